From an optimization exercise on the open Yosys and OpenROAD flow, aimed at small area, a short achievable clock period and few clock cycles per item; shortcuts taken in it are not production practice.
RTL that was checked went through simulation tests only; none was proved equivalent to the original.
The runs stand in the order in which they began. Some may have run side by side, so a run need not build on the results above it, and the first need not be the original design.
Not every run is shown, and edits may drop behaviour that the tests do not exercise.
Function not checked in runs 2, 7, 8, 10 to 12, 14 and 21: the RTL went through the layout flow alone.

[flow/design.v]
package ldpc_pkg;
    localparam int Z     = 4;
    localparam int BR    = 2;
    localparam int BC    = 4;
    localparam int N_VAR = BC * Z;
    localparam int N_CHK = BR * Z;
    localparam int N_EDGE = N_CHK * BC;    
    localparam int LLR_W   = 5;
    localparam int MSG_MAX = 15;
    localparam int SUM_W   = 8;
    localparam int CIDX_W  = $clog2(BC);
    localparam logic [2*BR*BC-1:0] SHIFT = 16'b01_11_00_10_11_10_01_00;
    function automatic int shift_of(int row, int col);
        shift_of = 0;
        shift_of[1:0] = SHIFT[(row * BC + col) * 2 +: 2];
    endfunction
    localparam int MAX_ITER = 8;
    localparam int ITER_W   = 4;
    localparam int IN_CREDITS  = 2;
    localparam int OUT_CREDITS = 2;
    localparam int Q_PTR_W     = $clog2(IN_CREDITS);
    localparam int Q_CNT_W     = $clog2(IN_CREDITS + 1);
    localparam int OCR_W       = $clog2(OUT_CREDITS + 1);
    function automatic int var_of(int chk, int col);
        var_of = col * Z + ((chk % Z) + shift_of(chk / Z, col)) % Z;
    endfunction
    function automatic int edge_of(int vidx, int row);
        int col;
        int t;
        col = vidx / Z;
        t = vidx % Z;
        edge_of = (row * Z + (t - shift_of(row, col) + Z) % Z) * BC + col;
    endfunction
endpackage
`timescale 1ns/1ps
module cnu (
    input  logic [ldpc_pkg::BC*ldpc_pkg::LLR_W-1:0] v2c_in,
    output logic [ldpc_pkg::BC*ldpc_pkg::LLR_W-1:0] c2v_out
);
    logic signed [ldpc_pkg::LLR_W-1:0] msg [ldpc_pkg::BC];
    logic [ldpc_pkg::LLR_W-1:0] mag [ldpc_pkg::BC];
    logic [ldpc_pkg::BC-1:0] sgn;
    logic [ldpc_pkg::LLR_W-1:0] min1;
    logic [ldpc_pkg::LLR_W-1:0] min2;
    logic [ldpc_pkg::CIDX_W-1:0] min_idx;
    logic parity;
    always_comb begin
        for (int k = 0; k < ldpc_pkg::BC; k++) begin
            msg[k] = v2c_in[k*ldpc_pkg::LLR_W +: ldpc_pkg::LLR_W];
            sgn[k] = msg[k][ldpc_pkg::LLR_W-1];
            mag[k] = sgn[k] ? -msg[k] : msg[k];    
        end
    end
    always_comb begin
        min1 = '1;
        min2 = '1;
        min_idx = '0;
        for (int k = 0; k < ldpc_pkg::BC; k++) begin
            if (mag[k] < min1) begin
                min2 = min1;
                min1 = mag[k];
                min_idx = ldpc_pkg::CIDX_W'(k);
            end else if (mag[k] < min2) begin
                min2 = mag[k];
            end
        end
    end
    assign parity = ^sgn;
    always_comb begin
        logic [ldpc_pkg::LLR_W-1:0] sel;
        for (int k = 0; k < ldpc_pkg::BC; k++) begin
            sel = (ldpc_pkg::CIDX_W'(k) == min_idx) ? min2 : min1;    
            if (sel > ldpc_pkg::MSG_MAX)
                sel = ldpc_pkg::LLR_W'(ldpc_pkg::MSG_MAX);
            c2v_out[k*ldpc_pkg::LLR_W +: ldpc_pkg::LLR_W] = (parity ^ sgn[k]) ? -sel : sel;
        end
    end
endmodule
`timescale 1ns/1ps
module cnu_bank (
    input  logic clk,
    input  logic rst,
    input  logic start,
    input  logic step,
    input  logic [ldpc_pkg::N_EDGE*ldpc_pkg::LLR_W-1:0] v2c,
    output logic [ldpc_pkg::N_EDGE*ldpc_pkg::LLR_W-1:0] c2v
);
    logic [ldpc_pkg::N_EDGE*ldpc_pkg::LLR_W-1:0] c2v_next;
    logic [ldpc_pkg::N_EDGE*ldpc_pkg::LLR_W-1:0] c2v_q;    
    for (genvar c = 0; c < ldpc_pkg::N_CHK; c++) begin : g_chk
        cnu u_cnu (
            .v2c_in  (v2c[c*ldpc_pkg::BC*ldpc_pkg::LLR_W +: ldpc_pkg::BC*ldpc_pkg::LLR_W]),
            .c2v_out (c2v_next[c*ldpc_pkg::BC*ldpc_pkg::LLR_W +: ldpc_pkg::BC*ldpc_pkg::LLR_W])
        );
    end
    always_ff @(posedge clk or posedge rst) begin
        if (rst) begin
            c2v_q <= '0;
        end else if (start) begin
            c2v_q <= '0;    
        end else if (step) begin
            c2v_q <= c2v_next;
        end
    end
    for (genvar v = 0; v < ldpc_pkg::N_VAR; v++) begin : g_var
        for (genvar i = 0; i < ldpc_pkg::BR; i++) begin : g_row
            assign c2v[(v*ldpc_pkg::BR+i)*ldpc_pkg::LLR_W +: ldpc_pkg::LLR_W] =
                c2v_q[ldpc_pkg::edge_of(v, i)*ldpc_pkg::LLR_W +: ldpc_pkg::LLR_W];
        end
    end
endmodule
`timescale 1ns/1ps
module vnu (
    input  logic signed [ldpc_pkg::LLR_W-1:0] llr,
    input  logic [ldpc_pkg::BR*ldpc_pkg::LLR_W-1:0] c2v_in,
    output logic [ldpc_pkg::BR*ldpc_pkg::LLR_W-1:0] v2c_out,
    output logic dec
);
    logic signed [ldpc_pkg::LLR_W-1:0] cin [ldpc_pkg::BR];
    logic signed [ldpc_pkg::SUM_W-1:0] total;
    logic signed [ldpc_pkg::SUM_W-1:0] ext [ldpc_pkg::BR];
    always_comb begin
        total = ldpc_pkg::SUM_W'(llr);
        for (int k = 0; k < ldpc_pkg::BR; k++) begin
            cin[k] = c2v_in[k*ldpc_pkg::LLR_W +: ldpc_pkg::LLR_W];
            total = total + ldpc_pkg::SUM_W'(cin[k]);
        end
    end
    assign dec = total[ldpc_pkg::SUM_W-1];    
    always_comb begin
        for (int k = 0; k < ldpc_pkg::BR; k++) begin
            ext[k] = total - ldpc_pkg::SUM_W'(cin[k]);
            if (ext[k] > ldpc_pkg::MSG_MAX)
                ext[k] = ldpc_pkg::SUM_W'(ldpc_pkg::MSG_MAX);
            else if (ext[k] < -ldpc_pkg::MSG_MAX)
                ext[k] = ldpc_pkg::SUM_W'(-ldpc_pkg::MSG_MAX);
            v2c_out[k*ldpc_pkg::LLR_W +: ldpc_pkg::LLR_W] = ldpc_pkg::LLR_W'(ext[k]);
        end
    end
endmodule
`timescale 1ns/1ps
module vnu_bank (
    input  logic [ldpc_pkg::N_VAR*ldpc_pkg::LLR_W-1:0] chan_llr,
    input  logic [ldpc_pkg::N_EDGE*ldpc_pkg::LLR_W-1:0] c2v,
    output logic [ldpc_pkg::N_EDGE*ldpc_pkg::LLR_W-1:0] v2c,
    output logic [ldpc_pkg::N_VAR-1:0] dec
);
    for (genvar v = 0; v < ldpc_pkg::N_VAR; v++) begin : g_var
        logic [ldpc_pkg::BR*ldpc_pkg::LLR_W-1:0] v_out;
        vnu u_vnu (
            .llr     (chan_llr[v*ldpc_pkg::LLR_W +: ldpc_pkg::LLR_W]),
            .c2v_in  (c2v[v*ldpc_pkg::BR*ldpc_pkg::LLR_W +: ldpc_pkg::BR*ldpc_pkg::LLR_W]),
            .v2c_out (v_out),
            .dec     (dec[v])
        );
        for (genvar i = 0; i < ldpc_pkg::BR; i++) begin : g_row
            assign v2c[ldpc_pkg::edge_of(v, i)*ldpc_pkg::LLR_W +: ldpc_pkg::LLR_W] =
                v_out[i*ldpc_pkg::LLR_W +: ldpc_pkg::LLR_W];
        end
    end
endmodule
`timescale 1ns/1ps
module syndrome_check (
    input  logic [ldpc_pkg::N_VAR-1:0] dec,
    output logic syn_zero
);
    logic [ldpc_pkg::N_CHK-1:0] parity;
    for (genvar c = 0; c < ldpc_pkg::N_CHK; c++) begin : g_chk
        logic [ldpc_pkg::BC-1:0] bits;
        for (genvar j = 0; j < ldpc_pkg::BC; j++) begin : g_col
            assign bits[j] = dec[ldpc_pkg::var_of(c, j)];
        end
        assign parity[c] = ^bits;
    end
    assign syn_zero = ~|parity;    
endmodule
`timescale 1ns/1ps
module ldpc_decoder (
    input  logic clk,
    input  logic rst,
    input  logic in_valid,
    input  logic [ldpc_pkg::N_VAR*ldpc_pkg::LLR_W-1:0] in_llr,
    output logic in_credit,
    output logic out_valid,
    output logic [ldpc_pkg::N_VAR-1:0] out_bits,
    output logic [ldpc_pkg::ITER_W-1:0] out_iters,
    output logic out_ok,
    input  logic out_credit
);
    logic [ldpc_pkg::N_VAR*ldpc_pkg::LLR_W-1:0] q_mem [ldpc_pkg::IN_CREDITS];
    logic [ldpc_pkg::Q_PTR_W-1:0] q_wr;
    logic [ldpc_pkg::Q_PTR_W-1:0] q_rd;
    logic [ldpc_pkg::Q_CNT_W-1:0] q_cnt;
    logic busy;
    logic hold;     
    logic [ldpc_pkg::ITER_W-1:0] iter;
    logic [ldpc_pkg::OCR_W-1:0] out_cnt;
    logic [ldpc_pkg::N_VAR*ldpc_pkg::LLR_W-1:0] chan_llr;
    logic [ldpc_pkg::N_EDGE*ldpc_pkg::LLR_W-1:0] v2c;
    logic [ldpc_pkg::N_EDGE*ldpc_pkg::LLR_W-1:0] c2v;
    logic [ldpc_pkg::N_VAR-1:0] dec;
    logic syn_zero;
    logic load;
    logic finish;
    logic step;
    logic issue;
    assign load   = !busy && !hold && !out_valid && (q_cnt != '0);
    assign finish = busy && (syn_zero || iter == ldpc_pkg::ITER_W'(ldpc_pkg::MAX_ITER));
    assign step   = busy && !finish;
    assign issue  = (finish || hold) && (out_cnt != '0);
    assign in_credit = load;
    always_ff @(posedge clk) begin
        if (in_valid)
            q_mem[q_wr] <= in_llr;
    end
    always_ff @(posedge clk or posedge rst) begin
        if (rst) begin
            q_wr  <= '0;
            q_rd  <= '0;
            q_cnt <= '0;
        end else begin
            if (in_valid)
                q_wr <= q_wr + 1'b1;
            if (load)
                q_rd <= q_rd + 1'b1;
            q_cnt <= q_cnt + ldpc_pkg::Q_CNT_W'(in_valid) - ldpc_pkg::Q_CNT_W'(load);
        end
    end
    always_ff @(posedge clk or posedge rst) begin
        if (rst) begin
            busy      <= 1'b0;
            hold      <= 1'b0;
            iter      <= '0;
            out_valid <= 1'b0;
            out_cnt   <= ldpc_pkg::OCR_W'(ldpc_pkg::OUT_CREDITS);
        end else begin
            out_valid <= issue;
            out_cnt   <= out_cnt - ldpc_pkg::OCR_W'(issue) + ldpc_pkg::OCR_W'(out_credit);
            if (load) begin
                busy <= 1'b1;
                iter <= '0;
            end else if (step) begin
                iter <= iter + 1'b1;
            end else if (finish) begin
                busy <= 1'b0;
                hold <= !issue;
            end else if (hold && issue) begin
                hold <= 1'b0;
            end
        end
    end
    always_ff @(posedge clk) begin
        if (load)
            chan_llr <= q_mem[q_rd];
        if (finish) begin
            out_bits  <= dec;
            out_iters <= iter;    
            out_ok    <= syn_zero;
        end
    end
    cnu_bank u_cnu_bank (
        .clk   (clk),
        .rst   (rst),
        .start (load),
        .step  (step),
        .v2c   (v2c),
        .c2v   (c2v)
    );
    vnu_bank u_vnu_bank (
        .chan_llr (chan_llr),
        .c2v      (c2v),
        .v2c      (v2c),
        .dec      (dec)
    );
    syndrome_check u_syndrome_check (
        .dec      (dec),
        .syn_zero (syn_zero)
    );
endmodule
[flow/run.sh]
#!/bin/bash
# synth_recipe.tcl (not shown) runs the flow's synth.tcl, then flattens the netlist and writes it again
# the make line also repeats each setting of config.mk as NAME=value (left out here)
make -C /OpenROAD-flow-scripts/flow DESIGN_CONFIG=/design/flow/config.mk WORK_HOME=/design/flow/orfs CLKGATE_MAP_FILE= SYNTH_SCRIPT=/design/flow/synth_recipe.tcl finish
[flow/config.mk]
export PLATFORM = sky130hd
export DESIGN_NAME = ldpc_decoder
export DESIGN_NICKNAME = ldpc_decoder
export VERILOG_FILES = /design/flow/design.v
export SDC_FILE = /design/flow/constraint.sdc
export NUM_CORES = 4
export LEC_CHECK = 0
export CAP_MARGIN = 20
export CORE_MARGIN = 2
export CORE_UTILIZATION = 40
export SLEW_MARGIN = 20
[flow/constraint.sdc]
create_clock -name core_clock -period 14.0 [get_ports {clk}]
set_input_delay 2.8000 -clock core_clock [delete_from_list [all_inputs] [get_ports {clk}]]
set_output_delay 2.8000 -clock core_clock [all_outputs]
set_load 0.01 [all_outputs]
==> results of run 1 <==
[per-stage QoR]
stage	util (%)	worst slack (ns)	hold slack, ns
2_1_floorplan	-	3.27	0.425
3_3_place_gp	42.6	1.27	0.461
3_5_place_dp	42.6	1.25	0.463
4_1_cts	44.3	1.21	0.475
5_1_grt	44.3	0.0878	0.513
6_report	44.3	1.17	0.482
[Yosys cell counts (all sizes together) (36+ instances only)]
cell / number / area (sq um)
nor2b: 112 / 716
a21o: 147 / 1100
o31ai: 57 / 443
and2: 76 / 475
a21oi: 309 / 1570
nor3: 110 / 561
o211ai: 51 / 383
a211oi: 42 / 325
nor3b: 38 / 285
nand2: 278 / 1040
mux2: 145 / 1640
or3: 42 / 268
ha: 538 / 6730
o21a: 88 / 661
or2: 36 / 225
o21ai: 346 / 1740
clkbuf: 104 / 392
edfxtp: 261 / 7840
xnor2: 210 / 1840
mux2i: 132 / 1320
inv: 430 / 1610
nand3: 165 / 826
fa: 128 / 2560
dfrtp: 172 / 4300
nor2: 388 / 1460
xor2: 110 / 963
a31oi: 71 / 472
o22ai: 66 / 413
nand2b: 65 / 407
[worst reg2reg max path, delay by kind of cell (launching register included)]
kind	cells	cell delay [ns]
AOI/OAI and AO/OA	18	4.89
xor gates and xnor gates	1	0.08
adders and majority gates	8	2.51
buffers and inverters	6	0.99
DFF	1	0.40
muxes	2	0.97
and+or+nand+nor	13	2.89
[sequential cells by signal, summed over array words and instances (netlist names)]
| signal | cells |
|---|---|
| q_wr | 1 |
| u_cnu_bank.c2v_q | 160 |
| q_rd | 1 |
| q_cnt | 2 |
| out_valid | 1 |
| chan_llr | 80 |
| out_bits | 16 |
| iter | 4 |
| out_ok | 1 |
| busy | 1 |
| out_iters | 4 |
| q_mem | 160 |
| hold | 1 |
| out_cnt | 2 |
[worst paths after layout]
check / from / end / slack, ns
setup reg to reg: chan_llr[22] / u_cnu_bank.c2v_q[89] / 1.17
max in group asynchronous: rst / q_rd / 9.41
hold reg to reg: q_cnt[1] / q_cnt[1] / 0.48
setup / recovery: chan_llr[22] / u_cnu_bank.c2v_q[89] / 1.17
min in group asynchronous: rst / u_cnu_bank.c2v_q[119] / 2.59
hold / removal: q_cnt[1] / q_cnt[1] / 0.48
[cells by family after synthesis]
logic type / count (synthesis)
fa+ha+maj: 666
flops: 434
simple gates: 1487
buf+inv: 562
xor+xnor: 320
compound gates: 1563
mux: 277
[metal layers]
| metal | up-vias | track usage (%) |
|---|---|---|
| met5 | - | 0 |
| met4 | 0 | 6.22 |
| met3 | 179 | 2.33 |
| met2 | 1065 | 35.5 |
| met1 | 19400 | 30.2 |
| li1 | 19800 | - |
[layout make-up]
class / count / area, sq um
clock buffers: 59 / 1410
clock inverters: 47 / 583
fillers: 11400 / 65800
inverters: 432 / 1640
multi-input cells: 4313 / 33300
flip-flops and latches: 434 / 12200
well taps: 1536 / 1920
repair buffers: 134 / 1270
==> results.sh, run 1 <==
export IMPL_grt_max_degree=88
export IMPL_area_growth_pct=9.86
export IMPL_dr_pass1_iters=6
export IMPL_drive_gt1_share_pct=7.22
export IMPL_wl_met2_mm=61.3
export IMPL_timing_final_crit_share_pct=91.6
export IMPL_num_io_pins=107
export IMPL_synth_comb_area_leader="compound AO/OA/AOI/OAI gates"
export IMPL_antenna_left=0
export IMPL_placedCellCount=6849
export IMPL_wl_per_cell_um=19.4
export IMPL_antenna_cells=0
export IMPL_fin_area_sq_um=52300
export IMPL_critical_path_most_common_cell="ha_1"
export IMPL_drv_cap=0
export IMPL_synthArstFlopShare_pct=39.9
export IMPL_synth_cell_types=122
export IMPL_cts_tree="built"
export IMPL_synth_compound_area_share_pct=22.3
export IMPL_synthXorXnorAreaFrac_pct=5.88
export IMPL_path_clk_slew_ns=0.06
export IMPL_tightest_slew_ns=1.10
export IMPL_synth_seq_cells=434
export IMPL_fin_worst_skew_ns=0.0321
export IMPL_synthSimpleGateAreaFrac_pct=16.0
export IMPL_rsz0062_at_grt="no"
export IMPL_grt_pass1_vias=39000
export IMPL_dieArea_sq_um=122000
export IMPL_slew_headroom_pct=26.6
export IMPL_hpwl_mm=104
export IMPL_maxSlewViolCount=0
export IMPL_num_vias=40400
export IMPL_crit_slowest_cell="o21ai_0"
export IMPL_cp_depth=48
export IMPL_synthCells=5309
export IMPL_rows=126
export IMPL_yosysSeqAreaShare_pct=25.5
export IMPL_antenna_found_initial=4
export IMPL_place_gp_congestion=0.929
export IMPL_setup_violations=0
export IMPL_placed_area_sq_um=50300
export IMPL_highest_layer="met4"
export IMPL_fp_dieH_um=349
export IMPL_core_area_sq_um=118000
export IMPL_status="timing/DRC/antenna clean"
export IMPL_synth_area_sq_um=47600
export IMPL_wl_met1_mm=63.4
export IMPL_wl_met3_mm=6.70
export IMPL_wl_mm=135
export IMPL_worst_setup_path_end_kind="flop"
export IMPL_final_common_cell="ha_1"
export IMPL_path_delay_family="compound AO/OA/AOI/OAI gates"
export IMPL_synth_ff_type="edfxtp_1"
export IMPL_critPathArrivalTime_ns=13.41
export IMPL_fin_cells=6955
export IMPL_yosysWarnings=8
export IMPL_crit_path_start_kind="flop"
export IMPL_drc=0
export IMPL_port_buffers=106
export IMPL_vias_per_cell=5.81
export IMPL_clk_latency_ns=0.69
export IMPL_period_needed_ns=12.83
export IMPL_hold_violations=0
export IMPL_numCtsBuffers=56
export IMPL_layout_common_cells="ha_1, inv_1, nor2_1"
export IMPL_grt_pass1_wl_mm=214
export IMPL_path_max_fanout=14
export IMPL_drt_iter0_markers=3117
export IMPL_synthMuxAreaShare_pct=6.23
export IMPL_criticalPathCategory="reg2reg"
export IMPL_gr_total_overflow=0
export IMPL_synth_fp_nets=6059
export IMPL_rr_worst_depth=48
export IMPL_hp_class="reg2reg"
export IMPL_cts_root_buf="clkbuf_16"
export IMPL_fin_tns_setup_ns=0
export IMPL_nets=6121
export IMPL_postCtsHoldBufs=0
export IMPL_min_path_cells=1
export IMPL_syn_avg_cell_area_sq_um=8.97
export IMPL_critPathMaxStageDelay_ns=0.71
export IMPL_die_x_um=349
export IMPL_clockBufferDepth=3
export IMPL_ctsResizeCount=0
export IMPL_synth_edf_count=261
export IMPL_fmax_mhz=77.9
export IMPL_synthAdderAreaFrac_pct=19.5
export IMPL_cts_setup_buffers=0
export IMPL_path_buf_inv=6
export IMPL_cts_htree_levels=2
export IMPL_start_util_pct=40.3
export IMPL_cp_required_ns=14.58
export IMPL_grt_usage_pct=21.7
export IMPL_clkSinkCount=434
Testbench counts, summed over its fixed seeds: cycles 5,298, items 1,200.
Power of run 1 is left out: the tool's default activity adds up to more than one toggle a clock period on the data nets, which glitch-free logic cannot reach.
==> run 2, diff against run 1 <==
==> flow/design.v (replaced) <==
package ldpc_pkg;
    localparam int Z     = 4;
    localparam int BR    = 2;
    localparam int BC    = 4;
    localparam int N_VAR = BC * Z;
    localparam int N_CHK = BR * Z;
    localparam int N_EDGE = N_CHK * BC;    
    localparam int LLR_W   = 5;
    localparam int MSG_MAX = 15;
    localparam int SUM_W   = 8;
    localparam int CIDX_W  = $clog2(BC);
    localparam logic [2*BR*BC-1:0] SHIFT = 16'b01_11_00_10_11_10_01_00;
    function automatic int shift_of(int row, int col);
        shift_of = 0;
        shift_of[1:0] = SHIFT[(row * BC + col) * 2 +: 2];
    endfunction
    localparam int MAX_ITER = 8;
    localparam int ITER_W   = 4;
    localparam int IN_CREDITS  = 2;
    localparam int OUT_CREDITS = 2;
    localparam int Q_PTR_W     = $clog2(IN_CREDITS);
    localparam int Q_CNT_W     = $clog2(IN_CREDITS + 1);
    localparam int OCR_W       = $clog2(OUT_CREDITS + 1);
    function automatic int var_of(int chk, int col);
        var_of = col * Z + ((chk % Z) + shift_of(chk / Z, col)) % Z;
    endfunction
    function automatic int edge_of(int vidx, int row);
        int col;
        int t;
        col = vidx / Z;
        t = vidx % Z;
        edge_of = (row * Z + (t - shift_of(row, col) + Z) % Z) * BC + col;
    endfunction
endpackage
`timescale 1ns/1ps
module cnu (
    input  logic [ldpc_pkg::BC-1:0]   sgn_in,     
    input  logic [ldpc_pkg::BC*4-1:0] mag_in,     
    output logic [3:0] min1,
    output logic [3:0] min2,
    output logic [1:0] min_idx
);
    logic [3:0] a, b, c, d;
    logic cab, ccd, cx;
    logic [3:0] lo_ab, hi_ab, lo_cd, hi_cd, other_lo, other_hi;
    assign a = mag_in[3:0];
    assign b = mag_in[7:4];
    assign c = mag_in[11:8];
    assign d = mag_in[15:12];
    assign cab   = b < a;
    assign lo_ab = cab ? b : a;
    assign hi_ab = cab ? a : b;
    assign ccd   = d < c;
    assign lo_cd = ccd ? d : c;
    assign hi_cd = ccd ? c : d;
    assign cx       = lo_cd < lo_ab;
    assign min1     = cx ? lo_cd : lo_ab;
    assign min_idx  = cx ? {1'b1, ccd} : {1'b0, cab};
    assign other_lo = cx ? lo_ab : lo_cd;
    assign other_hi = cx ? hi_cd : hi_ab;
    assign min2     = (other_hi < other_lo) ? other_hi : other_lo;
endmodule
`timescale 1ns/1ps
module cnu_bank (
    input  logic clk,
    input  logic clear,       
    input  logic [ldpc_pkg::N_EDGE-1:0]   v2c_sgn,    
    input  logic [ldpc_pkg::N_EDGE*4-1:0] v2c_mag,
    output logic [ldpc_pkg::N_EDGE-1:0]   c2v_sgn,    
    output logic [ldpc_pkg::N_EDGE*4-1:0] c2v_mag
);
    localparam int NC = ldpc_pkg::N_CHK;
    localparam int BC = ldpc_pkg::BC;
    logic [3:0] m1_q [NC];
    logic [3:0] m2_q [NC];
    logic [1:0] ix_q [NC];
    logic [BC-1:0] sg_q [NC];
    for (genvar c = 0; c < NC; c++) begin : g_chk
        logic [3:0] m1, m2;
        logic [1:0] ix;
        cnu u_cnu (
            .sgn_in  (v2c_sgn[c*BC +: BC]),
            .mag_in  (v2c_mag[c*BC*4 +: BC*4]),
            .min1    (m1),
            .min2    (m2),
            .min_idx (ix)
        );
        always_ff @(posedge clk) begin
            m1_q[c] <= clear ? 4'd0 : m1;
            m2_q[c] <= clear ? 4'd0 : m2;
            ix_q[c] <= ix;
            sg_q[c] <= v2c_sgn[c*BC +: BC];
        end
        for (genvar j = 0; j < BC; j++) begin : g_col
            assign c2v_mag[(c*BC+j)*4 +: 4] = (ix_q[c] == 2'(j)) ? m2_q[c] : m1_q[c];
            assign c2v_sgn[c*BC+j] = ^sg_q[c] ^ sg_q[c][j];
        end
    end
endmodule
`timescale 1ns/1ps
module vnu (
    input  logic signed [ldpc_pkg::LLR_W-1:0] llr,
    input  logic       s0,       
    input  logic [3:0] m0,       
    input  logic       s1,
    input  logic [3:0] m1,
    output logic       vs0,      
    output logic [3:0] vm0,
    output logic       vs1,
    output logic [3:0] vm1,
    output logic       dec
);
    logic signed [6:0] c0, c1, l;
    logic signed [6:0] e0, e1, tot;
    assign l  = 7'(llr);
    assign c0 = s0 ? -$signed({3'b000, m0}) : $signed({3'b000, m0});
    assign c1 = s1 ? -$signed({3'b000, m1}) : $signed({3'b000, m1});
    assign e0  = l + c1;          
    assign e1  = l + c0;
    assign tot = l + c0 + c1;
    assign dec = tot[6];
    function automatic logic [4:0] sat(logic signed [6:0] x);
        logic [6:0] ax;
        ax = x[6] ? 7'(-x) : 7'(x);
        sat[4]   = x[6];
        sat[3:0] = (ax > 7'd15) ? 4'd15 : ax[3:0];
    endfunction
    assign {vs0, vm0} = sat(e0);
    assign {vs1, vm1} = sat(e1);
endmodule
`timescale 1ns/1ps
module vnu_bank (
    input  logic [ldpc_pkg::N_VAR*ldpc_pkg::LLR_W-1:0] chan_llr,
    input  logic [ldpc_pkg::N_EDGE-1:0]   c2v_sgn,    
    input  logic [ldpc_pkg::N_EDGE*4-1:0] c2v_mag,
    output logic [ldpc_pkg::N_EDGE-1:0]   v2c_sgn,    
    output logic [ldpc_pkg::N_EDGE*4-1:0] v2c_mag,
    output logic [ldpc_pkg::N_VAR-1:0] dec
);
    for (genvar v = 0; v < ldpc_pkg::N_VAR; v++) begin : g_var
        localparam int E0 = ldpc_pkg::edge_of(v, 0);
        localparam int E1 = ldpc_pkg::edge_of(v, 1);
        vnu u_vnu (
            .llr (chan_llr[v*ldpc_pkg::LLR_W +: ldpc_pkg::LLR_W]),
            .s0  (c2v_sgn[E0]),
            .m0  (c2v_mag[E0*4 +: 4]),
            .s1  (c2v_sgn[E1]),
            .m1  (c2v_mag[E1*4 +: 4]),
            .vs0 (v2c_sgn[E0]),
            .vm0 (v2c_mag[E0*4 +: 4]),
            .vs1 (v2c_sgn[E1]),
            .vm1 (v2c_mag[E1*4 +: 4]),
            .dec (dec[v])
        );
    end
endmodule
`timescale 1ns/1ps
module syndrome_check (
    input  logic [ldpc_pkg::N_VAR-1:0] dec,
    output logic syn_zero
);
    logic [ldpc_pkg::N_CHK-1:0] parity;
    for (genvar c = 0; c < ldpc_pkg::N_CHK; c++) begin : g_chk
        logic [ldpc_pkg::BC-1:0] bits;
        for (genvar j = 0; j < ldpc_pkg::BC; j++) begin : g_col
            assign bits[j] = dec[ldpc_pkg::var_of(c, j)];
        end
        assign parity[c] = ^bits;
    end
    assign syn_zero = ~|parity;    
endmodule
`timescale 1ns/1ps
module ldpc_decoder (
    input  logic clk,
    input  logic rst,
    input  logic in_valid,
    input  logic [ldpc_pkg::N_VAR*ldpc_pkg::LLR_W-1:0] in_llr,
    output logic in_credit,
    output logic out_valid,
    output logic [ldpc_pkg::N_VAR-1:0] out_bits,
    output logic [ldpc_pkg::ITER_W-1:0] out_iters,
    output logic out_ok,
    input  logic out_credit
);
    localparam int FW = ldpc_pkg::N_VAR * ldpc_pkg::LLR_W;
    logic [FW-1:0] slot0, slot1;
    logic v0, v1;
    logic [ldpc_pkg::ITER_W-1:0] iter;
    logic full;                        
    logic [ldpc_pkg::OCR_W-1:0] out_cnt;
    logic [ldpc_pkg::N_EDGE-1:0]   v2c_sgn, c2v_sgn;
    logic [ldpc_pkg::N_EDGE*4-1:0] v2c_mag, c2v_mag;
    logic [ldpc_pkg::N_VAR-1:0] dec;
    logic syn_zero;
    logic done, pop, restart;
    assign done      = v0 && (syn_zero || iter[3]);    
    assign out_valid = full && (out_cnt != '0);
    assign pop       = done && (!full || out_valid);
    assign restart   = done || !v0;    
    always_ff @(posedge clk) begin
        if (pop || !v0)
            slot0 <= v1 ? slot1 : in_llr;
        if (in_valid)
            slot1 <= in_llr;
    end
    always_ff @(posedge clk or posedge rst) begin
        if (rst) begin
            v0        <= 1'b0;
            v1        <= 1'b0;
            iter      <= '0;
            full      <= 1'b0;
            out_cnt   <= ldpc_pkg::OCR_W'(ldpc_pkg::OUT_CREDITS);
            in_credit <= 1'b0;
        end else begin
            if (pop) begin
                v0 <= v1 || in_valid;
                v1 <= v1 && in_valid;
            end else begin
                v0 <= v0 || in_valid;
                v1 <= v1 || (v0 && in_valid);
            end
            iter      <= restart ? '0 : iter + 1'b1;
            in_credit <= pop;
            out_cnt   <= out_cnt - ldpc_pkg::OCR_W'(out_valid) + ldpc_pkg::OCR_W'(out_credit);
            if (pop)
                full <= 1'b1;
            else if (out_valid)
                full <= 1'b0;
        end
    end
    always_ff @(posedge clk) begin
        if (pop) begin
            out_bits  <= dec;
            out_iters <= iter;
            out_ok    <= syn_zero;
        end
    end
    cnu_bank u_cnu_bank (
        .clk     (clk),
        .clear   (restart),
        .v2c_sgn (v2c_sgn),
        .v2c_mag (v2c_mag),
        .c2v_sgn (c2v_sgn),
        .c2v_mag (c2v_mag)
    );
    vnu_bank u_vnu_bank (
        .chan_llr (slot0),
        .c2v_sgn  (c2v_sgn),
        .c2v_mag  (c2v_mag),
        .v2c_sgn  (v2c_sgn),
        .v2c_mag  (v2c_mag),
        .dec      (dec)
    );
    syndrome_check u_syndrome_check (
        .dec      (dec),
        .syn_zero (syn_zero)
    );
endmodule
==> results.sh, run 2 <==
export IMPL_cts_tree="built"
export IMPL_hpwl_mm=79.5
export IMPL_hp_class="reg2reg"
export IMPL_antenna_left=0
export IMPL_synthArstFlopShare_pct=3.30
export IMPL_grt_max_degree=55
export IMPL_min_path_cells=1
export IMPL_criticalPathCategory="reg2reg"
export IMPL_rows=111
export IMPL_antenna_cells=0
export IMPL_gr_total_overflow=0
export IMPL_wl_per_cell_um=17.9
export IMPL_cts_setup_buffers=0
export IMPL_synth_ff_type="edfxtp_1"
export IMPL_core_area_sq_um=91500
export IMPL_synth_common_cells="ha_1, nor2_1, inv_1"
export IMPL_timing_final_crit_share_pct=59.5
export IMPL_pre_cts_ws_ns=5.78
export IMPL_r2r_slack_ns=5.67
export IMPL_dr_pass1_iters=8
export IMPL_slew_headroom_pct=38.0
export IMPL_postCtsHoldBufs=0
export IMPL_rsz0062_at_grt="no"
export IMPL_synth_area_top_cells="ha_1, edfxtp_1, dfxtp_1, mux2i_1, xnor2_1"
export IMPL_path_clk_slew_ns=0.06
export IMPL_cts_root_buf="clkbuf_16"
export IMPL_vias_per_cell=5.74
export IMPL_die_x_um=308
export IMPL_fin_worst_skew_ns=0.0257
export IMPL_startpoint="u_cnu_bank.ix_q[0][1]"
export IMPL_yosysTopAreaCell="ha_1"
export IMPL_cp_required_ns=14.51
export IMPL_antenna_found_initial=3
export IMPL_num_io_pins=107
export IMPL_fp_dieH_um=308
export IMPL_syn_avg_cell_area_sq_um=8.72
export IMPL_start_util_pct=40.4
export IMPL_synth_top_cell_area_share_pct=16.6
export IMPL_hold_violations=0
export IMPL_period_needed_ns=8.33
export IMPL_nFillCells=8934
export IMPL_status="timing/DRC/antenna clean"
export IMPL_setup_slack_ns=5.67
export IMPL_worst_setup_path_end_kind="flop"
export IMPL_crit_path_start_kind="flop"
export IMPL_final_common_cell="ha_1"
export IMPL_yosysMostFrequentCell="ha_1"
export IMPL_tightest_slew_ns=0.906
export IMPL_critical_path_most_common_cell="ha_1"
export IMPL_place_gp_congestion=0.892
export IMPL_synth_fp_nets=4844
export IMPL_cts_htree_levels=2
export IMPL_yosysWarnings=7
export IMPL_setup_violations=0
export IMPL_synthCells=4237
export IMPL_fmax_mhz=120
export IMPL_holdPathEnd="out_cnt[1]"
export IMPL_drv_cap=0
export IMPL_rr_worst_depth=34
export IMPL_area_growth_pct=10.1
export IMPL_hold_path_startpoint="out_cnt[1]"
export IMPL_wl_mm=99.3
export IMPL_ctsResizeCount=0
export IMPL_timing_rr_end="u_cnu_bank.m2_q[6][2]"
export IMPL_nets=4947
export IMPL_fin_tns_setup_ns=0
export IMPL_clk_latency_ns=0.60
export IMPL_drc=0
export IMPL_maxSlewViolCount=0
export IMPL_layout_common_cells="ha_1, nor2_1, inv_1"
export IMPL_drt_iter0_markers=2105
export IMPL_critPathArrivalTime_ns=8.83
export IMPL_grt_usage_pct=20.6
export IMPL_clockBufferDepth=3
export IMPL_critPathMaxStageDelay_ns=0.58
export IMPL_numCtsBuffers=41
export IMPL_synth_area_sq_um=36900
export IMPL_synth_cell_types=120
export IMPL_clkSinkCount=303
export IMPL_reg_top3="slot0 (80), slot1 (80)"
export IMPL_path_max_fanout=8
export IMPL_grt_pass1_wl_mm=159
export IMPL_synth_seq_cells=303
export IMPL_r2r_start="u_cnu_bank.ix_q[0][1]"
export IMPL_port_buffers=106
export IMPL_drive_gt1_share_pct=7.64
export IMPL_num_vias=31900
export IMPL_yosysSeqAreaShare_pct=21.5
export IMPL_crit_slowest_cell="fa_1"
export IMPL_synth_edf_count=181
export IMPL_grt_pass1_vias=30100
export IMPL_dieArea_sq_um=94800
run 2: changes by cell type in the layout (fill, tap and decap cells not counted), moves of 49 or more:
cell,before,now
dfxtp_1,0,112
fa_1,128,32
nand2_1,277,208
inv_1,425,308
nand3_1,165,66
mux2i_1,131,192
o22ai_1,66,17
o21a_1,88,37
o21ai_0,322,167
edfxtp_1,261,181
dfrtp_1,171,8
run 2: kinds of logic after synthesis:
kind of cell	after synthesis	share of synthesized area (%)
AO/OA/AOI/OAI	1247	23.9
XOR/XNOR	288	6.99
adder cells (fa/ha/maj)	532	18.6
buffers and inverters	366	3.75
flip-flops	303	21.5
multiplexers	305	8.65
AND/OR/NAND/NOR	1196	16.7
run 2: worst max path at each step:
stage / endpoint / slack, ns / cells past startpoint
after detailed placement: u_cnu_bank.m2_q[3][2] / 5.78 / 32
after global placement: u_cnu_bank.m2_q[6][2] / 5.84 / 34
after CTS: u_cnu_bank.m2_q[3][2] / 5.72 / 32
final: u_cnu_bank.m2_q[6][2] / 5.67 / 34
after global routing: u_cnu_bank.m2_q[1][1] / 4.81 / 34
after floorplan: u_cnu_bank.m2_q[1][1] / 6.72 / 34
run 2: routing by layer:
layer | global-route usage (%) | wire length (um)
met5 | 0 | 0
met4 | 5.51 | 2360
met3 | 2.54 | 4470
met2 | 32.7 | 43200
met1 | 29.4 | 49200
run 2: final cells by class:
| class | instances | area [sq um] | area share [%] |
|---|---|---|---|
| Clock buffer | 52 | 1100 | 2.71 |
| Clock inverter | 21 | 195 | 0.480 |
| Inverter | 314 | 1180 | 2.91 |
| Multi-Input combinational cell | 3568 | 27600 | 68.0 |
| Sequential cell | 303 | 7930 | 19.5 |
| Tap cell | 1186 | 1480 | 3.65 |
| Timing Repair Buffer | 112 | 1120 | 2.76 |
run 2: critical path: cells and delay by family, from the launching register on:
kind	cells	cell delay [ns]
AOI/OAI and AO/OA	11	2.59
adders and majority gates	6	1.65
buffers and inverters	3	0.27
DFF	1	0.33
muxes	3	1.19
and+or+nand+nor	11	2.20
run 2: per-stage QoR:
step	cell area [sq um]	util, %	std cells	hold WS (ns)
2_1_floorplan	36900	-	4237	0.450
3_3_place_gp	39300	43.0	5482	0.471
3_5_place_dp	39400	43.0	5483	0.480
4_1_cts	40700	44.4	5556	0.489
5_1_grt	40700	44.4	5556	0.508
6_report	40700	44.4	5556	0.486
Power of run 2 is left out for the same reason.
==> run 3, diff against run 2 <==
--- a/flow/design.v
+++ b/flow/design.v
@@ -34,31 +34,41 @@
 endpackage
 `timescale 1ns/1ps
 module cnu (
-    input  logic [ldpc_pkg::BC-1:0]   sgn_in,     
-    input  logic [ldpc_pkg::BC*4-1:0] mag_in,     
+    input  logic [3:0]  sgn_in,
+    input  logic [15:0] mag_in,
     output logic [3:0] min1,
     output logic [3:0] min2,
     output logic [1:0] min_idx
 );
-    logic [3:0] a, b, c, d;
-    logic cab, ccd, cx;
-    logic [3:0] lo_ab, hi_ab, lo_cd, hi_cd, other_lo, other_hi;
-    assign a = mag_in[3:0];
-    assign b = mag_in[7:4];
-    assign c = mag_in[11:8];
-    assign d = mag_in[15:12];
-    assign cab   = b < a;
-    assign lo_ab = cab ? b : a;
-    assign hi_ab = cab ? a : b;
-    assign ccd   = d < c;
-    assign lo_cd = ccd ? d : c;
-    assign hi_cd = ccd ? c : d;
-    assign cx       = lo_cd < lo_ab;
-    assign min1     = cx ? lo_cd : lo_ab;
-    assign min_idx  = cx ? {1'b1, ccd} : {1'b0, cab};
-    assign other_lo = cx ? lo_ab : lo_cd;
-    assign other_hi = cx ? hi_cd : hi_ab;
-    assign min2     = (other_hi < other_lo) ? other_hi : other_lo;
+    logic [3:0] m [4];
+    logic bt [4][4];           
+    logic [3:0] first, second;
+    always_comb begin
+        for (int i = 0; i < 4; i++) m[i] = mag_in[4*i +: 4];
+        for (int i = 0; i < 4; i++)
+            for (int j = i + 1; j < 4; j++) begin
+                bt[i][j] = !(m[j] < m[i]);    
+                bt[j][i] = !bt[i][j];
+            end
+        for (int i = 0; i < 4; i++) begin
+            logic [1:0] wins;
+            wins = 0;
+            first[i] = 1'b1;
+            for (int j = 0; j < 4; j++)
+                if (j != i) begin
+                    first[i] = first[i] & bt[i][j];
+                    wins = wins + 2'(bt[i][j]);
+                end
+            second[i] = (wins == 2'd2);
+        end
+        min1 = '0;
+        min2 = '0;
+        for (int i = 0; i < 4; i++) begin
+            min1 = min1 | (m[i] & {4{first[i]}});
+            min2 = min2 | (m[i] & {4{second[i]}});
+        end
+        min_idx = {first[2] | first[3], first[1] | first[3]};
+    end
 endmodule
 `timescale 1ns/1ps
 module cnu_bank (
@@ -99,34 +109,51 @@
 endmodule
 `timescale 1ns/1ps
 module vnu (
-    input  logic signed [ldpc_pkg::LLR_W-1:0] llr,
-    input  logic       s0,       
-    input  logic [3:0] m0,       
-    input  logic       s1,
-    input  logic [3:0] m1,
-    output logic       vs0,      
-    output logic [3:0] vm0,
-    output logic       vs1,
-    output logic [3:0] vm1,
+    input  logic signed [4:0] llr,
+    input  logic       s0, input logic [3:0] m0,
+    input  logic       s1, input logic [3:0] m1,
+    output logic       vs0, output logic [3:0] vm0,
+    output logic       vs1, output logic [3:0] vm1,
     output logic       dec
 );
-    logic signed [6:0] c0, c1, l;
-    logic signed [6:0] e0, e1, tot;
-    assign l  = 7'(llr);
-    assign c0 = s0 ? -$signed({3'b000, m0}) : $signed({3'b000, m0});
-    assign c1 = s1 ? -$signed({3'b000, m1}) : $signed({3'b000, m1});
-    assign e0  = l + c1;          
-    assign e1  = l + c0;
-    assign tot = l + c0 + c1;
-    assign dec = tot[6];
-    function automatic logic [4:0] sat(logic signed [6:0] x);
-        logic [6:0] ax;
-        ax = x[6] ? 7'(-x) : 7'(x);
-        sat[4]   = x[6];
-        sat[3:0] = (ax > 7'd15) ? 4'd15 : ax[3:0];
-    endfunction
-    assign {vs0, vm0} = sat(e0);
-    assign {vs1, vm1} = sat(e1);
+    function automatic logic [5:0] add5(logic [4:0] a, logic [4:0] b, logic cin);
+        logic c;
+        c = cin;
+        for (int i = 0; i < 5; i++) begin
+            add5[i] = a[i] ^ b[i] ^ c;
+            c = (a[i] & b[i]) | (c & (a[i] ^ b[i]));
+        end
+        add5[5] = a[4] ^ b[4] ^ c;
+    endfunction
+    function automatic logic sgn65(logic [5:0] a, logic [4:0] b, logic cin);
+        logic c;
+        logic [5:0] bb;
+        bb = {b[4], b};
+        c = cin;
+        for (int i = 0; i < 6; i++)
+            c = (a[i] & bb[i]) | (c & (a[i] ^ bb[i]));
+        sgn65 = a[5] ^ bb[5] ^ c;    
+    endfunction
+    function automatic logic [4:0] satmag(logic [5:0] e);
+        logic n;
+        logic [5:0] t;
+        logic [3:0] inc;
+        logic sat;
+        n = e[5];
+        t = e ^ {6{n}};
+        inc = t[3:0] + 4'(n);
+        sat = t[4] | (t[3:0] == 4'd15) | (n & (t[3:0] == 4'd14));
+        satmag = {n, sat ? 4'd15 : inc};
+    endfunction
+    logic [4:0] b0, b1;
+    logic [5:0] e0, e1;
+    assign b0 = {s0, m0 ^ {4{s0}}};
+    assign b1 = {s1, m1 ^ {4{s1}}};
+    assign e0 = add5(llr, b1, s1);
+    assign e1 = add5(llr, b0, s0);
+    assign dec = sgn65(e0, b0, s0);
+    assign {vs0, vm0} = satmag(e0);
+    assign {vs1, vm1} = satmag(e1);
 endmodule
 `timescale 1ns/1ps
 module vnu_bank (
==> results.sh, run 3 <==
export IMPL_hpwl_mm=57.7
export IMPL_path_max_fanout=60
export IMPL_cts_htree_levels=2
export IMPL_nFillCells=6301
export IMPL_crit_path_start_kind="flop"
export IMPL_criticalPathCategory="reg2reg"
export IMPL_slew_headroom_pct=29.3
export IMPL_rows=95
export IMPL_core_area_sq_um=67400
export IMPL_clockBufferDepth=3
export IMPL_wl_mm=72.2
export IMPL_synth_edf_count=181
export IMPL_cts_root_buf="clkbuf_16"
export IMPL_fin_worst_skew_ns=0.0248
export IMPL_synth_seq_cells=303
export IMPL_drt_iter0_markers=1569
export IMPL_num_vias=20200
export IMPL_synthArstFlopShare_pct=3.30
export IMPL_grt_pass1_wl_mm=116
export IMPL_fmax_mhz=137
export IMPL_postCtsHoldBufs=0
export IMPL_nets=3305
export IMPL_synth_cell_types=85
export IMPL_top_usage_layer="met2"
export IMPL_wl_per_cell_um=19.3
export IMPL_place_gp_congestion=0.911
export IMPL_multi_input_area_sq_um=18000
export IMPL_fin_tns_setup_ns=0
export IMPL_reg_top3="slot0 (80), slot1 (80)"
export IMPL_antenna_cells=0
export IMPL_use_met2_pct=34.8
export IMPL_fp_dieH_um=265
export IMPL_rsz0062_at_grt="no"
export IMPL_period_needed_ns=7.29
export IMPL_synthCells=2723
export IMPL_maxSlewViolCount=0
export IMPL_gr_total_overflow=0
export IMPL_die_x_um=265
export IMPL_grt_max_degree=69
export IMPL_synth_common_cells="inv_1, xnor2_1, ha_1"
export IMPL_vias_per_cell=5.41
export IMPL_tightest_slew_ns=1.05
export IMPL_yosysMostFrequentCell="inv_1"
export IMPL_path_clk_slew_ns=0.06
export IMPL_final_common_cell="inv_1"
export IMPL_synth_area_top_cells="edfxtp_1, fa_1, ha_1, dfxtp_1, xnor2_1"
export IMPL_yosysSeqAreaShare_pct=29.0
export IMPL_layout_common_cells="inv_1, xnor2_1, ha_1"
export IMPL_dr_pass1_iters=9
export IMPL_clk_latency_ns=0.58
export IMPL_grt_usage_pct=20.6
export IMPL_critPathArrivalTime_ns=7.47
export IMPL_cp_required_ns=14.18
export IMPL_drv_cap=0
export IMPL_status="timing/DRC/antenna clean"
export IMPL_grt_pass1_vias=21300
export IMPL_synth_area_sq_um=27300
export IMPL_hp_class="reg2reg"
export IMPL_port_buffers=106
export IMPL_antenna_left=0
export IMPL_timing_final_crit_share_pct=52.1
export IMPL_area_growth_pct=11.9
export IMPL_synth_fp_nets=3191
export IMPL_clkSinkCount=303
export IMPL_antenna_found_initial=1
export IMPL_dieArea_sq_um=70500
export IMPL_syn_avg_cell_area_sq_um=10.0
export IMPL_setup_violations=0
export IMPL_cts_tree="built"
export IMPL_met3_usage_pct=1.93
export IMPL_cts_setup_buffers=0
export IMPL_numCtsBuffers=39
export IMPL_num_io_pins=107
export IMPL_seqCellArea_sq_um=7930
export IMPL_synth_ff_type="edfxtp_1"
export IMPL_synth_top_cell_area_share_pct=19.9
export IMPL_start_util_pct=40.6
export IMPL_drc=0
export IMPL_yosysTopAreaCell="edfxtp_1"
export IMPL_drive_gt1_share_pct=7.50
export IMPL_worst_setup_path_end_kind="flop"
export IMPL_grt_util_met1_pct=28.0
export IMPL_hold_violations=0
export IMPL_ctsResizeCount=0
export IMPL_yosysWarnings=10
[run 3: cell count changes after synthesis, sizes merged, moves of 51 or more]
cell / delta
nor2: -272
ha: -267
a211oi: -61
o211ai: -51
a31oi: -78
o21ai: -97
a21o: -53
a21oi: -156
fa: +128
[run 3: layout make-up]
class	instances	area share [%]
multi-input cells	2063	58.9
flip-flops and latches	303	25.9
inverters	320	3.93
well taps	873	3.57
repair buffers	110	3.56
clock buffers	48	3.40
clock inverters	24	0.707
[run 3: worst paths after layout]
path,endpoint,start,slack [ns],cells after the start
worst max-delay path,slot0[70],u_cnu_bank.sg_q[4][0],6.71,21
worst min-delay path,iter[0],iter[0],0.51,1
worst max register to register,slot0[70],u_cnu_bank.sg_q[4][0],6.71,21
min in group asynchronous,v0,rst,2.53,2
worst min register to register,iter[0],iter[0],0.51,1
max in group asynchronous,v1,rst,11.14,2
[run 3: logic make-up (layout without fill, tap and decap cells)]
| family | after synthesis | after routing | synth area share, % |
|---|---|---|---|
| AO/OA/AOI/OAI | 516 | 516 | 12.8 |
| AND/OR/NAND/NOR | 576 | 576 | 10.5 |
| buffers and inverters | 357 | 502 | 5.12 |
| adder cells (fa/ha/maj) | 417 | 417 | 23.2 |
| XOR/XNOR | 308 | 308 | 10.0 |
| multiplexers | 246 | 246 | 9.40 |
| flip-flops | 303 | 303 | 29.0 |
[run 3: critical path: stages, from the launching register on]
cell and delay (ns):
dfxtp_1 0.32, xor2_1 0.19, xnor2_1 0.57, mux2i_1 0.21, fa_1 0.43, fa_1 0.37, inv_1 0.07, fa_1 0.16
inv_1 0.05, fa_1 0.49, ha_1 0.31, a21oi_1 0.23, nand2_1 0.09, maj3_1 0.35, o21ai_1 0.28, xor2_1 0.14
or4_1 0.43, a211oi_2 0.23, o221a_2 0.28, a21oi_1 0.16, o21ai_4 0.64, buf_4 0.83
[run 3: metrics by stage]
step | util (%) | hold WS, ns | cells | worst slack, ns | cell area, sq um
detailed placement | 43.5 | 0.501 | 3669 | 6.63 | 29300
CTS | 45.4 | 0.512 | 3741 | 6.59 | 30600
finish | 45.4 | 0.509 | 3741 | 6.71 | 30600
global route | 45.4 | 0.528 | 3741 | 6.18 | 30600
floorplan | - | 0.447 | 2723 | 2.96 | 27300
global placement | 43.5 | 0.477 | 3669 | 6.79 | 29300
[run 3: per-layer routing]
| metal | vias up | wire [um] | share of wire (%) |
|---|---|---|---|
| met1 | 9859 | 33600 | 46 |
| met2 | 508 | 34100 | 47 |
| met4 | 0 | 1880 | 2.6 |
| met3 | 105 | 2710 | 3.7 |
| li1 | 9768 | - | - |
| met5 | - | 0 | 0 |
Testbench counts for the RTL of run 3, summed over its fixed seeds: cycles 3,199, items 1,200.
Power of run 3 is left out for the same reason.
==> run 4, diff against run 3 <==
--- a/flow/config.mk
+++ b/flow/config.mk
@@ -5,6 +5,7 @@
 export SDC_FILE = /design/flow/constraint.sdc
 export NUM_CORES = 4
 export LEC_CHECK = 0
+export ABC_AREA = 1
 export CAP_MARGIN = 20
 export CORE_MARGIN = 2
 export CORE_UTILIZATION = 40
==> results.sh, run 4 <==
export IMPL_die_x_um=272
export IMPL_top_usage_layer="met2"
export IMPL_critPathArrivalTime_ns=7.13
export IMPL_synthMuxAreaShare_pct=0.105
export IMPL_nets=4358
export IMPL_area_growth_pct=11.9
export IMPL_synthCells=3795
export IMPL_yosysTopAreaCell="edfxtp_1"
export IMPL_pre_cts_ws_ns=7.29
export IMPL_hold_violations=0
export IMPL_yosysWarnings=10
export IMPL_drive_gt1_share_pct=4.75
export IMPL_hp_class="reg2reg"
export IMPL_drc=0
export IMPL_yosysSeqAreaShare_pct=27.7
export IMPL_layout_common_cells="nand2_1, inv_1, nor2_1"
export IMPL_period_needed_ns=6.70
export IMPL_synth_seq_cells=303
export IMPL_hpwl_mm=60.7
export IMPL_yosysMostFrequentCell="nand2_1"
export IMPL_synthSimpleGateAreaFrac_pct=22.8
export IMPL_drv_cap=0
export IMPL_synth_common_cells="nand2_1, inv_1, nor2_1"
export IMPL_synthXorXnorAreaFrac_pct=8.48
export IMPL_core_area_sq_um=71100
export IMPL_wl_mm=75.9
export IMPL_syn_avg_cell_area_sq_um=7.54
export IMPL_criticalPathCategory="reg2reg"
export IMPL_antenna_cells=0
export IMPL_setup_slack_ns=7.30
export IMPL_grt_pass1_wl_mm=122
export IMPL_maxSlewViolCount=0
export IMPL_fmax_mhz=149
export IMPL_met3_usage_pct=2.34
export IMPL_num_io_pins=107
export IMPL_setup_violations=0
export IMPL_num_vias=23800
export IMPL_path_clk_slew_ns=0.06
export IMPL_port_buffers=106
export IMPL_cts_setup_buffers=0
export IMPL_fin_cells=4869
export IMPL_clockBufferDepth=3
export IMPL_grt_max_degree=83
export IMPL_grt_pass1_vias=22900
export IMPL_path_max_fanout=8
export IMPL_timing_rr_end="u_cnu_bank.m2_q[2][3]"
export IMPL_r2r_slack_ns=7.30
export IMPL_worst_setup_path_end_kind="flop"
export IMPL_setup_worst_path_end="u_cnu_bank.m2_q[2][3]"
export IMPL_synth_comb_area_leader="simple AND/OR/NAND/NOR gates"
export IMPL_r2r_start="u_cnu_bank.sg_q[7][1]"
export IMPL_dr_pass1_iters=6
export IMPL_synth_area_sq_um=28600
export IMPL_postCtsHoldBufs=0
export IMPL_reg_top3="slot0 (80), slot1 (80)"
export IMPL_clkSinkCount=303
export IMPL_wl_per_cell_um=15.6
export IMPL_slew_headroom_pct=27.1
export IMPL_synth_area_top_cells="edfxtp_1, nand2_1, fa_1, ha_1, inv_1"
export IMPL_grt_usage_pct=20.6
export IMPL_synthArstFlopShare_pct=3.30
export IMPL_tightest_slew_ns=1.09
export IMPL_nFillCells=7185
export IMPL_grt_util_met1_pct=28.8
export IMPL_use_met2_pct=33.2
export IMPL_gr_total_overflow=0
export IMPL_synth_cell_types=53
export IMPL_rows=98
export IMPL_clk_latency_ns=0.57
export IMPL_place_gp_congestion=0.911
export IMPL_synth_top_cell_area_share_pct=19.0
export IMPL_fp_dieH_um=272
export IMPL_synth_edf_count=181
export IMPL_ctsResizeCount=0
export IMPL_cts_root_buf="clkbuf_16"
export IMPL_synth_fp_nets=4263
export IMPL_drt_iter0_markers=1661
export IMPL_placedCellCount=4800
export IMPL_antenna_found_initial=0
export IMPL_timing_final_crit_share_pct=47.8
export IMPL_fin_tns_setup_ns=0
export IMPL_fin_worst_skew_ns=0.0264
export IMPL_start_util_pct=40.2
export IMPL_status="timing/DRC/antenna clean"
export IMPL_crit_path_start_kind="flop"
export IMPL_synth_compound_area_share_pct=10.2
export IMPL_vias_per_cell=4.89
export IMPL_cts_htree_levels=2
export IMPL_antenna_left=0
export IMPL_final_common_cell="nand2_1"
export IMPL_synthAdderAreaFrac_pct=21.0
export IMPL_rr_worst_depth=26
export IMPL_dieArea_sq_um=73700
export IMPL_startpoint="u_cnu_bank.sg_q[7][1]"
export IMPL_cts_tree="built"
export IMPL_rsz0062_at_grt="no"
export IMPL_numCtsBuffers=38
export IMPL_cp_required_ns=14.43
export IMPL_synth_ff_type="edfxtp_1"
[run 4: worst min path at each step]
stage               startpoint  cells past startpoint           end  slack (ns)
finish                 iter[1]                      0  out_iters[1]        0.48
global route           iter[1]                      0  out_iters[1]        0.51
CTS                    iter[1]                      0  out_iters[1]        0.48
detailed placement     iter[1]                      0  out_iters[1]        0.48
global placement       iter[1]                      0  out_iters[1]        0.47
floorplan              iter[3]                      0  out_iters[3]        0.42
[run 4: through the flow]
stage	cell area (sq um)	hold WS (ns)	utilization (%)
6_report	32000	0.479	45.0
5_1_grt	32000	0.506	45.0
4_1_cts	32000	0.481	45.0
3_5_place_dp	30700	0.479	43.1
3_3_place_gp	30700	0.466	43.1
2_1_floorplan	28600	0.425	-
[run 4: logic make-up (layout without fill, tap and decap cells)]
group                    count (synthesis)  count (layout)
AO/OA/AOI/OAI                          494             494
XOR/XNOR                               277             277
adder cells (fa/ha/maj)                384             384
buffers and inverters                  731             855
flip-flops                             303             303
multiplexers                             3               3
AND/OR/NAND/NOR                       1603            1603
[run 4: cell type report]
cell class	count	area (sq um)	share of cell area, %
repair buffers	112	1100	3.45
flip-flops and latches	303	7930	24.8
inverters	674	2530	7.90
multi-input cells	2761	17900	55.9
clock inverters	26	374	1.17
clock buffers	43	991	3.09
well taps	950	1190	3.71
[run 4: metal layers]
metal | part of all wire [%] | wire length (um)
met5 | 0 | 0
met4 | 3.0 | 2310
met3 | 4.8 | 3650
met2 | 44 | 33600
met1 | 48 | 36300
[run 4: worst max-delay path, cell delays in order, from the launching register on]
cell and delay, ns:
dfxtp_1 0.36, xor2_1 0.34, xnor2_1 0.17, xnor2_1 0.52, xor2_1 0.18, fa_1 0.44
fa_1 0.37, inv_1 0.08, fa_1 0.16, inv_1 0.05, fa_1 0.53, inv_1 0.24
ha_1 0.21, ha_1 0.23, nor2_1 0.29, inv_1 0.11, ha_1 0.30, a21oi_1 0.16
o21ai_0 0.12, a31oi_1 0.30, inv_1 0.16, fa_1 0.55, nor2_1 0.08, inv_1 0.08
o22ai_1 0.07, a221oi_1 0.38, nor2_2 0.07
Power of run 4 is left out for the same reason.
==> run 5, diff against run 4 <==
--- a/flow/design.v
+++ b/flow/design.v
@@ -99,11 +99,11 @@
             m1_q[c] <= clear ? 4'd0 : m1;
             m2_q[c] <= clear ? 4'd0 : m2;
             ix_q[c] <= ix;
-            sg_q[c] <= v2c_sgn[c*BC +: BC];
+            sg_q[c] <= {BC{^v2c_sgn[c*BC +: BC]}} ^ v2c_sgn[c*BC +: BC];    
         end
         for (genvar j = 0; j < BC; j++) begin : g_col
             assign c2v_mag[(c*BC+j)*4 +: 4] = (ix_q[c] == 2'(j)) ? m2_q[c] : m1_q[c];
-            assign c2v_sgn[c*BC+j] = ^sg_q[c] ^ sg_q[c][j];
+            assign c2v_sgn[c*BC+j] = sg_q[c][j];
         end
     end
 endmodule
--- a/flow/config.mk
+++ b/flow/config.mk
@@ -8,5 +8,5 @@
 export ABC_AREA = 1
 export CAP_MARGIN = 20
 export CORE_MARGIN = 2
-export CORE_UTILIZATION = 40
+export CORE_UTILIZATION = 65
 export SLEW_MARGIN = 20
==> results.sh, run 5 <==
export IMPL_final_util_pct=72.4
export IMPL_hp_class="reg2reg"
export IMPL_drv_cap=0
export IMPL_wl_mm=83.3
export IMPL_yosysSeqAreaShare_pct=27.0
export IMPL_critPathMaxStageDelay_ns=0.57
export IMPL_fin_worst_skew_ns=0.0213
export IMPL_timing_final_crit_share_pct=45.2
export IMPL_final_common_cell="nand2_1"
export IMPL_synth_edf_count=181
export IMPL_antenna_cells=0
export IMPL_dr_pass1_iters=8
export IMPL_slew_headroom_pct=30.5
export IMPL_grt_pass1_wl_mm=134
export IMPL_vias_per_cell=5.77
export IMPL_die_x_um=216
export IMPL_min_path_cells=0
export IMPL_hpwl_mm=65.9
export IMPL_rows=77
export IMPL_worst_setup_path_end_kind="flop"
export IMPL_synthCells=3922
export IMPL_num_io_pins=107
export IMPL_yosysTopAreaCell="edfxtp_1"
export IMPL_cts_htree_levels=2
export IMPL_layout_common_cells="nand2_1, inv_1, nor2_1"
export IMPL_core_area_sq_um=44400
export IMPL_synth_area_top_cells="edfxtp_1, nand2_1, fa_1, ha_1, inv_1"
export IMPL_synth_ff_type="edfxtp_1"
export IMPL_antenna_found_initial=0
export IMPL_nFillCells=3511
export IMPL_timing_rr_end="u_cnu_bank.m2_q[7][0]"
export IMPL_start_util_pct=66.0
export IMPL_fp_dieH_um=216
export IMPL_synth_area_sq_um=29300
export IMPL_fmax_mhz=158
export IMPL_area_growth_pct=9.65
export IMPL_fin_tns_setup_ns=0
export IMPL_tightest_slew_ns=1.04
export IMPL_path_buf_inv=6
export IMPL_place_gp_congestion=1.00
export IMPL_antenna_left=0
export IMPL_reg_top3="slot0 (80), slot1 (80)"
export IMPL_r2r_start="u_cnu_bank.ix_q[2][0]"
export IMPL_gr_total_overflow=0
export IMPL_drt_iter0_markers=2618
export IMPL_crit_slowest_cell="fa_1"
export IMPL_crit_path_start_kind="flop"
export IMPL_path_delay_family="adder cells"
export IMPL_rsz0062_at_grt="no"
export IMPL_critical_path_most_common_cell="inv_1"
export IMPL_cts_setup_buffers=0
export IMPL_period_needed_ns=6.33
export IMPL_num_vias=26800
export IMPL_yosysWarnings=10
export IMPL_fin_hold_ws_ns=0.449
export IMPL_syn_avg_cell_area_sq_um=7.48
export IMPL_fin_area_sq_um=32200
export IMPL_drive_gt1_share_pct=3.91
export IMPL_path_max_fanout=8
export IMPL_dieArea_sq_um=46800
export IMPL_port_buffers=106
export IMPL_synth_top_cell_area_share_pct=18.5
export IMPL_critPathArrivalTime_ns=6.81
export IMPL_status="timing/DRC/antenna clean"
export IMPL_hold_violations=0
export IMPL_maxSlewViolCount=0
export IMPL_clockBufferDepth=3
export IMPL_path_clk_slew_ns=0.06
export IMPL_synthArstFlopShare_pct=3.30
export IMPL_wl_per_cell_um=18.0
export IMPL_r2r_slack_ns=7.67
export IMPL_hold_path_startpoint="iter[3]"
export IMPL_cts_root_buf="clkbuf_16"
export IMPL_holdPathEnd="out_iters[3]"
export IMPL_drc=0
export IMPL_grt_pass1_vias=26900
export IMPL_rr_worst_depth=25
export IMPL_postCtsHoldBufs=0
export IMPL_grt_max_degree=83
export IMPL_clk_latency_ns=0.57
export IMPL_synth_fp_nets=4401
export IMPL_synth_common_cells="nand2_1, inv_1, nor2_1"
export IMPL_numCtsBuffers=38
export IMPL_synth_cell_types=55
export IMPL_setup_violations=0
export IMPL_synth_seq_cells=303
export IMPL_ctsResizeCount=0
export IMPL_nets=4493
export IMPL_yosysMostFrequentCell="nand2_1"
export IMPL_clkSinkCount=303
export IMPL_grt_usage_pct=35.8
export IMPL_cts_tree="built"
export IMPL_criticalPathCategory="reg2reg"
export IMPL_placed_area_sq_um=30900
export IMPL_cp_required_ns=14.48
==> run 5: changes by cell type after synthesis, sizes merged, moves of 15 or more <==
cell and delta:
o211ai +16, nand2 +32, xor2 +78, nand3 +52, o22ai -25, a31oi -15
nor2 +19, a21oi -32, xnor2 -46, nand4 +23
==> run 5: per-layer routing <==
layer | up-vias | wire length (um) | track usage, %
li1 | 12600 | - | -
met4 | 0 | 3860 | 16.1
met5 | - | 0 | 0
met3 | 289 | 6610 | 5.31
met2 | 1295 | 39100 | 60.4
met1 | 12600 | 33700 | 45.6
==> run 5: worst max path at each step <==
stage / from / end / depth (start not counted)
2_1_floorplan: u_cnu_bank.ix_q[7][1] / slot0[0] / 25
3_3_place_gp: u_cnu_bank.ix_q[2][0] / u_cnu_bank.m2_q[7][0] / 25
3_5_place_dp: u_cnu_bank.ix_q[2][0] / u_cnu_bank.m2_q[7][1] / 23
4_1_cts: u_cnu_bank.ix_q[2][0] / u_cnu_bank.m2_q[7][1] / 23
5_1_grt: u_cnu_bank.ix_q[2][1] / u_cnu_bank.m2_q[4][0] / 27
6_report: u_cnu_bank.ix_q[2][0] / u_cnu_bank.m2_q[7][0] / 25
==> run 5: through the flow <==
step                setup slack (ns)  std cells
floorplan                       8.04       3922
global placement                7.96       4566
detailed placement              7.80       4566
CTS                             7.75       4636
global route                    7.23       4636
finish                          7.67       4636
==> run 5: layout make-up <==
type | count | area [sq um] | share of cell area [%]
inverters | 692 | 2600 | 8.08
repair buffers | 112 | 1100 | 3.43
clock inverters | 22 | 173 | 0.537
well taps | 592 | 741 | 2.30
flip-flops and latches | 303 | 7930 | 24.7
clock buffers | 48 | 1070 | 3.34
multi-input cells | 2867 | 18500 | 57.6
==> run 5: logic make-up after synthesis <==
group / count (synthesis) / synth area share (%)
AO/OA/AOI/OAI: 425 / 8.77
XOR/XNOR: 309 / 9.23
adder cells (fa/ha/maj): 395 / 21.0
buffers and inverters: 752 / 9.78
flip-flops: 303 / 27.0
AND/OR/NAND/NOR: 1738 / 24.2
==> run 5: worst reg2reg max path, delay by kind of cell, from the launching register on <==
| kind | cells | cell delay (ns) |
|---|---|---|
| compound gates | 5 | 1.07 |
| flops | 1 | 0.46 |
| simple gates | 6 | 1.15 |
| xor+xnor | 2 | 0.62 |
| buf+inv | 6 | 0.56 |
| fa+ha+maj | 6 | 2.38 |
Testbench counts for the RTL of run 5, summed over its fixed seeds: cycles 3,199, items 1,200.
Power of run 5 is left out for the same reason.
==> run 6, diff against run 5 <==
--- a/flow/config.mk
+++ b/flow/config.mk
@@ -8,5 +8,5 @@
 export ABC_AREA = 1
 export CAP_MARGIN = 20
 export CORE_MARGIN = 2
-export CORE_UTILIZATION = 65
+export CORE_UTILIZATION = 40
 export SLEW_MARGIN = 20
==> results.sh, run 6 <==
export IMPL_place_gp_congestion=0.949
export IMPL_synth_area_sq_um=29300
export IMPL_synthMuxAreaShare_pct=0
export IMPL_nets=4497
export IMPL_fin_hold_ws_ns=0.461
export IMPL_synth_compound_area_share_pct=8.77
export IMPL_setup_violations=0
export IMPL_synth_common_cells="nand2_1, inv_1, nor2_1"
export IMPL_postCtsHoldBufs=0
export IMPL_yosysWarnings=10
export IMPL_clkSinkCount=303
export IMPL_yosysMostFrequentCell="nand2_1"
export IMPL_final_common_cell="nand2_1"
export IMPL_nFillCells=7304
export IMPL_grt_pass1_vias=23200
export IMPL_critPathMaxStageDelay_ns=0.56
export IMPL_clk_latency_ns=0.58
export IMPL_fin_cells=5008
export IMPL_antenna_left=0
export IMPL_antenna_found_initial=0
export IMPL_synthArstFlopShare_pct=3.30
export IMPL_fin_worst_skew_ns=0.0281
export IMPL_synth_cell_types=55
export IMPL_final_util_pct=45.0
export IMPL_synth_fp_nets=4401
export IMPL_path_clk_slew_ns=0.06
export IMPL_tightest_slew_ns=1.03
export IMPL_synthSimpleGateAreaFrac_pct=24.2
export IMPL_cts_htree_levels=2
export IMPL_rows=99
export IMPL_layout_common_cells="nand2_1, inv_1, nor2_1"
export IMPL_fmax_mhz=163
export IMPL_hp_class="reg2reg"
export IMPL_synth_edf_count=181
export IMPL_syn_avg_cell_area_sq_um=7.48
export IMPL_fp_dieH_um=275
export IMPL_crit_slowest_cell="o21bai_1"
export IMPL_drv_cap=0
export IMPL_yosysSeqAreaShare_pct=27.0
export IMPL_synthAdderAreaFrac_pct=21.0
export IMPL_wl_per_cell_um=15.8
export IMPL_critical_path_most_common_cell="inv_1"
export IMPL_synth_seq_cells=303
export IMPL_wl_mm=79.1
export IMPL_maxSlewViolCount=0
export IMPL_hold_violations=0
export IMPL_placedCellCount=4933
export IMPL_start_util_pct=40.3
export IMPL_cts_setup_buffers=0
export IMPL_drt_iter0_markers=1940
export IMPL_synth_top_cell_area_share_pct=18.5
export IMPL_criticalPathCategory="reg2reg"
export IMPL_vias_per_cell=4.88
export IMPL_path_max_fanout=8
export IMPL_slew_headroom_pct=30.5
export IMPL_clockBufferDepth=3
export IMPL_reg_top3="slot0 (80), slot1 (80)"
export IMPL_num_vias=24500
export IMPL_synth_comb_area_leader="simple AND/OR/NAND/NOR gates"
export IMPL_rsz0062_at_grt="no"
export IMPL_port_buffers=106
export IMPL_drive_gt1_share_pct=4.00
export IMPL_ctsResizeCount=0
export IMPL_fin_tns_setup_ns=0
export IMPL_area_growth_pct=11.7
export IMPL_synthCells=3922
export IMPL_antenna_cells=0
export IMPL_dr_pass1_iters=6
export IMPL_grt_usage_pct=21.0
export IMPL_synth_area_top_cells="edfxtp_1, nand2_1, fa_1, ha_1, inv_1"
export IMPL_synth_ff_type="edfxtp_1"
export IMPL_die_x_um=275
export IMPL_num_io_pins=107
export IMPL_grt_pass1_wl_mm=126
export IMPL_drc=0
export IMPL_core_area_sq_um=72700
export IMPL_period_needed_ns=6.15
export IMPL_grt_max_degree=65
export IMPL_numCtsBuffers=41
export IMPL_cts_root_buf="clkbuf_16"
export IMPL_status="timing/DRC/antenna clean"
export IMPL_cp_required_ns=14.44
export IMPL_synthXorXnorAreaFrac_pct=9.23
export IMPL_crit_path_start_kind="flop"
export IMPL_hpwl_mm=63.2
export IMPL_gr_total_overflow=0
export IMPL_dieArea_sq_um=75500
export IMPL_timing_final_crit_share_pct=43.9
export IMPL_worst_setup_path_end_kind="flop"
export IMPL_cts_tree="built"
export IMPL_yosysTopAreaCell="edfxtp_1"
export IMPL_critPathArrivalTime_ns=6.59
-- run 6: cell count changes in the layout (fill, tap and decap cells not counted), moves of 2 or more --
| cell | before | now |
|---|---|---|
| clkbuf_1 | 5 | 9 |
| bufinv_16 | 2 | 4 |
| clkbuf_16 | 41 | 43 |
| clkinv_1 | 12 | 10 |
| inv_6 | 2 | 0 |
-- run 6: cell type report --
class / instances / area [sq um] / area share, %
sequential: 303 / 7930 / 24.2
tap: 959 / 1200 / 3.66
clock buffer: 54 / 1140 / 3.47
timing repair buffer: 113 / 1130 / 3.45
multi-input combinational: 2867 / 18500 / 56.6
clock inverter: 20 / 220 / 0.672
inverter: 692 / 2600 / 7.93
-- run 6: path summary, 6_finish.rpt --
path | from | endpoint | slack [ns] | cells past startpoint
min reg2reg | iter[3] | out_iters[3] | 0.46 | 0
max | u_cnu_bank.ix_q[5][0] | u_cnu_bank.m2_q[0][0] | 7.85 | 25
max reg2reg | u_cnu_bank.ix_q[5][0] | u_cnu_bank.m2_q[0][0] | 7.85 | 25
max in group asynchronous | rst | out_cnt[1] | 11.16 | 2
min | iter[3] | out_iters[3] | 0.46 | 0
min in group asynchronous | rst | full | 2.51 | 2
-- run 6: worst max-delay path: cells and delay by family (launching register included) --
family | cells | cell delay, ns
AOI/OAI and AO/OA | 5 | 1.35
xor gates and xnor gates | 1 | 0.13
adders and majority gates | 8 | 2.74
buffers and inverters | 6 | 0.69
DFF | 1 | 0.44
and+or+nand+nor | 5 | 0.67
-- run 6: stage by stage --
stage | instance area, sq um | setup WS (ns)
floorplan | 29300 | 8.04
global placement | 31400 | 7.91
detailed placement | 31400 | 7.87
CTS | 32700 | 7.86
global route | 32800 | 7.32
finish | 32800 | 7.85
-- run 6: cells by family after synthesis --
| kind of cell | count (synthesis) |
|---|---|
| compound gates | 425 |
| xor+xnor | 309 |
| fa+ha+maj | 395 |
| buf+inv | 752 |
| flops | 303 |
| simple gates | 1738 |
-- run 6: layer usage --
metal / share of wire [%] / vias up / track usage (%)
met2: 44 / 532 / 33.2
li1: - / 12600 / -
met3: 4.8 / 102 / 2.77
met4: 2.6 / 0 / 5.69
met5: 0 / - / 0
met1: 49 / 11200 / 30.1
Power of run 6 is left out for the same reason.
==> run 7, diff against run 6 <==
--- a/flow/design.v
+++ b/flow/design.v
@@ -210,56 +210,98 @@
     input  logic out_credit
 );
     localparam int FW = ldpc_pkg::N_VAR * ldpc_pkg::LLR_W;
+    localparam int NV = ldpc_pkg::N_VAR;
     logic [FW-1:0] slot0, slot1;
     logic v0, v1;
+    logic [NV-1:0] sm0;
+    logic s0;
+    logic [3:0] tag;
+    logic [2:0] tcnt;
     logic [ldpc_pkg::ITER_W-1:0] iter;
     logic full;                        
     logic [ldpc_pkg::OCR_W-1:0] out_cnt;
+    logic [1:0] cred;                  
     logic [ldpc_pkg::N_EDGE-1:0]   v2c_sgn, c2v_sgn;
     logic [ldpc_pkg::N_EDGE*4-1:0] v2c_mag, c2v_mag;
-    logic [ldpc_pkg::N_VAR-1:0] dec;
-    logic syn_zero;
-    logic done, pop, restart;
+    logic [NV-1:0] dec, in_sgn;
+    logic syn_zero, in_ok;
+    logic done, can_take, take_eng, take_sm, take, restart, to_sm, push_eng;
+    for (genvar v = 0; v < NV; v++) begin : g_sgn
+        assign in_sgn[v] = in_llr[v*ldpc_pkg::LLR_W + ldpc_pkg::LLR_W - 1];
+    end
+    syndrome_check u_in_check (
+        .dec      (in_sgn),
+        .syn_zero (in_ok)
+    );
+    assign to_sm     = in_valid && in_ok && (!s0 || take_sm);
+    assign push_eng  = in_valid && !to_sm;
     assign done      = v0 && (syn_zero || iter[3]);    
     assign out_valid = full && (out_cnt != '0);
-    assign pop       = done && (!full || out_valid);
+    assign can_take  = !full || out_valid;
+    assign take_sm   = can_take && (tcnt != '0) && tag[0];
+    assign take_eng  = can_take && done && !tag[0];
+    assign take      = take_sm || take_eng;
     assign restart   = done || !v0;    
     always_ff @(posedge clk) begin
-        if (pop || !v0)
+        if (take_eng || !v0)
             slot0 <= v1 ? slot1 : in_llr;
-        if (in_valid)
+        if (push_eng)
             slot1 <= in_llr;
+        if (to_sm)
+            sm0 <= in_sgn;
     end
     always_ff @(posedge clk or posedge rst) begin
         if (rst) begin
             v0        <= 1'b0;
             v1        <= 1'b0;
+            s0        <= 1'b0;
+            tag       <= '0;
+            tcnt      <= '0;
             iter      <= '0;
             full      <= 1'b0;
             out_cnt   <= ldpc_pkg::OCR_W'(ldpc_pkg::OUT_CREDITS);
+            cred      <= '0;
             in_credit <= 1'b0;
         end else begin
-            if (pop) begin
-                v0 <= v1 || in_valid;
-                v1 <= v1 && in_valid;
+            if (take_eng) begin
+                v0 <= v1 || push_eng;
+                v1 <= v1 && push_eng;
             end else begin
-                v0 <= v0 || in_valid;
-                v1 <= v1 || (v0 && in_valid);
+                v0 <= v0 || push_eng;
+                v1 <= v1 || (v0 && push_eng);
+            end
+            s0 <= (s0 && !take_sm) || to_sm;
+            begin
+                logic [3:0] tq;
+                logic [2:0] tn;
+                tq = take ? {1'b0, tag[3:1]} : tag;
+                tn = tcnt - 3'(take);
+                if (in_valid) begin
+                    tq[tn[1:0]] = to_sm;
+                    tn = tn + 3'd1;
+                end
+                tag  <= tq;
+                tcnt <= tn;
             end
             iter      <= restart ? '0 : iter + 1'b1;
-            in_credit <= pop;
             out_cnt   <= out_cnt - ldpc_pkg::OCR_W'(out_valid) + ldpc_pkg::OCR_W'(out_credit);
-            if (pop)
+            if (take)
                 full <= 1'b1;
             else if (out_valid)
                 full <= 1'b0;
+            begin
+                logic [1:0] cn;
+                cn = cred + 2'(take_eng) + 2'(to_sm);
+                in_credit <= (cn != '0);
+                cred      <= cn - 2'(cn != '0);
+            end
         end
     end
     always_ff @(posedge clk) begin
-        if (pop) begin
-            out_bits  <= dec;
-            out_iters <= iter;
-            out_ok    <= syn_zero;
+        if (take) begin
+            out_bits  <= take_sm ? sm0 : dec;
+            out_iters <= take_sm ? '0 : iter;
+            out_ok    <= take_sm || syn_zero;
         end
     end
     cnu_bank u_cnu_bank (
==> results.sh, run 7 <==
export IMPL_status="timing/DRC/antenna clean"
export IMPL_path_clk_slew_ns=0.06
export IMPL_worst_setup_path_end_kind="flop"
export IMPL_reg_top3="slot0 (80), slot1 (80)"
export IMPL_setup_violations=0
export IMPL_fin_tns_setup_ns=0
export IMPL_rr_worst_depth=35
export IMPL_antenna_left=0
export IMPL_synth_edf_count=197
export IMPL_critPathArrivalTime_ns=6.78
export IMPL_critical_path_most_common_cell="nand2_1"
export IMPL_gr_total_overflow=0
export IMPL_antenna_cells=0
export IMPL_cp_required_ns=14.47
export IMPL_num_io_pins=107
export IMPL_drive_gt1_share_pct=3.78
export IMPL_fin_worst_skew_ns=0.0301
export IMPL_synth_ff_type="edfxtp_1"
export IMPL_timing_final_crit_share_pct=45.1
export IMPL_drv_cap=0
export IMPL_hold_path_startpoint="s0"
export IMPL_timing_rr_end="tag[2]"
export IMPL_layout_common_cells="nand2_1, inv_1, ha_1"
export IMPL_core_area_sq_um=75800
export IMPL_rows=101
export IMPL_postCtsHoldBufs=0
export IMPL_synth_seq_cells=329
export IMPL_min_path_cells=2
export IMPL_tightest_slew_ns=1.01
export IMPL_die_x_um=280
export IMPL_synth_common_cells="nand2_1, inv_1, ha_1"
export IMPL_drc=0
export IMPL_synthArstFlopShare_pct=6.08
export IMPL_cts_htree_levels=2
export IMPL_area_growth_pct=11.4
export IMPL_fp_dieH_um=280
export IMPL_period_needed_ns=6.31
export IMPL_grt_usage_pct=21.1
export IMPL_antenna_found_initial=3
export IMPL_yosysTopAreaCell="edfxtp_1"
export IMPL_drt_iter0_markers=1982
export IMPL_num_vias=24900
export IMPL_start_util_pct=40.3
export IMPL_wl_met1_mm=38.6
export IMPL_crit_path_start_kind="flop"
export IMPL_numCtsBuffers=42
export IMPL_highest_layer="met4"
export IMPL_synthCells=3925
export IMPL_synth_cell_types=54
export IMPL_maxSlewViolCount=0
export IMPL_cts_root_buf="clkbuf_16"
export IMPL_hold_violations=0
export IMPL_clk_latency_ns=0.59
export IMPL_clkSinkCount=329
export IMPL_cts_tree="built"
export IMPL_wl_met3_mm=5.42
export IMPL_final_common_cell="nand2_1"
export IMPL_yosysSeqAreaShare_pct=28.3
export IMPL_holdPathEnd="s0"
export IMPL_fmax_mhz=159
export IMPL_yosysMostFrequentCell="nand2_1"
export IMPL_wl_met2_mm=35.6
export IMPL_r2r_start="u_cnu_bank.ix_q[7][0]"
export IMPL_grt_pass1_wl_mm=131
export IMPL_wl_mm=81.4
export IMPL_crit_slowest_cell="ha_1"
export IMPL_synth_area_top_cells="edfxtp_1, nand2_1, ha_1, fa_1, inv_1"
export IMPL_synth_fp_nets=4445
export IMPL_rsz0062_at_grt="no"
export IMPL_syn_avg_cell_area_sq_um=7.79
export IMPL_path_max_fanout=26
export IMPL_port_buffers=106
export IMPL_vias_per_cell=4.95
export IMPL_placedCellCount=4954
export IMPL_critPathMaxStageDelay_ns=0.64
export IMPL_yosysWarnings=10
export IMPL_criticalPathCategory="reg2reg"
export IMPL_r2r_slack_ns=7.69
export IMPL_hp_class="reg2reg"
export IMPL_clockBufferDepth=3
export IMPL_nets=4540
export IMPL_fin_cells=5030
export IMPL_hpwl_mm=65.0
export IMPL_grt_max_degree=67
export IMPL_grt_pass1_vias=24200
export IMPL_fin_hold_ws_ns=0.499
export IMPL_cts_setup_buffers=0
export IMPL_ctsResizeCount=0
export IMPL_place_gp_congestion=0.909
export IMPL_wl_per_cell_um=16.2
export IMPL_slew_headroom_pct=32.7
export IMPL_dr_pass1_iters=5
export IMPL_dieArea_sq_um=78700
export IMPL_synth_top_cell_area_share_pct=19.3
export IMPL_synth_area_sq_um=30600
run 7: cell types whose count changed after synthesis, moves of 21 or more:
cell / before / now
a21o_1: 20 / 47
a21oi_1: 78 / 56
a22oi_1: 8 / 31
a31oi_1: 20 / 72
ha_1: 235 / 275
inv_1: 661 / 682
nand3_1: 198 / 140
nor2_1: 293 / 218
run 7: critical path: cells and delay by family, from the launching register on:
kind / cells / cell delay (ns)
simple gates: 18 / 1.96
fa+ha+maj: 7 / 2.65
flops: 1 / 0.49
buf+inv: 8 / 0.65
compound gates: 2 / 0.46
run 7: cells by family (layout without fill, tap and decap cells):
logic type	count (synthesis)	in the layout	synth area share, %
buffers and inverters	757	884	9.48
XOR/XNOR	347	347	9.96
flip-flops	329	329	28.3
AND/OR/NAND/NOR	1593	1593	21.1
adder cells (fa/ha/maj)	436	436	21.8
AO/OA/AOI/OAI	463	463	9.33
run 7: area by class of cell:
class | instances | area [sq um]
repair buffers | 113 | 1110
clock inverters | 23 | 240
clock buffers | 53 | 1170
flip-flops and latches | 329 | 8660
well taps | 978 | 1220
fillers | 7529 | 41800
inverters | 695 | 2610
multi-input cells | 2839 | 19000
run 7: worst max-delay path by stage:
stage / to / depth (start not counted) / start
2_1_floorplan: slot1[0] / 8 / in_llr[34]
3_3_place_gp: slot1[63] / 10 / in_llr[9]
3_5_place_dp: tag[2] / 35 / u_cnu_bank.ix_q[7][0]
4_1_cts: tag[2] / 35 / u_cnu_bank.ix_q[7][0]
5_1_grt: tag[2] / 35 / u_cnu_bank.ix_q[7][0]
6_report: tag[2] / 35 / u_cnu_bank.ix_q[7][0]
run 7: per-layer routing:
metal | global-route usage (%) | vias to the layer above
li1 | - | 12700
met1 | 30.0 | 11500
met2 | 33.3 | 678
met3 | 3.60 | 100
met4 | 4.85 | 0
met5 | 0 | -
run 7: per-stage QoR:
stage,area [sq um],setup slack (ns),util (%)
final,34100,7.69,44.9
after global routing,34100,7.11,44.9
after CTS,34100,7.73,44.9
after detailed placement,32600,7.73,43.1
after global placement,32600,7.77,43.1
after floorplan,30600,6.25,-
Power of run 7 is left out for the same reason.
==> run 8, diff against run 7 <==
--- a/flow/design.v
+++ b/flow/design.v
@@ -51,15 +51,17 @@
                 bt[j][i] = !bt[i][j];
             end
         for (int i = 0; i < 4; i++) begin
-            logic [1:0] wins;
-            wins = 0;
-            first[i] = 1'b1;
+            logic [2:0] w;
+            int k;
+            k = 0;
+            w = '0;
             for (int j = 0; j < 4; j++)
                 if (j != i) begin
-                    first[i] = first[i] & bt[i][j];
-                    wins = wins + 2'(bt[i][j]);
+                    w[k] = bt[i][j];
+                    k++;
                 end
-            second[i] = (wins == 2'd2);
+            first[i]  = &w;
+            second[i] = (w[0] & w[1] & ~w[2]) | (w[0] & ~w[1] & w[2]) | (~w[0] & w[1] & w[2]);
         end
         min1 = '0;
         min2 = '0;
==> results.sh, run 8 <==
export IMPL_status="timing/DRC/antenna clean"
export IMPL_synth_common_cells="nand2_1, inv_1, ha_1"
export IMPL_crit_slowest_cell="fa_1"
export IMPL_drc=0
export IMPL_critPathMaxStageDelay_ns=0.45
export IMPL_yosysSeqAreaShare_pct=28.3
export IMPL_clkSinkCount=329
export IMPL_antenna_found_initial=2
export IMPL_fmax_mhz=162
export IMPL_crit_path_start_kind="flop"
export IMPL_cts_tree="built"
export IMPL_hpwl_mm=65.3
export IMPL_core_area_sq_um=75800
export IMPL_wl_mm=81.8
export IMPL_critPathArrivalTime_ns=6.67
export IMPL_port_buffers=106
export IMPL_drv_cap=0
export IMPL_grt_pass1_vias=24400
export IMPL_wl_met1_mm=39.2
export IMPL_worst_setup_path_end_kind="flop"
export IMPL_tightest_slew_ns=0.985
export IMPL_synth_area_sq_um=30600
export IMPL_rr_worst_depth=34
export IMPL_path_clk_slew_ns=0.06
export IMPL_min_path_cells=1
export IMPL_antenna_cells=0
export IMPL_cp_required_ns=14.49
export IMPL_rsz0062_at_grt="no"
export IMPL_wl_per_cell_um=16.0
export IMPL_dr_pass1_iters=6
export IMPL_rows=101
export IMPL_antenna_left=0
export IMPL_fin_tns_setup_ns=0
export IMPL_synth_top_cell_area_share_pct=19.3
export IMPL_ctsResizeCount=0
export IMPL_r2r_start="u_cnu_bank.ix_q[7][1]"
export IMPL_setup_violations=0
export IMPL_startpoint="u_cnu_bank.ix_q[7][1]"
export IMPL_place_gp_congestion=0.913
export IMPL_die_x_um=281
export IMPL_nFillCells=7659
export IMPL_period_needed_ns=6.17
export IMPL_timing_rr_end="tag[3]"
export IMPL_drive_gt1_share_pct=4.75
export IMPL_cts_root_buf="clkbuf_16"
export IMPL_setup_worst_path_end="tag[3]"
export IMPL_dieArea_sq_um=78800
export IMPL_numCtsBuffers=40
export IMPL_wl_met2_mm=35.7
export IMPL_reg_top3="slot0 (80), slot1 (80)"
export IMPL_synth_ff_type="edfxtp_1"
export IMPL_clockBufferDepth=3
export IMPL_criticalPathCategory="reg2reg"
export IMPL_maxSlewViolCount=0
export IMPL_synth_cell_types=59
export IMPL_grt_max_degree=74
export IMPL_area_growth_pct=11.2
export IMPL_start_util_pct=40.4
export IMPL_seqCellArea_sq_um=8660
export IMPL_yosysTopAreaCell="edfxtp_1"
export IMPL_layout_common_cells="nand2_1, inv_1, ha_1"
export IMPL_grt_usage_pct=21.0
export IMPL_drt_iter0_markers=1759
export IMPL_r2r_slack_ns=7.83
export IMPL_synth_area_top_cells="edfxtp_1, nand2_1, ha_1, fa_1, inv_1"
export IMPL_fin_worst_skew_ns=0.0307
export IMPL_grt_pass1_wl_mm=131
export IMPL_yosysWarnings=10
export IMPL_synthArstFlopShare_pct=6.08
export IMPL_hold_violations=0
export IMPL_slew_headroom_pct=34.3
export IMPL_hp_class="reg2reg"
export IMPL_critical_path_most_common_cell="nand2_1"
export IMPL_synth_fp_nets=4525
export IMPL_path_buf_inv=5
export IMPL_highest_layer="met5"
export IMPL_clk_latency_ns=0.59
export IMPL_gr_total_overflow=0
export IMPL_wl_met3_mm=4.51
export IMPL_nets=4623
export IMPL_path_max_fanout=26
export IMPL_final_common_cell="nand2_1"
export IMPL_cts_setup_buffers=0
export IMPL_fp_dieH_um=281
export IMPL_multi_input_area_sq_um=19000
export IMPL_syn_avg_cell_area_sq_um=7.62
export IMPL_synth_seq_cells=329
export IMPL_cp_depth=34
export IMPL_vias_per_cell=4.92
export IMPL_path_delay_family="adder cells"
export IMPL_synth_edf_count=197
export IMPL_cts_htree_levels=2
export IMPL_num_vias=25200
export IMPL_num_io_pins=107
export IMPL_yosysMostFrequentCell="nand2_1"
export IMPL_timing_final_crit_share_pct=44.1
export IMPL_synthCells=4017
export IMPL_postCtsHoldBufs=0
[run 8: cell types whose count changed in the layout (fill, tap and decap cells not counted), moves of 12 or more]
| cell | before | now |
|---|---|---|
| xor2_1 | 253 | 229 |
| inv_2 | 12 | 24 |
| a21oi_2 | 5 | 23 |
| nor2_1 | 217 | 166 |
| ha_1 | 275 | 295 |
| a22oi_1 | 31 | 17 |
| a21oi_1 | 56 | 81 |
| o21ai_0 | 166 | 205 |
| fa_1 | 161 | 129 |
| xnor2_1 | 93 | 81 |
| nand2_1 | 1113 | 1197 |
| o22ai_1 | 8 | 22 |
[run 8: layout make-up]
class	count	area share, %
clock buffers	54	3.38
clock inverters	19	0.613
inverters	713	7.86
multi-input cells	2918	55.9
flip-flops and latches	329	25.4
well taps	978	3.59
repair buffers	113	3.27
[run 8: worst min-delay path by stage]
stage	from	to
4_1_cts	iter[0]	iter[0]
3_5_place_dp	iter[0]	iter[0]
5_1_grt	iter[0]	iter[0]
6_report	iter[0]	iter[0]
3_3_place_gp	iter[0]	iter[0]
2_1_floorplan	iter[0]	iter[0]
[run 8: kinds of logic after synthesis]
logic type	count (synthesis)	share of synthesized area (%)
multiplexers	1	0.0327
buffers and inverters	770	9.68
XOR/XNOR	312	8.97
adder cells (fa/ha/maj)	424	20.5
AO/OA/AOI/OAI	556	11.1
flip-flops	329	28.3
AND/OR/NAND/NOR	1625	21.5
[run 8: routing by layer]
layer	vias to the layer above	global-route usage (%)
li1	13000	-
met5	-	0
met1	11500	29.7
met4	4	6.76
met3	106	2.69
met2	623	33.3
[run 8: worst register-to-register path, delay by kind of cell (launching register included)]
kind                       cells  cell delay [ns]
DFF                            1             0.42
buffers and inverters          5             0.52
AOI/OAI and AO/OA              3             0.39
adders and majority gates      8             2.67
and+or+nand+nor               18             2.10
[run 8: metrics by stage]
step           hold slack [ns]  cell area [sq um]  utilization [%]  cells  setup WS, ns
6_report                 0.492              34100             44.9   5124          7.83
5_1_grt                  0.520              34100             44.9   5124          7.20
4_1_cts                  0.497              34100             44.9   5124          7.82
3_5_place_dp             0.489              32700             43.1   5051          7.83
3_3_place_gp             0.491              32700             43.1   5051          7.94
2_1_floorplan            0.455              30600                -   4017          6.19
Power of run 8 is left out for the same reason.
==> run 9, diff against run 8 <==
--- a/flow/design.v
+++ b/flow/design.v
@@ -212,98 +212,56 @@
     input  logic out_credit
 );
     localparam int FW = ldpc_pkg::N_VAR * ldpc_pkg::LLR_W;
-    localparam int NV = ldpc_pkg::N_VAR;
     logic [FW-1:0] slot0, slot1;
     logic v0, v1;
-    logic [NV-1:0] sm0;
-    logic s0;
-    logic [3:0] tag;
-    logic [2:0] tcnt;
     logic [ldpc_pkg::ITER_W-1:0] iter;
     logic full;                        
     logic [ldpc_pkg::OCR_W-1:0] out_cnt;
-    logic [1:0] cred;                  
     logic [ldpc_pkg::N_EDGE-1:0]   v2c_sgn, c2v_sgn;
     logic [ldpc_pkg::N_EDGE*4-1:0] v2c_mag, c2v_mag;
-    logic [NV-1:0] dec, in_sgn;
-    logic syn_zero, in_ok;
-    logic done, can_take, take_eng, take_sm, take, restart, to_sm, push_eng;
-    for (genvar v = 0; v < NV; v++) begin : g_sgn
-        assign in_sgn[v] = in_llr[v*ldpc_pkg::LLR_W + ldpc_pkg::LLR_W - 1];
-    end
-    syndrome_check u_in_check (
-        .dec      (in_sgn),
-        .syn_zero (in_ok)
-    );
-    assign to_sm     = in_valid && in_ok && (!s0 || take_sm);
-    assign push_eng  = in_valid && !to_sm;
+    logic [ldpc_pkg::N_VAR-1:0] dec;
+    logic syn_zero;
+    logic done, pop, restart;
     assign done      = v0 && (syn_zero || iter[3]);    
     assign out_valid = full && (out_cnt != '0);
-    assign can_take  = !full || out_valid;
-    assign take_sm   = can_take && (tcnt != '0) && tag[0];
-    assign take_eng  = can_take && done && !tag[0];
-    assign take      = take_sm || take_eng;
+    assign pop       = done && (!full || out_valid);
     assign restart   = done || !v0;    
     always_ff @(posedge clk) begin
-        if (take_eng || !v0)
+        if (pop || !v0)
             slot0 <= v1 ? slot1 : in_llr;
-        if (push_eng)
+        if (in_valid)
             slot1 <= in_llr;
-        if (to_sm)
-            sm0 <= in_sgn;
     end
     always_ff @(posedge clk or posedge rst) begin
         if (rst) begin
             v0        <= 1'b0;
             v1        <= 1'b0;
-            s0        <= 1'b0;
-            tag       <= '0;
-            tcnt      <= '0;
             iter      <= '0;
             full      <= 1'b0;
             out_cnt   <= ldpc_pkg::OCR_W'(ldpc_pkg::OUT_CREDITS);
-            cred      <= '0;
             in_credit <= 1'b0;
         end else begin
-            if (take_eng) begin
-                v0 <= v1 || push_eng;
-                v1 <= v1 && push_eng;
+            if (pop) begin
+                v0 <= v1 || in_valid;
+                v1 <= v1 && in_valid;
             end else begin
-                v0 <= v0 || push_eng;
-                v1 <= v1 || (v0 && push_eng);
-            end
-            s0 <= (s0 && !take_sm) || to_sm;
-            begin
-                logic [3:0] tq;
-                logic [2:0] tn;
-                tq = take ? {1'b0, tag[3:1]} : tag;
-                tn = tcnt - 3'(take);
-                if (in_valid) begin
-                    tq[tn[1:0]] = to_sm;
-                    tn = tn + 3'd1;
-                end
-                tag  <= tq;
-                tcnt <= tn;
+                v0 <= v0 || in_valid;
+                v1 <= v1 || (v0 && in_valid);
             end
             iter      <= restart ? '0 : iter + 1'b1;
+            in_credit <= pop;
             out_cnt   <= out_cnt - ldpc_pkg::OCR_W'(out_valid) + ldpc_pkg::OCR_W'(out_credit);
-            if (take)
+            if (pop)
                 full <= 1'b1;
             else if (out_valid)
                 full <= 1'b0;
-            begin
-                logic [1:0] cn;
-                cn = cred + 2'(take_eng) + 2'(to_sm);
-                in_credit <= (cn != '0);
-                cred      <= cn - 2'(cn != '0);
-            end
         end
     end
     always_ff @(posedge clk) begin
-        if (take) begin
-            out_bits  <= take_sm ? sm0 : dec;
-            out_iters <= take_sm ? '0 : iter;
-            out_ok    <= take_sm || syn_zero;
+        if (pop) begin
+            out_bits  <= dec;
+            out_iters <= iter;
+            out_ok    <= syn_zero;
         end
     end
     cnu_bank u_cnu_bank (
==> results.sh, run 9 <==
export IMPL_status="timing/DRC/antenna clean"
export IMPL_grt_max_degree=83
export IMPL_tightest_slew_ns=1.06
export IMPL_period_needed_ns=6.01
export IMPL_synth_fp_nets=4327
export IMPL_postCtsHoldBufs=0
export IMPL_seqCellArea_sq_um=7930
export IMPL_yosysWarnings=10
export IMPL_hpwl_mm=61.4
export IMPL_num_io_pins=107
export IMPL_crit_slowest_cell="buf_4"
export IMPL_vias_per_cell=4.90
export IMPL_reg_top3="slot0 (80), slot1 (80)"
export IMPL_grt_usage_pct=20.8
export IMPL_synth_cell_types=57
export IMPL_dr_pass1_iters=5
export IMPL_hold_violations=0
export IMPL_drive_gt1_share_pct=4.94
export IMPL_crit_path_start_kind="flop"
export IMPL_rsz0062_at_grt="no"
export IMPL_port_buffers=106
export IMPL_wl_mm=76.8
export IMPL_clkSinkCount=303
export IMPL_clk_latency_ns=0.58
export IMPL_layout_common_cells="nand2_1, inv_1, nor2_1"
export IMPL_path_buf_inv=4
export IMPL_timing_final_crit_share_pct=42.9
export IMPL_path_cells="nand2_1, o21ai_0, xor2_1, fa_1, fa_1, fa_1, inv_1, fa_1, inv_1, ha_1, inv_1, nor3_1, a21oi_1, nand2_1, nand2_1, nand2_1, nand2_1, nand3_1, nor2_1, nand2_2, nand2_1, nand3_2, nand2_4, buf_4"
export IMPL_synth_edf_count=181
export IMPL_dieArea_sq_um=73900
export IMPL_worst_setup_path_end_kind="flop"
export IMPL_criticalPathCategory="reg2reg"
export IMPL_gr_total_overflow=0
export IMPL_path_clk_slew_ns=0.06
export IMPL_die_x_um=272
export IMPL_antenna_left=0
export IMPL_synth_seq_cells=303
export IMPL_numCtsBuffers=39
export IMPL_drc=0
export IMPL_syn_avg_cell_area_sq_um=7.39
export IMPL_start_util_pct=40.3
export IMPL_synth_area_sq_um=28700
export IMPL_cts_tree="built"
export IMPL_hold_path_startpoint="iter[3]"
export IMPL_r2r_start="u_cnu_bank.ix_q[7][1]"
export IMPL_fin_worst_skew_ns=0.0268
export IMPL_synth_top_cell_area_share_pct=19.0
export IMPL_drv_cap=0
export IMPL_place_gp_congestion=0.956
export IMPL_critical_path_most_common_cell="nand2_1"
export IMPL_multi_input_area_sq_um=17900
export IMPL_startpoint="u_cnu_bank.ix_q[7][1]"
export IMPL_maxSlewViolCount=0
export IMPL_cts_htree_levels=2
export IMPL_path_delay_family="adder cells"
export IMPL_nFillCells=7193
export IMPL_wl_per_cell_um=15.5
export IMPL_critPathMaxStageDelay_ns=0.77
export IMPL_area_growth_pct=11.6
export IMPL_hp_class="reg2reg"
export IMPL_cts_setup_buffers=0
export IMPL_yosysMostFrequentCell="nand2_1"
export IMPL_drt_iter0_markers=1649
export IMPL_synth_area_top_cells="edfxtp_1, nand2_1, ha_1, fa_1, inv_1"
export IMPL_fin_tns_setup_ns=0
export IMPL_final_common_cell="nand2_1"
export IMPL_core_area_sq_um=71200
export IMPL_synthCells=3880
export IMPL_grt_pass1_vias=23300
export IMPL_antenna_cells=0
export IMPL_synthArstFlopShare_pct=3.30
export IMPL_synth_common_cells="nand2_1, inv_1, nor2_1"
export IMPL_yosysTopAreaCell="edfxtp_1"
export IMPL_num_vias=24300
export IMPL_fmax_mhz=167
export IMPL_setup_violations=0
export IMPL_cts_root_buf="clkbuf_16"
export IMPL_ctsResizeCount=0
export IMPL_critPathArrivalTime_ns=6.20
export IMPL_rows=98
export IMPL_clockBufferDepth=3
export IMPL_fp_dieH_um=272
export IMPL_slew_headroom_pct=29.5
export IMPL_nets=4424
export IMPL_yosysSeqAreaShare_pct=27.6
export IMPL_synth_ff_type="edfxtp_1"
export IMPL_cp_required_ns=14.19
export IMPL_path_max_fanout=62
export IMPL_antenna_found_initial=1
export IMPL_grt_pass1_wl_mm=123
-- run 9: metal layers --
layer  up-vias  global-route usage (%)  wire, um
met5         -                       0         0
met4         0                    7.01      2490
met3       140                    2.31      3500
met2       549                    33.7     34300
met1     11100                    28.7     36500
li1      12500                       -         -
-- run 9: cell type report --
type                    instances  share of cell area [%]
well taps                     950                    3.71
inverters                     682                    8.00
repair buffers                112                    3.45
multi-input cells            2839                    56.0
clock buffers                  48                    3.27
clock inverters                24                   0.766
flip-flops and latches        303                    24.8
-- run 9: path summary, 6_finish.rpt --
kind	slack, ns	cells past startpoint	end
worst max register to register	7.99	24	slot0[15]
min in group asynchronous	2.53	2	in_credit
worst min-delay path	0.46	0	out_iters[3]
worst min register to register	0.46	0	out_iters[3]
max in group asynchronous	11.11	2	v1
worst max-delay path	7.99	24	slot0[15]
-- run 9: logic make-up (layout without fill, tap and decap cells) --
logic type | after synthesis | in the layout | share of synthesized area (%)
AOI/OAI and AO/OA | 448 | 448 | 8.97
adders and majority gates | 363 | 363 | 19.2
DFF | 303 | 303 | 27.6
and+or+nand+nor | 1717 | 1717 | 24.8
buffers and inverters | 738 | 866 | 9.89
xor gates and xnor gates | 311 | 311 | 9.55
-- run 9: stage by stage --
| step | util, % | hold WS (ns) | std cells | setup slack [ns] | instance area [sq um] |
|---|---|---|---|---|---|
| global route | 44.9 | 0.482 | 4958 | 7.43 | 32000 |
| global placement | 43.1 | 0.431 | 4886 | 8.08 | 30700 |
| CTS | 44.9 | 0.466 | 4958 | 7.98 | 32000 |
| finish | 44.9 | 0.463 | 4958 | 7.99 | 32000 |
| detailed placement | 43.1 | 0.446 | 4886 | 7.98 | 30700 |
| floorplan | - | 0.425 | 3880 | 7.99 | 28700 |
Testbench counts for the RTL of run 9, summed over its fixed seeds: cycles 3,199, items 1,200.
Power of run 9 is left out for the same reason.
==> run 10, diff against run 9 <==
--- a/flow/design.v
+++ b/flow/design.v
@@ -87,6 +87,9 @@
     logic [3:0] m2_q [NC];
     logic [1:0] ix_q [NC];
     logic [BC-1:0] sg_q [NC];
+    logic fresh;    
+    always_ff @(posedge clk)
+        fresh <= clear;
     for (genvar c = 0; c < NC; c++) begin : g_chk
         logic [3:0] m1, m2;
         logic [1:0] ix;
@@ -98,13 +101,13 @@
             .min_idx (ix)
         );
         always_ff @(posedge clk) begin
-            m1_q[c] <= clear ? 4'd0 : m1;
-            m2_q[c] <= clear ? 4'd0 : m2;
+            m1_q[c] <= m1;
+            m2_q[c] <= m2;
             ix_q[c] <= ix;
             sg_q[c] <= {BC{^v2c_sgn[c*BC +: BC]}} ^ v2c_sgn[c*BC +: BC];    
         end
         for (genvar j = 0; j < BC; j++) begin : g_col
-            assign c2v_mag[(c*BC+j)*4 +: 4] = (ix_q[c] == 2'(j)) ? m2_q[c] : m1_q[c];
+            assign c2v_mag[(c*BC+j)*4 +: 4] = fresh ? 4'd0 : (ix_q[c] == 2'(j)) ? m2_q[c] : m1_q[c];
             assign c2v_sgn[c*BC+j] = sg_q[c][j];
         end
     end
@@ -212,56 +215,93 @@
     input  logic out_credit
 );
     localparam int FW = ldpc_pkg::N_VAR * ldpc_pkg::LLR_W;
-    logic [FW-1:0] slot0, slot1;
-    logic v0, v1;
+    localparam int NV = ldpc_pkg::N_VAR;
+    logic [FW-1:0] slot [2];
+    logic [1:0] vld;
+    logic wr, rd;
+    logic [FW-1:0] llr;
+    logic [NV-1:0] sm0;
+    logic s0;
+    logic [1:0] ahead;
     logic [ldpc_pkg::ITER_W-1:0] iter;
     logic full;                        
     logic [ldpc_pkg::OCR_W-1:0] out_cnt;
+    logic [1:0] cred;                  
     logic [ldpc_pkg::N_EDGE-1:0]   v2c_sgn, c2v_sgn;
     logic [ldpc_pkg::N_EDGE*4-1:0] v2c_mag, c2v_mag;
-    logic [ldpc_pkg::N_VAR-1:0] dec;
-    logic syn_zero;
-    logic done, pop, restart;
-    assign done      = v0 && (syn_zero || iter[3]);    
+    logic [NV-1:0] dec, in_sgn;
+    logic syn_zero, in_ok;
+    logic done, can_take, take_eng, take_sm, take, restart, to_sm, push_eng;
+    for (genvar v = 0; v < NV; v++) begin : g_sgn
+        assign in_sgn[v] = in_llr[v*ldpc_pkg::LLR_W + ldpc_pkg::LLR_W - 1];
+    end
+    syndrome_check u_in_check (
+        .dec      (in_sgn),
+        .syn_zero (in_ok)
+    );
+    assign to_sm     = in_valid && in_ok && (!s0 || take_sm);
+    assign push_eng  = in_valid && !to_sm;
+    assign llr       = slot[rd];
+    assign done      = vld[rd] && (syn_zero || iter[3]);    
     assign out_valid = full && (out_cnt != '0);
-    assign pop       = done && (!full || out_valid);
-    assign restart   = done || !v0;    
+    assign can_take  = !full || out_valid;
+    assign take_sm   = can_take && s0 && (ahead == '0);
+    assign take_eng  = can_take && done && !(s0 && (ahead == '0));
+    assign take      = take_sm || take_eng;
+    assign restart   = done || !vld[rd];    
     always_ff @(posedge clk) begin
-        if (pop || !v0)
-            slot0 <= v1 ? slot1 : in_llr;
-        if (in_valid)
-            slot1 <= in_llr;
+        for (int i = 0; i < 2; i++)
+            if (!vld[i])
+                slot[i] <= in_llr;
+        if (to_sm)
+            sm0 <= in_sgn;
     end
     always_ff @(posedge clk or posedge rst) begin
         if (rst) begin
-            v0        <= 1'b0;
-            v1        <= 1'b0;
+            vld       <= '0;
+            wr        <= 1'b0;
+            rd        <= 1'b0;
+            s0        <= 1'b0;
+            ahead     <= '0;
             iter      <= '0;
             full      <= 1'b0;
             out_cnt   <= ldpc_pkg::OCR_W'(ldpc_pkg::OUT_CREDITS);
+            cred      <= '0;
             in_credit <= 1'b0;
         end else begin
-            if (pop) begin
-                v0 <= v1 || in_valid;
-                v1 <= v1 && in_valid;
-            end else begin
-                v0 <= v0 || in_valid;
-                v1 <= v1 || (v0 && in_valid);
+            if (push_eng) begin
+                vld[wr] <= 1'b1;
+                wr      <= !wr;
+            end
+            if (take_eng) begin
+                vld[rd] <= 1'b0;
+                rd      <= !rd;
             end
+            s0 <= (s0 && !take_sm) || to_sm;
+            if (to_sm)
+                ahead <= 2'(vld[0]) + 2'(vld[1]) - 2'(take_eng);
+            else if (take_eng)
+                ahead <= ahead - 2'(s0);
             iter      <= restart ? '0 : iter + 1'b1;
-            in_credit <= pop;
             out_cnt   <= out_cnt - ldpc_pkg::OCR_W'(out_valid) + ldpc_pkg::OCR_W'(out_credit);
-            if (pop)
+            if (take)
                 full <= 1'b1;
             else if (out_valid)
                 full <= 1'b0;
+            begin
+                logic [1:0] cn0, cn1;
+                cn0 = cred + 2'(to_sm);
+                cn1 = cn0 + 2'd1;
+                in_credit <= take_eng || (cn0 != '0);
+                cred      <= take_eng ? cn1 - 2'd1 : cn0 - 2'(cn0 != '0);
+            end
         end
     end
     always_ff @(posedge clk) begin
-        if (pop) begin
-            out_bits  <= dec;
-            out_iters <= iter;
-            out_ok    <= syn_zero;
+        if (take) begin
+            out_bits  <= take_sm ? sm0 : dec;
+            out_iters <= take_sm ? '0 : iter;
+            out_ok    <= take_sm || syn_zero;
         end
     end
     cnu_bank u_cnu_bank (
@@ -273,7 +313,7 @@
         .c2v_mag (c2v_mag)
     );
     vnu_bank u_vnu_bank (
-        .chan_llr (slot0),
+        .chan_llr (llr),
         .c2v_sgn  (c2v_sgn),
         .c2v_mag  (c2v_mag),
         .v2c_sgn  (v2c_sgn),
==> results.sh, run 10 <==
export IMPL_status="timing/DRC/antenna clean"
export IMPL_synth_edf_count=197
export IMPL_fmax_mhz=148
export IMPL_synth_cell_types=67
export IMPL_yosysSeqAreaShare_pct=28.7
export IMPL_synthArstFlopShare_pct=5.20
export IMPL_timing_final_crit_share_pct=48.2
export IMPL_num_vias=25000
export IMPL_wl_mm=83.5
export IMPL_area_growth_pct=11.2
export IMPL_drv_cap=0
export IMPL_start_util_pct=40.3
export IMPL_critPathArrivalTime_ns=7.20
export IMPL_crit_path_start_kind="flop"
export IMPL_rows=100
export IMPL_postCtsHoldBufs=0
export IMPL_vias_per_cell=5.01
export IMPL_path_clk_slew_ns=0.06
export IMPL_clkSinkCount=327
export IMPL_grt_pass1_wl_mm=129
export IMPL_nets=4446
export IMPL_synth_area_sq_um=30000
export IMPL_clockBufferDepth=3
export IMPL_fin_tns_setup_ns=0
export IMPL_num_io_pins=107
export IMPL_rr_worst_depth=24
export IMPL_clk_latency_ns=0.57
export IMPL_hp_class="reg2reg"
export IMPL_hpwl_mm=66.1
export IMPL_syn_avg_cell_area_sq_um=7.67
export IMPL_layout_common_cells="nand2_1, inv_1, o21ai_0"
export IMPL_cp_required_ns=14.45
export IMPL_synth_common_cells="nand2_1, inv_1, o21ai_0"
export IMPL_numCtsBuffers=41
export IMPL_min_path_cells=1
export IMPL_grt_usage_pct=21.4
export IMPL_synthCells=3906
export IMPL_criticalPathCategory="reg2reg"
export IMPL_setup_slack_ns=7.25
export IMPL_fin_hold_ws_ns=0.496
export IMPL_ctsResizeCount=0
export IMPL_drt_iter0_markers=1878
export IMPL_synth_ff_type="edfxtp_1"
export IMPL_cts_setup_buffers=0
export IMPL_drc=0
export IMPL_synth_fp_nets=4357
export IMPL_fin_area_sq_um=33300
export IMPL_wl_per_cell_um=16.7
export IMPL_place_gp_congestion=0.955
export IMPL_setup_violations=0
export IMPL_pre_cts_ws_ns=7.09
export IMPL_yosysWarnings=11
export IMPL_period_needed_ns=6.75
export IMPL_dr_pass1_iters=6
export IMPL_slew_headroom_pct=28.3
export IMPL_worst_setup_path_end_kind="flop"
export IMPL_largest_register_ffs=160
export IMPL_cts_htree_levels=2
export IMPL_drive_gt1_share_pct=6.80
export IMPL_synth_top_cell_area_share_pct=19.7
export IMPL_rsz0062_at_grt="no"
export IMPL_tightest_slew_ns=1.08
export IMPL_port_buffers=106
export IMPL_antenna_found_initial=3
export IMPL_cts_tree="built"
export IMPL_cts_root_buf="clkbuf_16"
export IMPL_grt_pass1_vias=23200
export IMPL_grt_max_degree=63
export IMPL_maxSlewViolCount=0
export IMPL_gr_total_overflow=0
export IMPL_antenna_cells=0
export IMPL_nFillCells=7492
export IMPL_placed_area_sq_um=32000
export IMPL_fp_dieH_um=278
export IMPL_fin_worst_skew_ns=0.0181
export IMPL_yosysTopAreaCell="edfxtp_1"
export IMPL_regMostFlops="slot"
export IMPL_hold_violations=0
export IMPL_yosysMostFrequentCell="nand2_1"
export IMPL_synth_area_top_cells="edfxtp_1, nand2_1, ha_1, fa_1, inv_1"
export IMPL_synth_seq_cells=327
export IMPL_antenna_left=0
export IMPL_core_area_sq_um=74300
export IMPL_dieArea_sq_um=77100
export IMPL_final_common_cell="nand2_1"
export IMPL_die_x_um=278
export IMPL_path_max_fanout=39
-- run 10: changes by cell type in the layout (fill, tap and decap cells not counted), moves of 38 or more --
cell / delta
o21ai_0: +72
or2_2: +48
nand2_1: -153
a21oi_1: +114
nor2_1: -66
nand3_1: -38
-- run 10: area by class of cell --
class	count	area, sq um	area share (%)
Multi-Input combinational cell	2834	18500	55.5
Clock inverter	23	200	0.601
Timing Repair Buffer	114	1130	3.39
Sequential cell	327	8610	25.8
Inverter	677	2550	7.65
Clock buffer	53	1140	3.43
Tap cell	969	1210	3.64
-- run 10: metrics by stage --
step | std cells | util [%]
floorplan | 3906 | -
global placement | 4920 | 43.0
detailed placement | 4920 | 43.0
CTS | 4996 | 44.8
global route | 4997 | 44.9
finish | 4997 | 44.9
-- run 10: cells by family (layout without fill, tap and decap cells) --
kind of cell	Yosys count	after routing	share of synthesized area (%)
and+or+nand+nor	1504	1504	21.5
buffers and inverters	745	867	9.62
AOI/OAI and AO/OA	621	621	11.5
adders and majority gates	368	368	18.6
DFF	327	327	28.7
xor gates and xnor gates	325	325	9.50
muxes	16	16	0.534
-- run 10: path summary, 6_finish.rpt --
path,to,slack [ns],from
max,u_cnu_bank.m1_q[7][2],7.25,rd
min,iter[0],0.50,iter[0]
max reg2reg,u_cnu_bank.m1_q[7][2],7.25,rd
min reg2reg,iter[0],0.50,iter[0]
max in group asynchronous,rd,10.84,rst
min in group asynchronous,in_credit,2.64,rst
-- run 10: critical path: stages, from the launching register on --
cell     delay (ns)
dfrtp_4        0.77
inv_2          0.41
buf_4          0.38
or2_2          0.33
o21ai_0        0.15
inv_1          0.11
fa_1           0.45
fa_1           0.38
inv_1          0.08
fa_1           0.15
inv_1          0.05
fa_1           0.57
xnor2_1        0.31
ha_1           0.28
nor2_1         0.39
inv_1          0.13
ha_1           0.29
o21ai_0        0.07
nand2_1        0.07
a21oi_1        0.29
inv_1          0.13
nand3_1        0.35
o22ai_1        0.14
a21oi_1        0.17
o21ai_0        0.10
-- run 10: routing by layer --
metal  wire length, um  vias to the layer above  global-route usage, %
li1                  -                    12800                      -
met1             38600                    11500                   29.5
met2             37800                      660                   34.7
met3              4460                      117                   2.76
met4              2640                        4                   6.79
met5                26                        -                      0
Power of run 10 is left out for the same reason.
==> run 11, diff against run 10 <==
--- a/flow/design.v
+++ b/flow/design.v
@@ -215,93 +215,60 @@
     input  logic out_credit
 );
     localparam int FW = ldpc_pkg::N_VAR * ldpc_pkg::LLR_W;
-    localparam int NV = ldpc_pkg::N_VAR;
     logic [FW-1:0] slot [2];
     logic [1:0] vld;
     logic wr, rd;
     logic [FW-1:0] llr;
-    logic [NV-1:0] sm0;
-    logic s0;
-    logic [1:0] ahead;
     logic [ldpc_pkg::ITER_W-1:0] iter;
     logic full;                        
     logic [ldpc_pkg::OCR_W-1:0] out_cnt;
-    logic [1:0] cred;                  
     logic [ldpc_pkg::N_EDGE-1:0]   v2c_sgn, c2v_sgn;
     logic [ldpc_pkg::N_EDGE*4-1:0] v2c_mag, c2v_mag;
-    logic [NV-1:0] dec, in_sgn;
-    logic syn_zero, in_ok;
-    logic done, can_take, take_eng, take_sm, take, restart, to_sm, push_eng;
-    for (genvar v = 0; v < NV; v++) begin : g_sgn
-        assign in_sgn[v] = in_llr[v*ldpc_pkg::LLR_W + ldpc_pkg::LLR_W - 1];
-    end
-    syndrome_check u_in_check (
-        .dec      (in_sgn),
-        .syn_zero (in_ok)
-    );
-    assign to_sm     = in_valid && in_ok && (!s0 || take_sm);
-    assign push_eng  = in_valid && !to_sm;
+    logic [ldpc_pkg::N_VAR-1:0] dec;
+    logic syn_zero;
+    logic done, pop, restart;
     assign llr       = slot[rd];
     assign done      = vld[rd] && (syn_zero || iter[3]);    
     assign out_valid = full && (out_cnt != '0);
-    assign can_take  = !full || out_valid;
-    assign take_sm   = can_take && s0 && (ahead == '0);
-    assign take_eng  = can_take && done && !(s0 && (ahead == '0));
-    assign take      = take_sm || take_eng;
+    assign pop       = done && (!full || out_valid);
     assign restart   = done || !vld[rd];    
     always_ff @(posedge clk) begin
         for (int i = 0; i < 2; i++)
             if (!vld[i])
                 slot[i] <= in_llr;
-        if (to_sm)
-            sm0 <= in_sgn;
     end
     always_ff @(posedge clk or posedge rst) begin
         if (rst) begin
             vld       <= '0;
             wr        <= 1'b0;
             rd        <= 1'b0;
-            s0        <= 1'b0;
-            ahead     <= '0;
             iter      <= '0;
             full      <= 1'b0;
             out_cnt   <= ldpc_pkg::OCR_W'(ldpc_pkg::OUT_CREDITS);
-            cred      <= '0;
             in_credit <= 1'b0;
         end else begin
-            if (push_eng) begin
+            if (in_valid) begin
                 vld[wr] <= 1'b1;
                 wr      <= !wr;
             end
-            if (take_eng) begin
+            if (pop) begin
                 vld[rd] <= 1'b0;
                 rd      <= !rd;
             end
-            s0 <= (s0 && !take_sm) || to_sm;
-            if (to_sm)
-                ahead <= 2'(vld[0]) + 2'(vld[1]) - 2'(take_eng);
-            else if (take_eng)
-                ahead <= ahead - 2'(s0);
             iter      <= restart ? '0 : iter + 1'b1;
+            in_credit <= pop;
             out_cnt   <= out_cnt - ldpc_pkg::OCR_W'(out_valid) + ldpc_pkg::OCR_W'(out_credit);
-            if (take)
+            if (pop)
                 full <= 1'b1;
             else if (out_valid)
                 full <= 1'b0;
-            begin
-                logic [1:0] cn0, cn1;
-                cn0 = cred + 2'(to_sm);
-                cn1 = cn0 + 2'd1;
-                in_credit <= take_eng || (cn0 != '0);
-                cred      <= take_eng ? cn1 - 2'd1 : cn0 - 2'(cn0 != '0);
-            end
         end
     end
     always_ff @(posedge clk) begin
-        if (take) begin
-            out_bits  <= take_sm ? sm0 : dec;
-            out_iters <= take_sm ? '0 : iter;
-            out_ok    <= take_sm || syn_zero;
+        if (pop) begin
+            out_bits  <= dec;
+            out_iters <= iter;
+            out_ok    <= syn_zero;
         end
     end
     cnu_bank u_cnu_bank (
==> results.sh, run 11 <==
export IMPL_status="timing/DRC/antenna clean"
export IMPL_ctsResizeCount=0
export IMPL_cts_tree="built"
export IMPL_antenna_cells=0
export IMPL_period_needed_ns=6.40
export IMPL_drive_gt1_share_pct=6.89
export IMPL_hold_violations=0
export IMPL_clkSinkCount=306
export IMPL_wl_per_cell_um=16.9
export IMPL_synth_ff_type="edfxtp_1"
export IMPL_die_x_um=275
export IMPL_grt_pass1_wl_mm=130
export IMPL_startpoint="u_cnu_bank.fresh"
export IMPL_clk_latency_ns=0.58
export IMPL_synth_common_cells="nand2_1, inv_1, ha_1"
export IMPL_synth_top_cell_area_share_pct=18.5
export IMPL_path_clk_slew_ns=0.06
export IMPL_layout_common_cells="nand2_1, inv_1, ha_1"
export IMPL_cts_root_buf="clkbuf_16"
export IMPL_vias_per_cell=5.10
export IMPL_hp_class="reg2reg"
export IMPL_fin_hold_ws_ns=0.456
export IMPL_fin_worst_skew_ns=0.0301
export IMPL_timing_final_crit_share_pct=45.7
export IMPL_nets=4389
export IMPL_cts_htree_levels=2
export IMPL_timing_rr_end="u_cnu_bank.m1_q[7][3]"
export IMPL_crit_slowest_cell="dfxtp_4"
export IMPL_hpwl_mm=66.4
export IMPL_dieArea_sq_um=75600
export IMPL_fmax_mhz=156
export IMPL_criticalPathCategory="reg2reg"
export IMPL_yosysTopAreaCell="edfxtp_1"
export IMPL_start_util_pct=40.3
export IMPL_r2r_slack_ns=7.60
export IMPL_wl_mm=83.2
export IMPL_antenna_left=0
export IMPL_numCtsBuffers=40
export IMPL_r2r_start="u_cnu_bank.fresh"
export IMPL_synthArstFlopShare_pct=3.92
export IMPL_gr_total_overflow=0
export IMPL_fp_dieH_um=275
export IMPL_final_util_pct=44.9
export IMPL_grt_max_degree=61
export IMPL_final_common_cell="nand2_1"
export IMPL_num_io_pins=107
export IMPL_critPathMaxStageDelay_ns=0.78
export IMPL_synth_seq_cells=306
export IMPL_synth_cell_types=61
export IMPL_yosysMostFrequentCell="nand2_1"
export IMPL_synth_fp_nets=4299
export IMPL_clockBufferDepth=3
export IMPL_nFillCells=7418
export IMPL_core_area_sq_um=72800
export IMPL_area_growth_pct=11.3
export IMPL_rows=99
export IMPL_cp_required_ns=14.50
export IMPL_setup_worst_path_end="u_cnu_bank.m1_q[7][3]"
export IMPL_cts_setup_buffers=0
export IMPL_synth_area_top_cells="edfxtp_1, nand2_1, ha_1, fa_1, dfxtp_1"
export IMPL_regMostFlops="slot"
export IMPL_postCtsHoldBufs=0
export IMPL_largest_register_ffs=160
export IMPL_crit_path_start_kind="flop"
export IMPL_num_vias=25100
export IMPL_setup_violations=0
export IMPL_synth_edf_count=181
export IMPL_rsz0062_at_grt="no"
export IMPL_rr_worst_depth=25
export IMPL_syn_avg_cell_area_sq_um=7.63
export IMPL_tightest_slew_ns=0.934
export IMPL_drv_cap=0
export IMPL_worst_setup_path_end_kind="flop"
export IMPL_maxSlewViolCount=0
export IMPL_slew_headroom_pct=37.8
export IMPL_dr_pass1_iters=5
export IMPL_grt_usage_pct=21.9
export IMPL_synth_area_sq_um=29400
export IMPL_drc=0
export IMPL_critPathArrivalTime_ns=6.89
export IMPL_path_max_fanout=60
export IMPL_yosysWarnings=11
export IMPL_place_gp_congestion=0.958
export IMPL_port_buffers=106
export IMPL_drt_iter0_markers=2179
export IMPL_fin_tns_setup_ns=0
export IMPL_antenna_found_initial=0
export IMPL_synthCells=3852
export IMPL_yosysSeqAreaShare_pct=27.2
export IMPL_grt_pass1_vias=23600
## run 11: layer usage
layer / track usage (%) / vias to the layer above / wire length [um]
li1: - / 12700 / -
met1: 30.5 / 11600 / 38600
met2: 35.4 / 699 / 37300
met3: 3.42 / 111 / 5160
met4: 5.85 / 0 / 2090
met5: 0 / - / 0
## run 11: area by class of cell
type	count	area [sq um]	share of cell area [%]
clock buffer	48	1070	3.28
clock inverter	26	254	0.777
tap	959	1200	3.67
inverter	641	2410	7.37
timing repair buffer	112	1110	3.38
sequential	306	8010	24.5
multi-input combinational	2841	18600	57.0
## run 11: how the worst min path moves through the flow
| stage | start | end | slack, ns | cells after the start |
|---|---|---|---|---|
| floorplan | iter[3] | out_iters[3] | 0.42 | 0 |
| global placement | iter[3] | out_iters[3] | 0.44 | 0 |
| detailed placement | iter[3] | out_iters[3] | 0.44 | 0 |
| CTS | iter[3] | out_iters[3] | 0.46 | 0 |
| global route | iter[3] | out_iters[3] | 0.47 | 0 |
| finish | iter[3] | out_iters[3] | 0.46 | 0 |
## run 11: kinds of logic after synthesis
kind of cell             Yosys count  synth area share (%)
adder cells (fa/ha/maj)          363                  18.7
XOR/XNOR                         278                  8.29
flip-flops                       306                  27.2
multiplexers                      32                  1.09
AO/OA/AOI/OAI                    570                  11.6
buffers and inverters            705                  9.29
AND/OR/NAND/NOR                 1598                  23.8
## run 11: worst max-delay path, delay by kind of cell, from the launching register on
kind            cells  cell delay, ns
compound gates      7            1.05
xor+xnor            1            0.23
fa+ha+maj           7            2.34
buf+inv             6            1.09
flops               1            0.78
simple gates        4            0.76
## run 11: through the flow
step / instance area [sq um] / std cells / worst slack, ns
after global placement: 31400 / 4859 / 7.65
final: 32700 / 4933 / 7.60
after global routing: 32700 / 4933 / 6.96
after floorplan: 29400 / 3852 / 8.79
after detailed placement: 31400 / 4859 / 7.55
after CTS: 32700 / 4933 / 7.55
Power of run 11 is left out for the same reason.
==> run 12, diff against run 11 <==
--- a/flow/design.v
+++ b/flow/design.v
@@ -38,7 +38,7 @@
     input  logic [15:0] mag_in,
     output logic [3:0] min1,
     output logic [3:0] min2,
-    output logic [1:0] min_idx
+    output logic [3:0] min_oh       
 );
     logic [3:0] m [4];
     logic bt [4][4];           
@@ -69,7 +69,7 @@
             min1 = min1 | (m[i] & {4{first[i]}});
             min2 = min2 | (m[i] & {4{second[i]}});
         end
-        min_idx = {first[2] | first[3], first[1] | first[3]};
+        min_oh = first;
     end
 endmodule
 `timescale 1ns/1ps
@@ -85,29 +85,26 @@
     localparam int BC = ldpc_pkg::BC;
     logic [3:0] m1_q [NC];
     logic [3:0] m2_q [NC];
-    logic [1:0] ix_q [NC];
+    logic [BC-1:0] ix_q [NC];    
     logic [BC-1:0] sg_q [NC];
-    logic fresh;    
-    always_ff @(posedge clk)
-        fresh <= clear;
     for (genvar c = 0; c < NC; c++) begin : g_chk
         logic [3:0] m1, m2;
-        logic [1:0] ix;
+        logic [BC-1:0] ix;
         cnu u_cnu (
             .sgn_in  (v2c_sgn[c*BC +: BC]),
             .mag_in  (v2c_mag[c*BC*4 +: BC*4]),
             .min1    (m1),
             .min2    (m2),
-            .min_idx (ix)
+            .min_oh  (ix)
         );
         always_ff @(posedge clk) begin
-            m1_q[c] <= m1;
-            m2_q[c] <= m2;
+            m1_q[c] <= clear ? 4'd0 : m1;
+            m2_q[c] <= clear ? 4'd0 : m2;
             ix_q[c] <= ix;
             sg_q[c] <= {BC{^v2c_sgn[c*BC +: BC]}} ^ v2c_sgn[c*BC +: BC];    
         end
         for (genvar j = 0; j < BC; j++) begin : g_col
-            assign c2v_mag[(c*BC+j)*4 +: 4] = fresh ? 4'd0 : (ix_q[c] == 2'(j)) ? m2_q[c] : m1_q[c];
+            assign c2v_mag[(c*BC+j)*4 +: 4] = ix_q[c][j] ? m2_q[c] : m1_q[c];
             assign c2v_sgn[c*BC+j] = sg_q[c][j];
         end
     end
==> results.sh, run 12 <==
export IMPL_status="timing/DRC/antenna clean"
export IMPL_criticalPathCategory="reg2reg"
export IMPL_critPathMaxStageDelay_ns=0.73
export IMPL_setup_worst_path_end="u_cnu_bank.m1_q[1][2]"
export IMPL_cts_tree="built"
export IMPL_largest_register_ffs=160
export IMPL_port_buffers=106
export IMPL_wl_per_cell_um=15.9
export IMPL_crit_slowest_cell="dfrtp_4"
export IMPL_fp_dieH_um=276
export IMPL_yosysMostFrequentCell="nand2_1"
export IMPL_start_util_pct=40.5
export IMPL_antenna_found_initial=3
export IMPL_fin_area_sq_um=32800
export IMPL_grt_usage_pct=21.4
export IMPL_wl_mm=80.4
export IMPL_slew_headroom_pct=33.9
export IMPL_yosysSeqAreaShare_pct=28.1
export IMPL_synthCells=3966
export IMPL_path_clk_slew_ns=0.06
export IMPL_yosysTopAreaCell="edfxtp_1"
export IMPL_path_max_fanout=38
export IMPL_synth_fp_nets=4421
export IMPL_fin_tns_setup_ns=0
export IMPL_tightest_slew_ns=0.990
export IMPL_layout_common_cells="nand2_1, inv_1, nor2_1"
export IMPL_clk_latency_ns=0.60
export IMPL_cp_required_ns=14.43
export IMPL_dr_pass1_iters=6
export IMPL_cts_htree_levels=2
export IMPL_synth_area_top_cells="edfxtp_1, nand2_1, ha_1, dfxtp_1, fa_1"
export IMPL_synth_cell_types=46
export IMPL_hold_violations=0
export IMPL_rr_worst_depth=30
export IMPL_synth_area_sq_um=29500
export IMPL_setup_slack_ns=7.62
export IMPL_clkSinkCount=321
export IMPL_synth_common_cells="nand2_1, inv_1, nor2_1"
export IMPL_r2r_slack_ns=7.62
export IMPL_synthArstFlopShare_pct=3.74
export IMPL_synth_ff_type="edfxtp_1"
export IMPL_synth_top_cell_area_share_pct=18.4
export IMPL_clockBufferDepth=3
export IMPL_place_gp_congestion=0.943
export IMPL_area_growth_pct=11.3
export IMPL_dieArea_sq_um=76000
export IMPL_grt_pass1_wl_mm=128
export IMPL_worst_setup_path_end_kind="flop"
export IMPL_num_io_pins=107
export IMPL_fmax_mhz=157
export IMPL_vias_per_cell=4.93
export IMPL_placed_area_sq_um=31400
export IMPL_num_vias=24800
export IMPL_core_area_sq_um=73000
export IMPL_synth_seq_cells=321
export IMPL_period_needed_ns=6.38
export IMPL_drive_gt1_share_pct=3.62
export IMPL_hpwl_mm=64.4
export IMPL_grt_max_degree=65
export IMPL_postCtsHoldBufs=0
export IMPL_syn_avg_cell_area_sq_um=7.44
export IMPL_gr_total_overflow=0
export IMPL_critPathArrivalTime_ns=6.80
export IMPL_yosysWarnings=11
export IMPL_rsz0062_at_grt="no"
export IMPL_timing_final_crit_share_pct=45.6
export IMPL_drt_iter0_markers=1698
export IMPL_timing_rr_end="u_cnu_bank.m1_q[1][2]"
export IMPL_ctsResizeCount=0
export IMPL_crit_path_start_kind="flop"
export IMPL_critical_path_most_common_cell="inv_1"
export IMPL_numCtsBuffers=41
export IMPL_die_x_um=276
export IMPL_grt_pass1_vias=23600
export IMPL_regMostFlops="slot"
export IMPL_antenna_left=0
export IMPL_setup_violations=0
export IMPL_nets=4506
export IMPL_synth_edf_count=181
export IMPL_cts_root_buf="clkbuf_16"
export IMPL_pre_cts_ws_ns=7.53
export IMPL_r2r_start="rd"
export IMPL_drv_cap=0
export IMPL_rows=99
export IMPL_fin_worst_skew_ns=0.0346
export IMPL_drc=0
export IMPL_maxSlewViolCount=0
export IMPL_startpoint="rd"
export IMPL_antenna_cells=0
export IMPL_cts_setup_buffers=0
export IMPL_final_common_cell="nand2_1"
export IMPL_final_util_pct=45.0
export IMPL_hp_class="reg2reg"
[run 12: cell types whose count changed after synthesis, sizes merged, moves of 12 or more]
cell     previous run  this run
o2111ai            15         0
nand2             989      1057
xor2              203       223
o21ai             269       242
nand3             226       200
inv               621       677
a21o                5        17
buf                41        58
a21oi             174        90
dfxtp             113       128
clkinv             20         1
nor2              220       342
[run 12: cell type report]
class | count | area (sq um)
clock buffer | 60 | 1290
clock inverter | 16 | 121
fill | 7275 | 40100
inverter | 678 | 2550
multi-input combinational | 2897 | 18300
sequential | 321 | 8300
tap | 959 | 1200
timing repair buffer | 112 | 1110
[run 12: worst min path at each step]
stage,from,end,slack (ns),cells past startpoint
3_3_place_gp,iter[3],out_iters[3],0.44,0
4_1_cts,iter[0],iter[0],0.49,1
6_report,iter[3],out_iters[3],0.49,0
2_1_floorplan,iter[3],out_iters[3],0.42,0
5_1_grt,iter[3],out_iters[3],0.50,0
3_5_place_dp,iter[3],out_iters[3],0.46,0
[run 12: cells by family after synthesis]
kind of cell               Yosys count  share of synthesized area (%)
AOI/OAI and AO/OA                  423                           7.89
buffers and inverters              748                           9.96
and+or+nand+nor                   1775                           25.2
adders and majority gates          371                           19.0
xor gates and xnor gates           296                           8.78
muxes                               32                           1.09
DFF                                321                           28.1
[run 12: layer usage]
layer | global-route usage (%) | vias to the layer above | wire, um
met1 | 29.5 | 11300 | 37800
li1 | - | 12800 | -
met5 | 0 | - | 13
met4 | 6.20 | 2 | 2150
met2 | 34.7 | 578 | 36100
met3 | 3.33 | 113 | 4350
[run 12: per-stage QoR]
stage,hold WS [ns],cells
6_report,0.486,5043
5_1_grt,0.503,5043
4_1_cts,0.487,5043
3_5_place_dp,0.457,4967
3_3_place_gp,0.441,4967
2_1_floorplan,0.425,3966
[run 12: worst max-delay path, delay by kind of cell (launching register included)]
kind | cells | cell delay (ns)
fa+ha+maj | 6 | 1.98
compound gates | 6 | 1.00
simple gates | 8 | 1.05
flops | 1 | 0.73
buf+inv | 10 | 1.42
Power of run 12 is left out for the same reason.
==> run 13, diff against run 12 <==
==> flow/design.v: back to that of run 9 <==
--- a/flow/config.mk
+++ b/flow/config.mk
@@ -9,4 +9,6 @@
 export CAP_MARGIN = 20
 export CORE_MARGIN = 2
 export CORE_UTILIZATION = 40
+export CTS_BUF_LIST = sky130_fd_sc_hd__clkbuf_8
+export CTS_CLUSTER_SIZE = 30
 export SLEW_MARGIN = 20
==> results.sh, run 13 <==
export IMPL_drc=0
export IMPL_die_x_um=272
export IMPL_timing_final_crit_share_pct=42.8
export IMPL_synth_fp_nets=4327
export IMPL_path_cells="nand2_1, o21ai_0, xor2_1, fa_1, fa_1, fa_1, inv_1, fa_1, inv_1, ha_1, inv_1, nor3_1, a21oi_1, nand2_1, nand2_1, nand2_1, nand2_1, nand3_1, nor2_1, nand2_2, nand2_1, nand3_2, nand2_4, buf_4"
export IMPL_rows=98
export IMPL_yosysSeqAreaShare_pct=27.6
export IMPL_gr_total_overflow=0
export IMPL_fp_dieH_um=272
export IMPL_critPathMaxStageDelay_ns=0.77
export IMPL_period_needed_ns=5.99
export IMPL_wl_met3_mm=3.47
export IMPL_hpwl_mm=61.4
export IMPL_fin_cells=4994
export IMPL_path_clk_slew_ns=0.06
export IMPL_synth_ff_type="edfxtp_1"
export IMPL_wl_mm=77.1
export IMPL_synthCells=3880
export IMPL_area_growth_pct=11.6
export IMPL_wl_per_cell_um=15.4
export IMPL_maxSlewViolCount=0
export IMPL_criticalPathCategory="reg2reg"
export IMPL_synth_area_top_cells="edfxtp_1, nand2_1, ha_1, fa_1, inv_1"
export IMPL_cp_required_ns=14.27
export IMPL_drv_cap=0
export IMPL_hold_violations=0
export IMPL_hp_class="reg2reg"
export IMPL_crit_slowest_cell="buf_4"
export IMPL_fmax_mhz=167
export IMPL_clkSinkCount=303
export IMPL_dieArea_sq_um=73900
export IMPL_highest_layer="met4"
export IMPL_clk_latency_ns=0.67
export IMPL_drt_iter0_markers=1580
export IMPL_grt_pass1_wl_mm=124
export IMPL_reg_top3="slot0 (80), slot1 (80)"
export IMPL_yosysMostFrequentCell="nand2_1"
export IMPL_critical_path_most_common_cell="nand2_1"
export IMPL_core_area_sq_um=71200
export IMPL_nets=4442
export IMPL_setup_violations=0
export IMPL_grt_pass1_vias=23500
export IMPL_numCtsBuffers=57
export IMPL_fin_worst_skew_ns=0.0435
export IMPL_synth_edf_count=181
export IMPL_place_gp_congestion=0.956
export IMPL_syn_avg_cell_area_sq_um=7.39
export IMPL_synth_top_cell_area_share_pct=19.0
export IMPL_path_max_fanout=62
export IMPL_postCtsHoldBufs=0
export IMPL_grt_usage_pct=20.8
export IMPL_crit_path_start_kind="flop"
export IMPL_ctsResizeCount=0
export IMPL_slew_headroom_pct=30.4
export IMPL_path_buf_inv=4
export IMPL_antenna_found_initial=2
export IMPL_cts_setup_buffers=0
export IMPL_num_vias=24300
export IMPL_drive_gt1_share_pct=5.57
export IMPL_fin_hold_ws_ns=0.465
export IMPL_wl_met2_mm=34.4
export IMPL_cts_root_buf="clkbuf_8"
export IMPL_synth_cell_types=57
export IMPL_wl_met1_mm=36.8
export IMPL_placedCellCount=4886
export IMPL_layout_common_cells="nand2_1, inv_1, nor2_1"
export IMPL_start_util_pct=40.3
export IMPL_grt_max_degree=83
export IMPL_final_common_cell="nand2_1"
export IMPL_rsz0062_at_grt="no"
export IMPL_synth_area_sq_um=28700
export IMPL_synth_common_cells="nand2_1, inv_1, nor2_1"
export IMPL_yosysWarnings=10
export IMPL_clockBufferDepth=3
export IMPL_yosysTopAreaCell="edfxtp_1"
export IMPL_port_buffers=106
export IMPL_worst_setup_path_end_kind="flop"
export IMPL_cts_tree="built"
export IMPL_critPathArrivalTime_ns=6.25
export IMPL_antenna_left=0
export IMPL_num_io_pins=107
export IMPL_tightest_slew_ns=1.04
export IMPL_r2r_slack_ns=8.01
export IMPL_cts_htree_levels=2
export IMPL_path_delay_family="adder cells"
export IMPL_synth_seq_cells=303
export IMPL_dr_pass1_iters=6
export IMPL_vias_per_cell=4.87
export IMPL_fin_tns_setup_ns=0
export IMPL_synthArstFlopShare_pct=3.30
export IMPL_status="timing/DRC/antenna clean"
[run 13: cell types whose count changed after synthesis, sizes merged, moves of 32 or more]
cell	delta
xor2	+36
nor2	-56
mux2i	-32
nand2	+47
nand4	-52
[run 13: cells by family after synthesis]
group / count (synthesis) / synth area share (%)
compound gates: 448 / 8.97
simple gates: 1717 / 24.8
buf+inv: 738 / 9.89
xor+xnor: 311 / 9.55
flops: 303 / 27.6
fa+ha+maj: 363 / 19.2
[run 13: stage by stage]
step | utilization, % | cell area (sq um) | setup slack [ns]
after detailed placement | 43.1 | 30700 | 7.98
final | 44.9 | 32000 | 8.01
after global placement | 43.1 | 30700 | 8.08
after CTS | 44.9 | 32000 | 7.96
after floorplan | - | 28700 | 7.99
after global routing | 44.9 | 32000 | 7.42
[run 13: layout make-up]
cell class                      instances  area [sq um]
Inverter                              682          2560
Timing Repair Buffer                  112          1100
Sequential cell                       303          7930
Fill cell                            7190         39200
Multi-Input combinational cell       2839         17900
Antenna cell                            1          2.50
Clock inverter                         40           380
Clock buffer                           67           922
Tap cell                              950          1190
[run 13: routing by layer]
metal	GRT usage, %	vias to the layer above
met5	0	-
met4	6.88	0
met3	2.48	134
met1	28.8	11100
li1	-	12600
met2	33.7	551
[run 13: worst paths after layout]
check / startpoint / endpoint / cells after the start
max: u_cnu_bank.ix_q[7][1] / slot0[14] / 24
min: iter[3] / out_iters[3] / 0
max reg2reg: u_cnu_bank.ix_q[7][1] / slot0[14] / 24
min reg2reg: iter[3] / out_iters[3] / 0
max in group asynchronous: rst / out_cnt[1] / 2
min in group asynchronous: rst / in_credit / 2
[run 13: worst register-to-register path: stages, from the launching register on]
cell,delay (ns)
dfxtp_1,0.44
nand2_1,0.20
o21ai_0,0.33
xor2_1,0.15
fa_1,0.44
fa_1,0.39
fa_1,0.36
inv_1,0.08
fa_1,0.39
inv_1,0.16
ha_1,0.31
inv_1,0.07
nor3_1,0.05
a21oi_1,0.29
nand2_1,0.09
nand2_1,0.07
nand2_1,0.05
nand2_1,0.06
nand3_1,0.06
nor2_1,0.12
nand2_2,0.10
nand2_1,0.10
nand3_2,0.13
nand2_4,0.30
buf_4,0.77
Testbench counts for the RTL of run 13, summed over its fixed seeds: cycles 3,199, items 1,200.
Power of run 13 is left out for the same reason.
==> run 14, diff against run 13 <==
--- a/flow/design.v
+++ b/flow/design.v
@@ -38,7 +38,7 @@
     input  logic [15:0] mag_in,
     output logic [3:0] min1,
     output logic [3:0] min2,
-    output logic [1:0] min_idx
+    output logic [3:0] min_oh       
 );
     logic [3:0] m [4];
     logic bt [4][4];           
@@ -69,7 +69,7 @@
             min1 = min1 | (m[i] & {4{first[i]}});
             min2 = min2 | (m[i] & {4{second[i]}});
         end
-        min_idx = {first[2] | first[3], first[1] | first[3]};
+        min_oh = first;
     end
 endmodule
 `timescale 1ns/1ps
@@ -85,17 +85,17 @@
     localparam int BC = ldpc_pkg::BC;
     logic [3:0] m1_q [NC];
     logic [3:0] m2_q [NC];
-    logic [1:0] ix_q [NC];
+    logic [BC-1:0] ix_q [NC];    
     logic [BC-1:0] sg_q [NC];
     for (genvar c = 0; c < NC; c++) begin : g_chk
         logic [3:0] m1, m2;
-        logic [1:0] ix;
+        logic [BC-1:0] ix;
         cnu u_cnu (
             .sgn_in  (v2c_sgn[c*BC +: BC]),
             .mag_in  (v2c_mag[c*BC*4 +: BC*4]),
             .min1    (m1),
             .min2    (m2),
-            .min_idx (ix)
+            .min_oh  (ix)
         );
         always_ff @(posedge clk) begin
             m1_q[c] <= clear ? 4'd0 : m1;
@@ -104,7 +104,7 @@
             sg_q[c] <= {BC{^v2c_sgn[c*BC +: BC]}} ^ v2c_sgn[c*BC +: BC];    
         end
         for (genvar j = 0; j < BC; j++) begin : g_col
-            assign c2v_mag[(c*BC+j)*4 +: 4] = (ix_q[c] == 2'(j)) ? m2_q[c] : m1_q[c];
+            assign c2v_mag[(c*BC+j)*4 +: 4] = ix_q[c][j] ? m2_q[c] : m1_q[c];
             assign c2v_sgn[c*BC+j] = sg_q[c][j];
         end
     end
==> results.sh, run 14 <==
export IMPL_period_needed_ns=5.95
export IMPL_start_util_pct=40.4
export IMPL_clkSinkCount=319
export IMPL_layout_common_cells="nand2_1, inv_1, nor2_1"
export IMPL_drv_cap=0
export IMPL_numCtsBuffers=67
export IMPL_synth_cell_types=61
export IMPL_drive_gt1_share_pct=8.43
export IMPL_critPathArrivalTime_ns=6.23
export IMPL_fin_worst_skew_ns=0.0436
export IMPL_grt_max_degree=69
export IMPL_ctsResizeCount=0
export IMPL_nets=4614
export IMPL_grt_usage_pct=21.4
export IMPL_synth_compound_area_share_pct=8.19
export IMPL_synth_top_cell_area_share_pct=18.0
export IMPL_core_area_sq_um=74600
export IMPL_multi_input_area_sq_um=18800
export IMPL_path_clk_slew_ns=0.06
export IMPL_fp_dieH_um=279
export IMPL_gr_total_overflow=0
export IMPL_antenna_found_initial=1
export IMPL_synth_fp_nets=4521
export IMPL_wl_per_cell_um=15.8
export IMPL_status="timing/DRC/antenna clean"
export IMPL_cts_tree="built"
export IMPL_hold_violations=0
export IMPL_clk_latency_ns=0.69
export IMPL_reg_top3="slot0 (80), slot1 (80)"
export IMPL_grt_pass1_wl_mm=132
export IMPL_path_max_fanout=41
export IMPL_place_gp_congestion=0.925
export IMPL_maxSlewViolCount=0
export IMPL_synthSimpleGateAreaFrac_pct=26.1
export IMPL_yosysWarnings=10
export IMPL_area_growth_pct=11.1
export IMPL_crit_path_start_kind="flop"
export IMPL_worst_setup_path_end_kind="flop"
export IMPL_antenna_left=0
export IMPL_synth_common_cells="nand2_1, inv_1, nor2_1"
export IMPL_seqCellArea_sq_um=8250
export IMPL_synth_comb_area_leader="simple AND/OR/NAND/NOR gates"
export IMPL_cts_root_buf="clkbuf_8"
export IMPL_dr_pass1_iters=5
export IMPL_nFillCells=7540
export IMPL_synthCells=4066
export IMPL_fmax_mhz=168
export IMPL_clockBufferDepth=3
export IMPL_synthMuxAreaShare_pct=0
export IMPL_num_io_pins=107
export IMPL_synth_edf_count=181
export IMPL_vias_per_cell=4.96
export IMPL_synthXorXnorAreaFrac_pct=9.36
export IMPL_cp_required_ns=14.28
export IMPL_hp_class="reg2reg"
export IMPL_yosysMostFrequentCell="nand2_1"
export IMPL_postCtsHoldBufs=0
export IMPL_drt_iter0_markers=1786
export IMPL_synth_seq_cells=319
export IMPL_fin_tns_setup_ns=0
export IMPL_setup_violations=0
export IMPL_port_buffers=106
export IMPL_synth_area_top_cells="edfxtp_1, nand2_1, ha_1, dfxtp_1, fa_1"
export IMPL_rsz0062_at_grt="no"
export IMPL_cts_htree_levels=3
export IMPL_rows=100
export IMPL_syn_avg_cell_area_sq_um=7.41
export IMPL_slew_headroom_pct=30.4
export IMPL_num_vias=25700
export IMPL_synth_area_sq_um=30100
export IMPL_synthArstFlopShare_pct=3.13
export IMPL_drc=0
export IMPL_die_x_um=279
export IMPL_final_common_cell="nand2_1"
export IMPL_wl_mm=81.7
export IMPL_timing_final_crit_share_pct=42.5
export IMPL_tightest_slew_ns=1.04
export IMPL_hpwl_mm=64.7
export IMPL_yosysSeqAreaShare_pct=27.4
export IMPL_dieArea_sq_um=77600
export IMPL_criticalPathCategory="reg2reg"
export IMPL_synth_ff_type="edfxtp_1"
export IMPL_synthAdderAreaFrac_pct=18.6
export IMPL_yosysTopAreaCell="edfxtp_1"
export IMPL_cts_setup_buffers=0
export IMPL_grt_pass1_vias=24800
==> run 14: changes by cell type after synthesis, sizes merged, moves of 11 or more <==
cell,change
a21oi,+31
a31oi,-27
and2,-11
buf,+29
dfxtp,+16
inv,+34
nand2,+24
nand4,+57
nor2,+19
nor3b,+12
o21ai,-16
xnor2,+19
xor2,-12
==> run 14: stage by stage <==
step	hold WS [ns]	setup WS [ns]	instances	utilization (%)	area, sq um
detailed placement	0.440	7.98	5059	42.9	32000
CTS	0.450	7.95	5182	44.9	33500
global route	0.475	7.45	5184	44.9	33500
floorplan	0.425	8.11	4066	-	30100
finish	0.445	8.05	5184	44.9	33500
global placement	0.440	8.08	5059	42.9	32000
==> run 14: critical path, stage by stage, from the launching register on <==
cell	delay, ns
dfxtp_1	0.48
o21ai_0	0.18
xor2_1	0.18
fa_1	0.41
fa_1	0.38
fa_1	0.37
inv_1	0.08
fa_1	0.47
inv_1	0.13
ha_1	0.35
nor3b_1	0.16
a21oi_1	0.29
nand2_1	0.08
nand2_1	0.07
nand2_1	0.05
nand2_1	0.06
nand2_1	0.05
nor2_1	0.12
nand2_2	0.10
nand2_1	0.09
nand3_1	0.19
nand2_4	0.54
buf_4	0.66
==> run 14: final cells by class <==
type | count | area share (%)
Multi-Input combinational cell | 2949 | 56.0
Clock buffer | 77 | 3.17
Sequential cell | 319 | 24.7
Clock inverter | 46 | 1.26
Timing Repair Buffer | 110 | 3.25
Tap cell | 969 | 3.62
Inverter | 712 | 7.99
Antenna cell | 2 | 0.0149
==> run 14: worst paths after layout <==
kind	from	end	slack, ns	cells after the start
max in group asynchronous	rst	v1	11.00	2
min	iter[3]	out_iters[3]	0.45	0
min in group asynchronous	rst	v1	2.52	2
min reg2reg	iter[3]	out_iters[3]	0.45	0
max	u_cnu_bank.ix_q[5][2]	slot0[74]	8.05	22
max reg2reg	u_cnu_bank.ix_q[5][2]	slot0[74]	8.05	22
==> run 14: logic make-up (layout without fill, tap and decap cells) <==
logic type | Yosys count | count (layout)
simple gates | 1827 | 1827
other cells | 0 | 2
buf+inv | 798 | 945
fa+ha+maj | 371 | 371
compound gates | 433 | 433
xor+xnor | 318 | 318
flops | 319 | 319
==> run 14: layer usage <==
metal | routed length (um) | vias up | GRT usage (%)
li1 | - | 13100 | -
met1 | 38200 | 11800 | 29.2
met2 | 36900 | 643 | 34.7
met3 | 3970 | 144 | 2.90
met4 | 2580 | 0 | 7.39
met5 | 0 | - | 0
Power of run 14 is left out for the same reason.
==> run 15, diff against run 14 <==
--- a/flow/design.v
+++ b/flow/design.v
@@ -38,7 +38,7 @@
     input  logic [15:0] mag_in,
     output logic [3:0] min1,
     output logic [3:0] min2,
-    output logic [3:0] min_oh       
+    output logic [1:0] min_idx
 );
     logic [3:0] m [4];
     logic bt [4][4];           
@@ -69,7 +69,7 @@
             min1 = min1 | (m[i] & {4{first[i]}});
             min2 = min2 | (m[i] & {4{second[i]}});
         end
-        min_oh = first;
+        min_idx = {first[2] | first[3], first[1] | first[3]};
     end
 endmodule
 `timescale 1ns/1ps
@@ -85,17 +85,17 @@
     localparam int BC = ldpc_pkg::BC;
     logic [3:0] m1_q [NC];
     logic [3:0] m2_q [NC];
-    logic [BC-1:0] ix_q [NC];    
+    logic [1:0] ix_q [NC];
     logic [BC-1:0] sg_q [NC];
     for (genvar c = 0; c < NC; c++) begin : g_chk
         logic [3:0] m1, m2;
-        logic [BC-1:0] ix;
+        logic [1:0] ix;
         cnu u_cnu (
             .sgn_in  (v2c_sgn[c*BC +: BC]),
             .mag_in  (v2c_mag[c*BC*4 +: BC*4]),
             .min1    (m1),
             .min2    (m2),
-            .min_oh  (ix)
+            .min_idx (ix)
         );
         always_ff @(posedge clk) begin
             m1_q[c] <= clear ? 4'd0 : m1;
@@ -104,7 +104,7 @@
             sg_q[c] <= {BC{^v2c_sgn[c*BC +: BC]}} ^ v2c_sgn[c*BC +: BC];    
         end
         for (genvar j = 0; j < BC; j++) begin : g_col
-            assign c2v_mag[(c*BC+j)*4 +: 4] = ix_q[c][j] ? m2_q[c] : m1_q[c];
+            assign c2v_mag[(c*BC+j)*4 +: 4] = (ix_q[c] == 2'(j)) ? m2_q[c] : m1_q[c];
             assign c2v_sgn[c*BC+j] = sg_q[c][j];
         end
     end
--- a/flow/config.mk
+++ b/flow/config.mk
@@ -6,9 +6,9 @@
 export NUM_CORES = 4
 export LEC_CHECK = 0
 export ABC_AREA = 1
-export CAP_MARGIN = 20
+export CAP_MARGIN = 0
 export CORE_MARGIN = 2
 export CORE_UTILIZATION = 40
 export CTS_BUF_LIST = sky130_fd_sc_hd__clkbuf_8
 export CTS_CLUSTER_SIZE = 30
-export SLEW_MARGIN = 20
+export SLEW_MARGIN = 0
==> results.sh, run 15 <==
export IMPL_critPathMaxStageDelay_ns=0.77
export IMPL_hold_violations=0
export IMPL_worst_setup_path_end_kind="flop"
export IMPL_timing_final_crit_share_pct=42.8
export IMPL_ctsResizeCount=0
export IMPL_cts_setup_buffers=0
export IMPL_clk_latency_ns=0.67
export IMPL_critPathArrivalTime_ns=6.25
export IMPL_path_max_fanout=62
export IMPL_dr_pass1_iters=6
export IMPL_nFillCells=7190
export IMPL_fin_worst_skew_ns=0.0435
export IMPL_crit_path_start_kind="flop"
export IMPL_grt_usage_pct=20.8
export IMPL_status="timing/DRC/antenna clean"
export IMPL_vias_per_cell=4.87
export IMPL_clockBufferDepth=3
export IMPL_synthArstFlopShare_pct=3.30
export IMPL_synthCells=3880
export IMPL_yosysWarnings=10
export IMPL_grt_max_degree=83
export IMPL_maxSlewViolCount=0
export IMPL_num_vias=24300
export IMPL_path_buf_inv=4
export IMPL_core_area_sq_um=71200
export IMPL_dieArea_sq_um=73900
export IMPL_synth_area_top_cells="edfxtp_1, nand2_1, ha_1, fa_1, inv_1"
export IMPL_period_needed_ns=5.99
export IMPL_postCtsHoldBufs=0
export IMPL_path_delay_family="adder cells"
export IMPL_multi_input_area_sq_um=17900
export IMPL_area_growth_pct=11.6
export IMPL_criticalPathCategory="reg2reg"
export IMPL_cts_root_buf="clkbuf_8"
export IMPL_wl_mm=77.1
export IMPL_drt_iter0_markers=1580
export IMPL_synth_common_cells="nand2_1, inv_1, nor2_1"
export IMPL_slew_headroom_pct=30.4
export IMPL_die_x_um=272
export IMPL_fmax_mhz=167
export IMPL_synthAdderAreaFrac_pct=19.2
export IMPL_synth_top_cell_area_share_pct=19.0
export IMPL_cts_htree_levels=2
export IMPL_synth_compound_area_share_pct=8.97
export IMPL_critical_path_most_common_cell="nand2_1"
export IMPL_antenna_found_initial=2
export IMPL_setup_violations=0
export IMPL_drv_cap=0
export IMPL_synth_fp_nets=4327
export IMPL_yosysTopAreaCell="edfxtp_1"
export IMPL_synth_ff_type="edfxtp_1"
export IMPL_grt_pass1_wl_mm=124
export IMPL_synthXorXnorAreaFrac_pct=9.55
export IMPL_clkSinkCount=303
export IMPL_reg_top3="slot0 (80), slot1 (80)"
export IMPL_synth_comb_area_leader="simple AND/OR/NAND/NOR gates"
export IMPL_syn_avg_cell_area_sq_um=7.39
export IMPL_crit_slowest_cell="buf_4"
export IMPL_path_cells="nand2_1, o21ai_0, xor2_1, fa_1, fa_1, fa_1, inv_1, fa_1, inv_1, ha_1, inv_1, nor3_1, a21oi_1, nand2_1, nand2_1, nand2_1, nand2_1, nand3_1, nor2_1, nand2_2, nand2_1, nand3_2, nand2_4, buf_4"
export IMPL_hp_class="reg2reg"
export IMPL_synth_seq_cells=303
export IMPL_synthSimpleGateAreaFrac_pct=24.8
export IMPL_hpwl_mm=61.4
export IMPL_wl_per_cell_um=15.4
export IMPL_num_io_pins=107
export IMPL_tightest_slew_ns=1.04
export IMPL_rows=98
export IMPL_gr_total_overflow=0
export IMPL_fp_dieH_um=272
export IMPL_nets=4442
export IMPL_cts_tree="built"
export IMPL_antenna_left=0
export IMPL_drc=0
export IMPL_seqCellArea_sq_um=7930
export IMPL_port_buffers=106
export IMPL_path_clk_slew_ns=0.06
export IMPL_synth_edf_count=181
export IMPL_synth_area_sq_um=28700
export IMPL_synth_cell_types=57
export IMPL_cp_required_ns=14.27
export IMPL_rsz0062_at_grt="no"
export IMPL_numCtsBuffers=57
export IMPL_synthMuxAreaShare_pct=0
export IMPL_fin_tns_setup_ns=0
export IMPL_grt_pass1_vias=23500
export IMPL_drive_gt1_share_pct=5.57
export IMPL_layout_common_cells="nand2_1, inv_1, nor2_1"
export IMPL_final_common_cell="nand2_1"
export IMPL_start_util_pct=40.3
export IMPL_yosysSeqAreaShare_pct=27.6
export IMPL_place_gp_congestion=0.956
export IMPL_yosysMostFrequentCell="nand2_1"
-- run 15: cell types whose count changed after synthesis, moves of 12 or more --
cell	delta
nand4_1	-54
xor2_1	+15
buf_2	-17
xnor2_1	-19
nor2_1	-14
o21ai_2	-12
inv_2	-72
a31oi_1	+17
o21ai_0	+38
a21oi_1	-22
inv_1	+38
nor3b_1	-12
dfxtp_1	-16
nand2_2	-15
-- run 15: worst paths after layout --
path / slack, ns / end / from / cells past startpoint
max in group asynchronous: 11.20 / out_cnt[1] / rst / 2
max reg2reg: 8.01 / slot0[14] / u_cnu_bank.ix_q[7][1] / 24
min reg2reg: 0.47 / out_iters[3] / iter[3] / 0
min in group asynchronous: 2.45 / in_credit / rst / 2
max: 8.01 / slot0[14] / u_cnu_bank.ix_q[7][1] / 24
min: 0.47 / out_iters[3] / iter[3] / 0
-- run 15: final cells by class --
type	instances	share of cell area, %
tap	950	3.71
antenna	1	0.00782
multi-input combinational	2839	56.0
clock inverter	40	1.19
inverter	682	8.00
timing repair buffer	112	3.45
sequential	303	24.8
clock buffer	67	2.88
-- run 15: metal layers --
| metal | track usage [%] | share of wire (%) |
|---|---|---|
| met1 | 28.8 | 48 |
| met2 | 33.7 | 45 |
| met3 | 2.48 | 4.5 |
| met5 | 0 | 0 |
| met4 | 6.88 | 3.0 |
-- run 15: cells by family after synthesis --
group | after synthesis
buf+inv | 738
simple gates | 1717
compound gates | 448
fa+ha+maj | 363
flops | 303
xor+xnor | 311
-- run 15: metrics by stage --
stage          cell area (sq um)  cells  worst slack [ns]  hold WS, ns  util [%]
6_report                   32000   4994              8.01        0.465      44.9
5_1_grt                    32000   4994              7.42        0.483      44.9
4_1_cts                    32000   4993              7.96        0.466      44.9
3_5_place_dp               30700   4886              7.98        0.446      43.1
3_3_place_gp               30700   4886              8.08        0.431      43.1
2_1_floorplan              28700   3880              7.99        0.425         -
Testbench counts for the RTL of run 15, summed over its fixed seeds: cycles 3,199, items 1,200.
Power of run 15 is left out for the same reason.
==> run 16, diff against run 15 <==
--- a/flow/config.mk
+++ b/flow/config.mk
@@ -6,9 +6,10 @@
 export NUM_CORES = 4
 export LEC_CHECK = 0
 export ABC_AREA = 1
-export CAP_MARGIN = 0
+export CAP_MARGIN = 20
 export CORE_MARGIN = 2
-export CORE_UTILIZATION = 40
+export CORE_UTILIZATION = 50
 export CTS_BUF_LIST = sky130_fd_sc_hd__clkbuf_8
 export CTS_CLUSTER_SIZE = 30
-export SLEW_MARGIN = 0
+export PLACE_DENSITY_LB_ADDON = 0.2
+export SLEW_MARGIN = 20
==> results.sh, run 16 <==
export IMPL_status="timing/DRC/antenna clean"
export IMPL_pre_cts_ws_ns=8.04
export IMPL_drv_cap=0
export IMPL_synthMuxAreaShare_pct=0
export IMPL_cts_htree_levels=2
export IMPL_antenna_found_initial=0
export IMPL_dr_pass1_iters=6
export IMPL_grt_usage_pct=25.1
export IMPL_yosysMostFrequentCell="nand2_1"
export IMPL_layout_common_cells="nand2_1, inv_1, nor2_1"
export IMPL_grt_pass1_vias=23400
export IMPL_wl_mm=74.1
export IMPL_synthAdderAreaFrac_pct=19.2
export IMPL_num_io_pins=107
export IMPL_synth_fp_nets=4327
export IMPL_timing_rr_end="slot0[0]"
export IMPL_critPathArrivalTime_ns=6.22
export IMPL_numCtsBuffers=54
export IMPL_timing_final_crit_share_pct=42.6
export IMPL_synth_area_sq_um=28700
export IMPL_nFillCells=5486
export IMPL_fin_tns_setup_ns=0
export IMPL_synth_compound_area_share_pct=8.97
export IMPL_start_util_pct=50.7
export IMPL_hold_violations=0
export IMPL_crit_slowest_cell="buf_4"
export IMPL_cts_root_buf="clkbuf_8"
export IMPL_slew_headroom_pct=35.9
export IMPL_fmax_mhz=168
export IMPL_highest_layer="met4"
export IMPL_r2r_start="u_cnu_bank.ix_q[7][1]"
export IMPL_vias_per_cell=5.09
export IMPL_crit_path_start_kind="flop"
export IMPL_fin_worst_skew_ns=0.0363
export IMPL_postCtsHoldBufs=0
export IMPL_num_vias=24400
export IMPL_cts_tree="built"
export IMPL_path_clk_slew_ns=0.07
export IMPL_syn_avg_cell_area_sq_um=7.39
export IMPL_cp_required_ns=14.26
export IMPL_cts_setup_buffers=0
export IMPL_gr_total_overflow=0
export IMPL_yosysSeqAreaShare_pct=27.6
export IMPL_synthCells=3880
export IMPL_holdPathEnd="slot0[77]"
export IMPL_tightest_slew_ns=0.962
export IMPL_drive_gt1_share_pct=5.30
export IMPL_synthXorXnorAreaFrac_pct=9.55
export IMPL_drt_iter0_markers=2030
export IMPL_synth_comb_area_leader="simple AND/OR/NAND/NOR gates"
export IMPL_multi_input_area_sq_um=17900
export IMPL_grt_max_degree=66
export IMPL_wl_met2_mm=33.4
export IMPL_period_needed_ns=5.96
export IMPL_final_common_cell="nand2_1"
export IMPL_synth_common_cells="nand2_1, inv_1, nor2_1"
export IMPL_rsz0062_at_grt="no"
export IMPL_final_util_pct=55.9
export IMPL_path_max_fanout=42
export IMPL_ctsResizeCount=0
export IMPL_place_gp_congestion=0.968
export IMPL_synth_area_top_cells="edfxtp_1, nand2_1, ha_1, fa_1, inv_1"
export IMPL_reg_top3="slot0 (80), slot1 (80)"
export IMPL_yosysTopAreaCell="edfxtp_1"
export IMPL_synth_edf_count=181
export IMPL_min_path_cells=2
export IMPL_setup_slack_ns=8.04
export IMPL_dieArea_sq_um=59300
export IMPL_clk_latency_ns=0.66
export IMPL_nets=4440
export IMPL_synthSimpleGateAreaFrac_pct=24.8
export IMPL_clkSinkCount=303
export IMPL_wl_met1_mm=35.0
export IMPL_synthArstFlopShare_pct=3.30
export IMPL_fp_dieH_um=244
export IMPL_synth_ff_type="edfxtp_1"
export IMPL_hold_path_startpoint="slot1[77]"
export IMPL_synth_top_cell_area_share_pct=19.0
export IMPL_setup_violations=0
export IMPL_drc=0
export IMPL_r2r_slack_ns=8.04
export IMPL_criticalPathCategory="reg2reg"
export IMPL_worst_setup_path_end_kind="flop"
export IMPL_seqCellArea_sq_um=7930
export IMPL_critPathMaxStageDelay_ns=0.61
export IMPL_die_x_um=244
export IMPL_core_area_sq_um=56600
export IMPL_rows=87
export IMPL_synth_cell_types=57
export IMPL_clockBufferDepth=3
export IMPL_antenna_left=0
export IMPL_grt_pass1_wl_mm=120
export IMPL_yosysWarnings=10
export IMPL_wl_per_cell_um=15.5
export IMPL_wl_met3_mm=4.01
export IMPL_area_growth_pct=10.3
export IMPL_hpwl_mm=59.2
export IMPL_maxSlewViolCount=0
export IMPL_synth_seq_cells=303
export IMPL_rr_worst_depth=25
export IMPL_port_buffers=106
export IMPL_antenna_cells=0
export IMPL_hp_class="reg2reg"
export IMPL_critical_path_most_common_cell="nand2_1"
run 16: worst max path at each step:
stage                                startpoint        end  slack [ns]
after floorplan           u_cnu_bank.ix_q[5][1]   slot0[0]        7.99
after global placement    u_cnu_bank.ix_q[7][0]  slot0[72]        8.16
after detailed placement  u_cnu_bank.ix_q[7][1]  slot0[72]        8.04
after CTS                 u_cnu_bank.ix_q[5][1]   slot0[0]        8.02
after global routing      u_cnu_bank.ix_q[4][0]   slot0[0]        7.44
final                     u_cnu_bank.ix_q[7][1]   slot0[0]        8.04
run 16: area by class of cell:
class	instances	share of cell area (%)
flip-flops and latches	303	25.1
inverters	682	8.09
repair buffers	113	3.57
clock buffers	63	2.74
clock inverters	38	0.913
well taps	756	2.99
multi-input cells	2839	56.6
run 16: cell families (layout without fill, tap and decap cells):
kind of cell | Yosys count | count (layout)
and+or+nand+nor | 1717 | 1717
buffers and inverters | 738 | 896
AOI/OAI and AO/OA | 448 | 448
adders and majority gates | 363 | 363
xor gates and xnor gates | 311 | 311
DFF | 303 | 303
run 16: metrics by stage:
stage | instance area, sq um | instances | hold WS, ns
2_1_floorplan | 28700 | 3880 | 0.425
3_3_place_gp | 30500 | 4692 | 0.490
3_5_place_dp | 30500 | 4692 | 0.486
4_1_cts | 31600 | 4793 | 0.506
5_1_grt | 31600 | 4794 | 0.519
6_report | 31600 | 4794 | 0.513
run 16: metal layers:
metal	global-route usage, %	vias to the layer above
li1	-	12500
met3	2.93	121
met2	41.1	657
met4	6.49	0
met1	35.3	11100
met5	0	-
run 16: worst max-delay path, delay by kind of cell, from the launching register on:
family | cells | cell delay (ns)
flops | 1 | 0.45
buf+inv | 4 | 0.89
xor+xnor | 1 | 0.14
fa+ha+maj | 5 | 1.91
compound gates | 1 | 0.28
simple gates | 14 | 1.86
Power of run 16 is left out for the same reason.
==> run 17, diff against run 16 <==
==> flow/flow/run.sh (new file) <==
#!/bin/bash
# Standard layout, with repair_timing asked to leave extra setup slack
# (timing-driven sizing/buffering of the iteration loop). The clock period
# and constraints are the standard flow's own; only the repair effort changes.
export SETUP_SLACK_MARGIN=9.5
bash standard.sh > standard.log 2>&1
==> flow/standard.sh (new file) <==
#!/bin/bash
# synth_recipe.tcl (not shown) runs the flow's synth.tcl, then flattens the netlist and writes it again
# the make line also repeats each setting of config.mk as NAME=value (left out here)
make -C /OpenROAD-flow-scripts/flow DESIGN_CONFIG=/design/flow/config.mk WORK_HOME=/design/flow/orfs CLKGATE_MAP_FILE= SYNTH_SCRIPT=/design/flow/synth_recipe.tcl "${@:-finish}"
--- a/flow/config.mk
+++ b/flow/config.mk
@@ -8,8 +8,7 @@
 export ABC_AREA = 1
 export CAP_MARGIN = 20
 export CORE_MARGIN = 2
-export CORE_UTILIZATION = 50
+export CORE_UTILIZATION = 40
 export CTS_BUF_LIST = sky130_fd_sc_hd__clkbuf_8
 export CTS_CLUSTER_SIZE = 30
-export PLACE_DENSITY_LB_ADDON = 0.2
 export SLEW_MARGIN = 20
removed: flow/run.sh
==> results.sh, run 17 <==
export IMPL_grt_pass1_wl_mm=143
export IMPL_worst_setup_path_end_kind="flop"
export IMPL_tightest_slew_ns=0.691
export IMPL_grt_pass1_vias=26900
export IMPL_drive_gt1_share_pct=41.6
export IMPL_num_io_pins=107
export IMPL_maxSlewViolCount=0
export IMPL_clkSinkCount=303
export IMPL_area_growth_pct=51.0
export IMPL_yosysTopAreaCell="edfxtp_1"
export IMPL_dieArea_sq_um=73900
export IMPL_critPathArrivalTime_ns=5.55
export IMPL_synth_top_cell_area_share_pct=19.0
export IMPL_slew_headroom_pct=53.8
export IMPL_nFillCells=5730
export IMPL_crit_slowest_cell="fa_2"
export IMPL_grt_max_degree=47
export IMPL_syn_avg_cell_area_sq_um=7.39
export IMPL_multi_input_area_sq_um=24400
export IMPL_met3_usage_pct=3.04
export IMPL_criticalPathCategory="reg2reg"
export IMPL_clk_latency_ns=0.73
export IMPL_critPathMaxStageDelay_ns=0.43
export IMPL_antenna_cells=0
export IMPL_fmax_mhz=201
export IMPL_hpwl_mm=61.1
export IMPL_die_x_um=272
export IMPL_path_clk_slew_ns=0.06
export IMPL_numCtsBuffers=58
export IMPL_antenna_left=0
export IMPL_place_gp_congestion=0.947
export IMPL_grt_util_met1_pct=32.0
export IMPL_synth_edf_count=181
export IMPL_cp_required_ns=14.59
export IMPL_gr_total_overflow=0
export IMPL_hp_class="reg2reg"
export IMPL_cts_tree="built"
export IMPL_drc=0
export IMPL_wl_mm=99.6
export IMPL_start_util_pct=40.3
export IMPL_layout_common_cells="nand2_1, inv_1, buf_4"
export IMPL_cts_root_buf="clkbuf_8"
export IMPL_yosysWarnings=10
export IMPL_path_delay_family="adder cells"
export IMPL_synth_area_sq_um=28700
export IMPL_fin_worst_skew_ns=0.0650
export IMPL_grt_usage_pct=24.2
export IMPL_synth_seq_cells=303
export IMPL_seqCellArea_sq_um=8010
export IMPL_path_buf_inv=7
export IMPL_drt_iter0_markers=2039
export IMPL_synth_area_top_cells="edfxtp_1, nand2_1, ha_1, fa_1, inv_1"
export IMPL_synthCells=3880
export IMPL_drv_cap=0
export IMPL_synth_fp_nets=4327
export IMPL_rsz0062_at_grt="yes"
export IMPL_synth_common_cells="nand2_1, inv_1, nor2_1"
export IMPL_setup_violations=0
export IMPL_synthArstFlopShare_pct=3.30
export IMPL_synth_cell_types=57
export IMPL_fp_dieH_um=272
export IMPL_core_area_sq_um=71200
export IMPL_clockBufferDepth=3
export IMPL_vias_per_cell=5.16
export IMPL_reg_top3="slot0 (80), slot1 (80)"
export IMPL_yosysSeqAreaShare_pct=27.6
export IMPL_final_common_cell="nand2_1"
export IMPL_status="timing/DRC/antenna clean"
export IMPL_fin_tns_setup_ns=0
export IMPL_yosysMostFrequentCell="nand2_1"
export IMPL_timing_final_crit_share_pct=35.5
export IMPL_antenna_found_initial=6
export IMPL_use_met2_pct=40.6
export IMPL_wl_per_cell_um=18.1
export IMPL_synth_ff_type="edfxtp_1"
export IMPL_nets=4955
export IMPL_rows=98
export IMPL_crit_path_start_kind="flop"
export IMPL_top_usage_layer="met2"
export IMPL_cts_htree_levels=2
export IMPL_path_max_fanout=6
export IMPL_critical_path_most_common_cell="fa_2"
export IMPL_num_vias=28400
export IMPL_port_buffers=106
export IMPL_dr_pass1_iters=8
export IMPL_period_needed_ns=4.97
export IMPL_hold_violations=0
[run 17: what timing repair did]
action | 4_1_cts | 5_1_grt
setup buffers | 306 | 178
hold buffers | 0 | 0
resized for setup | 955 | 783
setup endpoints to repair | 205 | 191
pin swaps | 311 | 400
gates cloned | 20 | 9
[run 17: through the flow]
stage	cells	worst slack, ns	instance area (sq um)	hold slack, ns	util, %
finish	5508	9.03	43300	0.456	60.8
global route	5508	8.86	43300	0.480	60.8
CTS	5320	9.25	38500	0.451	54.1
detailed placement	4884	8.49	31100	0.436	43.6
global placement	4884	8.53	31100	0.436	43.6
floorplan	3880	9.49	29100	0.425	-
[run 17: cells by family after synthesis]
family                     synth area share [%]
AOI/OAI and AO/OA                          8.97
adders and majority gates                  19.2
buffers and inverters                      9.89
DFF                                        27.6
xor gates and xnor gates                   9.55
and+or+nand+nor                            24.8
[run 17: final timing paths]
| kind | endpoint | cells past startpoint | slack [ns] | start |
|---|---|---|---|---|
| max in group asynchronous | out_cnt[1] | 2 | 11.27 | rst |
| min reg2reg | out_iters[3] | 0 | 0.46 | iter[3] |
| max reg2reg | u_cnu_bank.m2_q[6][0] | 28 | 9.03 | u_cnu_bank.ix_q[3][1] |
| max | u_cnu_bank.m2_q[6][0] | 28 | 9.03 | u_cnu_bank.ix_q[3][1] |
| min in group asynchronous | iter[2] | 2 | 2.37 | rst |
| min | out_iters[3] | 0 | 0.46 | iter[3] |
[run 17: area by class of cell]
| type | instances | share of cell area (%) |
|---|---|---|
| timing repair buffer | 603 | 13.2 |
| clock inverter | 43 | 0.873 |
| inverter | 682 | 6.28 |
| timing repair inverter | 1 | 0.0173 |
| tap | 950 | 2.75 |
| multi-input combinational | 2859 | 56.2 |
| clock buffer | 67 | 2.13 |
| sequential | 303 | 18.5 |
[run 17: routing by layer]
layer	vias to the layer above	part of all wire, %	wire length (um)
met5	-	0.012	12
met4	2	4.5	4480
met3	328	6.1	6050
met2	1008	48	48100
met1	13500	41	40900
li1	13600	-	-
[run 17: worst register-to-register path, delay by kind of cell (launching register included)]
kind | cells | cell delay [ns]
adders and majority gates | 6 | 1.74
and+or+nand+nor | 11 | 1.36
AOI/OAI and AO/OA | 4 | 0.69
buffers and inverters | 7 | 0.68
DFF | 1 | 0.38
Power of run 17 is left out for the same reason.
==> run 18, diff against run 17 <==
==> flow/flow/run.sh (replaced) <==
#!/bin/bash
# Standard layout, with repair_timing asked to leave extra setup slack
# (timing-driven sizing/buffering of the iteration loop). The clock period
# and constraints are the standard flow's own; only the repair effort changes.
export SETUP_SLACK_MARGIN=8.5
bash standard.sh > standard.log 2>&1
==> results.sh, run 18 <==
export IMPL_reg_top3="slot0 (80), slot1 (80)"
export IMPL_wl_per_cell_um=15.8
export IMPL_gr_total_overflow=0
export IMPL_grt_max_degree=51
export IMPL_clk_latency_ns=0.69
export IMPL_synth_cell_types=57
export IMPL_r2r_start="u_cnu_bank.ix_q[5][0]"
export IMPL_cp_required_ns=14.63
export IMPL_status="timing/DRC/antenna clean"
export IMPL_place_gp_congestion=0.931
export IMPL_fmax_mhz=192
export IMPL_synth_ff_type="edfxtp_1"
export IMPL_critPathArrivalTime_ns=5.84
export IMPL_nets=4483
export IMPL_placed_area_sq_um=30700
export IMPL_antenna_found_initial=1
export IMPL_area_growth_pct=15.3
export IMPL_num_io_pins=107
export IMPL_fin_worst_skew_ns=0.0420
export IMPL_clkSinkCount=303
export IMPL_synthArstFlopShare_pct=3.30
export IMPL_synth_top_cell_area_share_pct=19.0
export IMPL_maxSlewViolCount=0
export IMPL_crit_slowest_cell="nor2_1"
export IMPL_postCtsHoldBufs=0
export IMPL_grt_pass1_wl_mm=124
export IMPL_synthCells=3880
export IMPL_synth_common_cells="nand2_1, inv_1, nor2_1"
export IMPL_crit_path_start_kind="flop"
export IMPL_rsz0062_at_grt="yes"
export IMPL_drt_iter0_markers=1699
export IMPL_synth_area_sq_um=28700
export IMPL_layout_common_cells="nand2_1, inv_1, xor2_1"
export IMPL_clockBufferDepth=3
export IMPL_setup_violations=0
export IMPL_syn_avg_cell_area_sq_um=7.39
export IMPL_cts_tree="built"
export IMPL_numCtsBuffers=57
export IMPL_vias_per_cell=4.92
export IMPL_synth_area_top_cells="edfxtp_1, nand2_1, ha_1, fa_1, inv_1"
export IMPL_port_buffers=106
export IMPL_timing_rr_end="u_cnu_bank.m2_q[2][1]"
export IMPL_fin_cells=5036
export IMPL_critPathMaxStageDelay_ns=0.61
export IMPL_drc=0
export IMPL_die_x_um=272
export IMPL_yosysTopAreaCell="edfxtp_1"
export IMPL_num_vias=24800
export IMPL_drive_gt1_share_pct=9.99
export IMPL_slew_headroom_pct=48.5
export IMPL_grt_pass1_vias=23400
export IMPL_startpoint="u_cnu_bank.ix_q[5][0]"
export IMPL_fp_dieH_um=272
export IMPL_start_util_pct=40.3
export IMPL_rr_worst_depth=28
export IMPL_synth_edf_count=181
export IMPL_yosysWarnings=10
export IMPL_wl_mm=79.4
export IMPL_period_needed_ns=5.21
export IMPL_hp_class="reg2reg"
export IMPL_grt_usage_pct=21.0
export IMPL_fin_tns_setup_ns=0
export IMPL_hpwl_mm=61.8
export IMPL_tightest_slew_ns=0.769
export IMPL_final_common_cell="nand2_1"
export IMPL_setup_worst_path_end="u_cnu_bank.m2_q[2][1]"
export IMPL_dieArea_sq_um=73900
export IMPL_core_area_sq_um=71200
export IMPL_cts_root_buf="clkbuf_8"
export IMPL_cts_htree_levels=2
export IMPL_hold_violations=0
export IMPL_antenna_left=0
export IMPL_r2r_slack_ns=8.79
export IMPL_dr_pass1_iters=6
export IMPL_placedCellCount=4885
export IMPL_path_clk_slew_ns=0.07
export IMPL_path_max_fanout=7
export IMPL_yosysMostFrequentCell="nand2_1"
export IMPL_synth_seq_cells=303
export IMPL_rows=98
export IMPL_criticalPathCategory="reg2reg"
export IMPL_synth_fp_nets=4327
export IMPL_final_util_pct=46.4
export IMPL_drv_cap=0
export IMPL_yosysSeqAreaShare_pct=27.6
export IMPL_fin_area_sq_um=33100
export IMPL_timing_final_crit_share_pct=37.2
export IMPL_worst_setup_path_end_kind="flop"
==> run 18: logic make-up (layout without fill, tap and decap cells) <==
| group | after synthesis | count (layout) | share of synthesized area (%) |
|---|---|---|---|
| compound gates | 448 | 448 | 8.97 |
| xor+xnor | 311 | 311 | 9.55 |
| fa+ha+maj | 363 | 363 | 19.2 |
| buf+inv | 738 | 942 | 9.89 |
| flops | 303 | 303 | 27.6 |
| other cells | 0 | 1 | 0 |
| simple gates | 1717 | 1718 | 24.8 |
==> run 18: worst max-delay path: cells and delay by family, from the launching register on <==
family / cells / cell delay, ns
AO/OA/AOI/OAI: 4 / 0.71
XOR/XNOR: 1 / 0.16
adder cells (fa/ha/maj): 6 / 1.79
buffers and inverters: 6 / 0.48
flip-flops: 1 / 0.40
AND/OR/NAND/NOR: 11 / 1.62
==> run 18: area by class of cell <==
class,instances,area [sq um]
multi-input combinational,2840,18600
tap,950,1190
fill,7174,38200
timing repair inverter,1,7.51
sequential,303,7950
clock buffer,73,1000
timing repair buffer,151,1450
inverter,682,2560
clock inverter,35,287
antenna,1,2.50
==> run 18: worst min-delay path by stage <==
| stage | startpoint | end | slack (ns) | cells after the start |
|---|---|---|---|---|
| after global placement | iter[1] | out_iters[1] | 0.47 | 0 |
| after floorplan | iter[3] | out_iters[3] | 0.42 | 0 |
| after global routing | iter[0] | iter[0] | 0.51 | 1 |
| final | iter[0] | iter[0] | 0.48 | 1 |
| after CTS | iter[0] | iter[0] | 0.49 | 1 |
| after detailed placement | iter[1] | out_iters[1] | 0.47 | 0 |
==> run 18: repair_timing <==
action | CTS | global route
gates cloned | 1 | 2
endpoints found under the hold margin | 0 | 0
resized for setup | 37 | 172
setup buffers | 0 | 39
pin swaps | 2 | 23
endpoints found under the setup margin | 142 | 182
==> run 18: per-layer routing <==
| metal | wire (um) | vias up | GRT usage [%] |
|---|---|---|---|
| met5 | 0 | - | 0 |
| li1 | - | 12600 | - |
| met2 | 35700 | 637 | 34.2 |
| met4 | 2280 | 0 | 6.82 |
| met1 | 36500 | 11300 | 28.5 |
| met3 | 4880 | 132 | 3.39 |
==> run 18: metrics by stage <==
stage / hold WS, ns / worst slack (ns)
floorplan: 0.425 / 8.76
global placement: 0.470 / 8.11
detailed placement: 0.467 / 7.99
CTS: 0.490 / 8.50
global route: 0.509 / 8.45
finish: 0.484 / 8.79
Power of run 18 is left out for the same reason.
==> run 19, diff against run 18 <==
==> flow/flow/run.sh (replaced) <==
#!/bin/bash
# Standard layout, with repair_timing asked to leave extra setup slack
# (timing-driven sizing/buffering of the iteration loop). The clock period
# and constraints are the standard flow's own; only the repair effort changes.
export SETUP_SLACK_MARGIN=9.0
bash standard.sh > standard.log 2>&1
==> results.sh, run 19 <==
export IMPL_status="timing/DRC/antenna clean"
export IMPL_cts_root_buf="clkbuf_8"
export IMPL_setup_violations=0
export IMPL_hp_class="reg2reg"
export IMPL_wl_mm=85.5
export IMPL_tightest_slew_ns=0.993
export IMPL_synth_top_cell_area_share_pct=19.0
export IMPL_synth_seq_cells=303
export IMPL_rr_worst_depth=32
export IMPL_antenna_left=0
export IMPL_fin_tns_setup_ns=0
export IMPL_layout_common_cells="nand2_1, inv_1, xor2_1"
export IMPL_synth_comb_area_leader="simple AND/OR/NAND/NOR gates"
export IMPL_crit_slowest_cell="fa_2"
export IMPL_dieArea_sq_um=73900
export IMPL_core_area_sq_um=71200
export IMPL_maxSlewViolCount=0
export IMPL_clkSinkCount=303
export IMPL_seqCellArea_sq_um=8000
export IMPL_yosysMostFrequentCell="nand2_1"
export IMPL_synth_ff_type="edfxtp_1"
export IMPL_pre_cts_ws_ns=8.00
export IMPL_crit_path_start_kind="flop"
export IMPL_drv_cap=0
export IMPL_synthCells=3880
export IMPL_slew_headroom_pct=33.8
export IMPL_hpwl_mm=61.4
export IMPL_synth_area_top_cells="edfxtp_1, nand2_1, ha_1, fa_1, inv_1"
export IMPL_synth_edf_count=181
export IMPL_worst_setup_path_end_kind="flop"
export IMPL_vias_per_cell=4.99
export IMPL_synth_compound_area_share_pct=8.97
export IMPL_timing_final_crit_share_pct=34.9
export IMPL_synthArstFlopShare_pct=3.30
export IMPL_criticalPathCategory="reg2reg"
export IMPL_postCtsHoldBufs=0
export IMPL_synth_cell_types=57
export IMPL_critPathArrivalTime_ns=5.43
export IMPL_fmax_mhz=205
export IMPL_cts_tree="built"
export IMPL_r2r_slack_ns=9.12
export IMPL_drt_iter0_markers=1562
export IMPL_fin_hold_ws_ns=0.480
export IMPL_synthSimpleGateAreaFrac_pct=24.8
export IMPL_synth_area_sq_um=28700
export IMPL_nets=4653
export IMPL_timing_rr_end="u_cnu_bank.m2_q[4][1]"
export IMPL_yosysWarnings=10
export IMPL_path_clk_slew_ns=0.06
export IMPL_r2r_start="u_cnu_bank.ix_q[1][0]"
export IMPL_hold_violations=0
export IMPL_cp_required_ns=14.55
export IMPL_clockBufferDepth=3
export IMPL_area_growth_pct=28.7
export IMPL_holdPathEnd="out_iters[1]"
export IMPL_placed_area_sq_um=30700
export IMPL_grt_max_degree=65
export IMPL_die_x_um=272
export IMPL_min_path_cells=0
export IMPL_period_needed_ns=4.88
export IMPL_drive_gt1_share_pct=23.7
export IMPL_synth_common_cells="nand2_1, inv_1, nor2_1"
export IMPL_fin_area_sq_um=36900
export IMPL_grt_pass1_vias=24100
export IMPL_num_io_pins=107
export IMPL_antenna_found_initial=1
export IMPL_drc=0
export IMPL_fp_dieH_um=272
export IMPL_multi_input_area_sq_um=20900
export IMPL_place_gp_congestion=0.949
export IMPL_synth_fp_nets=4327
export IMPL_cts_htree_levels=2
export IMPL_synthMuxAreaShare_pct=0
export IMPL_nFillCells=6752
export IMPL_clk_latency_ns=0.70
export IMPL_rsz0062_at_grt="yes"
export IMPL_critPathMaxStageDelay_ns=0.41
export IMPL_yosysTopAreaCell="edfxtp_1"
export IMPL_num_vias=26000
export IMPL_wl_per_cell_um=16.4
export IMPL_grt_pass1_wl_mm=127
export IMPL_setup_slack_ns=9.12
export IMPL_grt_usage_pct=21.5
export IMPL_numCtsBuffers=58
export IMPL_fin_worst_skew_ns=0.0436
export IMPL_path_max_fanout=8
export IMPL_yosysSeqAreaShare_pct=27.6
export IMPL_hold_path_startpoint="iter[1]"
export IMPL_port_buffers=106
export IMPL_gr_total_overflow=0
export IMPL_syn_avg_cell_area_sq_um=7.39
export IMPL_startpoint="u_cnu_bank.ix_q[1][0]"
export IMPL_rows=98
export IMPL_start_util_pct=40.3
export IMPL_synthXorXnorAreaFrac_pct=9.55
export IMPL_reg_top3="slot0 (80), slot1 (80)"
export IMPL_synthAdderAreaFrac_pct=19.2
export IMPL_dr_pass1_iters=5
export IMPL_final_common_cell="nand2_1"
==> run 19: logic make-up after synthesis <==
logic type / count (synthesis)
AND/OR/NAND/NOR: 1717
XOR/XNOR: 311
buffers and inverters: 738
adder cells (fa/ha/maj): 363
AO/OA/AOI/OAI: 448
flip-flops: 303
==> run 19: per-stage QoR <==
step,utilization [%],instances
floorplan,-,3880
global placement,43.1,4886
detailed placement,43.1,4886
CTS,46.7,5050
global route,51.8,5207
finish,51.8,5207
==> run 19: worst max-delay path by stage <==
| stage | slack (ns) | endpoint | cells past startpoint |
|---|---|---|---|
| 6_report | 9.12 | u_cnu_bank.m2_q[4][1] | 32 |
| 3_5_place_dp | 8.00 | slot0[74] | 24 |
| 2_1_floorplan | 9.17 | slot0[0] | 29 |
| 3_3_place_gp | 8.06 | slot0[73] | 24 |
| 4_1_cts | 8.97 | u_cnu_bank.m2_q[1][3] | 30 |
| 5_1_grt | 8.84 | u_cnu_bank.m2_q[6][0] | 30 |
==> run 19: worst max-delay path: cells and delay by family, from the launching register on <==
family	cells	cell delay, ns
fa+ha+maj	5	1.59
simple gates	15	1.58
buf+inv	8	0.59
compound gates	4	0.57
flops	1	0.39
==> run 19: metal layers <==
layer	GRT usage, %	up-vias	share of wire, %
met5	0	-	0
met4	6.54	0	2.9
met3	2.35	170	4.4
met2	35.0	604	47
met1	29.8	12200	46
li1	-	13000	-
==> run 19: repair_timing <==
| action | CTS | global route |
|---|---|---|
| setup endpoints to repair | 187 | 187 |
| gates resized for setup | 217 | 642 |
| gates cloned | 3 | 4 |
| pin swaps | 33 | 227 |
| setup buffers | 51 | 152 |
==> run 19: layout make-up <==
| cell class | count | share of cell area [%] |
|---|---|---|
| antenna | 1 | 0.00678 |
| clock buffer | 71 | 2.65 |
| clock inverter | 39 | 1.04 |
| inverter | 682 | 7.01 |
| multi-input combinational | 2842 | 56.6 |
| sequential | 303 | 21.7 |
| tap | 950 | 3.22 |
| timing repair buffer | 319 | 7.81 |
Power of run 19 is left out for the same reason.
==> run 20, diff against run 19 <==
==> flow/flow/run.sh (replaced) <==
#!/bin/bash
# Standard layout, with repair_timing asked to leave extra setup slack
# (timing-driven sizing/buffering of the iteration loop). The clock period
# and constraints are the standard flow's own; only the repair effort changes.
export SETUP_SLACK_MARGIN=8.0
bash standard.sh > standard.log 2>&1
==> results.sh, run 20 <==
export IMPL_start_util_pct=40.3
export IMPL_drive_gt1_share_pct=5.98
export IMPL_multi_input_area_sq_um=18000
export IMPL_synth_cell_types=57
export IMPL_antenna_left=0
export IMPL_criticalPathCategory="reg2reg"
export IMPL_drv_cap=0
export IMPL_port_buffers=106
export IMPL_clockBufferDepth=3
export IMPL_yosysTopAreaCell="edfxtp_1"
export IMPL_core_area_sq_um=71200
export IMPL_maxSlewViolCount=0
export IMPL_hp_class="reg2reg"
export IMPL_fin_tns_setup_ns=0
export IMPL_fin_hold_ws_ns=0.483
export IMPL_area_growth_pct=12.0
export IMPL_rsz0062_at_grt="yes"
export IMPL_drt_iter0_markers=1719
export IMPL_clk_latency_ns=0.69
export IMPL_grt_pass1_vias=23400
export IMPL_fmax_mhz=179
export IMPL_placed_area_sq_um=30700
export IMPL_gr_total_overflow=0
export IMPL_grt_pass1_wl_mm=124
export IMPL_grt_usage_pct=21.0
export IMPL_r2r_start="u_cnu_bank.ix_q[5][0]"
export IMPL_dr_pass1_iters=6
export IMPL_synth_fp_nets=4327
export IMPL_worst_setup_path_end_kind="flop"
export IMPL_syn_avg_cell_area_sq_um=7.39
export IMPL_synth_ff_type="edfxtp_1"
export IMPL_hold_violations=0
export IMPL_tightest_slew_ns=0.751
export IMPL_fin_area_sq_um=32100
export IMPL_num_vias=24500
export IMPL_synth_common_cells="nand2_1, inv_1, nor2_1"
export IMPL_timing_rr_end="u_cnu_bank.m2_q[2][1]"
export IMPL_min_path_cells=1
export IMPL_synth_seq_cells=303
export IMPL_yosysWarnings=10
export IMPL_synthCells=3880
export IMPL_cts_htree_levels=2
export IMPL_wl_mm=78.0
export IMPL_cts_root_buf="clkbuf_8"
export IMPL_vias_per_cell=4.90
export IMPL_timing_final_crit_share_pct=40.0
export IMPL_synth_area_sq_um=28700
export IMPL_hold_path_startpoint="iter[0]"
export IMPL_die_x_um=272
export IMPL_cts_tree="built"
export IMPL_period_needed_ns=5.59
export IMPL_synth_edf_count=181
export IMPL_place_gp_congestion=0.931
export IMPL_numCtsBuffers=57
export IMPL_reg_top3="slot0 (80), slot1 (80)"
export IMPL_path_max_fanout=7
export IMPL_seqCellArea_sq_um=7930
export IMPL_dieArea_sq_um=73900
export IMPL_slew_headroom_pct=49.8
export IMPL_nFillCells=7226
export IMPL_yosysSeqAreaShare_pct=27.6
export IMPL_synthArstFlopShare_pct=3.30
export IMPL_layout_common_cells="nand2_1, inv_1, nor2_1"
export IMPL_fp_dieH_um=272
export IMPL_rr_worst_depth=28
export IMPL_wl_per_cell_um=15.6
export IMPL_final_common_cell="nand2_1"
export IMPL_grt_max_degree=63
export IMPL_synth_area_top_cells="edfxtp_1, nand2_1, ha_1, fa_1, inv_1"
export IMPL_critPathMaxStageDelay_ns=0.45
export IMPL_crit_path_start_kind="flop"
export IMPL_antenna_found_initial=1
export IMPL_crit_slowest_cell="dfxtp_1"
export IMPL_path_clk_slew_ns=0.07
export IMPL_clkSinkCount=303
export IMPL_r2r_slack_ns=8.41
export IMPL_postCtsHoldBufs=0
export IMPL_fin_worst_skew_ns=0.0429
export IMPL_yosysMostFrequentCell="nand2_1"
export IMPL_num_io_pins=107
export IMPL_hpwl_mm=61.8
export IMPL_drc=0
export IMPL_synth_top_cell_area_share_pct=19.0
export IMPL_cp_required_ns=14.63
export IMPL_nets=4442
export IMPL_status="timing/DRC/antenna clean"
export IMPL_setup_violations=0
export IMPL_critPathArrivalTime_ns=6.22
export IMPL_rows=98
export IMPL_holdPathEnd="iter[0]"
[run 20: cells by family (layout without fill, tap and decap cells)]
logic type	Yosys count	in the layout	share of synthesized area, %
compound gates	448	448	8.97
xor+xnor	311	311	9.55
fa+ha+maj	363	363	19.2
buf+inv	738	902	9.89
flops	303	303	27.6
other cells	0	1	0
simple gates	1717	1717	24.8
[run 20: repair_timing]
| action | in CTS | in global routing |
|---|---|---|
| hold endpoints to repair | 0 | 0 |
| setup buffers | 0 | 0 |
| setup endpoints to repair | 45 | 141 |
| resized for setup | 1 | 36 |
| cloned | 0 | 1 |
| pin swaps | 0 | 1 |
[run 20: layout make-up]
cell class                 instances  share of cell area, %
antenna                            1                0.00779
clock buffer                      73                   3.13
clock inverter                    35                  0.892
inverter                         682                   7.98
multi-input combinational       2839                   56.0
sequential                       303                   24.7
tap                              950                   3.70
timing repair buffer             112                   3.56
[run 20: per-layer routing]
| layer | vias up | global-route usage, % | share of wire [%] |
|---|---|---|---|
| met5 | - | 0 | 0 |
| met4 | 0 | 7.04 | 3.2 |
| met3 | 137 | 3.25 | 5.8 |
| met2 | 597 | 34.1 | 45 |
| met1 | 11200 | 28.4 | 46 |
| li1 | 12600 | - | - |
[run 20: through the flow]
stage / worst slack (ns) / instances / util [%]
CTS: 8.20 / 4993 / 44.9
global placement: 8.11 / 4885 / 43.1
finish: 8.41 / 4995 / 45.1
floorplan: 8.76 / 3880 / -
detailed placement: 7.99 / 4885 / 43.1
global route: 7.96 / 4995 / 45.1
[run 20: worst max-delay path by stage]
stage                                      from               endpoint  slack [ns]
after CTS                 u_cnu_bank.ix_q[6][1]              slot0[48]        8.20
after detailed placement  u_cnu_bank.ix_q[6][1]              slot0[72]        7.99
after floorplan           u_cnu_bank.ix_q[5][1]               slot0[0]        8.76
after global placement    u_cnu_bank.ix_q[4][0]              slot0[78]        8.11
after global routing      u_cnu_bank.ix_q[7][0]               slot0[6]        7.96
final                     u_cnu_bank.ix_q[5][0]  u_cnu_bank.m2_q[2][1]        8.41
[run 20: worst max-delay path: cells and delay by family, from the launching register on]
family	cells	cell delay, ns
buf+inv	6	0.57
compound gates	6	1.16
flops	1	0.45
simple gates	10	1.26
fa+ha+maj	6	2.13
Power of run 20 is left out for the same reason.
==> run 21, diff against run 20 <==
==> flow/design.v: back to that of run 8 <==
==> flow/flow/run.sh (replaced) <==
#!/bin/bash
# Standard layout, with repair_timing asked to leave extra setup slack
# (timing-driven sizing/buffering of the iteration loop). The clock period
# and constraints are the standard flow's own; only the repair effort changes.
export SETUP_SLACK_MARGIN=8.5
bash standard.sh > standard.log 2>&1
==> results.sh, run 21 <==
export IMPL_timing_rr_end="u_cnu_bank.m1_q[5][3]"
export IMPL_cts_root_buf="clkbuf_8"
export IMPL_syn_avg_cell_area_sq_um=7.62
export IMPL_antenna_found_initial=2
export IMPL_drive_gt1_share_pct=12.5
export IMPL_startpoint="u_cnu_bank.ix_q[0][1]"
export IMPL_clockBufferDepth=3
export IMPL_criticalPathCategory="reg2reg"
export IMPL_drc=0
export IMPL_rr_worst_depth=29
export IMPL_synthCells=4017
export IMPL_r2r_start="u_cnu_bank.ix_q[0][1]"
export IMPL_antenna_left=0
export IMPL_cp_required_ns=14.57
export IMPL_hpwl_mm=64.9
export IMPL_rsz0062_at_grt="yes"
export IMPL_die_x_um=281
export IMPL_tightest_slew_ns=1.10
export IMPL_critPathMaxStageDelay_ns=0.38
export IMPL_core_area_sq_um=75800
export IMPL_vias_per_cell=4.98
export IMPL_setup_worst_path_end="u_cnu_bank.m1_q[5][3]"
export IMPL_status="timing/DRC/antenna clean"
export IMPL_dr_pass1_iters=6
export IMPL_yosysMostFrequentCell="nand2_1"
export IMPL_fmax_mhz=190
export IMPL_path_clk_slew_ns=0.06
export IMPL_drt_iter0_markers=1628
export IMPL_place_gp_congestion=0.948
export IMPL_grt_pass1_vias=24500
export IMPL_dieArea_sq_um=78800
export IMPL_synthArstFlopShare_pct=6.08
export IMPL_synth_edf_count=197
export IMPL_hp_class="reg2reg"
export IMPL_synth_ff_type="edfxtp_1"
export IMPL_fin_worst_skew_ns=0.0321
export IMPL_num_vias=26100
export IMPL_drv_cap=0
export IMPL_grt_pass1_wl_mm=131
export IMPL_postCtsHoldBufs=0
export IMPL_wl_per_cell_um=16.1
export IMPL_fp_dieH_um=281
export IMPL_grt_usage_pct=21.0
export IMPL_hold_violations=0
export IMPL_synth_fp_nets=4525
export IMPL_fin_tns_setup_ns=0
export IMPL_slew_headroom_pct=26.9
export IMPL_numCtsBuffers=60
export IMPL_synth_area_sq_um=30600
export IMPL_critPathArrivalTime_ns=5.84
export IMPL_num_io_pins=107
export IMPL_yosysTopAreaCell="edfxtp_1"
export IMPL_crit_slowest_cell="dfxtp_2"
export IMPL_crit_path_start_kind="flop"
export IMPL_area_growth_pct=16.5
export IMPL_synth_cell_types=59
export IMPL_path_max_fanout=9
export IMPL_yosysWarnings=10
export IMPL_grt_max_degree=83
export IMPL_synth_area_top_cells="edfxtp_1, nand2_1, ha_1, fa_1, inv_1"
export IMPL_layout_common_cells="nand2_1, inv_1, ha_1"
export IMPL_port_buffers=106
export IMPL_gr_total_overflow=0
export IMPL_nets=4707
export IMPL_worst_setup_path_end_kind="flop"
export IMPL_critical_path_most_common_cell="inv_1"
export IMPL_cts_tree="built"
export IMPL_synth_seq_cells=329
export IMPL_yosysSeqAreaShare_pct=28.3
export IMPL_timing_final_crit_share_pct=37.7
export IMPL_synth_top_cell_area_share_pct=19.3
export IMPL_r2r_slack_ns=8.73
export IMPL_reg_top3="slot0 (80), slot1 (80)"
export IMPL_clk_latency_ns=0.68
export IMPL_rows=101
export IMPL_maxSlewViolCount=0
export IMPL_clkSinkCount=329
export IMPL_cts_htree_levels=2
export IMPL_setup_violations=0
export IMPL_final_common_cell="nand2_1"
export IMPL_synth_common_cells="nand2_1, inv_1, ha_1"
export IMPL_period_needed_ns=5.27
export IMPL_wl_mm=84.4
export IMPL_start_util_pct=40.4
==> run 21: changes by cell type after synthesis, sizes merged, moves of 16 or more <==
cell / before / now
ha: 235 / 295
edfxtp: 181 / 197
xor2: 259 / 230
inv: 671 / 712
nand4: 47 / 23
xnor2: 52 / 82
a31oi: 33 / 67
nand3: 211 / 143
a21o: 12 / 51
nor2: 286 / 177
nand2: 1104 / 1215
==> run 21: worst min path at each step <==
stage                  from      end  slack (ns)  cells after the start
floorplan           iter[0]  iter[0]        0.46                      1
global placement    iter[0]  iter[0]        0.48                      1
detailed placement  iter[0]  iter[0]        0.48                      1
CTS                 iter[0]  iter[0]        0.49                      1
global route        iter[0]  iter[0]        0.52                      1
finish              iter[0]  iter[0]        0.49                      1
==> run 21: worst max-delay path, delay by kind of cell (launching register included) <==
family	cells	cell delay (ns)
and+or+nand+nor	11	1.78
adders and majority gates	5	1.49
AOI/OAI and AO/OA	5	0.86
buffers and inverters	8	0.64
DFF	1	0.38
==> run 21: through the flow <==
| step | hold WS [ns] | cell area, sq um | worst slack [ns] | util (%) | cells |
|---|---|---|---|---|---|
| floorplan | 0.455 | 30600 | 8.65 | - | 4017 |
| CTS | 0.488 | 34400 | 8.44 | 45.4 | 5176 |
| finish | 0.488 | 35700 | 8.73 | 47.1 | 5230 |
| global route | 0.521 | 35700 | 8.41 | 47.1 | 5229 |
| detailed placement | 0.480 | 32700 | 8.02 | 43.1 | 5050 |
| global placement | 0.476 | 32700 | 8.09 | 43.1 | 5050 |
==> run 21: layer usage <==
layer  track usage, %  routed length, um
met1             30.1              39900
met2             34.0              38100
met3             2.37               4380
met4             5.05               1950
met5                0                 25
==> run 21: repair_timing <==
item / in CTS / in global routing
gates cloned: 1 / 1
setup buffers: 11 / 52
gates resized for setup: 95 / 235
endpoints found under the setup margin: 114 / 119
pin swaps: 14 / 49
==> run 21: cell families after synthesis <==
kind of cell,share of synthesized area [%]
flip-flops,28.3
AO/OA/AOI/OAI,11.1
AND/OR/NAND/NOR,21.5
multiplexers,0.0327
XOR/XNOR,8.97
adder cells (fa/ha/maj),20.5
buffers and inverters,9.68
==> run 21: final cells by class <==
type | instances | area [sq um]
fillers | 7538 | 40100
multi-input cells | 2920 | 20200
flip-flops and latches | 329 | 8700
inverters | 713 | 2680
repair buffers | 175 | 1590
well taps | 978 | 1220
clock buffers | 66 | 908
clock inverters | 48 | 380
diodes | 1 | 2.50
Power of run 21 is left out for the same reason.
==> run 22, diff against run 21 <==
==> flow/design.v: back to that of run 9 <==
==> flow/flow/run.sh (replaced) <==
#!/bin/bash
# Standard layout, with repair_timing asked to leave extra setup slack
# (timing-driven sizing/buffering of the iteration loop). The clock period
# and constraints are the standard flow's own; only the repair effort changes.
export SETUP_SLACK_MARGIN=8.75
bash standard.sh > standard.log 2>&1
--- a/flow/config.mk
+++ b/flow/config.mk
@@ -8,7 +8,8 @@
 export ABC_AREA = 1
 export CAP_MARGIN = 20
 export CORE_MARGIN = 2
-export CORE_UTILIZATION = 40
+export CORE_UTILIZATION = 50
 export CTS_BUF_LIST = sky130_fd_sc_hd__clkbuf_8
 export CTS_CLUSTER_SIZE = 30
+export PLACE_DENSITY_LB_ADDON = 0.2
 export SLEW_MARGIN = 20
==> results.sh, run 22 <==
export IMPL_slew_headroom_pct=38.5
export IMPL_nets=4553
export IMPL_synth_cell_types=57
export IMPL_cts_tree="built"
export IMPL_rsz0062_at_grt="yes"
export IMPL_clkSinkCount=303
export IMPL_crit_slowest_cell="fa_1"
export IMPL_hp_class="reg2reg"
export IMPL_cp_required_ns=14.54
export IMPL_core_area_sq_um=56600
export IMPL_numCtsBuffers=56
export IMPL_antenna_found_initial=1
export IMPL_synth_top_cell_area_share_pct=19.0
export IMPL_fmax_mhz=198
export IMPL_die_x_um=244
export IMPL_synth_area_top_cells="edfxtp_1, nand2_1, ha_1, fa_1, inv_1"
export IMPL_dieArea_sq_um=59300
export IMPL_worst_setup_path_end_kind="flop"
export IMPL_gr_total_overflow=0
export IMPL_grt_pass1_wl_mm=123
export IMPL_fp_dieH_um=244
export IMPL_synth_ff_type="edfxtp_1"
export IMPL_synth_seq_cells=303
export IMPL_final_common_cell="nand2_1"
export IMPL_critPathArrivalTime_ns=5.60
export IMPL_wl_per_cell_um=16.1
export IMPL_path_max_fanout=8
export IMPL_fin_tns_setup_ns=0
export IMPL_layout_common_cells="nand2_1, inv_1, xor2_1"
export IMPL_period_needed_ns=5.05
export IMPL_yosysTopAreaCell="edfxtp_1"
export IMPL_drv_cap=0
export IMPL_maxSlewViolCount=0
export IMPL_criticalPathCategory="reg2reg"
export IMPL_clk_latency_ns=0.67
export IMPL_synth_fp_nets=4327
export IMPL_reg_top3="slot0 (80), slot1 (80)"
export IMPL_drive_gt1_share_pct=14.3
export IMPL_hold_violations=0
export IMPL_drt_iter0_markers=2016
export IMPL_synth_edf_count=181
export IMPL_r2r_slack_ns=8.95
export IMPL_timing_final_crit_share_pct=36.1
export IMPL_cts_htree_levels=2
export IMPL_critPathMaxStageDelay_ns=0.41
export IMPL_yosysSeqAreaShare_pct=27.6
export IMPL_start_util_pct=50.7
export IMPL_synth_area_sq_um=28700
export IMPL_postCtsHoldBufs=0
export IMPL_tightest_slew_ns=0.922
export IMPL_port_buffers=106
export IMPL_cts_root_buf="clkbuf_8"
export IMPL_vias_per_cell=5.18
export IMPL_grt_max_degree=64
export IMPL_setup_violations=0
export IMPL_path_clk_slew_ns=0.07
export IMPL_yosysWarnings=10
export IMPL_area_growth_pct=18.7
export IMPL_yosysMostFrequentCell="nand2_1"
export IMPL_antenna_left=0
export IMPL_place_gp_congestion=0.945
export IMPL_fin_worst_skew_ns=0.0354
export IMPL_clockBufferDepth=3
export IMPL_syn_avg_cell_area_sq_um=7.39
export IMPL_num_io_pins=107
export IMPL_synthArstFlopShare_pct=3.30
export IMPL_grt_pass1_vias=23700
export IMPL_synth_common_cells="nand2_1, inv_1, nor2_1"
export IMPL_drc=0
export IMPL_dr_pass1_iters=6
export IMPL_status="timing/DRC/antenna clean"
export IMPL_hpwl_mm=59.8
export IMPL_synthCells=3880
export IMPL_wl_mm=79.2
export IMPL_grt_usage_pct=25.7
export IMPL_num_vias=25400
export IMPL_crit_path_start_kind="flop"
export IMPL_critical_path_most_common_cell="inv_1"
export IMPL_rows=87
run 22: path summary, 6_finish.rpt:
kind	start	endpoint	cells after the start
min reg2reg	iter[1]	out_iters[1]	0
max in group asynchronous	rst	out_cnt[1]	2
max	u_cnu_bank.ix_q[2][0]	u_cnu_bank.m2_q[5][1]	28
max reg2reg	u_cnu_bank.ix_q[2][0]	u_cnu_bank.m2_q[5][1]	28
min in group asynchronous	rst	in_credit	2
min	iter[1]	out_iters[1]	0
run 22: kinds of logic (layout without fill, tap and decap cells):
kind of cell,count (synthesis),after routing,share of synthesized area (%)
simple gates,1717,1719,24.8
fa+ha+maj,363,363,19.2
other cells,0,1,0
compound gates,448,448,8.97
buf+inv,738,1007,9.89
flops,303,303,27.6
xor+xnor,311,311,9.55
run 22: layer usage:
metal  part of all wire [%]  vias to the layer above  global-route usage (%)
li1                       -                    12800                       -
met1                     45                    11700                    35.6
met2                     46                      779                    41.7
met3                    5.7                      153                    3.10
met4                    2.9                        0                    8.39
met5                      0                        -                       0
run 22: area by class of cell:
class / count / area (sq um)
tap: 756 / 946
inverter: 682 / 2560
multi-input combinational: 2841 / 19400
sequential: 303 / 7980
clock buffer: 60 / 826
fill: 5205 / 22600
clock inverter: 43 / 323
timing repair buffer: 221 / 2040
antenna: 1 / 2.50
timing repair inverter: 1 / 7.51
run 22: critical path: cells and delay by family (launching register included):
| family | cells | cell delay, ns |
|---|---|---|
| AO/OA/AOI/OAI | 6 | 1.04 |
| adder cells (fa/ha/maj) | 6 | 1.81 |
| buffers and inverters | 5 | 0.40 |
| flip-flops | 1 | 0.40 |
| AND/OR/NAND/NOR | 11 | 1.27 |
run 22: through the flow:
| step | cells | hold slack (ns) | setup WS (ns) | util [%] | instance area [sq um] |
|---|---|---|---|---|---|
| 6_report | 4908 | 0.513 | 8.95 | 60.1 | 34000 |
| 5_1_grt | 4908 | 0.528 | 8.68 | 60.1 | 34000 |
| 4_1_cts | 4808 | 0.514 | 8.75 | 56.7 | 32100 |
| 3_5_place_dp | 4691 | 0.489 | 7.97 | 53.8 | 30500 |
| 3_3_place_gp | 4691 | 0.489 | 8.11 | 53.8 | 30500 |
| 2_1_floorplan | 3880 | 0.425 | 8.76 | - | 28700 |
run 22: what timing repair did:
item / 4_1_cts / 5_1_grt
pin swaps: 9 / 75
setup buffers: 11 / 97
gates resized for setup: 111 / 300
endpoints found under the setup margin: 158 / 183
cloned: 3 / 2
Testbench counts for the RTL of run 22, summed over its fixed seeds: cycles 3,199, items 1,200.
Power of run 22 is left out for the same reason.

## separate check: timing with driven ports
The flow's constraints put no driver on any port. The routed layouts listed below were extracted and timed again, unchanged, in two steps. Step 1 (the two cells are an assumption about what drives the block):
set clk [get_ports {clk}]
set_driving_cell -lib_cell sky130_fd_sc_hd__clkbuf_16 $clk
set_driving_cell -lib_cell sky130_fd_sc_hd__buf_2 [delete_from_list [all_inputs] $clk]
Step 2 moves the port delays by t, midway between the first and last clock arrival at a register: inputs arrive t later, outputs are due t later. That takes back most of the time a late clock gives input paths. a / b / c = ideal ports / drivers / drivers and shift; a / b = the first two.
| run | t, ns | setup slack, ns | hold slack, ns |
|---|---|---|---|
| run 1 | 0.751 | 1.171 / 1.171 / 1.171 | 0.482 / 0.482 / 0.482 |
| run 2 | 0.651 | 5.671 / 5.671 / 5.671 | 0.486 / 0.486 / 0.486 |
| run 3 | 0.623 | 6.712 / 6.712 / 6.712 | 0.509 / 0.509 / 0.509 |
| run 4 | 0.625 | 7.304 / 7.304 / 7.304 | 0.479 / 0.479 / 0.479 |
| run 5 | 0.625 | 7.675 / 7.675 / 7.675 | 0.449 / 0.449 / 0.449 |
| run 6 | 0.625 | 7.852 / 7.852 / 7.852 | 0.461 / 0.461 / 0.461 |
| run 7 | 0.640 | 7.691 / 7.692 / 7.657 | 0.499 / 0.499 / 0.499 |
| run 8 | 0.631 | 7.826 / 7.826 / 7.826 | 0.492 / 0.492 / 0.492 |
| run 9 | 0.623 | 7.994 / 7.994 / 7.994 | 0.463 / 0.463 / 0.463 |
| run 10 | 0.629 | 7.254 / 7.254 / 7.254 | 0.496 / 0.496 / 0.496 |
| run 11 | 0.630 | 7.603 / 7.603 / 7.603 | 0.456 / 0.456 / 0.456 |
| run 12 | 0.639 | 7.621 / 7.621 / 7.621 | 0.486 / 0.486 / 0.486 |
| run 13 | 0.711 | 8.011 / 8.011 / 8.011 | 0.465 / 0.465 / 0.465 |
| run 14 | 0.726 | 8.048 / 8.048 / 8.048 | 0.445 / 0.445 / 0.445 |
| run 15 | 0.711 | 8.011 / 8.011 / 8.011 | 0.465 / 0.465 / 0.465 |
| run 16 | 0.697 | 8.040 / 8.040 / 8.040 | 0.513 / 0.513 / 0.513 |
| run 17 | 0.758 | 9.034 / 9.034 / 9.034 | 0.456 / 0.456 / 0.456 |
| run 18 | 0.733 | 8.788 / 8.788 / 8.788 | 0.484 / 0.484 / 0.484 |
| run 19 | 0.732 | 9.119 / 9.119 / 9.119 | 0.480 / 0.480 / 0.480 |
| run 20 | 0.728 | 8.407 / 8.407 / 8.407 | 0.483 / 0.483 / 0.483 |
| run 21 | 0.717 | 8.728 / 8.728 / 8.311 | 0.488 / 0.488 / 0.488 |
| run 22 | 0.714 | 8.947 / 8.947 / 8.947 | 0.513 / 0.513 / 0.513 |
After both steps every run listed still meets setup and hold. The setup slack of run 21, which loses most, moves by 0.000 ns with the drivers and by -0.417 ns with both steps.
